This is an optimization exercise on Yosys and OpenROAD, whose aim is a short achievable clock period and few clock cycles per item, not a production implementation. RTL that was checked went through simulation tests only; none was proved equivalent to the original. The runs stand in the order in which they began. Some may have run side by side, so a run need not build on the results above it, and the first need not be the original design. The series may have gaps, and a smaller design here may also do less where the tests do not look. For runs 1 to 3 and 6 to 8, only the layout was checked, not whether the RTL still works. Power figures rest on the tool's default switching activity, not on a simulated workload.

$ cat flow/config.mk
export PLATFORM = sky130hd
export DESIGN_NAME = exec_top
export DESIGN_NICKNAME = exec_top
export VERILOG_FILES = /design/flow/design.v
export SDC_FILE = /design/flow/constraint.sdc
export NUM_CORES = 4
export LEC_CHECK = 0
export ABC_CLOCK_PERIOD_IN_PS = 2000
export CAP_MARGIN = 20
export CORE_MARGIN = 2
export CORE_UTILIZATION = 40
export SETUP_SLACK_MARGIN = 3.2
export SLEW_MARGIN = 20
$ cat flow/constraint.sdc
create_clock -name core_clock -period 5.5 [get_ports {clk_i}]
set_input_delay 1.1000 -clock core_clock [delete_from_list [all_inputs] [get_ports {clk_i}]]
set_output_delay 1.1000 -clock core_clock [all_outputs]
set_load 0.01 [all_outputs]
$ cat flow/design.v
`default_nettype none
package exec_pkg;
    typedef logic [32-1:0]      word_t;     
    typedef logic [2*32-1:0]    dword_t;    
    typedef logic [4-1:0] rob_tag_t;  
    typedef logic [2-1:0]      fu_sel_t;   
    typedef logic [3-1:0]      op_t;       
    localparam fu_sel_t FU_ALU = 2'd1;
    localparam fu_sel_t FU_MUL = 2'd2;
    localparam fu_sel_t FU_DIV = 2'd3;
    localparam op_t OP_ADD  = 3'd0;  
    localparam op_t OP_SUB  = 3'd1;
    localparam op_t OP_BEQ  = 3'd2;
    localparam op_t OP_BNE  = 3'd3;
    localparam op_t OP_BLT  = 3'd4;
    localparam op_t OP_BGE  = 3'd5;
    localparam op_t OP_MULH = 3'd1;  
    localparam op_t OP_REM  = 3'd1;  
    typedef enum logic [1:0] {IDLE, BUSY, DONE} seq_state_e;  
    typedef struct packed {rob_tag_t tag; fu_sel_t fu; op_t op; word_t vj; word_t vk;} issue_s;
    typedef struct packed {rob_tag_t tag; op_t op; word_t vj; word_t vk;} fu_req_s;
    typedef struct packed {rob_tag_t tag; word_t value; logic taken;} fu_res_s;
    typedef struct packed {
        logic     valid;
        rob_tag_t tag;
        word_t    value;
        logic     taken;  
    } cdb_s;
endpackage
`default_nettype wire
`default_nettype none
module fu_dispatch (
    input  logic        clk_i,
    input  logic        reset_i,
    input  logic        issue_valid_i,
    input  logic [1:0]  issue_fu_i,
    input  logic [3:0]  issue_tag_i,
    output logic        issue_ready_o,
    input  logic [31:0] alu_value_i,   
    input  logic        alu_taken_i,
    input  logic        div_triv_i,
    input  logic [31:0] div_triv_val_i,
    input  logic        unit_done_i,   
    input  logic [31:0] unit_value_i,
    output logic        mul_start_o,
    output logic        div_start_o,   
    output logic        cdb_valid_o,
    output logic [3:0]  cdb_tag_o,
    output logic [31:0] cdb_value_o,
    output logic        cdb_taken_o
);
    logic       busy_q, ready_q;
    logic [3:0] tag_q;
    logic       accept, is_div, now;
    assign accept      = issue_valid_i & ready_q;
    assign is_div      = (issue_fu_i == 2'd3);
    assign mul_start_o = accept & (issue_fu_i == 2'd2);
    assign div_start_o = accept & is_div & ~div_triv_i;
    assign now         = accept & ~issue_fu_i[1] | accept & is_div & div_triv_i;  
    always_ff @(posedge clk_i or posedge reset_i) begin
        if (reset_i) begin
            busy_q      <= 1'b0;
            ready_q     <= 1'b1;
            cdb_valid_o <= 1'b0;
        end else begin
            busy_q      <= busy_q ? ~unit_done_i : (mul_start_o | div_start_o);
            ready_q     <= busy_q ? unit_done_i : ~(mul_start_o | div_start_o);
            cdb_valid_o <= busy_q ? unit_done_i : now;
        end
    end
    always_ff @(posedge clk_i) begin
        if (ready_q) tag_q <= issue_tag_i;  
        cdb_tag_o   <= ready_q ? issue_tag_i : tag_q;
        cdb_value_o <= busy_q ? unit_value_i : (is_div ? div_triv_val_i : alu_value_i);
        cdb_taken_o <= ~busy_q & ~issue_fu_i[1] & alu_taken_i;
    end
    assign issue_ready_o = ready_q;
endmodule
`default_nettype wire
`default_nettype none
module alu_unit (
    input  logic [2:0]  op_i,
    input  logic [31:0] a_i,
    input  logic [31:0] b_i,
    output logic [31:0] value_o,
    output logic        taken_o
);
    logic [31:0] sum, dif;
    logic        eq, lt;
    assign sum = a_i + b_i;  
    assign dif = a_i - b_i;
    assign eq  = (a_i == b_i);
    assign lt  = ($signed(a_i) < $signed(b_i));
    always_comb begin
        value_o = '0;  
        taken_o = 1'b0;
        case (op_i)
            3'd0:    value_o = sum;
            3'd1:    value_o = dif;
            3'd2:    taken_o = eq;
            3'd3:    taken_o = ~eq;
            3'd4:    taken_o = lt;
            3'd5:    taken_o = ~lt;
            default: ;
        endcase
    end
endmodule
`default_nettype wire
`default_nettype none
module booth_mult (
    input  logic        clk_i,
    input  logic [31:0] a_i,     
    input  logic [31:0] b_i,     
    output logic [63:0] prod_o   
);
    function automatic logic [127:0] csa(input logic [63:0] x, input logic [63:0] y,
                                         input logic [63:0] z);
        logic [63:0] s, c;
        s = x ^ y ^ z;
        c = ((x & y) | (x & z) | (y & z)) << 1;
        csa = {c, s};
    endfunction
    logic [32:0]       bx;  
    logic [63:0]       ae, mag, nb;
    logic [15:0]       neg, one, two;
    logic [16:0][63:0] pp;
    logic [11:0][63:0] l1;
    logic [7:0][63:0]  l2;
    assign bx = {b_i, 1'b0};
    assign ae = {{32{a_i[31]}}, a_i};
    always_comb begin
        nb = '0;
        for (int i = 0; i < 16; i++) begin
            neg[i] = bx[2*i+2] & ~(bx[2*i+1] & bx[2*i]);
            one[i] = bx[2*i+1] ^ bx[2*i];
            two[i] = (bx[2*i+2] & ~bx[2*i+1] & ~bx[2*i]) | (~bx[2*i+2] & bx[2*i+1] & bx[2*i]);
            mag    = one[i] ? ae : (two[i] ? (ae << 1) : '0);
            pp[i]  = (neg[i] ? ~mag : mag) << (2 * i);
            nb[2*i] = neg[i];
        end
        pp[16] = nb;  
        for (int g = 0; g < 5; g++) {l1[2*g+1], l1[2*g]} = csa(pp[3*g], pp[3*g+1], pp[3*g+2]);
        l1[10] = pp[15];
        l1[11] = pp[16];
        for (int g = 0; g < 4; g++) {l2[2*g+1], l2[2*g]} = csa(l1[3*g], l1[3*g+1], l1[3*g+2]);
    end
    logic [7:0][63:0] r1_q;
    always_ff @(posedge clk_i) r1_q <= l2;
    logic [5:0][63:0] l3;
    logic [3:0][63:0] l4;
    logic [2:0][63:0] l5;
    logic [1:0][63:0] l6;
    always_comb begin
        for (int g = 0; g < 2; g++) {l3[2*g+1], l3[2*g]} = csa(r1_q[3*g], r1_q[3*g+1], r1_q[3*g+2]);
        l3[4] = r1_q[6];
        l3[5] = r1_q[7];
        for (int g = 0; g < 2; g++) {l4[2*g+1], l4[2*g]} = csa(l3[3*g], l3[3*g+1], l3[3*g+2]);
        {l5[1], l5[0]} = csa(l4[0], l4[1], l4[2]);
        l5[2] = l4[3];
        {l6[1], l6[0]} = csa(l5[0], l5[1], l5[2]);
    end
    logic [1:0][63:0] r2_q;
    always_ff @(posedge clk_i) r2_q <= l6;
    assign prod_o = r2_q[0] + r2_q[1];
endmodule
`default_nettype wire
`default_nettype none
module nrd_div (
    input  logic        clk_i,
    input  logic        reset_i,
    input  logic [2:0]  op_i,      
    input  logic [31:0] a_i,       
    input  logic [31:0] b_i,       
    input  logic        start_i,   
    output logic        triv_o,    
    output logic [31:0] triv_val_o,
    output logic        fix_o,     
    output logic [31:0] value_o
);
    function automatic logic [4:0] lzc32(input logic [31:0] x);
        logic [4:0] n;
        n = 5'd31;
        for (int i = 0; i < 32; i++) if (x[i]) n = 5'(31 - i);
        lzc32 = n;
    endfunction
    logic               sa, sb, bzero, mag_lt, rem;
    logic signed [33:0] ae, be, sab;
    logic [31:0]        ma, mb;
    assign sa    = a_i[31];
    assign sb    = b_i[31];
    assign ae    = {{2{a_i[31]}}, a_i};
    assign be    = {{2{b_i[31]}}, b_i};
    assign sab   = ae + be;
    assign ma    = sa ? -a_i : a_i;
    assign mb    = sb ? -b_i : b_i;
    assign bzero = (b_i == '0);
    assign rem   = (op_i == 3'd1);
    always_comb begin
        case ({sa, sb})
            2'b00:   mag_lt = (ae < be);
            2'b11:   mag_lt = (be < ae);
            2'b01:   mag_lt = (sab < 0);
            default: mag_lt = (sab > 0);
        endcase
    end
    assign triv_o     = bzero | mag_lt;
    assign triv_val_o = rem ? a_i : {32{bzero}};  
    logic [31:0] ma_q, mb_q;
    logic [4:0]  lza_q, lzb_q;
    logic        negq1_q, negr1_q, rem1_q;
    always_ff @(posedge clk_i) begin
        ma_q    <= ma;
        mb_q    <= mb;
        lza_q   <= lzc32(ma);
        lzb_q   <= lzc32(mb);
        negq1_q <= sa ^ sb;
        negr1_q <= sa;
        rem1_q  <= rem;
    end
    logic [5:0]  nbits;   
    logic [4:0]  nsteps;  
    logic [31:0] z0, r0;
    assign nbits  = {1'b0, lzb_q} - {1'b0, lza_q} + 6'd1;
    assign nsteps = 5'((nbits + 6'd1) >> 1);
    assign z0     = ma_q << (6'd32 - {nsteps, 1'b0});  
    assign r0     = ma_q >> {nsteps, 1'b0};             
    logic        load_q, run_q, fix_q, last;
    logic [4:0]  cnt_q;
    logic [31:0] z_q, q_q, r_q;
    logic [33:0] d1_q, d2_q, d3_q;
    logic        negq_q, negr_q, rem_q;
    always_ff @(posedge clk_i or posedge reset_i) begin
        if (reset_i) begin
            load_q <= 1'b0;
            run_q  <= 1'b0;
            fix_q  <= 1'b0;
        end else begin
            load_q <= start_i;
            run_q  <= load_q | (run_q & ~last);
            fix_q  <= last;
        end
    end
    assign last = run_q & (cnt_q == 5'd1);
    logic [33:0] r4;
    logic [34:0] t1, t2, t3;  
    logic [1:0]  dig;
    logic [31:0] rn;
    always_comb begin
        r4 = {r_q, z_q[31:30]};
        t1 = {1'b0, r4} - {1'b0, d1_q};
        t2 = {1'b0, r4} - {1'b0, d2_q};
        t3 = {1'b0, r4} - {1'b0, d3_q};
        if (!t3[34]) begin
            dig = 2'd3; rn = t3[31:0];
        end else if (!t2[34]) begin
            dig = 2'd2; rn = t2[31:0];
        end else if (!t1[34]) begin
            dig = 2'd1; rn = t1[31:0];
        end else begin
            dig = 2'd0; rn = r4[31:0];
        end
    end
    always_ff @(posedge clk_i) begin
        if (load_q) begin
            cnt_q  <= nsteps;
            z_q    <= z0;
            r_q    <= r0;
            q_q    <= '0;
            d1_q   <= {2'b00, mb_q};
            d2_q   <= {1'b0, mb_q, 1'b0};
            d3_q   <= {2'b00, mb_q} + {1'b0, mb_q, 1'b0};
            negq_q <= negq1_q;
            negr_q <= negr1_q;
            rem_q  <= rem1_q;
        end else if (run_q) begin
            cnt_q <= cnt_q - 5'd1;
            z_q   <= {z_q[29:0], 2'b00};
            r_q   <= rn;
            q_q   <= {q_q[29:0], dig};
        end
    end
    assign fix_o   = fix_q;
    assign value_o = rem_q ? (negr_q ? -r_q : r_q) : (negq_q ? -q_q : q_q);
endmodule
`default_nettype wire
`default_nettype none
module cdb_arbiter (
    input  logic        mul_done_i,
    input  logic        mul_hi_i,
    input  logic [63:0] prod_i,
    input  logic        div_done_i,
    input  logic [31:0] div_value_i,
    output logic        done_o,
    output logic [31:0] value_o
);
    assign done_o  = mul_done_i | div_done_i;
    assign value_o = mul_done_i ? (mul_hi_i ? prod_i[63:32] : prod_i[31:0]) : div_value_i;
endmodule
`default_nettype wire
`default_nettype none
module exec_core (
    input  logic             clk_i,
    input  logic             reset_i,
    input  logic             issue_valid_i,
    input  exec_pkg::issue_s issue_i,
    output logic             issue_ready_o,
    output exec_pkg::cdb_s   cdb_o
);
    logic [31:0] alu_value;
    logic        alu_taken;
    alu_unit alu_inst (
        .op_i(issue_i.op), .a_i(issue_i.vj), .b_i(issue_i.vk),
        .value_o(alu_value), .taken_o(alu_taken)
    );
    logic [63:0] prod;
    booth_mult mul_inst (
        .clk_i(clk_i), .a_i(issue_i.vj), .b_i(issue_i.vk), .prod_o(prod)
    );
    logic        mul_start, div_start;
    logic        m1_q, m2_q;  
    logic        mhi1_q, mhi2_q;
    always_ff @(posedge clk_i or posedge reset_i) begin
        if (reset_i) begin
            m1_q <= 1'b0;
            m2_q <= 1'b0;
        end else begin
            m1_q <= mul_start;
            m2_q <= m1_q;
        end
    end
    always_ff @(posedge clk_i) begin
        mhi1_q <= (issue_i.op == 3'd1);  
        mhi2_q <= mhi1_q;
    end
    logic        div_triv, div_fix;
    logic [31:0] div_triv_val, div_value;
    nrd_div div_inst (
        .clk_i(clk_i), .reset_i(reset_i), .op_i(issue_i.op), .a_i(issue_i.vj), .b_i(issue_i.vk),
        .start_i(div_start), .triv_o(div_triv), .triv_val_o(div_triv_val),
        .fix_o(div_fix), .value_o(div_value)
    );
    logic        unit_done;
    logic [31:0] unit_value;
    cdb_arbiter arb_inst (
        .mul_done_i(m2_q), .mul_hi_i(mhi2_q), .prod_i(prod),
        .div_done_i(div_fix), .div_value_i(div_value),
        .done_o(unit_done), .value_o(unit_value)
    );
    fu_dispatch dispatch_inst (
        .clk_i(clk_i), .reset_i(reset_i),
        .issue_valid_i(issue_valid_i), .issue_fu_i(issue_i.fu), .issue_tag_i(issue_i.tag),
        .issue_ready_o(issue_ready_o),
        .alu_value_i(alu_value), .alu_taken_i(alu_taken),
        .div_triv_i(div_triv), .div_triv_val_i(div_triv_val),
        .unit_done_i(unit_done), .unit_value_i(unit_value),
        .mul_start_o(mul_start), .div_start_o(div_start),
        .cdb_valid_o(cdb_o.valid), .cdb_tag_o(cdb_o.tag),
        .cdb_value_o(cdb_o.value), .cdb_taken_o(cdb_o.taken)
    );
endmodule
`default_nettype wire
`default_nettype none
module exec_top (
    input  logic        clk_i,
    input  logic        reset_i,
    input  logic        issue_valid_i,
    input  logic [3:0]  issue_tag_i,
    input  logic [1:0]  issue_fu_i,
    input  logic [2:0]  issue_op_i,
    input  logic [31:0] issue_vj_i,
    input  logic [31:0] issue_vk_i,
    output logic        issue_ready_o,
    output logic        cdb_valid_o,
    output logic [3:0]  cdb_tag_o,
    output logic [31:0] cdb_value_o,
    output logic        cdb_taken_o
);
    exec_pkg::issue_s issue;
    exec_pkg::cdb_s   cdb;
    assign issue.tag = issue_tag_i;
    assign issue.fu  = issue_fu_i;
    assign issue.op  = issue_op_i;
    assign issue.vj  = issue_vj_i;
    assign issue.vk  = issue_vk_i;
    exec_core core_inst (
        .clk_i(clk_i), .reset_i(reset_i),
        .issue_valid_i(issue_valid_i), .issue_i(issue), .issue_ready_o(issue_ready_o),
        .cdb_o(cdb)
    );
    assign cdb_valid_o = cdb.valid;
    assign cdb_tag_o   = cdb.tag;
    assign cdb_value_o = cdb.value;
    assign cdb_taken_o = cdb.taken;
endmodule
`default_nettype wire
$ cat flow/run.sh
#!/bin/bash
# synth_recipe.tcl (not shown) runs the flow's synth.tcl, then flattens the netlist and writes it again
# the make line also repeats each setting of config.mk as NAME=value (left out here)
make -C /OpenROAD-flow-scripts/flow DESIGN_CONFIG=/design/flow/config.mk WORK_HOME=/design/flow/orfs CLKGATE_MAP_FILE= SYNTH_SCRIPT=/design/flow/synth_recipe.tcl finish
==> key figures, run 1 <==
Global routing
  • Grt met3 use: 0.0755
  • First-pass GRT wire length: around 430000 um
  • GRT busiest layer: met2
  • Largest net degree at the start of global routing: 77
  • GRT Residual Overflow: 0
  • Grt met1 use: 0.461
  • Total track usage: 0.349
  • Number of global-route vias before repair: 61500
  • M2 GR Usage: 0.536
  • Initial antenna violation count: 22

Critical path
  • Critical Path, Cell by Cell: buf_2 > buf_4 > ha_1 > a21oi_1 > o31ai_2 > o211a_1 > o31a_1 > o211ai_1 > a311oi_1 > buf_4 > buf_4 > o22ai_4 > a22oi_2 > o21ai_1 > a22o_1
  • Worst Setup End Kind: flip-flop
  • Startpoint types: input port
  • Slowest-stage cell, CP: buf_4
  • Worst Path Required: 6110 ps
  • Max incr delay on CP: slightly below 700 ps
  • WP data arrival: 4410 ps
  • Max FO, Critical Path: 36
  • Top cell by count, worst path: buf_4
  • Critical path type: in -> reg
  • Worst Path Buf+Inv: 4
  • Critical path's top delay family: compound AO/OA/AOI/OAI gates

Cells and area
  • Synth-to-layout area growth: 41.5%
  • Most frequent cells in the layout: inv_1 (565), buf_4 (541), nor2_1 (524)
  • Fraction of layout cells with a size suffix above 1: 0.377
  • Most common cell after layout, fill and taps aside: inv_1
  • Fin nets: around 9200
  • Layout fillers: 13900

Floorplanning
  • Die area: 0.170 mm2
  • Initial Util: 0.404
  • Die Height: between 400 and 500 um
  • Chip width: 413 um
  • Placement Rows: 149
  • # IOs: between 100 and 150
  • CORE AREA: 0.165 mm2

Timing
  • Hold violation count in the final report: 0
  • Actual transition at the worst max-transition pin: about 1000 ps
  • Fin. max-slew vios: 0
  • Clock skew: 37.5 ps
  • Setup violators final: 0
  • Relative slew margins: 0.304
  • Worst Slack Setup Final: 1700 ps
  • Setup TNS: 0 ps
  • Fin crit period: 3800 ps
  • Fmax: 263 MHz
  • Period utilisation layout: 0.690
  • RSZ-0062 raised after global routing: yes
  • Worst Hold Slack: 358 ps

Placement
  • IO Port Bufs: 114
  • Post-DP HPWL: roughly 200000 um
  • Placement Setup Slack: 105 ps
  • GP Congestion: just over 1

Logic synthesis
  • Mapped Nets: 8488
  • Number of synthesized flops with an enable pin: 141
  • Syn. warnings: 5
  • Async SR Flop Fraction: 0.0108
  • Mux cell area share after synthesis: 0.0725
  • Share of the yosys chip area belonging to registers: 0.245
  • Post-synthesis xor/xnor area fraction: 0.112
  • Compound-Gate Fraction of Synth Area: 0.146
  • Prevailing post-synth register cell: dfxtp_1
  • Post-synth cell types: a little over 90
  • Post-Syn Area: between 0.06 and 0.07 mm2
  • Flops & latches, synth: ~740
  • Largest family of logic cells by synthesized area: adder cells
  • Avg Cell Area, Syn: 8.98 um2
  • Adder-cell share of the synthesized area: 0.243
  • Simple-Gate Fraction of Synth Area: 0.110
  • Post-Syn Instances: 7438

Power
  • Sw Share: 0.476
  • Logic gate share of total power: 0.714
  • Internal Pwr Total: roughly 31000 uW
  • Leak: 0.0395 uW
  • PwrDens: between 600 and 700 mW/mm2
  • Net Switching: 28400 uW
  • Worst IR drop on VDD: slightly below 0.7 mV
  • Clock power frac: 0.108
  • Flop pwr share: 0.178
  • Design Power: between 50000 and 60000 uW

Drt
  • Via count: 61400
  • Drc violations: 0
  • Routed vias/inst: 5.90
  • Post-Route WL: slightly above 300000 um
  • Pre-antenna DRT Iters: 10
  • 1st-iter DRT viols: 6428
  • Antenna-violating nets left: 0
  • Routed len/inst: around 29 um

Clocking
  • Clock slew seen by the registers of the worst setup and hold paths: 60 ps
  • Clock latency (worst-skew pair): 740 ps
  • Num CTS Buffers: 90
  • CTS tree: done
  • CTS Hold Buffers Added: 0
  • CTS Sinks: 744
  • Clock tree buffer depth: 3
  • CTS root buf: clkbuf_16
  • H-tree Lvls: 3

Hold path
  • HP Class: reg -> reg

Flow run
  • Max_cap viols: 0

Status
  • Run status: complete, no violations
## cell usage after synthesis, drive strengths merged (141+ instances only)
cell type,n,area (um2)
mux2i,434,4340
nor2,722,2710
a21oi,404,2030
ha,440,5510
nand2,323,1210
clkbuf,405,1520
edfxtp,141,4230
a22oi,141,1060
inv,813,3050
xor2,289,2530
xnor2,566,4960
fa,534,10700
dfxtp,595,11900
o21ai,294,1480
## final cells by class
cell class              instances  area (um2)  share of cell area
well taps                    2189        2740              0.0290
inverters                     822        3400              0.0360
clock inverters                43         591             0.00625
diodes                         11        27.5            0.000291
repair inverters                2        17.5            0.000185
multi-input cells            5411       55900               0.592
flip-flops and latches        744       16500               0.175
repair buffers               1064       12700               0.135
clock buffers                 123        2540              0.0269
## power groups by stage
stage	Clock (uW)	Sequential [uW]	Combinational, uW
floorplan	0	9810	23200
global placement	0	10600	33700
detailed placement	0	10600	34500
CTS	6500	10600	40000
global route	6710	10800	46500
finish	6440	10600	42600
## cells by family (layout without fill, tap and decap cells)
family,after synthesis,in the layout
xor gates and xnor gates,855,855
AOI/OAI and AO/OA,1505,1505
DFF,744,744
muxes,469,469
and+or+nand+nor,1604,1608
adders and majority gates,974,974
other,0,11
buffers and inverters,1287,2054
## worst paths after layout
kind / from / end / slack (ps) / cells past startpoint
hold / removal: core_inst.m1_q$_DFF_PP0_ / core_inst.m2_q$_DFF_PP0_ / 360 / 0
setup / recovery: issue_vj_i[20] / core_inst.dispatch_inst.cdb_value_o[30]$_DFF_P_ / 1700 / 15
min in group asynchronous: reset_i / core_inst.dispatch_inst.busy_q$_DFF_PP0_ / 720 / 2
hold reg to reg: core_inst.m1_q$_DFF_PP0_ / core_inst.m2_q$_DFF_PP0_ / 360 / 0
max in group asynchronous: reset_i / core_inst.dispatch_inst.ready_q$_DFF_PP1_ / 4510 / 2
setup reg to reg: core_inst.div_inst.d3_q[0]$_DFFE_PP_ / core_inst.div_inst.r_q[19]$_DFFE_PP_ / 1810 / 15
## through the flow
step / instance area [um2] / utilization / cells
detailed placement: 74900 / 0.453 / 9526
global placement: 74900 / 0.453 / 9526
global route: 94500 / 0.571 / 10400
finish: 94500 / 0.571 / 10400
CTS: 90500 / 0.547 / 10200
floorplan: 72400 / - / 7438
## metal layers
layer	wire, um	vias up
met2	133000	3097
met4	20000	4
met1	122000	30900
met5	27	-
li1	-	26600
met3	29400	816
## what timing repair did
item | in CTS | in global routing
gates resized for setup | 1831 | 576
pin swaps | 602 | 379
setup buffers | 483 | 152
cloned | 66 | 5
endpoints found under the setup margin | 695 | 623
## registers in the layout, summed over array words and instances (netlist names), 4 cells and up
signal / flops
core_inst.dispatch_inst.cdb_value_o: 32
core_inst.dispatch_inst.tag_q: 4
core_inst.div_inst.cnt_q: 5
core_inst.div_inst.d2_q: 31
core_inst.div_inst.d3_q: 34
core_inst.div_inst.lza_q: 5
core_inst.div_inst.lzb_q: 5
core_inst.div_inst.ma_q: 32
core_inst.div_inst.mb_q: 32
core_inst.div_inst.q_q: 32
core_inst.div_inst.r_q: 32
core_inst.div_inst.z_q: 32
core_inst.mul_inst.r1_q: 329
core_inst.mul_inst.r2_q: 123
==> inputs of run 2 (changes only) <==
--- a/flow/design.v
+++ b/flow/design.v
@@ -79,4 +79,37 @@
 `default_nettype wire
 `default_nettype none
+module ks_adder #(
+    parameter int W = 32
+) (
+    input  logic [W-1:0] a_i,
+    input  logic [W-1:0] b_i,
+    input  logic         cin_i,
+    output logic [W-1:0] sum_o,
+    output logic         cout_o
+);
+    localparam int LV = $clog2(W + 1);
+    logic [LV:0][W:0] g, p;
+    always_comb begin
+        g[0][0] = cin_i;
+        p[0][0] = 1'b0;
+        for (int i = 0; i < W; i++) begin
+            g[0][i+1] = a_i[i] & b_i[i];
+            p[0][i+1] = a_i[i] ^ b_i[i];
+        end
+        for (int l = 0; l < LV; l++) begin
+            for (int i = 0; i <= W; i++) begin
+                if (i >= (1 << l)) begin
+                    g[l+1][i] = g[l][i] | (p[l][i] & g[l][i - (1 << l)]);
+                    p[l+1][i] = p[l][i] & p[l][i - (1 << l)];
+                end else begin
+                    g[l+1][i] = g[l][i];
+                    p[l+1][i] = p[l][i];
+                end
+            end
+        end
+        for (int i = 0; i < W; i++) sum_o[i] = p[0][i+1] ^ g[LV][i];
+        cout_o = g[LV][W];
+    end
+endmodule
 module alu_unit (
     input  logic [2:0]  op_i,
@@ -84,12 +117,23 @@
     input  logic [31:0] b_i,
     output logic [31:0] value_o,
-    output logic        taken_o
+    output logic        taken_o,
+    output logic        mag_lt_o   
 );
     logic [31:0] sum, dif;
-    logic        eq, lt;
-    assign sum = a_i + b_i;  
-    assign dif = a_i - b_i;
-    assign eq  = (a_i == b_i);
-    assign lt  = ($signed(a_i) < $signed(b_i));
+    logic        cs, cd, eq, lt;
+    ks_adder #(.W(32)) add_inst (.a_i(a_i), .b_i(b_i), .cin_i(1'b0), .sum_o(sum), .cout_o(cs));
+    ks_adder #(.W(32)) sub_inst (.a_i(a_i), .b_i(~b_i), .cin_i(1'b1), .sum_o(dif), .cout_o(cd));
+    assign eq = (a_i == b_i);
+    assign lt = a_i[31] ^ ~b_i[31] ^ cd;  
+    logic zs;
+    assign zs = &((a_i ^ b_i) ~^ {a_i[30:0] | b_i[30:0], 1'b0});
+    always_comb begin
+        case ({a_i[31], b_i[31]})
+            2'b00:   mag_lt_o = lt;
+            2'b11:   mag_lt_o = ~lt & ~eq;
+            2'b01:   mag_lt_o = sum[31];
+            default: mag_lt_o = ~sum[31] & ~zs;
+        endcase
+    end
     always_comb begin
         value_o = '0;  
@@ -112,5 +156,6 @@
     input  logic [31:0] a_i,     
     input  logic [31:0] b_i,     
-    output logic [63:0] prod_o   
+    output logic [31:0] lo_o,    
+    output logic [31:0] hi_o     
 );
     function automatic logic [127:0] csa(input logic [63:0] x, input logic [63:0] y,
@@ -127,4 +172,6 @@
     logic [11:0][63:0] l1;
     logic [7:0][63:0]  l2;
+    logic [5:0][63:0]  l3;
+    logic [3:0][63:0]  l4;
     assign bx = {b_i, 1'b0};
     assign ae = {{32{a_i[31]}}, a_i};
@@ -144,23 +191,24 @@
         l1[11] = pp[16];
         for (int g = 0; g < 4; g++) {l2[2*g+1], l2[2*g]} = csa(l1[3*g], l1[3*g+1], l1[3*g+2]);
+        for (int g = 0; g < 2; g++) {l3[2*g+1], l3[2*g]} = csa(l2[3*g], l2[3*g+1], l2[3*g+2]);
+        l3[4] = l2[6];
+        l3[5] = l2[7];
     end
-    logic [7:0][63:0] r1_q;
-    always_ff @(posedge clk_i) r1_q <= l2;
-    logic [5:0][63:0] l3;
-    logic [3:0][63:0] l4;
+    logic [5:0][63:0] r1_q;
+    always_ff @(posedge clk_i) r1_q <= l3;
     logic [2:0][63:0] l5;
     logic [1:0][63:0] l6;
     always_comb begin
-        for (int g = 0; g < 2; g++) {l3[2*g+1], l3[2*g]} = csa(r1_q[3*g], r1_q[3*g+1], r1_q[3*g+2]);
-        l3[4] = r1_q[6];
-        l3[5] = r1_q[7];
-        for (int g = 0; g < 2; g++) {l4[2*g+1], l4[2*g]} = csa(l3[3*g], l3[3*g+1], l3[3*g+2]);
+        for (int g = 0; g < 2; g++) {l4[2*g+1], l4[2*g]} = csa(r1_q[3*g], r1_q[3*g+1], r1_q[3*g+2]);
         {l5[1], l5[0]} = csa(l4[0], l4[1], l4[2]);
         l5[2] = l4[3];
         {l6[1], l6[0]} = csa(l5[0], l5[1], l5[2]);
     end
+    assign lo_o = l6[0][31:0] + l6[1][31:0];
     logic [1:0][63:0] r2_q;
     always_ff @(posedge clk_i) r2_q <= l6;
-    assign prod_o = r2_q[0] + r2_q[1];
+    logic [63:0] prod;
+    assign prod = r2_q[0] + r2_q[1];
+    assign hi_o = prod[63:32];
 endmodule
 `default_nettype wire
@@ -173,4 +221,5 @@
     input  logic [31:0] b_i,       
     input  logic        start_i,   
+    input  logic        mag_lt_i,  
     output logic        triv_o,    
     output logic [31:0] triv_val_o,
@@ -184,25 +233,13 @@
         lzc32 = n;
     endfunction
-    logic               sa, sb, bzero, mag_lt, rem;
-    logic signed [33:0] ae, be, sab;
+    logic               sa, sb, bzero, rem;
     logic [31:0]        ma, mb;
     assign sa    = a_i[31];
     assign sb    = b_i[31];
-    assign ae    = {{2{a_i[31]}}, a_i};
-    assign be    = {{2{b_i[31]}}, b_i};
-    assign sab   = ae + be;
     assign ma    = sa ? -a_i : a_i;
     assign mb    = sb ? -b_i : b_i;
     assign bzero = (b_i == '0);
     assign rem   = (op_i == 3'd1);
-    always_comb begin
-        case ({sa, sb})
-            2'b00:   mag_lt = (ae < be);
-            2'b11:   mag_lt = (be < ae);
-            2'b01:   mag_lt = (sab < 0);
-            default: mag_lt = (sab > 0);
-        endcase
-    end
-    assign triv_o     = bzero | mag_lt;
+    assign triv_o     = bzero | mag_lt_i;
     assign triv_val_o = rem ? a_i : {32{bzero}};  
     logic [31:0] ma_q, mb_q;
@@ -286,7 +323,8 @@
 `default_nettype none
 module cdb_arbiter (
-    input  logic        mul_done_i,
-    input  logic        mul_hi_i,
-    input  logic [63:0] prod_i,
+    input  logic        mul_lo_done_i,
+    input  logic [31:0] mul_lo_i,
+    input  logic        mul_hi_done_i,
+    input  logic [31:0] mul_hi_i,
     input  logic        div_done_i,
     input  logic [31:0] div_value_i,
@@ -294,6 +332,8 @@
     output logic [31:0] value_o
 );
-    assign done_o  = mul_done_i | div_done_i;
-    assign value_o = mul_done_i ? (mul_hi_i ? prod_i[63:32] : prod_i[31:0]) : div_value_i;
+    assign done_o  = mul_lo_done_i | mul_hi_done_i | div_done_i;
+    assign value_o = ({32{mul_lo_done_i}} & mul_lo_i)
+                   | ({32{mul_hi_done_i}} & mul_hi_i)
+                   | ({32{div_done_i}}    & div_value_i);
 endmodule
 `default_nettype wire
@@ -308,16 +348,16 @@
 );
     logic [31:0] alu_value;
-    logic        alu_taken;
+    logic        alu_taken, mag_lt;
     alu_unit alu_inst (
         .op_i(issue_i.op), .a_i(issue_i.vj), .b_i(issue_i.vk),
-        .value_o(alu_value), .taken_o(alu_taken)
+        .value_o(alu_value), .taken_o(alu_taken), .mag_lt_o(mag_lt)
     );
-    logic [63:0] prod;
+    logic [31:0] mul_lo, mul_hi;
     booth_mult mul_inst (
-        .clk_i(clk_i), .a_i(issue_i.vj), .b_i(issue_i.vk), .prod_o(prod)
+        .clk_i(clk_i), .a_i(issue_i.vj), .b_i(issue_i.vk), .lo_o(mul_lo), .hi_o(mul_hi)
     );
     logic        mul_start, div_start;
     logic        m1_q, m2_q;  
-    logic        mhi1_q, mhi2_q;
+    logic        mhi_q;       
     always_ff @(posedge clk_i or posedge reset_i) begin
         if (reset_i) begin
@@ -326,10 +366,9 @@
         end else begin
             m1_q <= mul_start;
-            m2_q <= m1_q;
+            m2_q <= m1_q & mhi_q;
         end
     end
     always_ff @(posedge clk_i) begin
-        mhi1_q <= (issue_i.op == 3'd1);  
-        mhi2_q <= mhi1_q;
+        if (!m1_q) mhi_q <= (issue_i.op == 3'd1);  
     end
     logic        div_triv, div_fix;
@@ -337,5 +376,5 @@
     nrd_div div_inst (
         .clk_i(clk_i), .reset_i(reset_i), .op_i(issue_i.op), .a_i(issue_i.vj), .b_i(issue_i.vk),
-        .start_i(div_start), .triv_o(div_triv), .triv_val_o(div_triv_val),
+        .start_i(div_start), .mag_lt_i(mag_lt), .triv_o(div_triv), .triv_val_o(div_triv_val),
         .fix_o(div_fix), .value_o(div_value)
     );
@@ -343,5 +382,5 @@
     logic [31:0] unit_value;
     cdb_arbiter arb_inst (
-        .mul_done_i(m2_q), .mul_hi_i(mhi2_q), .prod_i(prod),
+        .mul_lo_done_i(m1_q & ~mhi_q), .mul_lo_i(mul_lo), .mul_hi_done_i(m2_q), .mul_hi_i(mul_hi),
         .div_done_i(div_fix), .div_value_i(div_value),
         .done_o(unit_done), .value_o(unit_value)
==> run 2 against run 1 <==
Compared with the run above: final cell count about the same; area after synthesis is 0.65% lower; wire length decreased by 3.3%; largest cell class unchanged.
==> key figures, run 2 <==
Status
  • Run status: complete, no violations

Cells and area
  • Finished Core Util: 0.573
  • Layout fillers: 13500
  • Max reg flops: approximately 270
  • Biggest registers after layout: core_inst.mul_inst.r1_q x273, core_inst.mul_inst.r2_q x121, core_inst.div_inst.d3_q x34
  • Synth-to-layout area growth: 42.5%
  • Layout Cells excl Fill: 10400
  • Fraction of layout cells with a size suffix above 1: 0.371
  • Largest Register: core_inst.mul_inst.r1_q
  • Multi-input gate area: 0.0573 mm2
  • Fin nets: 9215
  • Most common cell after layout, fill and taps aside: nor2_1
  • Reg area: 0.0153 mm2
  • Most frequent cells in the layout: nor2_1 (617), buf_4 (548), inv_1 (530)

Clocking
  • Clock slew seen by the registers of the worst setup and hold paths: 60 ps
  • Num CTS Buffers: 84
  • CTS Hold Buffers Added: 0
  • CTS Sinks: 686
  • CTS tree: done
  • CTS root buf: clkbuf_16
  • H-tree Lvls: 3
  • Clock tree buffer depth: 3
  • Clock latency (worst-skew pair): 740 ps

Critical path
  • Worst Path Buf+Inv: 3
  • Worst Setup SP: core_inst.mul_inst.r1_q[87]$_DFF_P_
  • Critical path's top delay family: adder cells
  • R2R Setup Slk: between 1000 and 1500 ps
  • Worst reg2reg endpoint: core_inst.dispatch_inst.cdb_value_o[26]$_DFF_P_
  • Worst Setup End Kind: flip-flop
  • Critical Path, Cell by Cell: fa_1 > inv_2 > fa_1 > fa_2 > inv_2 > ha_4 > a21o_1 > or3_4 > o21ai_4 > nand2b_4 > a21oi_4 > xor2_4 > a221oi_2 > buf_4 > a31oi_4
  • Worst R2R Start: core_inst.mul_inst.r1_q[87]$_DFF_P_
  • Critical path type: reg -> reg
  • Slowest-stage cell, CP: fa_2
  • Max FO, Critical Path: 4
  • WP depth: 15
  • Startpoint types: flip-flop
  • WP data arrival: 4730 ps
  • Setup crit end: core_inst.dispatch_inst.cdb_value_o[26]$_DFF_P_
  • Max incr delay on CP: 600 ps
  • Worst Path Required: ~6000 ps
  • Worst r2r path cells: 15

Global routing
  • Number of global-route vias before repair: between 60000 and 70000
  • Largest net degree at the start of global routing: 56
  • Total track usage: 0.334
  • Initial antenna violation count: 22
  • GRT Residual Overflow: 0
  • First-pass GRT wire length: 415000 um

Logic synthesis
  • Async SR Flop Fraction: 0.0117
  • Post-Syn Instances: roughly 7400
  • Avg Cell Area, Syn: 8.97 um2
  • Mapped Nets: 8468
  • Synth cell count leaders: nor2_1 (829), inv_1 (733), xnor2_1 (640), dfxtp_1 (536), fa_1 (533)
  • Largest area contributor in the netlist: dfxtp_1
  • Share of the yosys chip area belonging to registers: 0.229
  • Top cells by area, synth: dfxtp_1 (16%), fa_1 (16%), ha_1 (8.8%), xnor2_1 (8.4%), mux2i_1 (7.8%)
  • Syn. warnings: 6
  • Number of synthesized flops with an enable pin: approximately 140
  • Post-synth cell types: 95
  • Flops & latches, synth: 686
  • Synth top area share: 0.162
  • Prevailing post-synth register cell: dfxtp_1
  • Most frequent cell after synthesis: nor2_1
  • Post-Syn Area: 0.0663 mm2

Drt
  • Antenna-violating nets left: 0
  • Pre-antenna DRT Iters: 6
  • 1st-iter DRT viols: 5887
  • Routed vias/inst: a little under 6
  • Post-Route WL: 294000 um
  • Drc violations: 0
  • Via count: 61000
  • Routed len/inst: 28.3 um

Power
  • Worst IR drop on VDD: 0.921 mV
  • PwrDens: 552 mW/mm2
  • Leak: 0.0391 uW

Floorplanning
  • CORE AREA: between 0.15 and 0.2 mm2
  • Chip width: ~410 um
  • Placement Rows: 149
  • Initial Util: 0.403
  • Die area: 0.169 mm2
  • Die Height: 411 um
  • # IOs: 115

Timing
  • Relative slew margins: 0.312
  • Fin crit period: 4150 ps
  • Hold violation count in the final report: 0
  • Worst Hold Slack: 404 ps
  • Fmax: between 200 and 250 MHz
  • Actual transition at the worst max-transition pin: 1030 ps
  • RSZ-0062 raised after global routing: yes
  • Worst Slack Setup Final: about 1300 ps
  • Clock skew: ~52 ps
  • Setup violators final: 0
  • Fin. max-slew vios: 0
  • Period utilisation layout: 0.755

Placement
  • Post-DP HPWL: 198000 um
  • Placed insts: 9481
  • Placement Setup Slack: -223 ps
  • IO Port Bufs: 114
  • GP Congestion: between 1 and 1.5

Hold path
  • HP Class: reg -> reg

Flow run
  • Max_cap viols: 0
## run 2: cell types whose count changed after synthesis, sizes merged, moves of 25 or more
cell	before	now
nor2	722	830
a22oi	141	37
mux2i	434	519
xnor2	566	640
inv	813	740
xor2	289	218
dfxtp	595	536
o22ai	59	16
o21ai	294	258
a21oi	404	370
a211oi	74	102
ha	440	467
o2bb2ai	3	28
## run 2: layout make-up
type / instances / share of cell area
inverter: 746 / 0.0324
multi-input combinational: 5504 / 0.606
clock buffer: 109 / 0.0245
tap: 2189 / 0.0290
clock inverter: 48 / 0.00608
sequential: 686 / 0.162
timing repair buffer: 1117 / 0.140
antenna: 11 / 0.000291
## run 2: worst min path at each step
stage / end / start / depth (start not counted)
2_1_floorplan: core_inst.div_inst.negq_q$_DFFE_PP_ / core_inst.div_inst.negq1_q$_DFF_P_ / 0
3_3_place_gp: core_inst.div_inst.negr_q$_DFFE_PP_ / core_inst.div_inst.negr1_q$_DFF_P_ / 0
3_5_place_dp: core_inst.div_inst.negr_q$_DFFE_PP_ / core_inst.div_inst.negr1_q$_DFF_P_ / 0
4_1_cts: core_inst.div_inst.negr_q$_DFFE_PP_ / core_inst.div_inst.negr1_q$_DFF_P_ / 0
5_1_grt: core_inst.div_inst.negq_q$_DFFE_PP_ / core_inst.div_inst.negq1_q$_DFF_P_ / 0
6_report: core_inst.div_inst.negr_q$_DFFE_PP_ / core_inst.div_inst.negr1_q$_DFF_P_ / 0
## run 2: worst reg2reg max path, stage by stage, from the launching register on
cell and delay, ps:
dfxtp_2 320, fa_1 540, inv_2 40, fa_1 490
fa_2 600, inv_2 80, ha_4 250, a21o_1 220
or3_4 390, o21ai_4 170, nand2b_4 170, a21oi_4 70
xor2_4 180, a221oi_2 270, buf_4 190, a31oi_4 40
## run 2: metal layers
metal  GRT usage  vias to the layer above  share of wire
met1       0.405                    30300           0.37
met2       0.540                     3111           0.45
met3      0.0682                      992          0.089
met4       0.214                       18          0.085
li1            -                    26600              -
met5           0                        -        0.00041
## run 2: report_power, final
| part | leakage [uW] | internal (uW) | switching [uW] | total, uW |
|---|---|---|---|---|
| Sequential | 0.00579 | 7030 | 827 | 7850 |
| Clock | 0.00140 | 3400 | 2530 | 5930 |
| Combinational | 0.0319 | 16600 | 21700 | 38300 |
| Total | 0.0391 | 27100 | 25000 | 52100 |
## run 2: through the flow
stage | cell area (um2) | setup TNS [ps] | total power [uW]
final | 94500 | 0 | 52100
after global routing | 94500 | 0 | 54900
after detailed placement | 73800 | -642 | 37300
after global placement | 73700 | -312 | 36600
after CTS | 89700 | 0 | 49300
after floorplan | 71300 | 0 | 26600
## run 2: kinds of logic after synthesis
kind of cell               Yosys count  share of synthesized area
buffers and inverters             1206                     0.0685
adders and majority gates         1000                      0.249
and+or+nand+nor                   1748                      0.120
muxes                              563                     0.0888
DFF                                686                      0.229
AOI/OAI and AO/OA                 1331                      0.131
xor gates and xnor gates           858                      0.113
## run 2: what timing repair did
item,CTS,global route
gates resized for setup,1869,616
setup endpoints to repair,567,485
pin swaps,702,475
cloned,60,10
setup buffers,488,203
==> inputs of run 3 (changes only) <==
==> flow/design.v (replaced) <==
`default_nettype none
package exec_pkg;
    typedef logic [32-1:0]      word_t;     
    typedef logic [2*32-1:0]    dword_t;    
    typedef logic [4-1:0] rob_tag_t;  
    typedef logic [2-1:0]      fu_sel_t;   
    typedef logic [3-1:0]      op_t;       
    localparam fu_sel_t FU_ALU = 2'd1;
    localparam fu_sel_t FU_MUL = 2'd2;
    localparam fu_sel_t FU_DIV = 2'd3;
    localparam op_t OP_ADD  = 3'd0;  
    localparam op_t OP_SUB  = 3'd1;
    localparam op_t OP_BEQ  = 3'd2;
    localparam op_t OP_BNE  = 3'd3;
    localparam op_t OP_BLT  = 3'd4;
    localparam op_t OP_BGE  = 3'd5;
    localparam op_t OP_MULH = 3'd1;  
    localparam op_t OP_REM  = 3'd1;  
    typedef enum logic [1:0] {IDLE, BUSY, DONE} seq_state_e;  
    typedef struct packed {rob_tag_t tag; fu_sel_t fu; op_t op; word_t vj; word_t vk;} issue_s;
    typedef struct packed {rob_tag_t tag; op_t op; word_t vj; word_t vk;} fu_req_s;
    typedef struct packed {rob_tag_t tag; word_t value; logic taken;} fu_res_s;
    typedef struct packed {
        logic     valid;
        rob_tag_t tag;
        word_t    value;
        logic     taken;  
    } cdb_s;
endpackage
`default_nettype wire
`default_nettype none
module fu_dispatch (
    input  logic        clk_i,
    input  logic        reset_i,
    input  logic        issue_valid_i,
    input  logic [1:0]  issue_fu_i,
    input  logic [3:0]  issue_tag_i,
    output logic        issue_ready_o,
    input  logic        div_triv_i,   
    input  logic        unit_done_i,  
    output logic        alu_acc_o,
    output logic        mul_acc_o,
    output logic        div_acc_o,
    output logic        div_start_o,  
    output logic        v_q_o,        
    output logic        sel_res_q_o,  
    output logic [3:0]  tag_q_o
);
    logic busy_q, dv_q, accept;
    assign div_start_o   = dv_q & ~div_triv_i;
    assign issue_ready_o = ~busy_q & ~div_start_o;
    assign accept        = issue_valid_i & issue_ready_o;
    assign alu_acc_o     = accept & ~issue_fu_i[1];
    assign mul_acc_o     = accept & (issue_fu_i == 2'd2);
    assign div_acc_o     = accept & (issue_fu_i == 2'd3);
    always_ff @(posedge clk_i or posedge reset_i) begin
        if (reset_i) begin
            busy_q      <= 1'b0;
            dv_q        <= 1'b0;
            v_q_o       <= 1'b0;
            sel_res_q_o <= 1'b0;
        end else begin
            busy_q      <= mul_acc_o | div_start_o | (busy_q & ~unit_done_i);
            dv_q        <= div_acc_o;
            v_q_o       <= alu_acc_o | unit_done_i;
            sel_res_q_o <= div_acc_o | unit_done_i;
        end
    end
    always_ff @(posedge clk_i) begin
        if (issue_ready_o) tag_q_o <= issue_tag_i;  
    end
endmodule
`default_nettype wire
`default_nettype none
module ks_adder #(
    parameter int W = 32
) (
    input  logic [W-1:0] a_i,
    input  logic [W-1:0] b_i,
    input  logic         cin_i,
    output logic [W-1:0] sum_o,
    output logic         cout_o
);
    localparam int LV = $clog2(W + 1);
    logic [LV:0][W:0] g, p;
    always_comb begin
        g[0][0] = cin_i;
        p[0][0] = 1'b0;
        for (int i = 0; i < W; i++) begin
            g[0][i+1] = a_i[i] & b_i[i];
            p[0][i+1] = a_i[i] ^ b_i[i];
        end
        for (int l = 0; l < LV; l++) begin
            for (int i = 0; i <= W; i++) begin
                if (i >= (1 << l)) begin
                    g[l+1][i] = g[l][i] | (p[l][i] & g[l][i - (1 << l)]);
                    p[l+1][i] = p[l][i] & p[l][i - (1 << l)];
                end else begin
                    g[l+1][i] = g[l][i];
                    p[l+1][i] = p[l][i];
                end
            end
        end
        for (int i = 0; i < W; i++) sum_o[i] = p[0][i+1] ^ g[LV][i];
        cout_o = g[LV][W];
    end
endmodule
module alu_unit (
    input  logic        clk_i,
    input  logic        alu_acc_i,   
    input  logic        div_acc_i,   
    input  logic [2:0]  op_i,
    input  logic [31:0] a_i,
    input  logic [31:0] b_i,
    output logic [15:0] lo_q_o,      
    output logic [15:0] hi0_q_o,     
    output logic [15:0] hi1_q_o,     
    output logic        sel_lo_q_o,  
    output logic        sel0_q_o,    
    output logic        sel1_q_o,    
    output logic        taken_o,     
    output logic        triv_o       
);
    logic [16:0] s_lo, d_lo, s_h0, s_h1, d_h0, d_h1;
    ks_adder #(.W(16)) add_lo (.a_i(a_i[15:0]),  .b_i(b_i[15:0]),   .cin_i(1'b0), .sum_o(s_lo[15:0]), .cout_o(s_lo[16]));
    ks_adder #(.W(16)) sub_lo (.a_i(a_i[15:0]),  .b_i(~b_i[15:0]),  .cin_i(1'b1), .sum_o(d_lo[15:0]), .cout_o(d_lo[16]));
    ks_adder #(.W(16)) add_h0 (.a_i(a_i[31:16]), .b_i(b_i[31:16]),  .cin_i(1'b0), .sum_o(s_h0[15:0]), .cout_o(s_h0[16]));
    ks_adder #(.W(16)) add_h1 (.a_i(a_i[31:16]), .b_i(b_i[31:16]),  .cin_i(1'b1), .sum_o(s_h1[15:0]), .cout_o(s_h1[16]));
    ks_adder #(.W(16)) sub_h0 (.a_i(a_i[31:16]), .b_i(~b_i[31:16]), .cin_i(1'b0), .sum_o(d_h0[15:0]), .cout_o(d_h0[16]));
    ks_adder #(.W(16)) sub_h1 (.a_i(a_i[31:16]), .b_i(~b_i[31:16]), .cin_i(1'b1), .sum_o(d_h1[15:0]), .cout_o(d_h1[16]));
    logic eq, zs, bzero, sa, sb;
    logic lt0, lt1;    
    logic arith, is_sub;
    assign eq     = (a_i == b_i);
    assign zs     = &((a_i ^ b_i) ~^ {a_i[30:0] | b_i[30:0], 1'b0});  
    assign bzero  = (b_i == '0);
    assign sa     = a_i[31];
    assign sb     = b_i[31];
    assign lt0    = sa ^ ~sb ^ d_h0[16];
    assign lt1    = sa ^ ~sb ^ d_h1[16];
    assign arith  = (op_i[2:1] == 2'b00);
    assign is_sub = op_i[0];
    function automatic logic take(input logic [2:0] op, input logic e, input logic l);
        case (op)
            3'd2:    take = e;
            3'd3:    take = ~e;
            3'd4:    take = l;
            3'd5:    take = ~l;
            default: take = 1'b0;
        endcase
    endfunction
    function automatic logic maglt(input logic s_a, input logic s_b, input logic l,
                                   input logic e, input logic s31, input logic z);
        case ({s_a, s_b})
            2'b00:   maglt = l;
            2'b11:   maglt = ~l & ~e;
            2'b01:   maglt = s31;
            default: maglt = ~s31 & ~z;
        endcase
    endfunction
    logic       c_lo;
    logic [3:0] tv_d;  
    assign c_lo = is_sub ? d_lo[16] : s_lo[16];
    always_comb begin
        for (int k = 0; k < 4; k++) begin
            tv_d[k] = div_acc_i & (bzero | maglt(sa, sb, k[1] ? lt1 : lt0, eq,
                                                 k[0] ? s_h1[15] : s_h0[15], zs));
        end
    end
    logic       cd_q, cs_q, t0_q, t1_q;
    logic [3:0] tv_q;
    always_ff @(posedge clk_i) begin
        lo_q_o     <= is_sub ? d_lo[15:0] : s_lo[15:0];
        hi0_q_o    <= is_sub ? d_h0[15:0] : s_h0[15:0];
        hi1_q_o    <= is_sub ? d_h1[15:0] : s_h1[15:0];
        sel_lo_q_o <= alu_acc_i & arith;
        sel0_q_o   <= alu_acc_i & arith & ~c_lo;
        sel1_q_o   <= alu_acc_i & arith & c_lo;
        t0_q       <= alu_acc_i & take(op_i, eq, lt0);
        t1_q       <= alu_acc_i & take(op_i, eq, lt1);
        tv_q       <= tv_d;
        cd_q       <= d_lo[16];
        cs_q       <= s_lo[16];
    end
    assign taken_o = cd_q ? t1_q : t0_q;
    assign triv_o  = tv_q[{cd_q, cs_q}];
endmodule
`default_nettype wire
`default_nettype none
module booth_mult (
    input  logic        clk_i,
    input  logic [31:0] a_i,     
    input  logic [31:0] b_i,     
    output logic [63:0] prod_o   
);
    function automatic logic [127:0] csa(input logic [63:0] x, input logic [63:0] y,
                                         input logic [63:0] z);
        logic [63:0] s, c;
        s = x ^ y ^ z;
        c = ((x & y) | (x & z) | (y & z)) << 1;
        csa = {c, s};
    endfunction
    logic [32:0]       bx;  
    logic [63:0]       ae, mag, nb;
    logic [15:0]       neg, one, two;
    logic [16:0][63:0] pp;
    logic [11:0][63:0] l1;
    logic [7:0][63:0]  l2;
    assign bx = {b_i, 1'b0};
    assign ae = {{32{a_i[31]}}, a_i};
    always_comb begin
        nb = '0;
        for (int i = 0; i < 16; i++) begin
            neg[i] = bx[2*i+2] & ~(bx[2*i+1] & bx[2*i]);
            one[i] = bx[2*i+1] ^ bx[2*i];
            two[i] = (bx[2*i+2] & ~bx[2*i+1] & ~bx[2*i]) | (~bx[2*i+2] & bx[2*i+1] & bx[2*i]);
            mag    = one[i] ? ae : (two[i] ? (ae << 1) : '0);
            pp[i]  = (neg[i] ? ~mag : mag) << (2 * i);
            nb[2*i] = neg[i];
        end
        pp[16] = nb;  
        for (int g = 0; g < 5; g++) {l1[2*g+1], l1[2*g]} = csa(pp[3*g], pp[3*g+1], pp[3*g+2]);
        l1[10] = pp[15];
        l1[11] = pp[16];
        for (int g = 0; g < 4; g++) {l2[2*g+1], l2[2*g]} = csa(l1[3*g], l1[3*g+1], l1[3*g+2]);
    end
    logic [7:0][63:0] r1_q;
    always_ff @(posedge clk_i) r1_q <= l2;
    logic [5:0][63:0] l3;
    logic [3:0][63:0] l4;
    logic [2:0][63:0] l5;
    logic [1:0][63:0] l6;
    always_comb begin
        for (int g = 0; g < 2; g++) {l3[2*g+1], l3[2*g]} = csa(r1_q[3*g], r1_q[3*g+1], r1_q[3*g+2]);
        l3[4] = r1_q[6];
        l3[5] = r1_q[7];
        for (int g = 0; g < 2; g++) {l4[2*g+1], l4[2*g]} = csa(l3[3*g], l3[3*g+1], l3[3*g+2]);
        {l5[1], l5[0]} = csa(l4[0], l4[1], l4[2]);
        l5[2] = l4[3];
        {l6[1], l6[0]} = csa(l5[0], l5[1], l5[2]);
    end
    logic [1:0][63:0] r2_q;
    always_ff @(posedge clk_i) r2_q <= l6;
    logic unused_c;
    ks_adder #(.W(64)) cpa (.a_i(r2_q[0]), .b_i(r2_q[1]), .cin_i(1'b0), .sum_o(prod_o), .cout_o(unused_c));
endmodule
`default_nettype wire
`default_nettype none
module lzc32 (
    input  logic [31:0] x_i,
    output logic [4:0]  n_o
);
    logic [15:0]      v1;  
    logic [15:0][0:0] n1;  
    logic [7:0]       v2;
    logic [7:0][1:0]  n2;
    logic [3:0]       v3;
    logic [3:0][2:0]  n3;
    logic [1:0]       v4;
    logic [1:0][3:0]  n4;
    always_comb begin
        for (int i = 0; i < 16; i++) begin
            v1[i] = x_i[2*i+1] | x_i[2*i];
            n1[i] = ~x_i[2*i+1];
        end
        for (int i = 0; i < 8; i++) begin
            v2[i] = v1[2*i+1] | v1[2*i];
            n2[i] = v1[2*i+1] ? {1'b0, n1[2*i+1]} : {1'b1, n1[2*i]};
        end
        for (int i = 0; i < 4; i++) begin
            v3[i] = v2[2*i+1] | v2[2*i];
            n3[i] = v2[2*i+1] ? {1'b0, n2[2*i+1]} : {1'b1, n2[2*i]};
        end
        for (int i = 0; i < 2; i++) begin
            v4[i] = v3[2*i+1] | v3[2*i];
            n4[i] = v3[2*i+1] ? {1'b0, n3[2*i+1]} : {1'b1, n3[2*i]};
        end
        n_o = v4[1] ? {1'b0, n4[1]} : {1'b1, n4[0]};
    end
endmodule
module nrd_div (
    input  logic        clk_i,
    input  logic        reset_i,
    input  logic [2:0]  op_i,      
    input  logic [31:0] a_i,       
    input  logic [31:0] b_i,       
    input  logic        start_i,   
    output logic [31:0] triv_val_o,  
    output logic        fix_o,     
    output logic [31:0] value_o
);
    logic        sa, sb, rem, bzero;
    logic [31:0] ma, mb;
    assign sa    = a_i[31];
    assign sb    = b_i[31];
    assign rem   = (op_i == 3'd1);
    assign bzero = (b_i == '0);
    logic [31:0] na, nb;
    logic [4:0]  lza, lzb;
    logic        unused_c0, unused_c1;
    ks_adder #(.W(32)) neg_a (.a_i(~a_i), .b_i('0), .cin_i(1'b1), .sum_o(na), .cout_o(unused_c0));
    ks_adder #(.W(32)) neg_b (.a_i(~b_i), .b_i('0), .cin_i(1'b1), .sum_o(nb), .cout_o(unused_c1));
    assign ma = sa ? na : a_i;
    assign mb = sb ? nb : b_i;
    lzc32 lz_a (.x_i(ma), .n_o(lza));
    lzc32 lz_b (.x_i(mb), .n_o(lzb));
    assign triv_val_o = rem ? a_i : {32{bzero}};  
    logic [31:0] ma_q, mb_q;
    logic [4:0]  lza_q, lzb_q;
    logic        negq1_q, negr1_q, rem1_q;
    always_ff @(posedge clk_i) begin
        ma_q    <= ma;
        mb_q    <= mb;
        lza_q   <= lza;
        lzb_q   <= lzb;
        negq1_q <= sa ^ sb;
        negr1_q <= sa;
        rem1_q  <= rem;
    end
    logic [5:0]  nbits;   
    logic [4:0]  nsteps;  
    assign nbits  = {1'b0, lzb_q} - {1'b0, lza_q} + 6'd1;
    assign nsteps = 5'((nbits + 6'd1) >> 1);
    logic [33:0] mb3;
    logic        uc3;
    ks_adder #(.W(34)) mul3 (.a_i({2'b00, mb_q}), .b_i({1'b0, mb_q, 1'b0}), .cin_i(1'b0), .sum_o(mb3), .cout_o(uc3));
    logic        run_q, fix_q, last;
    logic [4:0]  cnt_q;
    logic [31:0] z_q, q_q, r_q;
    logic [33:0] d1_q, d2_q, d3_q;
    logic        negq_q, negr_q, rem_q;
    always_ff @(posedge clk_i or posedge reset_i) begin
        if (reset_i) begin
            run_q <= 1'b0;
            fix_q <= 1'b0;
        end else begin
            run_q <= start_i | (run_q & ~last);
            fix_q <= last;
        end
    end
    assign last = run_q & (cnt_q == 5'd1);
    logic [33:0] r4;
    logic [34:0] t1, t2, t3;  
    logic [1:0]  dig;
    logic [31:0] rn;
    logic [2:0] uc;
    assign r4 = {r_q, z_q[31:30]};
    ks_adder #(.W(35)) sub1 (.a_i({1'b0, r4}), .b_i(~{1'b0, d1_q}), .cin_i(1'b1), .sum_o(t1), .cout_o(uc[0]));
    ks_adder #(.W(35)) sub2 (.a_i({1'b0, r4}), .b_i(~{1'b0, d2_q}), .cin_i(1'b1), .sum_o(t2), .cout_o(uc[1]));
    ks_adder #(.W(35)) sub3 (.a_i({1'b0, r4}), .b_i(~{1'b0, d3_q}), .cin_i(1'b1), .sum_o(t3), .cout_o(uc[2]));
    always_comb begin
        if (!t3[34]) begin
            dig = 2'd3; rn = t3[31:0];
        end else if (!t2[34]) begin
            dig = 2'd2; rn = t2[31:0];
        end else if (!t1[34]) begin
            dig = 2'd1; rn = t1[31:0];
        end else begin
            dig = 2'd0; rn = r4[31:0];
        end
    end
    always_ff @(posedge clk_i) begin
        if (!run_q) begin
            cnt_q  <= nsteps;
            z_q    <= ma_q << (6'd32 - {nsteps, 1'b0});  
            r_q    <= ma_q >> {nsteps, 1'b0};             
            q_q    <= '0;
            d1_q   <= {2'b00, mb_q};
            d2_q   <= {1'b0, mb_q, 1'b0};
            d3_q   <= mb3;
            negq_q <= negq1_q;
            negr_q <= negr1_q;
            rem_q  <= rem1_q;
        end else begin
            cnt_q <= cnt_q - 5'd1;
            z_q   <= {z_q[29:0], 2'b00};
            r_q   <= rn;
            q_q   <= {q_q[29:0], dig};
        end
    end
    assign fix_o   = fix_q;
    logic [31:0] nr, nq;
    logic [1:0]  ucf;
    ks_adder #(.W(32)) neg_r (.a_i(~r_q), .b_i('0), .cin_i(1'b1), .sum_o(nr), .cout_o(ucf[0]));
    ks_adder #(.W(32)) neg_q (.a_i(~q_q), .b_i('0), .cin_i(1'b1), .sum_o(nq), .cout_o(ucf[1]));
    assign value_o = rem_q ? (negr_q ? nr : r_q) : (negq_q ? nq : q_q);
endmodule
`default_nettype wire
`default_nettype none
module cdb_arbiter (
    input  logic [15:0] lo_i,
    input  logic [15:0] hi0_i,
    input  logic [15:0] hi1_i,
    input  logic        sel_lo_i,
    input  logic        sel0_i,
    input  logic        sel1_i,
    input  logic [31:0] res_i,
    input  logic        sel_res_i,
    output logic [31:0] value_o
);
    assign value_o[15:0]  = ({16{sel_lo_i}} & lo_i) | ({16{sel_res_i}} & res_i[15:0]);
    assign value_o[31:16] = ({16{sel0_i}} & hi0_i) | ({16{sel1_i}} & hi1_i)
                          | ({16{sel_res_i}} & res_i[31:16]);
endmodule
`default_nettype wire
`default_nettype none
module exec_core (
    input  logic             clk_i,
    input  logic             reset_i,
    input  logic             issue_valid_i,
    input  exec_pkg::issue_s issue_i,
    output logic             issue_ready_o,
    output exec_pkg::cdb_s   cdb_o
);
    logic alu_acc, mul_acc, div_acc, div_start, div_triv, unit_done;
    logic v_q, sel_res_q;
    fu_dispatch dispatch_inst (
        .clk_i(clk_i), .reset_i(reset_i),
        .issue_valid_i(issue_valid_i), .issue_fu_i(issue_i.fu), .issue_tag_i(issue_i.tag),
        .issue_ready_o(issue_ready_o), .div_triv_i(div_triv), .unit_done_i(unit_done),
        .alu_acc_o(alu_acc), .mul_acc_o(mul_acc), .div_acc_o(div_acc), .div_start_o(div_start),
        .v_q_o(v_q), .sel_res_q_o(sel_res_q), .tag_q_o(cdb_o.tag)
    );
    logic [15:0] alu_lo, alu_hi0, alu_hi1;
    logic        sel_lo, sel0, sel1;
    alu_unit alu_inst (
        .clk_i(clk_i), .alu_acc_i(alu_acc), .div_acc_i(div_acc),
        .op_i(issue_i.op), .a_i(issue_i.vj), .b_i(issue_i.vk),
        .lo_q_o(alu_lo), .hi0_q_o(alu_hi0), .hi1_q_o(alu_hi1),
        .sel_lo_q_o(sel_lo), .sel0_q_o(sel0), .sel1_q_o(sel1),
        .taken_o(cdb_o.taken), .triv_o(div_triv)
    );
    logic [63:0] prod;
    logic        m1_q, m2_q;  
    logic        mhi1_q, mhi2_q;
    booth_mult mul_inst (
        .clk_i(clk_i), .a_i(issue_i.vj), .b_i(issue_i.vk), .prod_o(prod)
    );
    always_ff @(posedge clk_i or posedge reset_i) begin
        if (reset_i) begin
            m1_q <= 1'b0;
            m2_q <= 1'b0;
        end else begin
            m1_q <= mul_acc;
            m2_q <= m1_q;
        end
    end
    always_ff @(posedge clk_i) begin
        mhi1_q <= (issue_i.op == 3'd1);  
        mhi2_q <= mhi1_q;
    end
    logic        div_fix;
    logic [31:0] div_triv_val, div_value;
    nrd_div div_inst (
        .clk_i(clk_i), .reset_i(reset_i), .op_i(issue_i.op), .a_i(issue_i.vj), .b_i(issue_i.vk),
        .start_i(div_start), .triv_val_o(div_triv_val), .fix_o(div_fix), .value_o(div_value)
    );
    logic [31:0] res_q;
    assign unit_done = m2_q | div_fix;
    always_ff @(posedge clk_i) begin
        if (m2_q)         res_q <= mhi2_q ? prod[63:32] : prod[31:0];
        else if (div_fix) res_q <= div_value;
        else              res_q <= div_triv_val;
    end
    cdb_arbiter arb_inst (
        .lo_i(alu_lo), .hi0_i(alu_hi0), .hi1_i(alu_hi1),
        .sel_lo_i(sel_lo), .sel0_i(sel0), .sel1_i(sel1),
        .res_i(res_q), .sel_res_i(sel_res_q), .value_o(cdb_o.value)
    );
    assign cdb_o.valid = v_q | div_triv;
endmodule
`default_nettype wire
`default_nettype none
module exec_top (
    input  logic        clk_i,
    input  logic        reset_i,
    input  logic        issue_valid_i,
    input  logic [3:0]  issue_tag_i,
    input  logic [1:0]  issue_fu_i,
    input  logic [2:0]  issue_op_i,
    input  logic [31:0] issue_vj_i,
    input  logic [31:0] issue_vk_i,
    output logic        issue_ready_o,
    output logic        cdb_valid_o,
    output logic [3:0]  cdb_tag_o,
    output logic [31:0] cdb_value_o,
    output logic        cdb_taken_o
);
    exec_pkg::issue_s issue;
    exec_pkg::cdb_s   cdb;
    assign issue.tag = issue_tag_i;
    assign issue.fu  = issue_fu_i;
    assign issue.op  = issue_op_i;
    assign issue.vj  = issue_vj_i;
    assign issue.vk  = issue_vk_i;
    exec_core core_inst (
        .clk_i(clk_i), .reset_i(reset_i),
        .issue_valid_i(issue_valid_i), .issue_i(issue), .issue_ready_o(issue_ready_o),
        .cdb_o(cdb)
    );
    assign cdb_valid_o = cdb.valid;
    assign cdb_tag_o   = cdb.tag;
    assign cdb_value_o = cdb.value;
    assign cdb_taken_o = cdb.taken;
endmodule
`default_nettype wire
==> run 3 against run 2 <==
Compared with the run above: die area is 1.6% higher; still clean; via count down 0.24%; critical path type is now reg -> out; area after synthesis rose by 1.6%.
==> key figures, run 3 <==
Status
  • Run status: complete, no violations

Critical path
  • Setup crit end: cdb_value_o[19]
  • Max FO, Critical Path: 5
  • Worst r2r path cells: 15
  • Worst Setup SP: core_inst.dispatch_inst.sel_res_q_o$_DFF_PP0_
  • Worst reg2reg endpoint: core_inst.div_inst.r_q[1]$_DFF_P_
  • Startpoint types: flip-flop
  • Worst Setup End Kind: output pin
  • WP data arrival: 2320 ps
  • Worst Path Required: between 4000 and 5000 ps
  • Worst R2R Start: core_inst.div_inst.d3_q[0]$_DFFE_PN_
  • R2R Setup Slk: 2100 ps
  • Critical path type: reg -> out

Timing
  • Hold violation count in the final report: 0
  • Worst Slack Setup Final: 2080 ps
  • Relative slew margins: 0.241
  • Setup TNS: 0 ps
  • Clock skew: 39.6 ps
  • Fin. max-slew vios: 0
  • Fmax: 292 MHz
  • Period utilisation layout: 0.622
  • Fin crit period: 3420 ps
  • RSZ-0062 raised after global routing: yes
  • Setup violators final: 0
  • Actual transition at the worst max-transition pin: between 1000 and 1500 ps

Global routing
  • First-pass GRT wire length: 425000 um
  • Initial antenna violation count: 10
  • GRT Residual Overflow: 0
  • Largest net degree at the start of global routing: 76
  • Number of global-route vias before repair: 61700
  • Total track usage: 0.334

Floorplanning
  • CORE AREA: 0.167 mm2
  • # IOs: 115
  • Initial Util: 0.403
  • Chip width: a little over 400 um
  • Die area: approximately 0.17 mm2
  • Placement Rows: 150
  • Die Height: about 410 um

Drt
  • Routed vias/inst: 5.88
  • Via count: 60900
  • Pre-antenna DRT Iters: 6
  • Routed len/inst: 28.6 um
  • 1st-iter DRT viols: roughly 5900
  • Drc violations: 0
  • Antenna-violating nets left: 0
  • Post-Route WL: 296000 um

Logic synthesis
  • Avg Cell Area, Syn: 9.07 um2
  • Prevailing post-synth register cell: dfxtp_1
  • Flops & latches, synth: about 800
  • Largest area contributor in the netlist: dfxtp_1
  • Number of synthesized flops with an enable pin: 72
  • Syn. warnings: 11
  • Synth top area share: 0.214
  • Top cells by area, synth: dfxtp_1 (21%), fa_1 (16%), ha_1 (8.2%), xnor2_1 (8.0%), mux2i_1 (5.4%)
  • Most frequent cell after synthesis: inv_1
  • Async SR Flop Fraction: 0.00998
  • Share of the yosys chip area belonging to registers: 0.249
  • Post-synth cell types: around 100
  • Post-Syn Area: 0.0674 mm2
  • Synth cell count leaders: inv_1 (801), dfxtp_1 (722), xnor2_1 (613), nor2_1 (608), fa_1 (532)
  • Post-Syn Instances: 7433
  • Mapped Nets: 8484

Placement
  • Placement Setup Slack: roughly 480 ps
  • IO Port Bufs: roughly 110
  • Post-DP HPWL: 195000 um
  • GP Congestion: 1.01
  • Post-DP Area: about 0.075 mm2

Cells and area
  • Layout fillers: 13800
  • Most frequent cells in the layout: dfxtp_1 (610), inv_1 (543), buf_4 (466)
  • Biggest registers after layout: core_inst.mul_inst.r1_q x329, core_inst.mul_inst.r2_q x123, core_inst.div_inst.d3_q x34
  • Fin area: 0.0954 mm2
  • Fraction of layout cells with a size suffix above 1: 0.388
  • Synth-to-layout area growth: 41.6%
  • Multi-input gate area: 0.0560 mm2
  • Most common cell after layout, fill and taps aside: dfxtp_1
  • Reg area: 0.0170 mm2
  • Largest Register: core_inst.mul_inst.r1_q
  • Fin nets: 9113
  • Max reg flops: 329

Clocking
  • Clock tree buffer depth: 3
  • Num CTS Buffers: 96
  • CTS Sinks: 802
  • H-tree Lvls: 3
  • CTS root buf: clkbuf_16
  • Clock latency (worst-skew pair): 750 ps
  • Clock slew seen by the registers of the worst setup and hold paths: 60 ps
  • CTS tree: done

Power
  • Leak: 0.0398 uW
  • PwrDens: 650 mW/mm2
  • Internal Pwr Total: 32500 uW
  • Flop pwr share: 0.172
  • Design Power: 62000 uW
  • Net Switching: 29500 uW
  • Worst IR drop on VDD: a little under 0.6 mV
  • Clock power frac: 0.116
  • Logic gate share of total power: 0.712
  • Sw Share: 0.476

Hold path
  • HP Class: reg -> reg

Flow run
  • Max_cap viols: 0
[run 3: cell types whose count changed after synthesis, moves of 49 or more]
cell | previous run | this run
inv_1 | 733 | 801
nor2_1 | 829 | 608
dfxtp_1 | 536 | 722
clkbuf_1 | 400 | 449
mux2i_1 | 519 | 364
edfxtp_1 | 142 | 72
a22oi_1 | 37 | 200
[run 3: kinds of logic after synthesis]
group,share of synthesized area
compound gates,0.157
xor+xnor,0.114
fa+ha+maj,0.240
buf+inv,0.0737
flops,0.249
mux,0.0639
simple gates,0.102
[run 3: power by group through the flow]
stage                     logic (uW)  registers, uW  clock network, uW
after floorplan                24700           9870                  0
after global placement         35200          10600                  0
after detailed placement       35800          10600                  0
after CTS                      41800          10600               7220
after global routing           48600          10800               7450
final                          44200          10700               7170
[run 3: routing by layer]
| metal | global-route usage | wire (um) | up-vias |
|---|---|---|---|
| met5 | 0 | 0 | - |
| met4 | 0.221 | 23600 | 0 |
| met3 | 0.0669 | 26000 | 881 |
| met2 | 0.527 | 132000 | 2992 |
| met1 | 0.416 | 115000 | 30500 |
| li1 | - | - | 26400 |
[run 3: timing repair]
action,CTS,global route
pin swaps,737,476
gates resized for setup,2024,513
gates cloned,60,5
endpoints found under the hold margin,0,0
endpoints found under the setup margin,674,634
hold buffers,0,0
setup buffers,526,149
[run 3: cell type report]
type / count / share of cell area
diodes: 5 / 0.000131
clock buffers: 129 / 0.0293
clock inverters: 52 / 0.00796
inverters: 813 / 0.0352
multi-input cells: 5314 / 0.586
flip-flops and latches: 802 / 0.178
well taps: 2204 / 0.0289
repair buffers: 1035 / 0.134
[run 3: worst min path at each step]
stage	startpoint	endpoint	slack [ps]	cells past startpoint
6_report	core_inst.mhi1_q$_DFF_P_	core_inst.mhi2_q$_DFF_P_	340	0
5_1_grt	core_inst.m1_q$_DFF_PP0_	core_inst.m2_q$_DFF_PP0_	350	0
4_1_cts	core_inst.mhi1_q$_DFF_P_	core_inst.mhi2_q$_DFF_P_	340	0
3_5_place_dp	core_inst.mhi1_q$_DFF_P_	core_inst.mhi2_q$_DFF_P_	340	0
3_3_place_gp	core_inst.mhi1_q$_DFF_P_	core_inst.mhi2_q$_DFF_P_	330	0
2_1_floorplan	core_inst.mhi1_q$_DFF_P_	core_inst.mhi2_q$_DFF_P_	330	0
[run 3: stage by stage]
stage / hold slack, ps / std cells / util
5_1_grt: 353 / 10400 / 0.571
4_1_cts: 344 / 10200 / 0.549
3_3_place_gp: 330 / 9427 / 0.446
3_5_place_dp: 335 / 9427 / 0.446
2_1_floorplan: 327 / 7433 / -
6_report: 345 / 10400 / 0.571
[run 3: worst max-delay path, cell delays in order, from the launching register on]
cell	delay (ps)
dfrtp_4	580
buf_12	190
a222oi_1	580
inv_1	80
buf_2	160
==> inputs of run 4 (changes only) <==
==> flow/design.v (replaced) <==
`default_nettype none
package exec_pkg;
    typedef logic [32-1:0]      word_t;     
    typedef logic [2*32-1:0]    dword_t;    
    typedef logic [4-1:0] rob_tag_t;  
    typedef logic [2-1:0]      fu_sel_t;   
    typedef logic [3-1:0]      op_t;       
    localparam fu_sel_t FU_ALU = 2'd1;
    localparam fu_sel_t FU_MUL = 2'd2;
    localparam fu_sel_t FU_DIV = 2'd3;
    localparam op_t OP_ADD  = 3'd0;  
    localparam op_t OP_SUB  = 3'd1;
    localparam op_t OP_BEQ  = 3'd2;
    localparam op_t OP_BNE  = 3'd3;
    localparam op_t OP_BLT  = 3'd4;
    localparam op_t OP_BGE  = 3'd5;
    localparam op_t OP_MULH = 3'd1;  
    localparam op_t OP_REM  = 3'd1;  
    typedef enum logic [1:0] {IDLE, BUSY, DONE} seq_state_e;  
    typedef struct packed {rob_tag_t tag; fu_sel_t fu; op_t op; word_t vj; word_t vk;} issue_s;
    typedef struct packed {rob_tag_t tag; op_t op; word_t vj; word_t vk;} fu_req_s;
    typedef struct packed {rob_tag_t tag; word_t value; logic taken;} fu_res_s;
    typedef struct packed {
        logic     valid;
        rob_tag_t tag;
        word_t    value;
        logic     taken;  
    } cdb_s;
endpackage
`default_nettype wire
`default_nettype none
module fu_dispatch (
    input  logic        clk_i,
    input  logic        reset_i,
    input  logic        issue_valid_i,
    input  logic [1:0]  issue_fu_i,
    input  logic [3:0]  issue_tag_i,
    output logic        issue_ready_o,
    input  logic [31:0] alu_value_i,   
    input  logic        alu_taken_i,
    input  logic        div_triv_i,
    input  logic [31:0] div_triv_val_i,
    input  logic        unit_done_i,   
    input  logic [31:0] unit_value_i,
    output logic        mul_start_o,
    output logic        div_start_o,   
    output logic        cdb_valid_o,
    output logic [3:0]  cdb_tag_o,
    output logic [31:0] cdb_value_o,
    output logic        cdb_taken_o
);
    logic       busy_q, ready_q;
    logic [3:0] tag_q;
    logic       accept, is_div, now;
    assign accept      = issue_valid_i & ready_q;
    assign is_div      = (issue_fu_i == 2'd3);
    assign mul_start_o = accept & (issue_fu_i == 2'd2);
    assign div_start_o = accept & is_div & ~div_triv_i;
    assign now         = accept & ~issue_fu_i[1] | accept & is_div & div_triv_i;  
    always_ff @(posedge clk_i or posedge reset_i) begin
        if (reset_i) begin
            busy_q      <= 1'b0;
            ready_q     <= 1'b1;
            cdb_valid_o <= 1'b0;
        end else begin
            busy_q      <= busy_q ? ~unit_done_i : (mul_start_o | div_start_o);
            ready_q     <= busy_q ? unit_done_i : ~(mul_start_o | div_start_o);
            cdb_valid_o <= busy_q ? unit_done_i : now;
        end
    end
    always_ff @(posedge clk_i) begin
        if (ready_q) tag_q <= issue_tag_i;  
        cdb_tag_o   <= ready_q ? issue_tag_i : tag_q;
        cdb_value_o <= busy_q ? unit_value_i : (is_div ? div_triv_val_i : alu_value_i);
        cdb_taken_o <= ~busy_q & ~issue_fu_i[1] & alu_taken_i;
    end
    assign issue_ready_o = ready_q;
endmodule
`default_nettype wire
`default_nettype none
module ks_adder #(
    parameter int W = 32
) (
    input  logic [W-1:0] a_i,
    input  logic [W-1:0] b_i,
    input  logic         cin_i,
    output logic [W-1:0] sum_o,
    output logic         cout_o
);
    localparam int LV = (W < 2) ? 1 : (W < 4) ? 2 : (W < 8) ? 3 : (W < 16) ? 4 :
                        (W < 32) ? 5 : (W < 64) ? 6 : 7;  
    logic [LV:0][W:0] g, p;
    always_comb begin
        g[0][0] = cin_i;
        p[0][0] = 1'b0;
        for (int i = 0; i < W; i++) begin
            g[0][i+1] = a_i[i] & b_i[i];
            p[0][i+1] = a_i[i] ^ b_i[i];
        end
        for (int l = 0; l < LV; l++) begin
            for (int i = 0; i <= W; i++) begin
                if (i >= (1 << l)) begin
                    g[l+1][i] = g[l][i] | (p[l][i] & g[l][i - (1 << l)]);
                    p[l+1][i] = p[l][i] & p[l][i - (1 << l)];
                end else begin
                    g[l+1][i] = g[l][i];
                    p[l+1][i] = p[l][i];
                end
            end
        end
        for (int i = 0; i < W; i++) sum_o[i] = p[0][i+1] ^ g[LV][i];
        cout_o = g[LV][W];
    end
endmodule
module alu_unit (
    input  logic [2:0]  op_i,
    input  logic [31:0] a_i,
    input  logic [31:0] b_i,
    output logic [31:0] value_o,
    output logic        taken_o,
    output logic        mag_lt_o   
);
    logic [31:0] sum, dif;
    logic        cs, cd, eq, lt;
    ks_adder #(.W(32)) add_inst (.a_i(a_i), .b_i(b_i), .cin_i(1'b0), .sum_o(sum), .cout_o(cs));
    ks_adder #(.W(32)) sub_inst (.a_i(a_i), .b_i(~b_i), .cin_i(1'b1), .sum_o(dif), .cout_o(cd));
    assign eq = (a_i == b_i);
    assign lt = a_i[31] ^ ~b_i[31] ^ cd;  
    logic zs;
    assign zs = &((a_i ^ b_i) ~^ {a_i[30:0] | b_i[30:0], 1'b0});
    always_comb begin
        case ({a_i[31], b_i[31]})
            2'b00:   mag_lt_o = lt;
            2'b11:   mag_lt_o = ~lt & ~eq;
            2'b01:   mag_lt_o = sum[31];
            default: mag_lt_o = ~sum[31] & ~zs;
        endcase
    end
    always_comb begin
        value_o = '0;  
        taken_o = 1'b0;
        case (op_i)
            3'd0:    value_o = sum;
            3'd1:    value_o = dif;
            3'd2:    taken_o = eq;
            3'd3:    taken_o = ~eq;
            3'd4:    taken_o = lt;
            3'd5:    taken_o = ~lt;
            default: ;
        endcase
    end
endmodule
`default_nettype wire
`default_nettype none
module booth_mult (
    input  logic        clk_i,
    input  logic [31:0] a_i,     
    input  logic [31:0] b_i,     
    output logic [31:0] lo_o,    
    output logic [31:0] hi_o     
);
    function automatic logic [127:0] csa(input logic [63:0] x, input logic [63:0] y,
                                         input logic [63:0] z);
        logic [63:0] s, c;
        s = x ^ y ^ z;
        c = ((x & y) | (x & z) | (y & z)) << 1;
        csa = {c, s};
    endfunction
    logic [32:0]       bx;  
    logic [63:0]       ae, mag, nb;
    logic [15:0]       neg, one, two;
    logic [16:0][63:0] pp;
    logic [11:0][63:0] l1;
    logic [7:0][63:0]  l2;
    logic [5:0][63:0]  l3;
    logic [3:0][63:0]  l4;
    assign bx = {b_i, 1'b0};
    assign ae = {{32{a_i[31]}}, a_i};
    always_comb begin
        nb = '0;
        for (int i = 0; i < 16; i++) begin
            neg[i] = bx[2*i+2] & ~(bx[2*i+1] & bx[2*i]);
            one[i] = bx[2*i+1] ^ bx[2*i];
            two[i] = (bx[2*i+2] & ~bx[2*i+1] & ~bx[2*i]) | (~bx[2*i+2] & bx[2*i+1] & bx[2*i]);
            mag    = one[i] ? ae : (two[i] ? (ae << 1) : '0);
            pp[i]  = (neg[i] ? ~mag : mag) << (2 * i);
            nb[2*i] = neg[i];
        end
        pp[16] = nb;  
        for (int g = 0; g < 5; g++) {l1[2*g+1], l1[2*g]} = csa(pp[3*g], pp[3*g+1], pp[3*g+2]);
        l1[10] = pp[15];
        l1[11] = pp[16];
        for (int g = 0; g < 4; g++) {l2[2*g+1], l2[2*g]} = csa(l1[3*g], l1[3*g+1], l1[3*g+2]);
        for (int g = 0; g < 2; g++) {l3[2*g+1], l3[2*g]} = csa(l2[3*g], l2[3*g+1], l2[3*g+2]);
        l3[4] = l2[6];
        l3[5] = l2[7];
    end
    logic [5:0][63:0] r1_q;
    always_ff @(posedge clk_i) r1_q <= l3;
    logic [2:0][63:0] l5;
    logic [1:0][63:0] l6;
    always_comb begin
        for (int g = 0; g < 2; g++) {l4[2*g+1], l4[2*g]} = csa(r1_q[3*g], r1_q[3*g+1], r1_q[3*g+2]);
        {l5[1], l5[0]} = csa(l4[0], l4[1], l4[2]);
        l5[2] = l4[3];
        {l6[1], l6[0]} = csa(l5[0], l5[1], l5[2]);
    end
    assign lo_o = l6[0][31:0] + l6[1][31:0];
    logic [1:0][63:0] r2_q;
    always_ff @(posedge clk_i) r2_q <= l6;
    logic [63:0] prod;
    assign prod = r2_q[0] + r2_q[1];
    assign hi_o = prod[63:32];
endmodule
`default_nettype wire
`default_nettype none
module nrd_div (
    input  logic        clk_i,
    input  logic        reset_i,
    input  logic [2:0]  op_i,      
    input  logic [31:0] a_i,       
    input  logic [31:0] b_i,       
    input  logic        start_i,   
    input  logic        mag_lt_i,  
    output logic        triv_o,    
    output logic [31:0] triv_val_o,
    output logic        fix_o,     
    output logic [31:0] value_o
);
    function automatic logic [4:0] lzc32(input logic [31:0] x);
        logic [4:0] n;
        n = 5'd31;
        for (int i = 0; i < 32; i++) if (x[i]) n = 5'(31 - i);
        lzc32 = n;
    endfunction
    logic               sa, sb, bzero, rem;
    logic [31:0]        ma, mb;
    assign sa    = a_i[31];
    assign sb    = b_i[31];
    assign ma    = sa ? -a_i : a_i;
    assign mb    = sb ? -b_i : b_i;
    assign bzero = (b_i == '0);
    assign rem   = (op_i == 3'd1);
    assign triv_o     = bzero | mag_lt_i;
    assign triv_val_o = rem ? a_i : {32{bzero}};  
    logic [31:0] ma_q, mb_q;
    logic [4:0]  lza_q, lzb_q;
    logic        negq1_q, negr1_q, rem1_q;
    always_ff @(posedge clk_i) begin
        ma_q    <= ma;
        mb_q    <= mb;
        lza_q   <= lzc32(ma);
        lzb_q   <= lzc32(mb);
        negq1_q <= sa ^ sb;
        negr1_q <= sa;
        rem1_q  <= rem;
    end
    logic [5:0]  nbits;   
    logic [4:0]  nsteps;  
    logic [31:0] z0, r0;
    assign nbits  = {1'b0, lzb_q} - {1'b0, lza_q} + 6'd1;
    assign nsteps = 5'((nbits + 6'd1) >> 1);
    assign z0     = ma_q << (6'd32 - {nsteps, 1'b0});  
    assign r0     = ma_q >> {nsteps, 1'b0};             
    logic        load_q, run_q, fix_q, last;
    logic [4:0]  cnt_q;
    logic [31:0] z_q, q_q, r_q;
    logic [33:0] d1_q, d2_q, d3_q;
    logic        negq_q, negr_q, rem_q;
    always_ff @(posedge clk_i or posedge reset_i) begin
        if (reset_i) begin
            load_q <= 1'b0;
            run_q  <= 1'b0;
            fix_q  <= 1'b0;
        end else begin
            load_q <= start_i;
            run_q  <= load_q | (run_q & ~last);
            fix_q  <= last;
        end
    end
    assign last = run_q & (cnt_q == 5'd1);
    logic [33:0] r4;
    logic [34:0] t1, t2, t3;  
    logic [1:0]  dig;
    logic [31:0] rn;
    always_comb begin
        r4 = {r_q, z_q[31:30]};
        t1 = {1'b0, r4} - {1'b0, d1_q};
        t2 = {1'b0, r4} - {1'b0, d2_q};
        t3 = {1'b0, r4} - {1'b0, d3_q};
        if (!t3[34]) begin
            dig = 2'd3; rn = t3[31:0];
        end else if (!t2[34]) begin
            dig = 2'd2; rn = t2[31:0];
        end else if (!t1[34]) begin
            dig = 2'd1; rn = t1[31:0];
        end else begin
            dig = 2'd0; rn = r4[31:0];
        end
    end
    always_ff @(posedge clk_i) begin
        if (load_q) begin
            cnt_q  <= nsteps;
            z_q    <= z0;
            r_q    <= r0;
            q_q    <= '0;
            d1_q   <= {2'b00, mb_q};
            d2_q   <= {1'b0, mb_q, 1'b0};
            d3_q   <= {2'b00, mb_q} + {1'b0, mb_q, 1'b0};
            negq_q <= negq1_q;
            negr_q <= negr1_q;
            rem_q  <= rem1_q;
        end else if (run_q) begin
            cnt_q <= cnt_q - 5'd1;
            z_q   <= {z_q[29:0], 2'b00};
            r_q   <= rn;
            q_q   <= {q_q[29:0], dig};
        end
    end
    assign fix_o   = fix_q;
    assign value_o = rem_q ? (negr_q ? -r_q : r_q) : (negq_q ? -q_q : q_q);
endmodule
`default_nettype wire
`default_nettype none
module cdb_arbiter (
    input  logic        mul_lo_done_i,
    input  logic [31:0] mul_lo_i,
    input  logic        mul_hi_done_i,
    input  logic [31:0] mul_hi_i,
    input  logic        div_done_i,
    input  logic [31:0] div_value_i,
    output logic        done_o,
    output logic [31:0] value_o
);
    assign done_o  = mul_lo_done_i | mul_hi_done_i | div_done_i;
    assign value_o = ({32{mul_lo_done_i}} & mul_lo_i)
                   | ({32{mul_hi_done_i}} & mul_hi_i)
                   | ({32{div_done_i}}    & div_value_i);
endmodule
`default_nettype wire
`default_nettype none
module exec_core (
    input  logic             clk_i,
    input  logic             reset_i,
    input  logic             issue_valid_i,
    input  exec_pkg::issue_s issue_i,
    output logic             issue_ready_o,
    output exec_pkg::cdb_s   cdb_o
);
    logic [31:0] alu_value;
    logic        alu_taken, mag_lt;
    alu_unit alu_inst (
        .op_i(issue_i.op), .a_i(issue_i.vj), .b_i(issue_i.vk),
        .value_o(alu_value), .taken_o(alu_taken), .mag_lt_o(mag_lt)
    );
    logic [31:0] mul_lo, mul_hi;
    booth_mult mul_inst (
        .clk_i(clk_i), .a_i(issue_i.vj), .b_i(issue_i.vk), .lo_o(mul_lo), .hi_o(mul_hi)
    );
    logic        mul_start, div_start;
    logic        m1_q, m2_q;  
    logic        mhi_q;       
    always_ff @(posedge clk_i or posedge reset_i) begin
        if (reset_i) begin
            m1_q <= 1'b0;
            m2_q <= 1'b0;
        end else begin
            m1_q <= mul_start;
            m2_q <= m1_q & mhi_q;
        end
    end
    always_ff @(posedge clk_i) begin
        if (!m1_q) mhi_q <= (issue_i.op == 3'd1);  
    end
    logic        div_triv, div_fix;
    logic [31:0] div_triv_val, div_value;
    nrd_div div_inst (
        .clk_i(clk_i), .reset_i(reset_i), .op_i(issue_i.op), .a_i(issue_i.vj), .b_i(issue_i.vk),
        .start_i(div_start), .mag_lt_i(mag_lt), .triv_o(div_triv), .triv_val_o(div_triv_val),
        .fix_o(div_fix), .value_o(div_value)
    );
    logic        unit_done;
    logic [31:0] unit_value;
    cdb_arbiter arb_inst (
        .mul_lo_done_i(m1_q & ~mhi_q), .mul_lo_i(mul_lo), .mul_hi_done_i(m2_q), .mul_hi_i(mul_hi),
        .div_done_i(div_fix), .div_value_i(div_value),
        .done_o(unit_done), .value_o(unit_value)
    );
    fu_dispatch dispatch_inst (
        .clk_i(clk_i), .reset_i(reset_i),
        .issue_valid_i(issue_valid_i), .issue_fu_i(issue_i.fu), .issue_tag_i(issue_i.tag),
        .issue_ready_o(issue_ready_o),
        .alu_value_i(alu_value), .alu_taken_i(alu_taken),
        .div_triv_i(div_triv), .div_triv_val_i(div_triv_val),
        .unit_done_i(unit_done), .unit_value_i(unit_value),
        .mul_start_o(mul_start), .div_start_o(div_start),
        .cdb_valid_o(cdb_o.valid), .cdb_tag_o(cdb_o.tag),
        .cdb_value_o(cdb_o.value), .cdb_taken_o(cdb_o.taken)
    );
endmodule
`default_nettype wire
`default_nettype none
module exec_top (
    input  logic        clk_i,
    input  logic        reset_i,
    input  logic        issue_valid_i,
    input  logic [3:0]  issue_tag_i,
    input  logic [1:0]  issue_fu_i,
    input  logic [2:0]  issue_op_i,
    input  logic [31:0] issue_vj_i,
    input  logic [31:0] issue_vk_i,
    output logic        issue_ready_o,
    output logic        cdb_valid_o,
    output logic [3:0]  cdb_tag_o,
    output logic [31:0] cdb_value_o,
    output logic        cdb_taken_o
);
    exec_pkg::issue_s issue;
    exec_pkg::cdb_s   cdb;
    assign issue.tag = issue_tag_i;
    assign issue.fu  = issue_fu_i;
    assign issue.op  = issue_op_i;
    assign issue.vj  = issue_vj_i;
    assign issue.vk  = issue_vk_i;
    exec_core core_inst (
        .clk_i(clk_i), .reset_i(reset_i),
        .issue_valid_i(issue_valid_i), .issue_i(issue), .issue_ready_o(issue_ready_o),
        .cdb_o(cdb)
    );
    assign cdb_valid_o = cdb.valid;
    assign cdb_tag_o   = cdb.tag;
    assign cdb_value_o = cdb.value;
    assign cdb_taken_o = cdb.taken;
endmodule
`default_nettype wire
==> run 4 against run 3 <==
Compared with the run above: sequential power shrank 27%; non-clock buffer count up 82; area after synthesis fell by 1.6%; setup slack worse by 730 ps; clock skew grew 12 ps; critical path type is now reg -> reg; highest routed layer is now met5.
==> key figures, run 4 <==
Cells and area
  • Synth-to-layout area growth: 42.5%
  • Most common cell after layout, fill and taps aside: nor2_1
  • Biggest registers after layout: core_inst.mul_inst.r1_q x273, core_inst.mul_inst.r2_q x121, core_inst.div_inst.d3_q x34
  • Fraction of layout cells with a size suffix above 1: 0.371
  • Layout fillers: about 14000
  • Multi-input gate area: 0.0573 mm2
  • Fin nets: 9215
  • Layout Cells excl Fill: 10400
  • Reg area: ~0.015 mm2
  • Most frequent cells in the layout: nor2_1 (617), buf_4 (548), inv_1 (530)
  • Largest Register: core_inst.mul_inst.r1_q
  • Finished Core Util: 0.573
  • Max reg flops: 273

Floorplanning
  • # IOs: 115
  • CORE AREA: 0.165 mm2
  • Placement Rows: 149
  • Chip width: 411 um
  • Initial Util: 0.403
  • Die Height: 411 um
  • Die area: between 0.15 and 0.2 mm2

Clocking
  • Num CTS Buffers: 84
  • CTS root buf: clkbuf_16
  • Clock latency (worst-skew pair): 740 ps
  • CTS tree: done
  • CTS Sinks: 686
  • H-tree Lvls: 3
  • Clock slew seen by the registers of the worst setup and hold paths: roughly 60 ps
  • Clock tree buffer depth: 3

Timing
  • Fin crit period: a little over 4000 ps
  • Fmax: 241 MHz
  • Actual transition at the worst max-transition pin: roughly 1000 ps
  • Relative slew margins: 0.312
  • Hold violation count in the final report: 0
  • RSZ-0062 raised after global routing: yes
  • Worst Hold Slack: 404 ps
  • Fin. max-slew vios: 0
  • Clock skew: between 50 and 60 ps
  • Period utilisation layout: 0.755
  • Setup TNS: 0 ps
  • Setup violators final: 0

Global routing
  • Largest net degree at the start of global routing: 56
  • M2 GR Usage: 0.540
  • Grt met1 use: 0.405
  • Number of global-route vias before repair: approximately 61000
  • First-pass GRT wire length: just over 400000 um
  • Grt met3 use: 0.0682
  • GRT busiest layer: met2
  • Total track usage: 0.334
  • GRT Residual Overflow: 0
  • Initial antenna violation count: 22

Critical path
  • Critical path type: reg -> reg
  • Worst r2r path cells: 15
  • Worst R2R Start: core_inst.mul_inst.r1_q[87]$_DFF_P_
  • Startpoint types: flip-flop
  • R2R Setup Slk: 1350 ps
  • Worst Path Required: a little over 6000 ps
  • Worst Setup End Kind: flip-flop
  • WP data arrival: about 4700 ps
  • Worst reg2reg endpoint: core_inst.dispatch_inst.cdb_value_o[26]$_DFF_P_
  • Max FO, Critical Path: 4

Hold path
  • HP Class: reg -> reg
  • Worst hold path depth: 0
  • End point of the worst hold path: core_inst.div_inst.negr_q$_DFFE_PP_
  • Worst Hold Launch: core_inst.div_inst.negr1_q$_DFF_P_

Logic synthesis
  • Syn. warnings: 6
  • Post-Syn Instances: about 7400
  • Share of the yosys chip area belonging to registers: 0.229
  • Post-synth cell types: 95
  • Largest area contributor in the netlist: dfxtp_1
  • Avg Cell Area, Syn: 8.97 um2
  • Mapped Nets: 8468
  • Post-Syn Area: around 0.066 mm2
  • Async SR Flop Fraction: 0.0117
  • Most frequent cell after synthesis: nor2_1
  • Prevailing post-synth register cell: dfxtp_1
  • Top cells by area, synth: dfxtp_1 (16%), fa_1 (16%), ha_1 (8.8%), xnor2_1 (8.4%), mux2i_1 (7.8%)
  • Number of synthesized flops with an enable pin: 142
  • Flops & latches, synth: 686
  • Synth cell count leaders: nor2_1 (829), inv_1 (733), xnor2_1 (640), dfxtp_1 (536), fa_1 (533)
  • Synth top area share: 0.162

Drt
  • Drc violations: 0
  • Antenna-violating nets left: 0
  • Post-Route WL: 294000 um
  • Via count: 61000
  • 1st-iter DRT viols: 5887
  • Routed vias/inst: 5.86
  • Routed len/inst: 28.3 um
  • Pre-antenna DRT Iters: 6

Power
  • PwrDens: 552 mW/mm2
  • Worst IR drop on VDD: 0.921 mV
  • Logic gate share of total power: 0.736
  • Flop pwr share: 0.151
  • Leak: 0.0391 uW
  • Internal Pwr Total: 27100 uW
  • Sw Share: 0.481
  • Clock power frac: 0.114
  • Net Switching: 25000 uW

Flow run
  • Max_cap viols: 0

Placement
  • Post-DP HPWL: 198000 um
  • IO Port Bufs: 114
  • Placed insts: about 9500
  • GP Congestion: 1.04

Status
  • Run status: complete, no violations
run 4: changes by cell type after synthesis, sizes merged, moves of 34 or more:
cell / before / now
edfxtp: 72 / 142
mux2i: 364 / 519
nor2: 609 / 830
a211oi: 61 / 102
a22o: 37 / 2
clkbuf: 449 / 400
nand2: 294 / 328
inv: 808 / 740
a21o: 131 / 85
dfxtp: 722 / 536
xor2: 264 / 218
a21oi: 416 / 370
a22oi: 200 / 37
run 4: worst max path at each step:
stage	depth (start not counted)	to	startpoint	slack, ps
after floorplan	13	core_inst.mul_inst.r1_q[42]$_DFF_P_	issue_vk_i[0]	1390
after global placement	12	core_inst.dispatch_inst.cdb_value_o[25]$_DFF_P_	issue_vk_i[5]	-210
after detailed placement	12	core_inst.dispatch_inst.cdb_value_o[25]$_DFF_P_	issue_vk_i[5]	-220
after CTS	16	core_inst.dispatch_inst.cdb_value_o[26]$_DFF_P_	core_inst.mul_inst.r1_q[21]$_DFF_P_	1340
after global routing	15	core_inst.dispatch_inst.cdb_value_o[26]$_DFF_P_	core_inst.mul_inst.r1_q[87]$_DFF_P_	1300
final	15	core_inst.dispatch_inst.cdb_value_o[26]$_DFF_P_	core_inst.mul_inst.r1_q[87]$_DFF_P_	1350
run 4: worst max-delay path, cell delays in order (launching register included):
cell and delay, ps:
dfxtp_2 320, fa_1 540, inv_2 40, fa_1 490, fa_2 600, inv_2 80
ha_4 250, a21o_1 220, or3_4 390, o21ai_4 170, nand2b_4 170, a21oi_4 70
xor2_4 180, a221oi_2 270, buf_4 190, a31oi_4 40
run 4: kinds of logic (layout without fill, tap and decap cells):
group,Yosys count,in the layout,share of synthesized area
and+or+nand+nor,1748,1750,0.120
AOI/OAI and AO/OA,1331,1331,0.131
buffers and inverters,1206,2020,0.0685
adders and majority gates,1000,1000,0.249
xor gates and xnor gates,858,860,0.113
DFF,686,686,0.229
muxes,563,563,0.0888
other,0,11,0
run 4: per-layer routing:
metal | vias to the layer above | wire length [um]
met5 | - | 120
met4 | 18 | 25000
met3 | 992 | 26100
met2 | 3111 | 134000
met1 | 30300 | 110000
li1 | 26600 | -
run 4: through the flow:
stage | setup slack (ps) | power (uW) | area (um2)
after floorplan | 1390 | 26600 | 71300
after global routing | 1300 | 54900 | 94500
after global placement | -212 | 36600 | 73700
after CTS | 1340 | 49300 | 89700
final | 1350 | 52100 | 94500
after detailed placement | -223 | 37300 | 73800
run 4: what timing repair did:
item	in CTS	in global routing
endpoints found under the setup margin	567	485
gates resized for setup	1869	616
cloned	60	10
setup buffers	488	203
hold buffers	0	0
pin swaps	702	475
run 4: power by group through the flow:
stage               clock [uW]  sequential [uW]  combinational [uW]
floorplan                    0             7600               19000
global placement             0             7910               28700
detailed placement           0             7920               29400
CTS                       5980             7830               35500
global route              6190             7970               40700
finish                    5930             7850               38300
run 4: cell type report:
cell class,count,area share
clock inverter,48,0.00608
sequential,686,0.162
tap,2189,0.0290
inverter,746,0.0324
timing repair buffer,1117,0.140
multi-input combinational,5504,0.606
clock buffer,109,0.0245
antenna,11,0.000291
Testbench counts for the RTL of run 4, summed over its fixed seeds: cycles 3,945, items 2,400.
==> inputs of run 5 (changes only) <==
==> flow/design.v (replaced) <==
`default_nettype none
package exec_pkg;
    typedef logic [32-1:0]      word_t;     
    typedef logic [2*32-1:0]    dword_t;    
    typedef logic [4-1:0] rob_tag_t;  
    typedef logic [2-1:0]      fu_sel_t;   
    typedef logic [3-1:0]      op_t;       
    localparam fu_sel_t FU_ALU = 2'd1;
    localparam fu_sel_t FU_MUL = 2'd2;
    localparam fu_sel_t FU_DIV = 2'd3;
    localparam op_t OP_ADD  = 3'd0;  
    localparam op_t OP_SUB  = 3'd1;
    localparam op_t OP_BEQ  = 3'd2;
    localparam op_t OP_BNE  = 3'd3;
    localparam op_t OP_BLT  = 3'd4;
    localparam op_t OP_BGE  = 3'd5;
    localparam op_t OP_MULH = 3'd1;  
    localparam op_t OP_REM  = 3'd1;  
    typedef enum logic [1:0] {IDLE, BUSY, DONE} seq_state_e;  
    typedef struct packed {rob_tag_t tag; fu_sel_t fu; op_t op; word_t vj; word_t vk;} issue_s;
    typedef struct packed {rob_tag_t tag; op_t op; word_t vj; word_t vk;} fu_req_s;
    typedef struct packed {rob_tag_t tag; word_t value; logic taken;} fu_res_s;
    typedef struct packed {
        logic     valid;
        rob_tag_t tag;
        word_t    value;
        logic     taken;  
    } cdb_s;
endpackage
`default_nettype wire
`default_nettype none
module fu_dispatch (
    input  logic        clk_i,
    input  logic        reset_i,
    input  logic        issue_valid_i,
    input  logic [1:0]  issue_fu_i,
    input  logic [3:0]  issue_tag_i,
    output logic        issue_ready_o,
    input  logic        div_triv_i,   
    input  logic        unit_done_i,  
    output logic        alu_acc_o,
    output logic        mul_acc_o,
    output logic        div_acc_o,
    output logic        div_start_o,  
    output logic        v_q_o,        
    output logic        sel_res_q_o,  
    output logic [3:0]  tag_q_o
);
    logic busy_q, dv_q, accept;
    assign div_start_o   = dv_q & ~div_triv_i;
    assign issue_ready_o = ~busy_q & ~div_start_o;
    assign accept        = issue_valid_i & issue_ready_o;
    assign alu_acc_o     = accept & ~issue_fu_i[1];
    assign mul_acc_o     = accept & (issue_fu_i == 2'd2);
    assign div_acc_o     = accept & (issue_fu_i == 2'd3);
    always_ff @(posedge clk_i or posedge reset_i) begin
        if (reset_i) begin
            busy_q      <= 1'b0;
            dv_q        <= 1'b0;
            v_q_o       <= 1'b0;
            sel_res_q_o <= 1'b0;
        end else begin
            busy_q      <= mul_acc_o | div_start_o | (busy_q & ~unit_done_i);
            dv_q        <= div_acc_o;
            v_q_o       <= alu_acc_o | unit_done_i;
            sel_res_q_o <= div_acc_o | unit_done_i;
        end
    end
    always_ff @(posedge clk_i) begin
        if (issue_ready_o) tag_q_o <= issue_tag_i;  
    end
endmodule
`default_nettype wire
`default_nettype none
module ks_adder #(
    parameter int W = 32
) (
    input  logic [W-1:0] a_i,
    input  logic [W-1:0] b_i,
    input  logic         cin_i,
    output logic [W-1:0] sum_o,
    output logic         cout_o
);
    localparam int LV = (W < 2) ? 1 : (W < 4) ? 2 : (W < 8) ? 3 : (W < 16) ? 4 :
                        (W < 32) ? 5 : (W < 64) ? 6 : 7;  
    logic [LV:0][W:0] g, p;
    always_comb begin
        g[0][0] = cin_i;
        p[0][0] = 1'b0;
        for (int i = 0; i < W; i++) begin
            g[0][i+1] = a_i[i] & b_i[i];
            p[0][i+1] = a_i[i] ^ b_i[i];
        end
        for (int l = 0; l < LV; l++) begin
            for (int i = 0; i <= W; i++) begin
                if (i >= (1 << l)) begin
                    g[l+1][i] = g[l][i] | (p[l][i] & g[l][i - (1 << l)]);
                    p[l+1][i] = p[l][i] & p[l][i - (1 << l)];
                end else begin
                    g[l+1][i] = g[l][i];
                    p[l+1][i] = p[l][i];
                end
            end
        end
        for (int i = 0; i < W; i++) sum_o[i] = p[0][i+1] ^ g[LV][i];
        cout_o = g[LV][W];
    end
endmodule
module alu_unit (
    input  logic        clk_i,
    input  logic        alu_acc_i,   
    input  logic        div_acc_i,   
    input  logic [2:0]  op_i,
    input  logic [31:0] a_i,
    input  logic [31:0] b_i,
    output logic [15:0] lo_q_o,      
    output logic [15:0] hi0_q_o,     
    output logic [15:0] hi1_q_o,     
    output logic        sel_lo_q_o,  
    output logic        sel0_q_o,    
    output logic        sel1_q_o,    
    output logic        taken_o,     
    output logic        triv_o       
);
    logic [16:0] s_lo, d_lo, s_h0, s_h1, d_h0, d_h1;
    ks_adder #(.W(16)) add_lo (.a_i(a_i[15:0]),  .b_i(b_i[15:0]),   .cin_i(1'b0), .sum_o(s_lo[15:0]), .cout_o(s_lo[16]));
    ks_adder #(.W(16)) sub_lo (.a_i(a_i[15:0]),  .b_i(~b_i[15:0]),  .cin_i(1'b1), .sum_o(d_lo[15:0]), .cout_o(d_lo[16]));
    ks_adder #(.W(16)) add_h0 (.a_i(a_i[31:16]), .b_i(b_i[31:16]),  .cin_i(1'b0), .sum_o(s_h0[15:0]), .cout_o(s_h0[16]));
    ks_adder #(.W(16)) add_h1 (.a_i(a_i[31:16]), .b_i(b_i[31:16]),  .cin_i(1'b1), .sum_o(s_h1[15:0]), .cout_o(s_h1[16]));
    ks_adder #(.W(16)) sub_h0 (.a_i(a_i[31:16]), .b_i(~b_i[31:16]), .cin_i(1'b0), .sum_o(d_h0[15:0]), .cout_o(d_h0[16]));
    ks_adder #(.W(16)) sub_h1 (.a_i(a_i[31:16]), .b_i(~b_i[31:16]), .cin_i(1'b1), .sum_o(d_h1[15:0]), .cout_o(d_h1[16]));
    logic eq, zs, bzero, sa, sb;
    logic lt0, lt1;    
    logic arith, is_sub;
    assign eq     = (a_i == b_i);
    assign zs     = &((a_i ^ b_i) ~^ {a_i[30:0] | b_i[30:0], 1'b0});  
    assign bzero  = (b_i == '0);
    assign sa     = a_i[31];
    assign sb     = b_i[31];
    assign lt0    = sa ^ ~sb ^ d_h0[16];
    assign lt1    = sa ^ ~sb ^ d_h1[16];
    assign arith  = (op_i[2:1] == 2'b00);
    assign is_sub = op_i[0];
    function automatic logic take(input logic [2:0] op, input logic e, input logic l);
        case (op)
            3'd2:    take = e;
            3'd3:    take = ~e;
            3'd4:    take = l;
            3'd5:    take = ~l;
            default: take = 1'b0;
        endcase
    endfunction
    function automatic logic maglt(input logic s_a, input logic s_b, input logic l,
                                   input logic e, input logic s31, input logic z);
        case ({s_a, s_b})
            2'b00:   maglt = l;
            2'b11:   maglt = ~l & ~e;
            2'b01:   maglt = s31;
            default: maglt = ~s31 & ~z;
        endcase
    endfunction
    logic       c_lo;
    logic [3:0] tv_d;  
    assign c_lo = is_sub ? d_lo[16] : s_lo[16];
    always_comb begin
        for (int k = 0; k < 4; k++) begin
            tv_d[k] = div_acc_i & (bzero | maglt(sa, sb, k[1] ? lt1 : lt0, eq,
                                                 k[0] ? s_h1[15] : s_h0[15], zs));
        end
    end
    logic       cd_q, cs_q, t0_q, t1_q;
    logic [3:0] tv_q;
    always_ff @(posedge clk_i) begin
        lo_q_o     <= is_sub ? d_lo[15:0] : s_lo[15:0];
        hi0_q_o    <= is_sub ? d_h0[15:0] : s_h0[15:0];
        hi1_q_o    <= is_sub ? d_h1[15:0] : s_h1[15:0];
        sel_lo_q_o <= alu_acc_i & arith;
        sel0_q_o   <= alu_acc_i & arith & ~c_lo;
        sel1_q_o   <= alu_acc_i & arith & c_lo;
        t0_q       <= alu_acc_i & take(op_i, eq, lt0);
        t1_q       <= alu_acc_i & take(op_i, eq, lt1);
        tv_q       <= tv_d;
        cd_q       <= d_lo[16];
        cs_q       <= s_lo[16];
    end
    assign taken_o = cd_q ? t1_q : t0_q;
    assign triv_o  = tv_q[{cd_q, cs_q}];
endmodule
`default_nettype wire
`default_nettype none
module booth_mult (
    input  logic        clk_i,
    input  logic [31:0] a_i,     
    input  logic [31:0] b_i,     
    output logic [63:0] prod_o   
);
    function automatic logic [127:0] csa(input logic [63:0] x, input logic [63:0] y,
                                         input logic [63:0] z);
        logic [63:0] s, c;
        s = x ^ y ^ z;
        c = ((x & y) | (x & z) | (y & z)) << 1;
        csa = {c, s};
    endfunction
    logic [32:0]       bx;  
    logic [63:0]       ae, mag, nb;
    logic [15:0]       neg, one, two;
    logic [16:0][63:0] pp;
    logic [11:0][63:0] l1;
    logic [7:0][63:0]  l2;
    assign bx = {b_i, 1'b0};
    assign ae = {{32{a_i[31]}}, a_i};
    always_comb begin
        nb = '0;
        for (int i = 0; i < 16; i++) begin
            neg[i] = bx[2*i+2] & ~(bx[2*i+1] & bx[2*i]);
            one[i] = bx[2*i+1] ^ bx[2*i];
            two[i] = (bx[2*i+2] & ~bx[2*i+1] & ~bx[2*i]) | (~bx[2*i+2] & bx[2*i+1] & bx[2*i]);
            mag    = one[i] ? ae : (two[i] ? (ae << 1) : '0);
            pp[i]  = (neg[i] ? ~mag : mag) << (2 * i);
            nb[2*i] = neg[i];
        end
        pp[16] = nb;  
        for (int g = 0; g < 5; g++) {l1[2*g+1], l1[2*g]} = csa(pp[3*g], pp[3*g+1], pp[3*g+2]);
        l1[10] = pp[15];
        l1[11] = pp[16];
        for (int g = 0; g < 4; g++) {l2[2*g+1], l2[2*g]} = csa(l1[3*g], l1[3*g+1], l1[3*g+2]);
    end
    logic [7:0][63:0] r1_q;
    always_ff @(posedge clk_i) r1_q <= l2;
    logic [5:0][63:0] l3;
    logic [3:0][63:0] l4;
    logic [2:0][63:0] l5;
    logic [1:0][63:0] l6;
    always_comb begin
        for (int g = 0; g < 2; g++) {l3[2*g+1], l3[2*g]} = csa(r1_q[3*g], r1_q[3*g+1], r1_q[3*g+2]);
        l3[4] = r1_q[6];
        l3[5] = r1_q[7];
        for (int g = 0; g < 2; g++) {l4[2*g+1], l4[2*g]} = csa(l3[3*g], l3[3*g+1], l3[3*g+2]);
        {l5[1], l5[0]} = csa(l4[0], l4[1], l4[2]);
        l5[2] = l4[3];
        {l6[1], l6[0]} = csa(l5[0], l5[1], l5[2]);
    end
    logic [1:0][63:0] r2_q;
    always_ff @(posedge clk_i) r2_q <= l6;
    logic unused_c;
    ks_adder #(.W(64)) cpa (.a_i(r2_q[0]), .b_i(r2_q[1]), .cin_i(1'b0), .sum_o(prod_o), .cout_o(unused_c));
endmodule
`default_nettype wire
`default_nettype none
module lzc32 (
    input  logic [31:0] x_i,
    output logic [4:0]  n_o
);
    logic [15:0]      v1;  
    logic [15:0][0:0] n1;  
    logic [7:0]       v2;
    logic [7:0][1:0]  n2;
    logic [3:0]       v3;
    logic [3:0][2:0]  n3;
    logic [1:0]       v4;
    logic [1:0][3:0]  n4;
    always_comb begin
        for (int i = 0; i < 16; i++) begin
            v1[i] = x_i[2*i+1] | x_i[2*i];
            n1[i] = ~x_i[2*i+1];
        end
        for (int i = 0; i < 8; i++) begin
            v2[i] = v1[2*i+1] | v1[2*i];
            n2[i] = v1[2*i+1] ? {1'b0, n1[2*i+1]} : {1'b1, n1[2*i]};
        end
        for (int i = 0; i < 4; i++) begin
            v3[i] = v2[2*i+1] | v2[2*i];
            n3[i] = v2[2*i+1] ? {1'b0, n2[2*i+1]} : {1'b1, n2[2*i]};
        end
        for (int i = 0; i < 2; i++) begin
            v4[i] = v3[2*i+1] | v3[2*i];
            n4[i] = v3[2*i+1] ? {1'b0, n3[2*i+1]} : {1'b1, n3[2*i]};
        end
        n_o = v4[1] ? {1'b0, n4[1]} : {1'b1, n4[0]};
    end
endmodule
module nrd_div (
    input  logic        clk_i,
    input  logic        reset_i,
    input  logic [2:0]  op_i,      
    input  logic [31:0] a_i,       
    input  logic [31:0] b_i,       
    input  logic        start_i,   
    output logic [31:0] triv_val_o,  
    output logic        fix_o,     
    output logic [31:0] value_o
);
    logic        sa, sb, rem, bzero;
    logic [31:0] ma, mb;
    assign sa    = a_i[31];
    assign sb    = b_i[31];
    assign rem   = (op_i == 3'd1);
    assign bzero = (b_i == '0);
    logic [31:0] na, nb;
    logic [4:0]  lza, lzb;
    logic        unused_c0, unused_c1;
    ks_adder #(.W(32)) neg_a (.a_i(~a_i), .b_i('0), .cin_i(1'b1), .sum_o(na), .cout_o(unused_c0));
    ks_adder #(.W(32)) neg_b (.a_i(~b_i), .b_i('0), .cin_i(1'b1), .sum_o(nb), .cout_o(unused_c1));
    assign ma = sa ? na : a_i;
    assign mb = sb ? nb : b_i;
    lzc32 lz_a (.x_i(ma), .n_o(lza));
    lzc32 lz_b (.x_i(mb), .n_o(lzb));
    assign triv_val_o = rem ? a_i : {32{bzero}};  
    logic [31:0] ma_q, mb_q;
    logic [4:0]  lza_q, lzb_q;
    logic        negq1_q, negr1_q, rem1_q;
    always_ff @(posedge clk_i) begin
        ma_q    <= ma;
        mb_q    <= mb;
        lza_q   <= lza;
        lzb_q   <= lzb;
        negq1_q <= sa ^ sb;
        negr1_q <= sa;
        rem1_q  <= rem;
    end
    logic [5:0]  nbits;   
    logic [4:0]  nsteps;  
    assign nbits  = {1'b0, lzb_q} - {1'b0, lza_q} + 6'd1;
    assign nsteps = 5'((nbits + 6'd1) >> 1);
    logic [33:0] mb3;
    logic        uc3;
    ks_adder #(.W(34)) mul3 (.a_i({2'b00, mb_q}), .b_i({1'b0, mb_q, 1'b0}), .cin_i(1'b0), .sum_o(mb3), .cout_o(uc3));
    logic        run_q, fix_q, last;
    logic [4:0]  cnt_q;
    logic [31:0] z_q, q_q, r_q;
    logic [33:0] d1_q, d2_q, d3_q;
    logic        negq_q, negr_q, rem_q;
    always_ff @(posedge clk_i or posedge reset_i) begin
        if (reset_i) begin
            run_q <= 1'b0;
            fix_q <= 1'b0;
        end else begin
            run_q <= start_i | (run_q & ~last);
            fix_q <= last;
        end
    end
    assign last = run_q & (cnt_q == 5'd1);
    logic [33:0] r4;
    logic [34:0] t1, t2, t3;  
    logic [1:0]  dig;
    logic [31:0] rn;
    logic [2:0] uc;
    assign r4 = {r_q, z_q[31:30]};
    ks_adder #(.W(35)) sub1 (.a_i({1'b0, r4}), .b_i(~{1'b0, d1_q}), .cin_i(1'b1), .sum_o(t1), .cout_o(uc[0]));
    ks_adder #(.W(35)) sub2 (.a_i({1'b0, r4}), .b_i(~{1'b0, d2_q}), .cin_i(1'b1), .sum_o(t2), .cout_o(uc[1]));
    ks_adder #(.W(35)) sub3 (.a_i({1'b0, r4}), .b_i(~{1'b0, d3_q}), .cin_i(1'b1), .sum_o(t3), .cout_o(uc[2]));
    always_comb begin
        if (!t3[34]) begin
            dig = 2'd3; rn = t3[31:0];
        end else if (!t2[34]) begin
            dig = 2'd2; rn = t2[31:0];
        end else if (!t1[34]) begin
            dig = 2'd1; rn = t1[31:0];
        end else begin
            dig = 2'd0; rn = r4[31:0];
        end
    end
    always_ff @(posedge clk_i) begin
        if (!run_q) begin
            cnt_q  <= nsteps;
            z_q    <= ma_q << (6'd32 - {nsteps, 1'b0});  
            r_q    <= ma_q >> {nsteps, 1'b0};             
            q_q    <= '0;
            d1_q   <= {2'b00, mb_q};
            d2_q   <= {1'b0, mb_q, 1'b0};
            d3_q   <= mb3;
            negq_q <= negq1_q;
            negr_q <= negr1_q;
            rem_q  <= rem1_q;
        end else begin
            cnt_q <= cnt_q - 5'd1;
            z_q   <= {z_q[29:0], 2'b00};
            r_q   <= rn;
            q_q   <= {q_q[29:0], dig};
        end
    end
    assign fix_o   = fix_q;
    logic [31:0] nr, nq;
    logic [1:0]  ucf;
    ks_adder #(.W(32)) neg_r (.a_i(~r_q), .b_i('0), .cin_i(1'b1), .sum_o(nr), .cout_o(ucf[0]));
    ks_adder #(.W(32)) neg_q (.a_i(~q_q), .b_i('0), .cin_i(1'b1), .sum_o(nq), .cout_o(ucf[1]));
    assign value_o = rem_q ? (negr_q ? nr : r_q) : (negq_q ? nq : q_q);
endmodule
`default_nettype wire
`default_nettype none
module cdb_arbiter (
    input  logic [15:0] lo_i,
    input  logic [15:0] hi0_i,
    input  logic [15:0] hi1_i,
    input  logic        sel_lo_i,
    input  logic        sel0_i,
    input  logic        sel1_i,
    input  logic [31:0] res_i,
    input  logic        sel_res_i,
    output logic [31:0] value_o
);
    assign value_o[15:0]  = ({16{sel_lo_i}} & lo_i) | ({16{sel_res_i}} & res_i[15:0]);
    assign value_o[31:16] = ({16{sel0_i}} & hi0_i) | ({16{sel1_i}} & hi1_i)
                          | ({16{sel_res_i}} & res_i[31:16]);
endmodule
`default_nettype wire
`default_nettype none
module exec_core (
    input  logic             clk_i,
    input  logic             reset_i,
    input  logic             issue_valid_i,
    input  exec_pkg::issue_s issue_i,
    output logic             issue_ready_o,
    output exec_pkg::cdb_s   cdb_o
);
    logic alu_acc, mul_acc, div_acc, div_start, div_triv, unit_done;
    logic v_q, sel_res_q;
    fu_dispatch dispatch_inst (
        .clk_i(clk_i), .reset_i(reset_i),
        .issue_valid_i(issue_valid_i), .issue_fu_i(issue_i.fu), .issue_tag_i(issue_i.tag),
        .issue_ready_o(issue_ready_o), .div_triv_i(div_triv), .unit_done_i(unit_done),
        .alu_acc_o(alu_acc), .mul_acc_o(mul_acc), .div_acc_o(div_acc), .div_start_o(div_start),
        .v_q_o(v_q), .sel_res_q_o(sel_res_q), .tag_q_o(cdb_o.tag)
    );
    logic [15:0] alu_lo, alu_hi0, alu_hi1;
    logic        sel_lo, sel0, sel1;
    alu_unit alu_inst (
        .clk_i(clk_i), .alu_acc_i(alu_acc), .div_acc_i(div_acc),
        .op_i(issue_i.op), .a_i(issue_i.vj), .b_i(issue_i.vk),
        .lo_q_o(alu_lo), .hi0_q_o(alu_hi0), .hi1_q_o(alu_hi1),
        .sel_lo_q_o(sel_lo), .sel0_q_o(sel0), .sel1_q_o(sel1),
        .taken_o(cdb_o.taken), .triv_o(div_triv)
    );
    logic [63:0] prod;
    logic        m1_q, m2_q;  
    logic        mhi1_q, mhi2_q;
    booth_mult mul_inst (
        .clk_i(clk_i), .a_i(issue_i.vj), .b_i(issue_i.vk), .prod_o(prod)
    );
    always_ff @(posedge clk_i or posedge reset_i) begin
        if (reset_i) begin
            m1_q <= 1'b0;
            m2_q <= 1'b0;
        end else begin
            m1_q <= mul_acc;
            m2_q <= m1_q;
        end
    end
    always_ff @(posedge clk_i) begin
        mhi1_q <= (issue_i.op == 3'd1);  
        mhi2_q <= mhi1_q;
    end
    logic        div_fix;
    logic [31:0] div_triv_val, div_value;
    nrd_div div_inst (
        .clk_i(clk_i), .reset_i(reset_i), .op_i(issue_i.op), .a_i(issue_i.vj), .b_i(issue_i.vk),
        .start_i(div_start), .triv_val_o(div_triv_val), .fix_o(div_fix), .value_o(div_value)
    );
    logic [31:0] res_q;
    assign unit_done = m2_q | div_fix;
    always_ff @(posedge clk_i) begin
        if (m2_q)         res_q <= mhi2_q ? prod[63:32] : prod[31:0];
        else if (div_fix) res_q <= div_value;
        else              res_q <= div_triv_val;
    end
    cdb_arbiter arb_inst (
        .lo_i(alu_lo), .hi0_i(alu_hi0), .hi1_i(alu_hi1),
        .sel_lo_i(sel_lo), .sel0_i(sel0), .sel1_i(sel1),
        .res_i(res_q), .sel_res_i(sel_res_q), .value_o(cdb_o.value)
    );
    assign cdb_o.valid = v_q | div_triv;
endmodule
`default_nettype wire
`default_nettype none
module exec_top (
    input  logic        clk_i,
    input  logic        reset_i,
    input  logic        issue_valid_i,
    input  logic [3:0]  issue_tag_i,
    input  logic [1:0]  issue_fu_i,
    input  logic [2:0]  issue_op_i,
    input  logic [31:0] issue_vj_i,
    input  logic [31:0] issue_vk_i,
    output logic        issue_ready_o,
    output logic        cdb_valid_o,
    output logic [3:0]  cdb_tag_o,
    output logic [31:0] cdb_value_o,
    output logic        cdb_taken_o
);
    exec_pkg::issue_s issue;
    exec_pkg::cdb_s   cdb;
    assign issue.tag = issue_tag_i;
    assign issue.fu  = issue_fu_i;
    assign issue.op  = issue_op_i;
    assign issue.vj  = issue_vj_i;
    assign issue.vk  = issue_vk_i;
    exec_core core_inst (
        .clk_i(clk_i), .reset_i(reset_i),
        .issue_valid_i(issue_valid_i), .issue_i(issue), .issue_ready_o(issue_ready_o),
        .cdb_o(cdb)
    );
    assign cdb_valid_o = cdb.valid;
    assign cdb_tag_o   = cdb.tag;
    assign cdb_value_o = cdb.value;
    assign cdb_taken_o = cdb.taken;
endmodule
`default_nettype wire
==> run 5 against run 4 <==
Compared with the run above: critical path type is now reg -> out; global-route usage about the same; area after synthesis increased by 1.6%; clock skew decreased by 12 ps; highest routed layer is now met4; final area increased by 0.99%; maximum frequency increased by 21%; register-to-register slack improved by 750 ps; total power increased by 19%; largest cell class unchanged; still clean; first-iteration DRC count decreased by 0.37%; final cell count decreased by 0.54%.
==> key figures, run 5 <==
Cells and area
  • Synth-to-layout area growth: 41.6%
  • Fraction of layout cells with a size suffix above 1: 0.388
  • Fin area: 0.0954 mm2
  • Fin nets: 9113
  • Layout fillers: 13800
  • Most frequent cells in the layout: dfxtp_1 (610), inv_1 (543), buf_4 (466)
  • Max reg flops: 329
  • Biggest registers after layout: core_inst.mul_inst.r1_q x329, core_inst.mul_inst.r2_q x123, core_inst.div_inst.d3_q x34
  • Largest Register: core_inst.mul_inst.r1_q
  • Most common cell after layout, fill and taps aside: dfxtp_1
  • Reg area: 0.0170 mm2
  • Multi-input gate area: 0.0560 mm2

Logic synthesis
  • Synth top area share: 0.214
  • Largest area contributor in the netlist: dfxtp_1
  • Async SR Flop Fraction: 0.00998
  • Syn. warnings: 11
  • Prevailing post-synth register cell: dfxtp_1
  • Top cells by area, synth: dfxtp_1 (21%), fa_1 (16%), ha_1 (8.2%), xnor2_1 (8.0%), mux2i_1 (5.4%)
  • Post-Syn Instances: 7433
  • Post-synth cell types: 102
  • Most frequent cell after synthesis: inv_1
  • Synth cell count leaders: inv_1 (801), dfxtp_1 (722), xnor2_1 (613), nor2_1 (608), fa_1 (532)
  • Avg Cell Area, Syn: 9.07 um2
  • Flops & latches, synth: roughly 800
  • Number of synthesized flops with an enable pin: 72
  • Post-Syn Area: 0.0674 mm2
  • Share of the yosys chip area belonging to registers: 0.249
  • Mapped Nets: 8484

Drt
  • Drc violations: 0
  • Routed len/inst: between 20 and 30 um
  • Antenna-violating nets left: 0
  • Post-Route WL: 296000 um
  • Pre-antenna DRT Iters: 6
  • Routed vias/inst: 5.88
  • 1st-iter DRT viols: ~5900
  • Via count: 60900

Timing
  • Period utilisation layout: 0.622
  • Hold violation count in the final report: 0
  • Relative slew margins: 0.241
  • Fmax: 292 MHz
  • RSZ-0062 raised after global routing: yes
  • Setup TNS: 0 ps
  • Setup violators final: 0
  • Actual transition at the worst max-transition pin: 1140 ps
  • Fin crit period: 3420 ps
  • Fin. max-slew vios: 0
  • Clock skew: 39.6 ps

Power
  • Internal Pwr Total: between 30000 and 40000 uW
  • Logic gate share of total power: 0.712
  • PwrDens: 650 mW/mm2
  • Flop pwr share: 0.172
  • Net Switching: 29500 uW
  • Sw Share: 0.476
  • Clock power frac: 0.116
  • Worst IR drop on VDD: slightly below 0.6 mV
  • Leak: 0.0398 uW

Critical path
  • Critical Path, Cell by Cell: buf_12 > a222oi_1 > inv_1 > buf_2
  • Max incr delay on CP: 580 ps
  • Worst Path Buf+Inv: 3
  • Slowest-stage cell, CP: dfrtp_4
  • Worst r2r path cells: 15
  • Critical path's top delay family: flip-flops
  • Worst Setup SP: core_inst.dispatch_inst.sel_res_q_o$_DFF_PP0_
  • R2R Setup Slk: 2100 ps
  • Max FO, Critical Path: 5
  • Worst R2R Start: core_inst.div_inst.d3_q[0]$_DFFE_PN_
  • Worst reg2reg endpoint: core_inst.div_inst.r_q[1]$_DFF_P_
  • Worst Setup End Kind: output pin
  • Critical path type: reg -> out
  • WP data arrival: 2320 ps
  • Startpoint types: flip-flop
  • Worst Path Required: 4400 ps

Hold path
  • Worst hold path depth: 0
  • End point of the worst hold path: core_inst.mhi2_q$_DFF_P_
  • Worst Hold Launch: core_inst.mhi1_q$_DFF_P_
  • HP Class: reg -> reg

Global routing
  • Number of global-route vias before repair: 61700
  • Largest net degree at the start of global routing: 76
  • Total track usage: 0.334
  • Initial antenna violation count: 10
  • GRT Residual Overflow: 0
  • First-pass GRT wire length: 425000 um

Clocking
  • CTS Sinks: 802
  • CTS root buf: clkbuf_16
  • H-tree Lvls: 3
  • Clock slew seen by the registers of the worst setup and hold paths: 60 ps
  • Clock latency (worst-skew pair): 750 ps
  • Num CTS Buffers: 96
  • Clock tree buffer depth: 3
  • CTS tree: done

Floorplanning
  • # IOs: ~120
  • Die area: 0.172 mm2
  • Die Height: 415 um
  • Chip width: 415 um
  • Placement Rows: 150
  • Initial Util: 0.403
  • CORE AREA: 0.167 mm2

Placement
  • Post-DP Area: 0.0746 mm2
  • IO Port Bufs: between 100 and 150
  • Post-DP HPWL: approximately 200000 um
  • GP Congestion: 1.01

Flow run
  • Max_cap viols: 0

Status
  • Run status: complete, no violations
## run 5: changes by cell type after synthesis, sizes merged, moves of 49 or more
cell / previous run / this run
nor2: 830 / 609
clkbuf: 400 / 449
a22oi: 37 / 200
mux2i: 519 / 364
inv: 740 / 808
dfxtp: 536 / 722
edfxtp: 142 / 72
## run 5: cells by family (layout without fill, tap and decap cells)
logic type      count (synthesis)  in the layout  share of synthesized area
compound gates               1588           1588                      0.157
simple gates                 1465           1465                      0.102
buf+inv                      1318           2029                     0.0737
fa+ha+maj                     975            975                      0.240
xor+xnor                      877            878                      0.114
flops                         802            802                      0.249
mux                           408            408                     0.0639
other cells                     0              5                          0
## run 5: what timing repair did
action                                  in CTS  in global routing
endpoints found under the setup margin     674                634
gates resized for setup                   2024                513
hold endpoints to repair                     0                  0
hold buffers                                 0                  0
setup buffers                              526                149
pin swaps                                  737                476
gates cloned                                60                  5
## run 5: per-stage QoR
stage          hold WS, ps  worst slack (ps)  total power [uW]  std cells   util
2_1_floorplan          327              1570             34500       7433      -
3_3_place_gp           330               513             45800       9427  0.446
3_5_place_dp           335               475             46400       9427  0.446
4_1_cts                344              2060             59600      10200  0.549
5_1_grt                353              2030             66900      10400  0.571
6_report               345              2080             62000      10400  0.571
## run 5: worst max-delay path by stage
stage                                        end  cells after the start  slack (ps)
2_1_floorplan    core_inst.alu_inst.t0_q$_DFF_P_                     13        1570
3_3_place_gp     core_inst.alu_inst.t1_q$_DFF_P_                     12         510
3_5_place_dp     core_inst.alu_inst.t0_q$_DFF_P_                     12         480
4_1_cts                          cdb_value_o[19]                      4        2060
5_1_grt        core_inst.div_inst.r_q[1]$_DFF_P_                     15        2030
6_report                         cdb_value_o[19]                      4        2080
## run 5: power groups by stage
stage / Clock [uW] / Sequential (uW) / Combinational, uW
6_report: 7170 / 10700 / 44200
5_1_grt: 7450 / 10800 / 48600
4_1_cts: 7220 / 10600 / 41800
3_5_place_dp: 0 / 10600 / 35800
3_3_place_gp: 0 / 10600 / 35200
2_1_floorplan: 0 / 9870 / 24700
## run 5: area by class of cell
type | count | share of cell area
tap | 2204 | 0.0289
sequential | 802 | 0.178
multi-input combinational | 5314 | 0.586
antenna | 5 | 0.000131
inverter | 813 | 0.0352
clock inverter | 52 | 0.00796
timing repair buffer | 1035 | 0.134
clock buffer | 129 | 0.0293
## run 5: per-layer routing
metal  track usage  wire length, um
met3        0.0669            26000
met1         0.416           115000
met2         0.527           132000
met4         0.221            23600
met5             0                0
Testbench counts for the RTL of run 5, summed over its fixed seeds: cycles 4,304, items 2,400.
==> inputs of run 6 (changes only) <==
--- a/flow/design.v
+++ b/flow/design.v
@@ -39,4 +39,5 @@
     input  logic        div_triv_i,   
     input  logic        unit_done_i,  
+    input  logic        res_done_i,   
     output logic        alu_acc_o,
     output logic        mul_acc_o,
@@ -56,16 +57,16 @@
     always_ff @(posedge clk_i or posedge reset_i) begin
         if (reset_i) begin
-            busy_q      <= 1'b0;
-            dv_q        <= 1'b0;
-            v_q_o       <= 1'b0;
-            sel_res_q_o <= 1'b0;
+            busy_q <= 1'b0;
+            dv_q   <= 1'b0;
         end else begin
-            busy_q      <= mul_acc_o | div_start_o | (busy_q & ~unit_done_i);
-            dv_q        <= div_acc_o;
-            v_q_o       <= alu_acc_o | unit_done_i;
-            sel_res_q_o <= div_acc_o | unit_done_i;
+            busy_q <= mul_acc_o | div_start_o | (busy_q & ~unit_done_i);
+            dv_q   <= div_acc_o;
         end
     end
     always_ff @(posedge clk_i) begin
+        v_q_o       <= alu_acc_o | unit_done_i;
+        sel_res_q_o <= div_acc_o | res_done_i;
+    end
+    always_ff @(posedge clk_i) begin
         if (issue_ready_o) tag_q_o <= issue_tag_i;  
     end
@@ -107,4 +108,45 @@
     end
 endmodule
+module ks_adder2 #(
+    parameter int W = 32
+) (
+    input  logic [W-1:0] a_i,
+    input  logic [W-1:0] b_i,
+    output logic [W-1:0] sum0_o,  
+    output logic [W-1:0] sum1_o,  
+    output logic         cout0_o,
+    output logic         cout1_o
+);
+    localparam int LV = (W < 2) ? 1 : (W < 4) ? 2 : (W < 8) ? 3 : (W < 16) ? 4 :
+                        (W < 32) ? 5 : (W < 64) ? 6 : 7;  
+    logic [LV:0][W-1:0] g, p;
+    logic [W-1:0]       x;
+    always_comb begin
+        for (int i = 0; i < W; i++) begin
+            g[0][i] = a_i[i] & b_i[i];
+            p[0][i] = a_i[i] ^ b_i[i];
+        end
+        x = p[0];
+        for (int l = 0; l < LV; l++) begin
+            for (int i = 0; i < W; i++) begin
+                if (i >= (1 << l)) begin
+                    g[l+1][i] = g[l][i] | (p[l][i] & g[l][i - (1 << l)]);
+                    p[l+1][i] = p[l][i] & p[l][i - (1 << l)];
+                end else begin
+                    g[l+1][i] = g[l][i];
+                    p[l+1][i] = p[l][i];
+                end
+            end
+        end
+        sum0_o[0] = x[0];
+        sum1_o[0] = ~x[0];
+        for (int i = 1; i < W; i++) begin
+            sum0_o[i] = x[i] ^ g[LV][i-1];
+            sum1_o[i] = x[i] ^ (g[LV][i-1] | p[LV][i-1]);
+        end
+        cout0_o = g[LV][W-1];
+        cout1_o = g[LV][W-1] | p[LV][W-1];
+    end
+endmodule
 module alu_unit (
     input  logic        clk_i,
@@ -114,4 +156,9 @@
     input  logic [31:0] a_i,
     input  logic [31:0] b_i,
+    input  logic        mul_i,       
+    input  logic [15:0] mul_lo_i,
+    input  logic [15:0] mul_hi0_i,
+    input  logic [15:0] mul_hi1_i,
+    input  logic        mul_c_i,
     output logic [15:0] lo_q_o,      
     output logic [15:0] hi0_q_o,     
@@ -126,8 +173,8 @@
     ks_adder #(.W(16)) add_lo (.a_i(a_i[15:0]),  .b_i(b_i[15:0]),   .cin_i(1'b0), .sum_o(s_lo[15:0]), .cout_o(s_lo[16]));
     ks_adder #(.W(16)) sub_lo (.a_i(a_i[15:0]),  .b_i(~b_i[15:0]),  .cin_i(1'b1), .sum_o(d_lo[15:0]), .cout_o(d_lo[16]));
-    ks_adder #(.W(16)) add_h0 (.a_i(a_i[31:16]), .b_i(b_i[31:16]),  .cin_i(1'b0), .sum_o(s_h0[15:0]), .cout_o(s_h0[16]));
-    ks_adder #(.W(16)) add_h1 (.a_i(a_i[31:16]), .b_i(b_i[31:16]),  .cin_i(1'b1), .sum_o(s_h1[15:0]), .cout_o(s_h1[16]));
-    ks_adder #(.W(16)) sub_h0 (.a_i(a_i[31:16]), .b_i(~b_i[31:16]), .cin_i(1'b0), .sum_o(d_h0[15:0]), .cout_o(d_h0[16]));
-    ks_adder #(.W(16)) sub_h1 (.a_i(a_i[31:16]), .b_i(~b_i[31:16]), .cin_i(1'b1), .sum_o(d_h1[15:0]), .cout_o(d_h1[16]));
+    ks_adder2 #(.W(16)) add_h (.a_i(a_i[31:16]), .b_i(b_i[31:16]), .sum0_o(s_h0[15:0]), .sum1_o(s_h1[15:0]),
+                               .cout0_o(s_h0[16]), .cout1_o(s_h1[16]));
+    ks_adder2 #(.W(16)) sub_h (.a_i(a_i[31:16]), .b_i(~b_i[31:16]), .sum0_o(d_h0[15:0]), .sum1_o(d_h1[15:0]),
+                               .cout0_o(d_h0[16]), .cout1_o(d_h1[16]));
     logic eq, zs, bzero, sa, sb;
     logic lt0, lt1;    
@@ -170,20 +217,20 @@
     end
     logic       cd_q, cs_q, t0_q, t1_q;
-    logic [3:0] tv_q;
+    logic [3:0] tv_q;  
     always_ff @(posedge clk_i) begin
-        lo_q_o     <= is_sub ? d_lo[15:0] : s_lo[15:0];
-        hi0_q_o    <= is_sub ? d_h0[15:0] : s_h0[15:0];
-        hi1_q_o    <= is_sub ? d_h1[15:0] : s_h1[15:0];
-        sel_lo_q_o <= alu_acc_i & arith;
-        sel0_q_o   <= alu_acc_i & arith & ~c_lo;
-        sel1_q_o   <= alu_acc_i & arith & c_lo;
+        lo_q_o     <= mul_i ? mul_lo_i  : (is_sub ? d_lo[15:0] : s_lo[15:0]);
+        hi0_q_o    <= mul_i ? mul_hi0_i : (is_sub ? d_h0[15:0] : s_h0[15:0]);
+        hi1_q_o    <= mul_i ? mul_hi1_i : (is_sub ? d_h1[15:0] : s_h1[15:0]);
+        sel_lo_q_o <= alu_acc_i & arith | mul_i;
+        sel0_q_o   <= alu_acc_i & arith & ~c_lo | mul_i & ~mul_c_i;
+        sel1_q_o   <= alu_acc_i & arith & c_lo | mul_i & mul_c_i;
         t0_q       <= alu_acc_i & take(op_i, eq, lt0);
         t1_q       <= alu_acc_i & take(op_i, eq, lt1);
-        tv_q       <= tv_d;
+        for (int k = 0; k < 4; k++) tv_q[k] <= tv_d[k] & (k[1] == d_lo[16]) & (k[0] == s_lo[16]);
         cd_q       <= d_lo[16];
         cs_q       <= s_lo[16];
     end
     assign taken_o = cd_q ? t1_q : t0_q;
-    assign triv_o  = tv_q[{cd_q, cs_q}];
+    assign triv_o  = |tv_q;
 endmodule
 `default_nettype wire
@@ -193,12 +240,29 @@
     input  logic [31:0] a_i,     
     input  logic [31:0] b_i,     
+    output logic [15:0] lo_o,    
+    output logic [15:0] hi0_o,   
+    output logic [15:0] hi1_o,   
+    output logic        c_o,     
     output logic [63:0] prod_o   
 );
-    function automatic logic [127:0] csa(input logic [63:0] x, input logic [63:0] y,
-                                         input logic [63:0] z);
-        logic [63:0] s, c;
-        s = x ^ y ^ z;
-        c = ((x & y) | (x & z) | (y & z)) << 1;
-        csa = {c, s};
+    function automatic logic [127:0] c42(input logic [63:0] x1, input logic [63:0] x2,
+                                         input logic [63:0] x3, input logic [63:0] x4);
+        logic [63:0] t, u, co, ci, s1, s, c;
+        t  = x1 ^ x2;
+        u  = x3 ^ x4;
+        for (int j = 0; j < 64; j++) co[j] = t[j] ? x3[j] : x1[j];
+        ci = {co[62:0], 1'b0};
+        s1 = t ^ u;
+        s  = s1 ^ ci;
+        for (int j = 0; j < 64; j++) c[j] = s1[j] ? ci[j] : x4[j];
+        c42 = {c[62:0], 1'b0, s};
+    endfunction
+    function automatic logic [127:0] c32(input logic [63:0] x1, input logic [63:0] x2,
+                                         input logic [63:0] x3);
+        logic [63:0] t, s, c;
+        t = x1 ^ x2;
+        s = t ^ x3;
+        for (int j = 0; j < 64; j++) c[j] = t[j] ? x3[j] : x1[j];
+        c32 = {c[62:0], 1'b0, s};
     endfunction
     logic [32:0]       bx;  
@@ -206,6 +270,6 @@
     logic [15:0]       neg, one, two;
     logic [16:0][63:0] pp;
-    logic [11:0][63:0] l1;
-    logic [7:0][63:0]  l2;
+    logic [8:0][63:0]  la;
+    logic [4:0][63:0]  lb;
     assign bx = {b_i, 1'b0};
     assign ae = {{32{a_i[31]}}, a_i};
@@ -221,24 +285,28 @@
         end
         pp[16] = nb;  
-        for (int g = 0; g < 5; g++) {l1[2*g+1], l1[2*g]} = csa(pp[3*g], pp[3*g+1], pp[3*g+2]);
-        l1[10] = pp[15];
-        l1[11] = pp[16];
-        for (int g = 0; g < 4; g++) {l2[2*g+1], l2[2*g]} = csa(l1[3*g], l1[3*g+1], l1[3*g+2]);
-    end
-    logic [7:0][63:0] r1_q;
-    always_ff @(posedge clk_i) r1_q <= l2;
-    logic [5:0][63:0] l3;
-    logic [3:0][63:0] l4;
-    logic [2:0][63:0] l5;
+        for (int g = 0; g < 4; g++)
+            {la[2*g+1], la[2*g]} = c42(pp[4*g], pp[4*g+1], pp[4*g+2], pp[4*g+3]);
+        la[8] = pp[16];
+        for (int g = 0; g < 2; g++)
+            {lb[2*g+1], lb[2*g]} = c42(la[4*g], la[4*g+1], la[4*g+2], la[4*g+3]);
+        lb[4] = la[8];
+    end
+    logic [4:0][63:0] r1_q;
+    always_ff @(posedge clk_i) r1_q <= lb;
+    logic [2:0][63:0] lc;
     logic [1:0][63:0] l6;
     always_comb begin
-        for (int g = 0; g < 2; g++) {l3[2*g+1], l3[2*g]} = csa(r1_q[3*g], r1_q[3*g+1], r1_q[3*g+2]);
-        l3[4] = r1_q[6];
-        l3[5] = r1_q[7];
-        for (int g = 0; g < 2; g++) {l4[2*g+1], l4[2*g]} = csa(l3[3*g], l3[3*g+1], l3[3*g+2]);
-        {l5[1], l5[0]} = csa(l4[0], l4[1], l4[2]);
-        l5[2] = l4[3];
-        {l6[1], l6[0]} = csa(l5[0], l5[1], l5[2]);
-    end
+        {lc[1], lc[0]} = c32(r1_q[0], r1_q[1], r1_q[2]);
+        lc[2] = r1_q[3];
+        {l6[1], l6[0]} = c42(lc[0], lc[1], lc[2], r1_q[4]);
+    end
+    logic [16:0] s_lo, s_h0, s_h1;
+    ks_adder #(.W(16)) add_lo (.a_i(l6[0][15:0]),  .b_i(l6[1][15:0]),  .cin_i(1'b0), .sum_o(s_lo[15:0]), .cout_o(s_lo[16]));
+    ks_adder2 #(.W(16)) add_h (.a_i(l6[0][31:16]), .b_i(l6[1][31:16]), .sum0_o(s_h0[15:0]), .sum1_o(s_h1[15:0]),
+                               .cout0_o(s_h0[16]), .cout1_o(s_h1[16]));
+    assign lo_o  = s_lo[15:0];
+    assign hi0_o = s_h0[15:0];
+    assign hi1_o = s_h1[15:0];
+    assign c_o   = s_lo[16];
     logic [1:0][63:0] r2_q;
     always_ff @(posedge clk_i) r2_q <= l6;
@@ -297,21 +365,29 @@
     assign rem   = (op_i == 3'd1);
     assign bzero = (b_i == '0);
-    logic [31:0] na, nb;
+    logic [31:0] na, nb, ac, bc, sma;
     logic [4:0]  lza, lzb;
-    logic        unused_c0, unused_c1;
+    logic        unused_c0, unused_c1, forma;
     ks_adder #(.W(32)) neg_a (.a_i(~a_i), .b_i('0), .cin_i(1'b1), .sum_o(na), .cout_o(unused_c0));
     ks_adder #(.W(32)) neg_b (.a_i(~b_i), .b_i('0), .cin_i(1'b1), .sum_o(nb), .cout_o(unused_c1));
     assign ma = sa ? na : a_i;
     assign mb = sb ? nb : b_i;
-    lzc32 lz_a (.x_i(ma), .n_o(lza));
-    lzc32 lz_b (.x_i(mb), .n_o(lzb));
+    assign ac = a_i ^ {32{sa}};
+    assign bc = b_i ^ {32{sb}};
+    lzc32 lz_a (.x_i(ac), .n_o(lza));
+    lzc32 lz_b (.x_i(bc), .n_o(lzb));
+    always_comb begin
+        sma[31] = ac[31];
+        for (int i = 30; i >= 0; i--) sma[i] = sma[i+1] | ac[i];
+    end
+    assign forma = sa & (ac == sma);
     assign triv_val_o = rem ? a_i : {32{bzero}};  
     logic [31:0] ma_q, mb_q;
-    logic [4:0]  lza_q, lzb_q;
+    logic [4:0]  lzb_q;
+    logic [5:0]  ka_q;  
     logic        negq1_q, negr1_q, rem1_q;
     always_ff @(posedge clk_i) begin
         ma_q    <= ma;
         mb_q    <= mb;
-        lza_q   <= lza;
+        ka_q    <= ~{1'b0, lza} + 6'd2 + {5'd0, forma};
         lzb_q   <= lzb;
         negq1_q <= sa ^ sb;
@@ -321,6 +397,19 @@
     logic [5:0]  nbits;   
     logic [4:0]  nsteps;  
-    assign nbits  = {1'b0, lzb_q} - {1'b0, lza_q} + 6'd1;
-    assign nsteps = 5'((nbits + 6'd1) >> 1);
+    logic [63:0] al;      
+    always_comb begin
+        al = {ma_q, 32'd0};
+        if (nbits[0]) al = al >> 2;  
+        if (nbits[1]) al = al >> 2;
+        if (nbits[2]) al = al >> 4;
+        if (nbits[3]) al = al >> 8;
+        if (nbits[4]) al = al >> 16;
+        if (nbits[5]) al = al >> 32;
+    end
+    assign nbits  = {1'b0, lzb_q} + ka_q;
+    always_comb begin
+        nsteps = 5'((nbits + 6'd1) >> 1);
+        if (nbits > 6'd32) nsteps = 5'd16;  
+    end
     logic [33:0] mb3;
     logic        uc3;
@@ -328,5 +417,5 @@
     logic        run_q, fix_q, last;
     logic [4:0]  cnt_q;
-    logic [31:0] z_q, q_q, r_q;
+    logic [31:0] z_q, q_q, qm_q, r_q, rm_q;  
     logic [33:0] d1_q, d2_q, d3_q;
     logic        negq_q, negr_q, rem_q;
@@ -343,20 +432,31 @@
     logic [33:0] r4;
     logic [34:0] t1, t2, t3;  
+    logic [34:0] u0, u1, u2, u3;  
     logic [1:0]  dig;
-    logic [31:0] rn;
-    logic [2:0] uc;
+    logic [31:0] rn, rmn;
+    logic [6:0]  uc;
     assign r4 = {r_q, z_q[31:30]};
-    ks_adder #(.W(35)) sub1 (.a_i({1'b0, r4}), .b_i(~{1'b0, d1_q}), .cin_i(1'b1), .sum_o(t1), .cout_o(uc[0]));
-    ks_adder #(.W(35)) sub2 (.a_i({1'b0, r4}), .b_i(~{1'b0, d2_q}), .cin_i(1'b1), .sum_o(t2), .cout_o(uc[1]));
-    ks_adder #(.W(35)) sub3 (.a_i({1'b0, r4}), .b_i(~{1'b0, d3_q}), .cin_i(1'b1), .sum_o(t3), .cout_o(uc[2]));
+    ks_adder2 #(.W(35)) sub1 (.a_i({1'b0, r4}), .b_i(~{1'b0, d1_q}), .sum0_o(u1), .sum1_o(t1),
+                              .cout0_o(uc[0]), .cout1_o(uc[1]));
+    ks_adder2 #(.W(35)) sub2 (.a_i({1'b0, r4}), .b_i(~{1'b0, d2_q}), .sum0_o(u2), .sum1_o(t2),
+                              .cout0_o(uc[2]), .cout1_o(uc[3]));
+    ks_adder2 #(.W(35)) sub3 (.a_i({1'b0, r4}), .b_i(~{1'b0, d3_q}), .sum0_o(u3), .sum1_o(t3),
+                              .cout0_o(uc[4]), .cout1_o(uc[5]));
+    ks_adder  #(.W(35)) dec0 (.a_i({1'b0, r4}), .b_i('1), .cin_i(1'b0), .sum_o(u0), .cout_o(uc[6]));
+    logic c1, c2, c3;  
+    logic [1:0] digm;  
+    assign c1   = ~t1[34];
+    assign c2   = ~t2[34];
+    assign c3   = ~t3[34];
+    assign digm = {c3, c2 & ~c3};
     always_comb begin
         if (!t3[34]) begin
-            dig = 2'd3; rn = t3[31:0];
+            dig = 2'd3; rn = t3[31:0]; rmn = u3[31:0];
         end else if (!t2[34]) begin
-            dig = 2'd2; rn = t2[31:0];
+            dig = 2'd2; rn = t2[31:0]; rmn = u2[31:0];
         end else if (!t1[34]) begin
-            dig = 2'd1; rn = t1[31:0];
+            dig = 2'd1; rn = t1[31:0]; rmn = u1[31:0];
         end else begin
-            dig = 2'd0; rn = r4[31:0];
+            dig = 2'd0; rn = r4[31:0]; rmn = u0[31:0];
         end
     end
@@ -364,7 +464,9 @@
         if (!run_q) begin
             cnt_q  <= nsteps;
-            z_q    <= ma_q << (6'd32 - {nsteps, 1'b0});  
-            r_q    <= ma_q >> {nsteps, 1'b0};             
+            z_q    <= al[31:0];   
+            r_q    <= al[63:32];  
             q_q    <= '0;
+            qm_q   <= '1;
+            rm_q   <= '1;
             d1_q   <= {2'b00, mb_q};
             d2_q   <= {1'b0, mb_q, 1'b0};
@@ -378,12 +480,10 @@
             r_q   <= rn;
             q_q   <= {q_q[29:0], dig};
+            qm_q  <= c1 ? {q_q[29:0], digm} : {qm_q[29:0], 2'b11};
+            rm_q  <= rmn;
         end
     end
     assign fix_o   = fix_q;
-    logic [31:0] nr, nq;
-    logic [1:0]  ucf;
-    ks_adder #(.W(32)) neg_r (.a_i(~r_q), .b_i('0), .cin_i(1'b1), .sum_o(nr), .cout_o(ucf[0]));
-    ks_adder #(.W(32)) neg_q (.a_i(~q_q), .b_i('0), .cin_i(1'b1), .sum_o(nq), .cout_o(ucf[1]));
-    assign value_o = rem_q ? (negr_q ? nr : r_q) : (negq_q ? nq : q_q);
+    assign value_o = rem_q ? (negr_q ? ~rm_q : r_q) : (negq_q ? ~qm_q : q_q);  
 endmodule
 `default_nettype wire
@@ -419,13 +519,16 @@
         .clk_i(clk_i), .reset_i(reset_i),
         .issue_valid_i(issue_valid_i), .issue_fu_i(issue_i.fu), .issue_tag_i(issue_i.tag),
-        .issue_ready_o(issue_ready_o), .div_triv_i(div_triv), .unit_done_i(unit_done),
+        .issue_ready_o(issue_ready_o), .div_triv_i(div_triv), .unit_done_i(unit_done), .res_done_i(m2_q | div_fix),
         .alu_acc_o(alu_acc), .mul_acc_o(mul_acc), .div_acc_o(div_acc), .div_start_o(div_start),
         .v_q_o(v_q), .sel_res_q_o(sel_res_q), .tag_q_o(cdb_o.tag)
     );
     logic [15:0] alu_lo, alu_hi0, alu_hi1;
+    logic [15:0] mul_lo, mul_hi0, mul_hi1;
+    logic        mul_c, mlo_done;
     logic        sel_lo, sel0, sel1;
     alu_unit alu_inst (
         .clk_i(clk_i), .alu_acc_i(alu_acc), .div_acc_i(div_acc),
         .op_i(issue_i.op), .a_i(issue_i.vj), .b_i(issue_i.vk),
+        .mul_i(mlo_done), .mul_lo_i(mul_lo), .mul_hi0_i(mul_hi0), .mul_hi1_i(mul_hi1), .mul_c_i(mul_c),
         .lo_q_o(alu_lo), .hi0_q_o(alu_hi0), .hi1_q_o(alu_hi1),
         .sel_lo_q_o(sel_lo), .sel0_q_o(sel0), .sel1_q_o(sel1),
@@ -434,8 +537,10 @@
     logic [63:0] prod;
     logic        m1_q, m2_q;  
-    logic        mhi1_q, mhi2_q;
+    logic        mhi1_q;
     booth_mult mul_inst (
-        .clk_i(clk_i), .a_i(issue_i.vj), .b_i(issue_i.vk), .prod_o(prod)
+        .clk_i(clk_i), .a_i(issue_i.vj), .b_i(issue_i.vk),
+        .lo_o(mul_lo), .hi0_o(mul_hi0), .hi1_o(mul_hi1), .c_o(mul_c), .prod_o(prod)
     );
+    assign mlo_done = m1_q & ~mhi1_q;
     always_ff @(posedge clk_i or posedge reset_i) begin
         if (reset_i) begin
@@ -444,10 +549,9 @@
         end else begin
             m1_q <= mul_acc;
-            m2_q <= m1_q;
+            m2_q <= m1_q & mhi1_q;
         end
     end
     always_ff @(posedge clk_i) begin
         mhi1_q <= (issue_i.op == 3'd1);  
-        mhi2_q <= mhi1_q;
     end
     logic        div_fix;
@@ -458,7 +562,7 @@
     );
     logic [31:0] res_q;
-    assign unit_done = m2_q | div_fix;
+    assign unit_done = mlo_done | m2_q | div_fix;
     always_ff @(posedge clk_i) begin
-        if (m2_q)         res_q <= mhi2_q ? prod[63:32] : prod[31:0];
+        if (m2_q)         res_q <= prod[63:32];
         else if (div_fix) res_q <= div_value;
         else              res_q <= div_triv_val;
==> run 6 against run 5 <==
Compared with the run above: still clean; non-clock buffer count rose by 767; final cell count is 31% higher; synthesized cell count grew 31%; area after synthesis up 13%; setup slack worse by 360 ps; combinational power grew about 40%; total power increased by 26%; sequential share of layout area down 4.5 points; core utilization increased by 4.4 points; clock power decreased by 9.2%; largest power group unchanged.
==> key figures, run 6 <==
Status
  • Run status: complete, no violations

Drt
  • Drc violations: 0
  • Antenna-violating nets left: 0
  • Pre-antenna DRT Iters: 11
  • Routed len/inst: 30.4 um
  • Via count: 85800
  • Routed vias/inst: 6.31
  • 1st-iter DRT viols: 10200
  • Post-Route WL: 414000 um

Clocking
  • CTS root buf: clkbuf_16
  • H-tree Lvls: 3
  • CTS tree: done
  • CTS Sinks: ~730
  • CTS Hold Buffers Added: 0
  • Clock slew seen by the registers of the worst setup and hold paths: 70 ps
  • Clock tree buffer depth: 3
  • Clock latency (worst-skew pair): 780 ps
  • Num CTS Buffers: 90

Hold path
  • Worst hold path depth: 0
  • Worst Hold Launch: core_inst.mul_inst.r1_q[1]$_DFF_P_
  • HP Class: reg -> reg
  • End point of the worst hold path: core_inst.mul_inst.r2_q[1]$_DFF_P_

Cells and area
  • Most common cell after layout, fill and taps aside: buf_4
  • Most frequent cells in the layout: buf_4 (1012), xnor2_1 (916), nand2_1 (866)
  • Fin nets: 11500
  • Fin area: 0.117 mm2
  • Max reg flops: 197
  • Layout fillers: 15000
  • Biggest registers after layout: core_inst.mul_inst.r1_q x197, core_inst.mul_inst.r2_q x122, core_inst.div_inst.d3_q x34
  • Largest Register: core_inst.mul_inst.r1_q
  • Fraction of layout cells with a size suffix above 1: 0.424
  • Synth-to-layout area growth: 53.3%

Flow run
  • Max_cap viols: 0

Placement
  • Post-DP HPWL: 263000 um
  • Placement Setup Slack: 43.5 ps
  • GP Congestion: 1.02
  • IO Port Bufs: around 110
  • Post-DP Area: 0.0850 mm2

Power
  • Worst IR drop on VDD: a little over 0.7 mV
  • Leak: 0.0474 uW
  • PwrDens: approximately 670 mW/mm2
  • Design Power: ~78000 uW

Logic synthesis
  • Mapped Nets: 10300
  • Prevailing post-synth register cell: dfxtp_1
  • Number of synthesized flops with an enable pin: 72
  • Post-Syn Instances: roughly 9800
  • Synth cell count leaders: xnor2_1 (1386), nand2_1 (1054), nor2_1 (680), dfxtp_1 (654), a21oi_1 (613)
  • Largest area contributor in the netlist: dfxtp_1
  • Most frequent cell after synthesis: xnor2_1
  • Async SR Flop Fraction: 0.00820
  • Synth top area share: 0.172
  • Syn. warnings: 13
  • Flops & latches, synth: around 730
  • Share of the yosys chip area belonging to registers: 0.202
  • Largest family of logic cells by synthesized area: XOR/XNOR gates
  • Post-synth cell types: 107
  • Mux cell area share after synthesis: 0.0328
  • Adder-cell share of the synthesized area: 0.121
  • Post-synthesis xor/xnor area fraction: 0.224
  • Post-Syn Area: 0.0761 mm2
  • Avg Cell Area, Syn: ~7.8 um2
  • Top cells by area, synth: dfxtp_1 (17%), xnor2_1 (16%), ha_1 (7.1%), nand2_1 (5.2%), xor2_1 (4.5%)
  • Simple-Gate Fraction of Synth Area: 0.155
  • Compound-Gate Fraction of Synth Area: 0.208

Global routing
  • Initial antenna violation count: 41
  • First-pass GRT wire length: approximately 560000 um
  • GRT Residual Overflow: 0
  • Largest net degree at the start of global routing: 75
  • GRT busiest layer: met2
  • Grt met3 use: 0.108
  • Grt met1 use: 0.438
  • Total track usage: 0.394
  • M2 GR Usage: 0.618
  • Number of global-route vias before repair: 80800

Floorplanning
  • Die Height: around 440 um
  • CORE AREA: 0.190 mm2
  • Die area: 0.194 mm2
  • # IOs: 115
  • Initial Util: 0.401
  • Placement Rows: 160
  • Chip width: 440 um

Timing
  • Setup violators final: 0
  • Relative slew margins: 0.283
  • Fin crit period: 3780 ps
  • Setup TNS: 0 ps
  • Clock skew: around 71 ps
  • Actual transition at the worst max-transition pin: around 1100 ps
  • Fin. max-slew vios: 0
  • Worst Slack Setup Final: 1720 ps
  • Fmax: 265 MHz
  • Hold violation count in the final report: 0
  • Period utilisation layout: 0.687
  • RSZ-0062 raised after global routing: yes

Critical path
  • Worst Path Required: 6130 ps
  • Worst R2R Start: core_inst.mul_inst.r1_q[80]$_DFF_P_
  • WP data arrival: 4410 ps
  • Startpoint types: flip-flop
  • Max FO, Critical Path: 4
  • Worst r2r path cells: 17
  • Critical path type: reg -> reg
  • Worst Setup End Kind: flip-flop
  • R2R Setup Slk: 1720 ps
  • Worst reg2reg endpoint: core_inst.alu_inst.hi0_q_o[15]$_DFF_P_
[run 6: cell count changes in the layout (fill, tap and decap cells not counted), sizes merged, moves of 227 or more]
cell,delta
xnor2,+791
mux2i,-227
nand2,+763
buf,+756
inv,-439
fa,-523
o21ai,+348
maj3,+357
[run 6: area by class of cell]
class / instances / area, um2 / area share
sequential: 732 / 15500 / 0.133
timing repair inverter: 1 / 16.3 / 0.000139
inverter: 382 / 1850 / 0.0158
timing repair buffer: 1802 / 19400 / 0.166
tap: 2511 / 3140 / 0.0269
antenna: 40 / 100 / 0.000858
clock inverter: 53 / 694 / 0.00595
clock buffer: 115 / 2490 / 0.0213
multi-input combinational: 7969 / 73400 / 0.629
[run 6: cells by family after synthesis]
logic type	Yosys count
buffers and inverters	1091
adders and majority gates	799
xor gates and xnor gates	1848
AOI/OAI and AO/OA	2460
and+or+nand+nor	2600
muxes	237
DFF	732
[run 6: where the power goes]
part	internal (uW)	total, uW	switching, uW	leakage [uW]
sequential	7950	9880	1930	0.00628
combinational	28100	61900	33800	0.0396
clock	3680	6510	2830	0.00154
total	39700	78300	38500	0.0474
[run 6: repair_timing]
item	4_1_cts	5_1_grt
setup buffers	923	342
setup endpoints to repair	557	529
gates cloned	73	12
pin swaps	1154	868
resized for setup	2579	1078
[run 6: critical path, cell delays in order (launching register included)]
cell and delay (ps):
dfxtp_4 390, xnor2_4 170, xnor2_4 300, ha_4 260, a21o_1 160, o21ai_2 70, inv_2 70, ha_4 220
a21o_1 200, a21oi_4 150, o21ai_2 80, a21oi_2 160, o21ai_2 100, a211o_1 310, a2111oi_4 480, o31ai_2 140
xnor2_2 260, a21oi_1 100
[run 6: metal layers]
layer,share of wire,vias up
met5,0.00056,-
met1,0.35,41200
met2,0.44,5643
met3,0.10,2287
met4,0.11,20
li1,-,36700
[run 6: worst max-delay path by stage]
stage | from | to | slack (ps) | cells after the start
5_1_grt | core_inst.mul_inst.r1_q[87]$_DFF_P_ | core_inst.alu_inst.hi0_q_o[15]$_DFF_P_ | 1660 | 12
4_1_cts | core_inst.mul_inst.r1_q[16]$_DFF_P_ | core_inst.alu_inst.hi1_q_o[15]$_DFF_P_ | 1760 | 17
6_report | core_inst.mul_inst.r1_q[80]$_DFF_P_ | core_inst.alu_inst.hi0_q_o[15]$_DFF_P_ | 1720 | 17
2_1_floorplan | issue_vk_i[1] | core_inst.mul_inst.r1_q[77]$_DFF_P_ | 1550 | 14
3_3_place_gp | issue_vk_i[11] | core_inst.mul_inst.r1_q[20]$_DFF_P_ | 70 | 13
3_5_place_dp | issue_vk_i[3] | core_inst.mul_inst.r1_q[89]$_DFF_P_ | 40 | 11
[run 6: through the flow]
step           cells  hold WS [ps]  utilization
2_1_floorplan   9767           334            -
3_3_place_gp   12000           352        0.448
3_5_place_dp   12000           350        0.448
4_1_cts        13200           355        0.570
5_1_grt        13600           357        0.615
6_report       13600           358        0.615
==> inputs of run 7 (changes only) <==
--- a/flow/design.v
+++ b/flow/design.v
@@ -39,5 +39,4 @@
     input  logic        div_triv_i,   
     input  logic        unit_done_i,  
-    input  logic        res_done_i,   
     output logic        alu_acc_o,
     output logic        mul_acc_o,
@@ -45,5 +44,4 @@
     output logic        div_start_o,  
     output logic        v_q_o,        
-    output logic        sel_res_q_o,  
     output logic [3:0]  tag_q_o
 );
@@ -66,5 +64,4 @@
     always_ff @(posedge clk_i) begin
         v_q_o       <= alu_acc_o | unit_done_i;
-        sel_res_q_o <= div_acc_o | res_done_i;
     end
     always_ff @(posedge clk_i) begin
@@ -156,13 +153,7 @@
     input  logic [31:0] a_i,
     input  logic [31:0] b_i,
-    input  logic        mul_i,       
-    input  logic [15:0] mul_lo_i,
-    input  logic [15:0] mul_hi0_i,
-    input  logic [15:0] mul_hi1_i,
-    input  logic        mul_c_i,
     output logic [15:0] lo_q_o,      
     output logic [15:0] hi0_q_o,     
     output logic [15:0] hi1_q_o,     
-    output logic        sel_lo_q_o,  
     output logic        sel0_q_o,    
     output logic        sel1_q_o,    
@@ -219,10 +210,9 @@
     logic [3:0] tv_q;  
     always_ff @(posedge clk_i) begin
-        lo_q_o     <= mul_i ? mul_lo_i  : (is_sub ? d_lo[15:0] : s_lo[15:0]);
-        hi0_q_o    <= mul_i ? mul_hi0_i : (is_sub ? d_h0[15:0] : s_h0[15:0]);
-        hi1_q_o    <= mul_i ? mul_hi1_i : (is_sub ? d_h1[15:0] : s_h1[15:0]);
-        sel_lo_q_o <= alu_acc_i & arith | mul_i;
-        sel0_q_o   <= alu_acc_i & arith & ~c_lo | mul_i & ~mul_c_i;
-        sel1_q_o   <= alu_acc_i & arith & c_lo | mul_i & mul_c_i;
+        lo_q_o     <= (alu_acc_i & arith) ? (is_sub ? d_lo[15:0] : s_lo[15:0]) : '0;
+        hi0_q_o    <= is_sub ? d_h0[15:0] : s_h0[15:0];
+        hi1_q_o    <= is_sub ? d_h1[15:0] : s_h1[15:0];
+        sel0_q_o   <= alu_acc_i & arith & ~c_lo;
+        sel1_q_o   <= alu_acc_i & arith & c_lo;
         t0_q       <= alu_acc_i & take(op_i, eq, lt0);
         t1_q       <= alu_acc_i & take(op_i, eq, lt1);
@@ -240,8 +230,4 @@
     input  logic [31:0] a_i,     
     input  logic [31:0] b_i,     
-    output logic [15:0] lo_o,    
-    output logic [15:0] hi0_o,   
-    output logic [15:0] hi1_o,   
-    output logic        c_o,     
     output logic [63:0] prod_o   
 );
@@ -272,4 +258,5 @@
     logic [8:0][63:0]  la;
     logic [4:0][63:0]  lb;
+    logic [2:0][63:0]  lc;
     assign bx = {b_i, 1'b0};
     assign ae = {{32{a_i[31]}}, a_i};
@@ -288,29 +275,48 @@
             {la[2*g+1], la[2*g]} = c42(pp[4*g], pp[4*g+1], pp[4*g+2], pp[4*g+3]);
         la[8] = pp[16];
-        for (int g = 0; g < 2; g++)
-            {lb[2*g+1], lb[2*g]} = c42(la[4*g], la[4*g+1], la[4*g+2], la[4*g+3]);
-        lb[4] = la[8];
     end
-    logic [4:0][63:0] r1_q;
-    always_ff @(posedge clk_i) r1_q <= lb;
-    logic [2:0][63:0] lc;
+    logic [8:0][63:0] r1_q;
+    always_ff @(posedge clk_i) r1_q <= la;
     logic [1:0][63:0] l6;
+    logic [63:0]      g0, p0, g1, p1, g2, p2;
     always_comb begin
-        {lc[1], lc[0]} = c32(r1_q[0], r1_q[1], r1_q[2]);
-        lc[2] = r1_q[3];
-        {l6[1], l6[0]} = c42(lc[0], lc[1], lc[2], r1_q[4]);
-    end
-    logic [16:0] s_lo, s_h0, s_h1;
-    ks_adder #(.W(16)) add_lo (.a_i(l6[0][15:0]),  .b_i(l6[1][15:0]),  .cin_i(1'b0), .sum_o(s_lo[15:0]), .cout_o(s_lo[16]));
-    ks_adder2 #(.W(16)) add_h (.a_i(l6[0][31:16]), .b_i(l6[1][31:16]), .sum0_o(s_h0[15:0]), .sum1_o(s_h1[15:0]),
-                               .cout0_o(s_h0[16]), .cout1_o(s_h1[16]));
-    assign lo_o  = s_lo[15:0];
-    assign hi0_o = s_h0[15:0];
-    assign hi1_o = s_h1[15:0];
-    assign c_o   = s_lo[16];
-    logic [1:0][63:0] r2_q;
-    always_ff @(posedge clk_i) r2_q <= l6;
-    logic unused_c;
-    ks_adder #(.W(64)) cpa (.a_i(r2_q[0]), .b_i(r2_q[1]), .cin_i(1'b0), .sum_o(prod_o), .cout_o(unused_c));
+        for (int g = 0; g < 2; g++)
+            {lb[2*g+1], lb[2*g]} = c42(r1_q[4*g], r1_q[4*g+1], r1_q[4*g+2], r1_q[4*g+3]);
+        lb[4] = r1_q[8];
+        {lc[1], lc[0]} = c32(lb[0], lb[1], lb[2]);
+        lc[2] = lb[3];
+        {l6[1], l6[0]} = c42(lc[0], lc[1], lc[2], lb[4]);
+        g0 = l6[0] & l6[1];
+        p0 = l6[0] ^ l6[1];
+        for (int i = 0; i < 64; i++) begin
+            g1[i] = (i >= 1) ? g0[i] | (p0[i] & g0[i-1]) : g0[i];
+            p1[i] = (i >= 1) ? p0[i] & p0[i-1] : p0[i];
+            g2[i] = (i >= 2) ? g1[i] | (p1[i] & g1[i-2]) : g1[i];
+            p2[i] = (i >= 2) ? p1[i] & p1[i-2] : p1[i];
+        end
+    end
+    logic [63:0] x_q, g2_q, p2_q;
+    always_ff @(posedge clk_i) begin
+        x_q  <= p0;  
+        g2_q <= g2;  
+        p2_q <= p2;
+    end
+    logic [4:0][63:0] gg, pq;
+    always_comb begin
+        gg[0] = g2_q;
+        pq[0] = p2_q;
+        for (int l = 0; l < 4; l++) begin
+            for (int i = 0; i < 64; i++) begin
+                if (i >= (4 << l)) begin
+                    gg[l+1][i] = gg[l][i] | (pq[l][i] & gg[l][i - (4 << l)]);
+                    pq[l+1][i] = pq[l][i] & pq[l][i - (4 << l)];
+                end else begin
+                    gg[l+1][i] = gg[l][i];
+                    pq[l+1][i] = pq[l][i];
+                end
+            end
+        end
+        prod_o = x_q ^ {gg[4][62:0], 1'b0};
+    end
 endmodule
 `default_nettype wire
@@ -356,6 +362,13 @@
     input  logic        start_i,   
     output logic [31:0] triv_val_o,  
-    output logic        fix_o,     
-    output logic [31:0] value_o
+    output logic        done_o,    
+    output logic [31:0] q_o,       
+    output logic [31:0] qm_o,
+    output logic [31:0] r_o,
+    output logic [31:0] rm_o,
+    output logic        sel_q_o,   
+    output logic        sel_qm_o,  
+    output logic        sel_r_o,
+    output logic        sel_rm_o
 );
     logic        sa, sb, rem, bzero;
@@ -386,7 +399,10 @@
     logic [5:0]  ka_q;  
     logic        negq1_q, negr1_q, rem1_q;
+    logic run_q;
+    always_ff @(posedge clk_i) begin
+        if (!run_q && !start_i) mb_q <= mb;  
+    end
     always_ff @(posedge clk_i) begin
         ma_q    <= ma;
-        mb_q    <= mb;
         ka_q    <= ~{1'b0, lza} + 6'd2 + {5'd0, forma};
         lzb_q   <= lzb;
@@ -398,5 +414,8 @@
     logic [4:0]  nsteps;  
     logic [63:0] al;      
+    assign nbits = {1'b0, lzb_q} + ka_q;
     always_comb begin
+        nsteps = 5'((nbits + 6'd1) >> 1);
+        if (nbits > 6'd32) nsteps = 5'd16;  
         al = {ma_q, 32'd0};
         if (nbits[0]) al = al >> 2;  
@@ -407,58 +426,47 @@
         if (nbits[5]) al = al >> 32;
     end
-    assign nbits  = {1'b0, lzb_q} + ka_q;
-    always_comb begin
-        nsteps = 5'((nbits + 6'd1) >> 1);
-        if (nbits > 6'd32) nsteps = 5'd16;  
-    end
-    logic [33:0] mb3;
-    logic        uc3;
-    ks_adder #(.W(34)) mul3 (.a_i({2'b00, mb_q}), .b_i({1'b0, mb_q, 1'b0}), .cin_i(1'b0), .sum_o(mb3), .cout_o(uc3));
-    logic        run_q, fix_q, last;
+    logic [33:0]      m3;
+    logic             umc;
+    logic [3:1][33:0] dn_q;  
+    ks_adder #(.W(34)) mul3 (.a_i({2'b00, mb_q}), .b_i({1'b0, mb_q, 1'b0}), .cin_i(1'b0), .sum_o(m3), .cout_o(umc));
+    always_ff @(posedge clk_i) dn_q <= ~{m3, {1'b0, mb_q, 1'b0}, {2'b00, mb_q}};
+    logic        last;
     logic [4:0]  cnt_q;
-    logic [31:0] z_q, q_q, qm_q, r_q, rm_q;  
-    logic [33:0] d1_q, d2_q, d3_q;
+    logic [31:0] z_q, q_q, qm_q, r_q;  
     logic        negq_q, negr_q, rem_q;
     always_ff @(posedge clk_i or posedge reset_i) begin
         if (reset_i) begin
             run_q <= 1'b0;
-            fix_q <= 1'b0;
         end else begin
             run_q <= start_i | (run_q & ~last);
-            fix_q <= last;
         end
     end
-    assign last = run_q & (cnt_q == 5'd1);
-    logic [33:0] r4;
-    logic [34:0] t1, t2, t3;  
-    logic [34:0] u0, u1, u2, u3;  
-    logic [1:0]  dig;
-    logic [31:0] rn, rmn;
-    logic [6:0]  uc;
-    assign r4 = {r_q, z_q[31:30]};
-    ks_adder2 #(.W(35)) sub1 (.a_i({1'b0, r4}), .b_i(~{1'b0, d1_q}), .sum0_o(u1), .sum1_o(t1),
-                              .cout0_o(uc[0]), .cout1_o(uc[1]));
-    ks_adder2 #(.W(35)) sub2 (.a_i({1'b0, r4}), .b_i(~{1'b0, d2_q}), .sum0_o(u2), .sum1_o(t2),
-                              .cout0_o(uc[2]), .cout1_o(uc[3]));
-    ks_adder2 #(.W(35)) sub3 (.a_i({1'b0, r4}), .b_i(~{1'b0, d3_q}), .sum0_o(u3), .sum1_o(t3),
-                              .cout0_o(uc[4]), .cout1_o(uc[5]));
-    ks_adder  #(.W(35)) dec0 (.a_i({1'b0, r4}), .b_i('1), .cin_i(1'b0), .sum_o(u0), .cout_o(uc[6]));
-    logic c1, c2, c3;  
-    logic [1:0] digm;  
-    assign c1   = ~t1[34];
-    assign c2   = ~t2[34];
-    assign c3   = ~t3[34];
-    assign digm = {c3, c2 & ~c3};
-    always_comb begin
-        if (!t3[34]) begin
-            dig = 2'd3; rn = t3[31:0]; rmn = u3[31:0];
-        end else if (!t2[34]) begin
-            dig = 2'd2; rn = t2[31:0]; rmn = u2[31:0];
-        end else if (!t1[34]) begin
-            dig = 2'd1; rn = t1[31:0]; rmn = u1[31:0];
-        end else begin
-            dig = 2'd0; rn = r4[31:0]; rmn = u0[31:0];
-        end
+    assign last   = run_q & (cnt_q == 5'd1);
+    assign done_o = last;
+    logic [33:0]      r4;
+    logic [3:0][34:0] t;     
+    logic [3:0][34:0] u;     
+    logic [3:0]       c;     
+    logic [3:0]       uc;
+    logic [1:0]       dig, digm;  
+    logic [31:0]      rn, rmn;
+    assign r4   = {r_q, z_q[31:30]};
+    assign t[0] = {1'b0, r4};
+    for (genvar k = 1; k < 4; k++) begin : g_sub
+        ks_adder2 #(.W(35)) sub (.a_i({1'b0, r4}), .b_i({1'b1, dn_q[k]}), .sum0_o(u[k]), .sum1_o(t[k]),
+                                 .cout0_o(uc[k]), .cout1_o());
     end
+    ks_adder #(.W(35)) dec0 (.a_i({1'b0, r4}), .b_i('1), .cin_i(1'b0), .sum_o(u[0]), .cout_o(uc[0]));
+    always_comb begin
+        c[0] = 1'b1;
+        for (int k = 1; k < 4; k++) c[k] = ~t[k][34];
+        dig  = {c[2], c[3] | (c[1] & ~c[2])};
+        digm = {c[3], c[2] & ~c[3]};
+        rn  = c[2] ? (c[3] ? t[3][31:0] : t[2][31:0]) : (c[1] ? t[1][31:0] : t[0][31:0]);
+        rmn = c[2] ? (c[3] ? u[3][31:0] : u[2][31:0]) : (c[1] ? u[1][31:0] : u[0][31:0]);
+    end
+    logic [31:0] qn, qmn;
+    assign qn  = {q_q[29:0], dig};
+    assign qmn = c[1] ? {q_q[29:0], digm} : {qm_q[29:0], 2'b11};
     always_ff @(posedge clk_i) begin
         if (!run_q) begin
@@ -468,8 +476,4 @@
             q_q    <= '0;
             qm_q   <= '1;
-            rm_q   <= '1;
-            d1_q   <= {2'b00, mb_q};
-            d2_q   <= {1'b0, mb_q, 1'b0};
-            d3_q   <= mb3;
             negq_q <= negq1_q;
             negr_q <= negr1_q;
@@ -479,11 +483,18 @@
             z_q   <= {z_q[29:0], 2'b00};
             r_q   <= rn;
-            q_q   <= {q_q[29:0], dig};
-            qm_q  <= c1 ? {q_q[29:0], digm} : {qm_q[29:0], 2'b11};
-            rm_q  <= rmn;
+            q_q   <= qn;
+            qm_q  <= qmn;
         end
     end
-    assign fix_o   = fix_q;
-    assign value_o = rem_q ? (negr_q ? ~rm_q : r_q) : (negq_q ? ~qm_q : q_q);  
+    always_ff @(posedge clk_i) begin
+        q_o      <= qn;
+        qm_o     <= qmn;
+        r_o      <= rn;
+        rm_o     <= rmn;
+        sel_q_o  <= last & ~rem_q & ~negq_q;
+        sel_qm_o <= last & ~rem_q & negq_q;
+        sel_r_o  <= last & rem_q & ~negr_q;
+        sel_rm_o <= last & rem_q & negr_q;
+    end
 endmodule
 `default_nettype wire
@@ -493,14 +504,22 @@
     input  logic [15:0] hi0_i,
     input  logic [15:0] hi1_i,
-    input  logic        sel_lo_i,
     input  logic        sel0_i,
     input  logic        sel1_i,
     input  logic [31:0] res_i,
-    input  logic        sel_res_i,
+    input  logic [31:0] q_i,
+    input  logic [31:0] qm_i,
+    input  logic [31:0] r_i,
+    input  logic [31:0] rm_i,
+    input  logic        sel_q_i,
+    input  logic        sel_qm_i,
+    input  logic        sel_r_i,
+    input  logic        sel_rm_i,
     output logic [31:0] value_o
 );
-    assign value_o[15:0]  = ({16{sel_lo_i}} & lo_i) | ({16{sel_res_i}} & res_i[15:0]);
-    assign value_o[31:16] = ({16{sel0_i}} & hi0_i) | ({16{sel1_i}} & hi1_i)
-                          | ({16{sel_res_i}} & res_i[31:16]);
+    logic [31:0] dv;  
+    assign dv = ({32{sel_q_i}} & q_i) | ({32{sel_qm_i}} & ~qm_i)
+              | ({32{sel_r_i}} & r_i) | ({32{sel_rm_i}} & ~rm_i);
+    assign value_o[15:0]  = lo_i | res_i[15:0] | dv[15:0];
+    assign value_o[31:16] = ({16{sel0_i}} & hi0_i) | ({16{sel1_i}} & hi1_i) | res_i[31:16] | dv[31:16];
 endmodule
 `default_nettype wire
@@ -515,32 +534,27 @@
 );
     logic alu_acc, mul_acc, div_acc, div_start, div_triv, unit_done;
-    logic v_q, sel_res_q;
+    logic v_q;
     fu_dispatch dispatch_inst (
         .clk_i(clk_i), .reset_i(reset_i),
         .issue_valid_i(issue_valid_i), .issue_fu_i(issue_i.fu), .issue_tag_i(issue_i.tag),
-        .issue_ready_o(issue_ready_o), .div_triv_i(div_triv), .unit_done_i(unit_done), .res_done_i(m2_q | div_fix),
+        .issue_ready_o(issue_ready_o), .div_triv_i(div_triv), .unit_done_i(unit_done), 
         .alu_acc_o(alu_acc), .mul_acc_o(mul_acc), .div_acc_o(div_acc), .div_start_o(div_start),
-        .v_q_o(v_q), .sel_res_q_o(sel_res_q), .tag_q_o(cdb_o.tag)
+        .v_q_o(v_q), .tag_q_o(cdb_o.tag)
     );
     logic [15:0] alu_lo, alu_hi0, alu_hi1;
-    logic [15:0] mul_lo, mul_hi0, mul_hi1;
-    logic        mul_c, mlo_done;
-    logic        sel_lo, sel0, sel1;
+    logic        sel0, sel1;
     alu_unit alu_inst (
         .clk_i(clk_i), .alu_acc_i(alu_acc), .div_acc_i(div_acc),
         .op_i(issue_i.op), .a_i(issue_i.vj), .b_i(issue_i.vk),
-        .mul_i(mlo_done), .mul_lo_i(mul_lo), .mul_hi0_i(mul_hi0), .mul_hi1_i(mul_hi1), .mul_c_i(mul_c),
         .lo_q_o(alu_lo), .hi0_q_o(alu_hi0), .hi1_q_o(alu_hi1),
-        .sel_lo_q_o(sel_lo), .sel0_q_o(sel0), .sel1_q_o(sel1),
+        .sel0_q_o(sel0), .sel1_q_o(sel1),
         .taken_o(cdb_o.taken), .triv_o(div_triv)
     );
     logic [63:0] prod;
     logic        m1_q, m2_q;  
-    logic        mhi1_q;
+    logic        mhi1_q, mhi2_q;
     booth_mult mul_inst (
-        .clk_i(clk_i), .a_i(issue_i.vj), .b_i(issue_i.vk),
-        .lo_o(mul_lo), .hi0_o(mul_hi0), .hi1_o(mul_hi1), .c_o(mul_c), .prod_o(prod)
+        .clk_i(clk_i), .a_i(issue_i.vj), .b_i(issue_i.vk), .prod_o(prod)
     );
-    assign mlo_done = m1_q & ~mhi1_q;
     always_ff @(posedge clk_i or posedge reset_i) begin
         if (reset_i) begin
@@ -549,29 +563,34 @@
         end else begin
             m1_q <= mul_acc;
-            m2_q <= m1_q & mhi1_q;
+            m2_q <= m1_q;
         end
     end
     always_ff @(posedge clk_i) begin
         mhi1_q <= (issue_i.op == 3'd1);  
+        mhi2_q <= mhi1_q;
     end
-    logic        div_fix;
-    logic [31:0] div_triv_val, div_value;
+    logic        div_done, dsel_q, dsel_qm, dsel_r, dsel_rm;
+    logic [31:0] div_triv_val, dq, dqm, dr, drm;
     nrd_div div_inst (
         .clk_i(clk_i), .reset_i(reset_i), .op_i(issue_i.op), .a_i(issue_i.vj), .b_i(issue_i.vk),
-        .start_i(div_start), .triv_val_o(div_triv_val), .fix_o(div_fix), .value_o(div_value)
+        .start_i(div_start), .triv_val_o(div_triv_val), .done_o(div_done),
+        .q_o(dq), .qm_o(dqm), .r_o(dr), .rm_o(drm),
+        .sel_q_o(dsel_q), .sel_qm_o(dsel_qm), .sel_r_o(dsel_r), .sel_rm_o(dsel_rm)
     );
     logic [31:0] res_q;
-    assign unit_done = mlo_done | m2_q | div_fix;
+    assign unit_done = m2_q | div_done;
     always_ff @(posedge clk_i) begin
-        if (m2_q)         res_q <= prod[63:32];
-        else if (div_fix) res_q <= div_value;
-        else              res_q <= div_triv_val;
+        if (m2_q)         res_q <= mhi2_q ? prod[63:32] : prod[31:0];
+        else if (div_acc) res_q <= div_triv_val;
+        else              res_q <= '0;  
     end
     cdb_arbiter arb_inst (
         .lo_i(alu_lo), .hi0_i(alu_hi0), .hi1_i(alu_hi1),
-        .sel_lo_i(sel_lo), .sel0_i(sel0), .sel1_i(sel1),
-        .res_i(res_q), .sel_res_i(sel_res_q), .value_o(cdb_o.value)
+        .sel0_i(sel0), .sel1_i(sel1),
+        .res_i(res_q),
+        .q_i(dq), .qm_i(dqm), .r_i(dr), .rm_i(drm),
+        .sel_q_i(dsel_q), .sel_qm_i(dsel_qm), .sel_r_i(dsel_r), .sel_rm_i(dsel_rm), .value_o(cdb_o.value)
     );
-    assign cdb_o.valid = v_q | div_triv;
+    assign cdb_o.valid = (v_q | div_triv) & ~reset_i;  
 endmodule
 `default_nettype wire
--- a/flow/config.mk
+++ b/flow/config.mk
@@ -9,5 +9,6 @@
 export CAP_MARGIN = 20
 export CORE_MARGIN = 2
-export CORE_UTILIZATION = 40
+export CORE_UTILIZATION = 60
+export PLACE_DENSITY = 0.75
 export SETUP_SLACK_MARGIN = 3.2
 export SLEW_MARGIN = 20
==> run 7 against run 6 <==
Compared with the run above: the run now fails in 5_1_grt; area after synthesis is 6.0% higher; synthesized cell count is 7.3% higher.
==> key figures, run 7 <==
Status
  • Run status: did not finish
  • Fail Step: 5_1_grt
  • Err: [ERROR GRT-0116] Global routing finished with congestion. Check the congestion regions in the DRC Viewer.

Logic synthesis
  • Mapped Nets: 11000
  • Syn. warnings: 12
  • Post-synth cell types: 111
  • Share of the yosys chip area belonging to registers: 0.255
  • Async SR Flop Fraction: 0.00497
  • Number of synthesized flops with an enable pin: 39
  • Prevailing post-synth register cell: dfxtp_1
  • Post-Syn Area: 0.0807 mm2
  • Top cells by area, synth: dfxtp_1 (24%), xnor2_1 (15%), nand2_1 (7.2%), ha_1 (6.8%), xor2_1 (5.6%)
  • Flops & latches, synth: 1007
  • Post-Syn Instances: between 10000 and 15000
  • Most frequent cell after synthesis: nand2_1
  • Synth top area share: 0.239
  • Largest area contributor in the netlist: dfxtp_1
  • Synth cell count leaders: nand2_1 (1556), xnor2_1 (1412), dfxtp_1 (963), o21ai_0 (880), nor2_1 (829)
  • Avg Cell Area, Syn: between 7 and 8 um2

Clocking
  • CTS root buf: clkbuf_16
  • CTS Sinks: 1007
  • CTS Hold Buffers Added: 0
  • H-tree Lvls: 3
  • Num CTS Buffers: 108
  • Clock tree buffer depth: 3

Global routing
  • First-pass GRT wire length: between 900000 and 1000000 um
  • Total track usage: 0.918
  • Largest net degree at the start of global routing: 81
  • GRT Residual Overflow: 2856
  • Number of global-route vias before repair: 120000

Placement
  • GP Congestion: 1.05
  • IO Port Bufs: 114
  • Post-DP HPWL: 253000 um

Floorplanning
  • Placement Rows: 134
  • # IOs: 115
  • Die Height: 371 um
  • Initial Util: 0.604
  • Chip width: 371 um
-- run 7: changes by cell type after synthesis, sizes merged, moves of 33 or more --
cell	change
maj3	-142
o21ai	+282
a22oi	-153
o31ai	-71
nor2	+148
a211oi	-44
edfxtp	-33
mux2i	+62
xor2	+118
buf	-62
nand2	+502
nand3	-38
dfxtp	+309
-- run 7: timing repair --
| item | CTS |
|---|---|
| gates cloned | 83 |
| setup buffers | 914 |
| gates resized for setup | 3234 |
| endpoints found under the setup margin | 886 |
| pin swaps | 1326 |
-- run 7: worst min path at each step --
stage	end	start	slack, ps
floorplan	core_inst.mhi2_q$_DFF_P_	core_inst.mhi1_q$_DFF_P_	330
global placement	core_inst.mhi2_q$_DFF_P_	core_inst.mhi1_q$_DFF_P_	340
detailed placement	core_inst.m2_q$_DFF_PP0_	core_inst.m1_q$_DFF_PP0_	340
CTS	core_inst.mhi2_q$_DFF_P_	core_inst.mhi1_q$_DFF_P_	360
-- run 7: routing by layer --
metal,GRT usage,GRT overflow
met1,0.899,190
met2,1.02,1661
met3,0.837,227
met4,0.922,743
met5,0.702,35
-- run 7: per-stage QoR --
stage	cells	utilization	worst slack, ps	hold WS (ps)	instance area [um2]
2_1_floorplan	10500	-	1730	327	90500
3_3_place_gp	11900	0.681	667	338	90900
3_5_place_dp	11900	0.681	640	336	90900
4_1_cts	13100	0.890	1860	356	119000
-- run 7: kinds of logic after synthesis --
logic type / synth area share
adders and majority gates: 0.0969
muxes: 0.0347
buffers and inverters: 0.0492
and+or+nand+nor: 0.170
AOI/OAI and AO/OA: 0.184
DFF: 0.255
xor gates and xnor gates: 0.210
==> inputs of run 8 (changes only) <==
--- a/flow/design.v
+++ b/flow/design.v
@@ -44,4 +44,5 @@
     output logic        div_start_o,  
     output logic        v_q_o,        
+    output logic        sel_res_q_o,  
     output logic [3:0]  tag_q_o
 );
@@ -64,4 +65,5 @@
     always_ff @(posedge clk_i) begin
         v_q_o       <= alu_acc_o | unit_done_i;
+        sel_res_q_o <= div_acc_o | unit_done_i;
     end
     always_ff @(posedge clk_i) begin
@@ -105,45 +107,4 @@
     end
 endmodule
-module ks_adder2 #(
-    parameter int W = 32
-) (
-    input  logic [W-1:0] a_i,
-    input  logic [W-1:0] b_i,
-    output logic [W-1:0] sum0_o,  
-    output logic [W-1:0] sum1_o,  
-    output logic         cout0_o,
-    output logic         cout1_o
-);
-    localparam int LV = (W < 2) ? 1 : (W < 4) ? 2 : (W < 8) ? 3 : (W < 16) ? 4 :
-                        (W < 32) ? 5 : (W < 64) ? 6 : 7;  
-    logic [LV:0][W-1:0] g, p;
-    logic [W-1:0]       x;
-    always_comb begin
-        for (int i = 0; i < W; i++) begin
-            g[0][i] = a_i[i] & b_i[i];
-            p[0][i] = a_i[i] ^ b_i[i];
-        end
-        x = p[0];
-        for (int l = 0; l < LV; l++) begin
-            for (int i = 0; i < W; i++) begin
-                if (i >= (1 << l)) begin
-                    g[l+1][i] = g[l][i] | (p[l][i] & g[l][i - (1 << l)]);
-                    p[l+1][i] = p[l][i] & p[l][i - (1 << l)];
-                end else begin
-                    g[l+1][i] = g[l][i];
-                    p[l+1][i] = p[l][i];
-                end
-            end
-        end
-        sum0_o[0] = x[0];
-        sum1_o[0] = ~x[0];
-        for (int i = 1; i < W; i++) begin
-            sum0_o[i] = x[i] ^ g[LV][i-1];
-            sum1_o[i] = x[i] ^ (g[LV][i-1] | p[LV][i-1]);
-        end
-        cout0_o = g[LV][W-1];
-        cout1_o = g[LV][W-1] | p[LV][W-1];
-    end
-endmodule
 module alu_unit (
     input  logic        clk_i,
@@ -156,4 +117,5 @@
     output logic [15:0] hi0_q_o,     
     output logic [15:0] hi1_q_o,     
+    output logic        sel_lo_q_o,  
     output logic        sel0_q_o,    
     output logic        sel1_q_o,    
@@ -164,8 +126,8 @@
     ks_adder #(.W(16)) add_lo (.a_i(a_i[15:0]),  .b_i(b_i[15:0]),   .cin_i(1'b0), .sum_o(s_lo[15:0]), .cout_o(s_lo[16]));
     ks_adder #(.W(16)) sub_lo (.a_i(a_i[15:0]),  .b_i(~b_i[15:0]),  .cin_i(1'b1), .sum_o(d_lo[15:0]), .cout_o(d_lo[16]));
-    ks_adder2 #(.W(16)) add_h (.a_i(a_i[31:16]), .b_i(b_i[31:16]), .sum0_o(s_h0[15:0]), .sum1_o(s_h1[15:0]),
-                               .cout0_o(s_h0[16]), .cout1_o(s_h1[16]));
-    ks_adder2 #(.W(16)) sub_h (.a_i(a_i[31:16]), .b_i(~b_i[31:16]), .sum0_o(d_h0[15:0]), .sum1_o(d_h1[15:0]),
-                               .cout0_o(d_h0[16]), .cout1_o(d_h1[16]));
+    ks_adder #(.W(16)) add_h0 (.a_i(a_i[31:16]), .b_i(b_i[31:16]),  .cin_i(1'b0), .sum_o(s_h0[15:0]), .cout_o(s_h0[16]));
+    ks_adder #(.W(16)) add_h1 (.a_i(a_i[31:16]), .b_i(b_i[31:16]),  .cin_i(1'b1), .sum_o(s_h1[15:0]), .cout_o(s_h1[16]));
+    ks_adder #(.W(16)) sub_h0 (.a_i(a_i[31:16]), .b_i(~b_i[31:16]), .cin_i(1'b0), .sum_o(d_h0[15:0]), .cout_o(d_h0[16]));
+    ks_adder #(.W(16)) sub_h1 (.a_i(a_i[31:16]), .b_i(~b_i[31:16]), .cin_i(1'b1), .sum_o(d_h1[15:0]), .cout_o(d_h1[16]));
     logic eq, zs, bzero, sa, sb;
     logic lt0, lt1;    
@@ -208,9 +170,10 @@
     end
     logic       cd_q, cs_q, t0_q, t1_q;
-    logic [3:0] tv_q;  
+    logic [3:0] tv_q;
     always_ff @(posedge clk_i) begin
-        lo_q_o     <= (alu_acc_i & arith) ? (is_sub ? d_lo[15:0] : s_lo[15:0]) : '0;
+        lo_q_o     <= is_sub ? d_lo[15:0] : s_lo[15:0];
         hi0_q_o    <= is_sub ? d_h0[15:0] : s_h0[15:0];
         hi1_q_o    <= is_sub ? d_h1[15:0] : s_h1[15:0];
+        sel_lo_q_o <= alu_acc_i & arith;
         sel0_q_o   <= alu_acc_i & arith & ~c_lo;
         sel1_q_o   <= alu_acc_i & arith & c_lo;
@@ -222,5 +185,5 @@
     end
     assign taken_o = cd_q ? t1_q : t0_q;
-    assign triv_o  = |tv_q;
+    assign triv_o  = |tv_q;  
 endmodule
 `default_nettype wire
@@ -232,23 +195,10 @@
     output logic [63:0] prod_o   
 );
-    function automatic logic [127:0] c42(input logic [63:0] x1, input logic [63:0] x2,
-                                         input logic [63:0] x3, input logic [63:0] x4);
-        logic [63:0] t, u, co, ci, s1, s, c;
-        t  = x1 ^ x2;
-        u  = x3 ^ x4;
-        for (int j = 0; j < 64; j++) co[j] = t[j] ? x3[j] : x1[j];
-        ci = {co[62:0], 1'b0};
-        s1 = t ^ u;
-        s  = s1 ^ ci;
-        for (int j = 0; j < 64; j++) c[j] = s1[j] ? ci[j] : x4[j];
-        c42 = {c[62:0], 1'b0, s};
-    endfunction
-    function automatic logic [127:0] c32(input logic [63:0] x1, input logic [63:0] x2,
-                                         input logic [63:0] x3);
-        logic [63:0] t, s, c;
-        t = x1 ^ x2;
-        s = t ^ x3;
-        for (int j = 0; j < 64; j++) c[j] = t[j] ? x3[j] : x1[j];
-        c32 = {c[62:0], 1'b0, s};
+    function automatic logic [127:0] csa(input logic [63:0] x, input logic [63:0] y,
+                                         input logic [63:0] z);
+        logic [63:0] s, c;
+        s = x ^ y ^ z;
+        c = ((x & y) | (x & z) | (y & z)) << 1;
+        csa = {c, s};
     endfunction
     logic [32:0]       bx;  
@@ -256,7 +206,6 @@
     logic [15:0]       neg, one, two;
     logic [16:0][63:0] pp;
-    logic [8:0][63:0]  la;
-    logic [4:0][63:0]  lb;
-    logic [2:0][63:0]  lc;
+    logic [11:0][63:0] l1;
+    logic [7:0][63:0]  l2;
     assign bx = {b_i, 1'b0};
     assign ae = {{32{a_i[31]}}, a_i};
@@ -272,51 +221,28 @@
         end
         pp[16] = nb;  
-        for (int g = 0; g < 4; g++)
-            {la[2*g+1], la[2*g]} = c42(pp[4*g], pp[4*g+1], pp[4*g+2], pp[4*g+3]);
-        la[8] = pp[16];
-    end
-    logic [8:0][63:0] r1_q;
-    always_ff @(posedge clk_i) r1_q <= la;
+        for (int g = 0; g < 5; g++) {l1[2*g+1], l1[2*g]} = csa(pp[3*g], pp[3*g+1], pp[3*g+2]);
+        l1[10] = pp[15];
+        l1[11] = pp[16];
+        for (int g = 0; g < 4; g++) {l2[2*g+1], l2[2*g]} = csa(l1[3*g], l1[3*g+1], l1[3*g+2]);
+    end
+    logic [7:0][63:0] r1_q;
+    always_ff @(posedge clk_i) r1_q <= l2;
+    logic [5:0][63:0] l3;
+    logic [3:0][63:0] l4;
+    logic [2:0][63:0] l5;
     logic [1:0][63:0] l6;
-    logic [63:0]      g0, p0, g1, p1, g2, p2;
     always_comb begin
-        for (int g = 0; g < 2; g++)
-            {lb[2*g+1], lb[2*g]} = c42(r1_q[4*g], r1_q[4*g+1], r1_q[4*g+2], r1_q[4*g+3]);
-        lb[4] = r1_q[8];
-        {lc[1], lc[0]} = c32(lb[0], lb[1], lb[2]);
-        lc[2] = lb[3];
-        {l6[1], l6[0]} = c42(lc[0], lc[1], lc[2], lb[4]);
-        g0 = l6[0] & l6[1];
-        p0 = l6[0] ^ l6[1];
-        for (int i = 0; i < 64; i++) begin
-            g1[i] = (i >= 1) ? g0[i] | (p0[i] & g0[i-1]) : g0[i];
-            p1[i] = (i >= 1) ? p0[i] & p0[i-1] : p0[i];
-            g2[i] = (i >= 2) ? g1[i] | (p1[i] & g1[i-2]) : g1[i];
-            p2[i] = (i >= 2) ? p1[i] & p1[i-2] : p1[i];
-        end
-    end
-    logic [63:0] x_q, g2_q, p2_q;
-    always_ff @(posedge clk_i) begin
-        x_q  <= p0;  
-        g2_q <= g2;  
-        p2_q <= p2;
-    end
-    logic [4:0][63:0] gg, pq;
-    always_comb begin
-        gg[0] = g2_q;
-        pq[0] = p2_q;
-        for (int l = 0; l < 4; l++) begin
-            for (int i = 0; i < 64; i++) begin
-                if (i >= (4 << l)) begin
-                    gg[l+1][i] = gg[l][i] | (pq[l][i] & gg[l][i - (4 << l)]);
-                    pq[l+1][i] = pq[l][i] & pq[l][i - (4 << l)];
-                end else begin
-                    gg[l+1][i] = gg[l][i];
-                    pq[l+1][i] = pq[l][i];
-                end
-            end
-        end
-        prod_o = x_q ^ {gg[4][62:0], 1'b0};
-    end
+        for (int g = 0; g < 2; g++) {l3[2*g+1], l3[2*g]} = csa(r1_q[3*g], r1_q[3*g+1], r1_q[3*g+2]);
+        l3[4] = r1_q[6];
+        l3[5] = r1_q[7];
+        for (int g = 0; g < 2; g++) {l4[2*g+1], l4[2*g]} = csa(l3[3*g], l3[3*g+1], l3[3*g+2]);
+        {l5[1], l5[0]} = csa(l4[0], l4[1], l4[2]);
+        l5[2] = l4[3];
+        {l6[1], l6[0]} = csa(l5[0], l5[1], l5[2]);
+    end
+    logic [1:0][63:0] r2_q;
+    always_ff @(posedge clk_i) r2_q <= l6;
+    logic unused_c;
+    ks_adder #(.W(64)) cpa (.a_i(r2_q[0]), .b_i(r2_q[1]), .cin_i(1'b0), .sum_o(prod_o), .cout_o(unused_c));
 endmodule
 `default_nettype wire
@@ -362,13 +288,6 @@
     input  logic        start_i,   
     output logic [31:0] triv_val_o,  
-    output logic        done_o,    
-    output logic [31:0] q_o,       
-    output logic [31:0] qm_o,
-    output logic [31:0] r_o,
-    output logic [31:0] rm_o,
-    output logic        sel_q_o,   
-    output logic        sel_qm_o,  
-    output logic        sel_r_o,
-    output logic        sel_rm_o
+    output logic        fix_o,     
+    output logic [31:0] value_o
 );
     logic        sa, sb, rem, bzero;
@@ -378,11 +297,13 @@
     assign rem   = (op_i == 3'd1);
     assign bzero = (b_i == '0);
-    logic [31:0] na, nb, ac, bc, sma;
+    logic [31:0] na, nb;
     logic [4:0]  lza, lzb;
-    logic        unused_c0, unused_c1, forma;
+    logic        unused_c0, unused_c1;
     ks_adder #(.W(32)) neg_a (.a_i(~a_i), .b_i('0), .cin_i(1'b1), .sum_o(na), .cout_o(unused_c0));
     ks_adder #(.W(32)) neg_b (.a_i(~b_i), .b_i('0), .cin_i(1'b1), .sum_o(nb), .cout_o(unused_c1));
     assign ma = sa ? na : a_i;
     assign mb = sb ? nb : b_i;
+    logic [31:0] ac, bc, sma;
+    logic        forma;
     assign ac = a_i ^ {32{sa}};
     assign bc = b_i ^ {32{sb}};
@@ -399,10 +320,7 @@
     logic [5:0]  ka_q;  
     logic        negq1_q, negr1_q, rem1_q;
-    logic run_q;
-    always_ff @(posedge clk_i) begin
-        if (!run_q && !start_i) mb_q <= mb;  
-    end
     always_ff @(posedge clk_i) begin
         ma_q    <= ma;
+        mb_q    <= mb;
         ka_q    <= ~{1'b0, lza} + 6'd2 + {5'd0, forma};
         lzb_q   <= lzb;
@@ -426,47 +344,42 @@
         if (nbits[5]) al = al >> 32;
     end
-    logic [33:0]      m3;
-    logic             umc;
-    logic [3:1][33:0] dn_q;  
-    ks_adder #(.W(34)) mul3 (.a_i({2'b00, mb_q}), .b_i({1'b0, mb_q, 1'b0}), .cin_i(1'b0), .sum_o(m3), .cout_o(umc));
-    always_ff @(posedge clk_i) dn_q <= ~{m3, {1'b0, mb_q, 1'b0}, {2'b00, mb_q}};
-    logic        last;
+    logic [33:0] mb3;
+    logic        uc3;
+    ks_adder #(.W(34)) mul3 (.a_i({2'b00, mb_q}), .b_i({1'b0, mb_q, 1'b0}), .cin_i(1'b0), .sum_o(mb3), .cout_o(uc3));
+    logic        run_q, fix_q, last;
     logic [4:0]  cnt_q;
-    logic [31:0] z_q, q_q, qm_q, r_q;  
+    logic [31:0] z_q, q_q, r_q;
+    logic [33:0] d1_q, d2_q, d3_q;
     logic        negq_q, negr_q, rem_q;
     always_ff @(posedge clk_i or posedge reset_i) begin
         if (reset_i) begin
             run_q <= 1'b0;
+            fix_q <= 1'b0;
         end else begin
             run_q <= start_i | (run_q & ~last);
+            fix_q <= last;
         end
     end
-    assign last   = run_q & (cnt_q == 5'd1);
-    assign done_o = last;
-    logic [33:0]      r4;
-    logic [3:0][34:0] t;     
-    logic [3:0][34:0] u;     
-    logic [3:0]       c;     
-    logic [3:0]       uc;
-    logic [1:0]       dig, digm;  
-    logic [31:0]      rn, rmn;
-    assign r4   = {r_q, z_q[31:30]};
-    assign t[0] = {1'b0, r4};
-    for (genvar k = 1; k < 4; k++) begin : g_sub
-        ks_adder2 #(.W(35)) sub (.a_i({1'b0, r4}), .b_i({1'b1, dn_q[k]}), .sum0_o(u[k]), .sum1_o(t[k]),
-                                 .cout0_o(uc[k]), .cout1_o());
-    end
-    ks_adder #(.W(35)) dec0 (.a_i({1'b0, r4}), .b_i('1), .cin_i(1'b0), .sum_o(u[0]), .cout_o(uc[0]));
+    assign last = run_q & (cnt_q == 5'd1);
+    logic [33:0] r4;
+    logic [34:0] t1, t2, t3;  
+    logic [1:0]  dig;
+    logic [31:0] rn;
+    logic [2:0] uc;
+    assign r4 = {r_q, z_q[31:30]};
+    ks_adder #(.W(35)) sub1 (.a_i({1'b0, r4}), .b_i(~{1'b0, d1_q}), .cin_i(1'b1), .sum_o(t1), .cout_o(uc[0]));
+    ks_adder #(.W(35)) sub2 (.a_i({1'b0, r4}), .b_i(~{1'b0, d2_q}), .cin_i(1'b1), .sum_o(t2), .cout_o(uc[1]));
+    ks_adder #(.W(35)) sub3 (.a_i({1'b0, r4}), .b_i(~{1'b0, d3_q}), .cin_i(1'b1), .sum_o(t3), .cout_o(uc[2]));
     always_comb begin
-        c[0] = 1'b1;
-        for (int k = 1; k < 4; k++) c[k] = ~t[k][34];
-        dig  = {c[2], c[3] | (c[1] & ~c[2])};
-        digm = {c[3], c[2] & ~c[3]};
-        rn  = c[2] ? (c[3] ? t[3][31:0] : t[2][31:0]) : (c[1] ? t[1][31:0] : t[0][31:0]);
-        rmn = c[2] ? (c[3] ? u[3][31:0] : u[2][31:0]) : (c[1] ? u[1][31:0] : u[0][31:0]);
-    end
-    logic [31:0] qn, qmn;
-    assign qn  = {q_q[29:0], dig};
-    assign qmn = c[1] ? {q_q[29:0], digm} : {qm_q[29:0], 2'b11};
+        if (!t3[34]) begin
+            dig = 2'd3; rn = t3[31:0];
+        end else if (!t2[34]) begin
+            dig = 2'd2; rn = t2[31:0];
+        end else if (!t1[34]) begin
+            dig = 2'd1; rn = t1[31:0];
+        end else begin
+            dig = 2'd0; rn = r4[31:0];
+        end
+    end
     always_ff @(posedge clk_i) begin
         if (!run_q) begin
@@ -475,5 +388,7 @@
             r_q    <= al[63:32];  
             q_q    <= '0;
-            qm_q   <= '1;
+            d1_q   <= {2'b00, mb_q};
+            d2_q   <= {1'b0, mb_q, 1'b0};
+            d3_q   <= mb3;
             negq_q <= negq1_q;
             negr_q <= negr1_q;
@@ -483,18 +398,13 @@
             z_q   <= {z_q[29:0], 2'b00};
             r_q   <= rn;
-            q_q   <= qn;
-            qm_q  <= qmn;
+            q_q   <= {q_q[29:0], dig};
         end
     end
-    always_ff @(posedge clk_i) begin
-        q_o      <= qn;
-        qm_o     <= qmn;
-        r_o      <= rn;
-        rm_o     <= rmn;
-        sel_q_o  <= last & ~rem_q & ~negq_q;
-        sel_qm_o <= last & ~rem_q & negq_q;
-        sel_r_o  <= last & rem_q & ~negr_q;
-        sel_rm_o <= last & rem_q & negr_q;
-    end
+    assign fix_o   = fix_q;
+    logic [31:0] nr, nq;
+    logic [1:0]  ucf;
+    ks_adder #(.W(32)) neg_r (.a_i(~r_q), .b_i('0), .cin_i(1'b1), .sum_o(nr), .cout_o(ucf[0]));
+    ks_adder #(.W(32)) neg_q (.a_i(~q_q), .b_i('0), .cin_i(1'b1), .sum_o(nq), .cout_o(ucf[1]));
+    assign value_o = rem_q ? (negr_q ? nr : r_q) : (negq_q ? nq : q_q);
 endmodule
 `default_nettype wire
@@ -504,22 +414,14 @@
     input  logic [15:0] hi0_i,
     input  logic [15:0] hi1_i,
+    input  logic        sel_lo_i,
     input  logic        sel0_i,
     input  logic        sel1_i,
     input  logic [31:0] res_i,
-    input  logic [31:0] q_i,
-    input  logic [31:0] qm_i,
-    input  logic [31:0] r_i,
-    input  logic [31:0] rm_i,
-    input  logic        sel_q_i,
-    input  logic        sel_qm_i,
-    input  logic        sel_r_i,
-    input  logic        sel_rm_i,
+    input  logic        sel_res_i,
     output logic [31:0] value_o
 );
-    logic [31:0] dv;  
-    assign dv = ({32{sel_q_i}} & q_i) | ({32{sel_qm_i}} & ~qm_i)
-              | ({32{sel_r_i}} & r_i) | ({32{sel_rm_i}} & ~rm_i);
-    assign value_o[15:0]  = lo_i | res_i[15:0] | dv[15:0];
-    assign value_o[31:16] = ({16{sel0_i}} & hi0_i) | ({16{sel1_i}} & hi1_i) | res_i[31:16] | dv[31:16];
+    assign value_o[15:0]  = ({16{sel_lo_i}} & lo_i) | ({16{sel_res_i}} & res_i[15:0]);
+    assign value_o[31:16] = ({16{sel0_i}} & hi0_i) | ({16{sel1_i}} & hi1_i)
+                          | ({16{sel_res_i}} & res_i[31:16]);
 endmodule
 `default_nettype wire
@@ -534,19 +436,19 @@
 );
     logic alu_acc, mul_acc, div_acc, div_start, div_triv, unit_done;
-    logic v_q;
+    logic v_q, sel_res_q;
     fu_dispatch dispatch_inst (
         .clk_i(clk_i), .reset_i(reset_i),
         .issue_valid_i(issue_valid_i), .issue_fu_i(issue_i.fu), .issue_tag_i(issue_i.tag),
-        .issue_ready_o(issue_ready_o), .div_triv_i(div_triv), .unit_done_i(unit_done), 
+        .issue_ready_o(issue_ready_o), .div_triv_i(div_triv), .unit_done_i(unit_done),
         .alu_acc_o(alu_acc), .mul_acc_o(mul_acc), .div_acc_o(div_acc), .div_start_o(div_start),
-        .v_q_o(v_q), .tag_q_o(cdb_o.tag)
+        .v_q_o(v_q), .sel_res_q_o(sel_res_q), .tag_q_o(cdb_o.tag)
     );
     logic [15:0] alu_lo, alu_hi0, alu_hi1;
-    logic        sel0, sel1;
+    logic        sel_lo, sel0, sel1;
     alu_unit alu_inst (
         .clk_i(clk_i), .alu_acc_i(alu_acc), .div_acc_i(div_acc),
         .op_i(issue_i.op), .a_i(issue_i.vj), .b_i(issue_i.vk),
         .lo_q_o(alu_lo), .hi0_q_o(alu_hi0), .hi1_q_o(alu_hi1),
-        .sel0_q_o(sel0), .sel1_q_o(sel1),
+        .sel_lo_q_o(sel_lo), .sel0_q_o(sel0), .sel1_q_o(sel1),
         .taken_o(cdb_o.taken), .triv_o(div_triv)
     );
@@ -570,25 +472,21 @@
         mhi2_q <= mhi1_q;
     end
-    logic        div_done, dsel_q, dsel_qm, dsel_r, dsel_rm;
-    logic [31:0] div_triv_val, dq, dqm, dr, drm;
+    logic        div_fix;
+    logic [31:0] div_triv_val, div_value;
     nrd_div div_inst (
         .clk_i(clk_i), .reset_i(reset_i), .op_i(issue_i.op), .a_i(issue_i.vj), .b_i(issue_i.vk),
-        .start_i(div_start), .triv_val_o(div_triv_val), .done_o(div_done),
-        .q_o(dq), .qm_o(dqm), .r_o(dr), .rm_o(drm),
-        .sel_q_o(dsel_q), .sel_qm_o(dsel_qm), .sel_r_o(dsel_r), .sel_rm_o(dsel_rm)
+        .start_i(div_start), .triv_val_o(div_triv_val), .fix_o(div_fix), .value_o(div_value)
     );
     logic [31:0] res_q;
-    assign unit_done = m2_q | div_done;
+    assign unit_done = m2_q | div_fix;
     always_ff @(posedge clk_i) begin
         if (m2_q)         res_q <= mhi2_q ? prod[63:32] : prod[31:0];
-        else if (div_acc) res_q <= div_triv_val;
-        else              res_q <= '0;  
+        else if (div_fix) res_q <= div_value;
+        else              res_q <= div_triv_val;
     end
     cdb_arbiter arb_inst (
         .lo_i(alu_lo), .hi0_i(alu_hi0), .hi1_i(alu_hi1),
-        .sel0_i(sel0), .sel1_i(sel1),
-        .res_i(res_q),
-        .q_i(dq), .qm_i(dqm), .r_i(dr), .rm_i(drm),
-        .sel_q_i(dsel_q), .sel_qm_i(dsel_qm), .sel_r_i(dsel_r), .sel_rm_i(dsel_rm), .value_o(cdb_o.value)
+        .sel_lo_i(sel_lo), .sel0_i(sel0), .sel1_i(sel1),
+        .res_i(res_q), .sel_res_i(sel_res_q), .value_o(cdb_o.value)
     );
     assign cdb_o.valid = (v_q | div_triv) & ~reset_i;  
--- a/flow/config.mk
+++ b/flow/config.mk
@@ -9,6 +9,5 @@
 export CAP_MARGIN = 20
 export CORE_MARGIN = 2
-export CORE_UTILIZATION = 60
-export PLACE_DENSITY = 0.75
+export CORE_UTILIZATION = 40
 export SETUP_SLACK_MARGIN = 3.2
 export SLEW_MARGIN = 20
==> run 8 against run 7 <==
Compared with the run above: now clean on timing, DRC and antenna; synthesized cell count fell by 27%; area after synthesis fell by 16%.
==> key figures, run 8 <==
Status
  • Run status: complete, no violations

Timing
  • Setup TNS: 0 ps
  • Relative slew margins: 0.200
  • Clock skew: 53.0 ps
  • Actual transition at the worst max-transition pin: 1200 ps
  • RSZ-0062 raised after global routing: yes
  • Period utilisation layout: 0.627
  • Worst Hold Slack: approximately 380 ps
  • Hold violation count in the final report: 0
  • Fin. max-slew vios: 0
  • Setup violators final: 0
  • Worst Slack Setup Final: 2050 ps
  • Fmax: 290 MHz
  • Fin crit period: 3450 ps

Floorplanning
  • Die area: 0.173 mm2
  • Placement Rows: 151
  • Die Height: 416 um
  • Chip width: 416 um
  • Initial Util: 0.402
  • # IOs: between 100 and 150
  • CORE AREA: 0.169 mm2

Logic synthesis
  • Top cells by area, synth: dfxtp_1 (21%), fa_1 (16%), ha_1 (8.2%), xnor2_1 (7.3%), mux2i_1 (6.9%)
  • Compound-Gate Fraction of Synth Area: 0.138
  • Flops & latches, synth: between 800 and 900
  • Adder-cell share of the synthesized area: 0.239
  • Share of the yosys chip area belonging to registers: 0.248
  • Async SR Flop Fraction: 0.00748
  • Mux cell area share after synthesis: 0.0721
  • Largest family of logic cells by synthesized area: adder cells
  • Synth cell count leaders: nor2_1 (782), inv_1 (777), dfxtp_1 (724), xnor2_1 (569), fa_1 (532)
  • Synth top area share: 0.214
  • Avg Cell Area, Syn: 8.85 um2
  • Mapped Nets: 8715
  • Post-Syn Area: 0.0678 mm2
  • Post-synthesis xor/xnor area fraction: 0.115
  • Prevailing post-synth register cell: dfxtp_1
  • Post-synth cell types: 92
  • Largest area contributor in the netlist: dfxtp_1
  • Most frequent cell after synthesis: nor2_1
  • Syn. warnings: 11
  • Post-Syn Instances: roughly 7700
  • Number of synthesized flops with an enable pin: 72
  • Simple-Gate Fraction of Synth Area: 0.115

Critical path
  • Critical Path, Cell by Cell: inv_2 > ha_4 > nor2b_4 > o31a_1 > o221a_4 > or3b_4 > a21oi_4 > a211oi_4 > a2111oi_4 > o31ai_2 > a31oi_2 > xor2_1 > o221ai_1
  • WP data arrival: between 4000 and 5000 ps
  • Worst Setup End Kind: flip-flop
  • Worst r2r path cells: 13
  • Worst reg2reg endpoint: core_inst.div_inst.r_q[29]$_DFF_P_
  • Critical path's top delay family: compound AO/OA/AOI/OAI gates
  • Worst R2R Start: core_inst.div_inst.d3_q[1]$_DFFE_PN_
  • Startpoint types: flip-flop
  • R2R Setup Slk: approximately 2100 ps
  • Max FO, Critical Path: 3
  • Worst Path Required: about 6100 ps
  • Max incr delay on CP: 440 ps
  • Critical path type: reg -> reg
  • Worst Path Buf+Inv: 1
  • Slowest-stage cell, CP: edfxtp_1

Clocking
  • Clock slew seen by the registers of the worst setup and hold paths: 70 ps
  • Clock latency (worst-skew pair): 750 ps
  • CTS Sinks: 802
  • CTS tree: done
  • H-tree Lvls: 3
  • Num CTS Buffers: 100
  • Clock tree buffer depth: 3
  • CTS Hold Buffers Added: 0
  • CTS root buf: clkbuf_16

Drt
  • Routed len/inst: around 29 um
  • Post-Route WL: 310000 um
  • Routed vias/inst: 5.90
  • Pre-antenna DRT Iters: 8
  • 1st-iter DRT viols: ~6500
  • Antenna-violating nets left: 0
  • Drc violations: 0
  • Via count: around 63000

Power
  • Leak: around 0.041 uW
  • Worst IR drop on VDD: 0.609 mV
  • PwrDens: 645 mW/mm2

Hold path
  • Worst hold path depth: 0
  • End point of the worst hold path: core_inst.m2_q$_DFF_PP0_
  • HP Class: reg -> reg
  • Worst Hold Launch: core_inst.m1_q$_DFF_PP0_

Global routing
  • First-pass GRT wire length: 435000 um
  • Total track usage: 0.340
  • GRT Residual Overflow: 0
  • Largest net degree at the start of global routing: 73
  • Number of global-route vias before repair: 63500
  • Initial antenna violation count: 15

Cells and area
  • Most common cell after layout, fill and taps aside: dfxtp_1
  • Largest Register: core_inst.mul_inst.r1_q
  • Reg area: between 0.015 and 0.02 mm2
  • Fin nets: 9487
  • Max reg flops: approximately 330
  • Fraction of layout cells with a size suffix above 1: 0.429
  • Fin area: between 0.1 and 0.15 mm2
  • Most frequent cells in the layout: dfxtp_1 (595), inv_1 (543), buf_4 (540)
  • Biggest registers after layout: core_inst.mul_inst.r1_q x329, core_inst.mul_inst.r2_q x123, core_inst.div_inst.d3_q x34
  • Layout fillers: 13400
  • Layout Cells excl Fill: 10700
  • Synth-to-layout area growth: 48.2%
  • Multi-input gate area: 0.0595 mm2

Flow run
  • Max_cap viols: 0

Placement
  • IO Port Bufs: 114
  • Post-DP Area: 0.0754 mm2
  • Placed insts: 9667
  • GP Congestion: 0.978
  • Post-DP HPWL: 194000 um
  • Placement Setup Slack: about 530 ps
==> run 8: worst max path at each step <==
stage,slack [ps],start,cells after the start,end
after global routing,2090,core_inst.div_inst.d3_q[1]$_DFFE_PN_,15,core_inst.div_inst.r_q[27]$_DFF_P_
after detailed placement,530,issue_vk_i[4],9,core_inst.mul_inst.r1_q[26]$_DFF_P_
final,2050,core_inst.div_inst.d3_q[1]$_DFFE_PN_,13,core_inst.div_inst.r_q[29]$_DFF_P_
after floorplan,1720,issue_vk_i[23],11,core_inst.mul_inst.r1_q[312]$_DFF_P_
after global placement,590,issue_vk_i[3],13,core_inst.alu_inst.tv_q[1]$_DFF_P_
after CTS,2030,core_inst.div_inst.d3_q[1]$_DFFE_PN_,15,core_inst.div_inst.r_q[27]$_DFF_P_
==> run 8: routing by layer <==
metal / part of all wire / up-vias / GRT usage
met3: 0.083 / 1171 / 0.0595
met2: 0.45 / 3487 / 0.538
met5: 0.00017 / - / 0
met4: 0.097 / 8 / 0.256
met1: 0.37 / 31500 / 0.414
li1: - / 27200 / -
==> run 8: logic make-up after synthesis <==
logic type                 after synthesis
muxes                                  486
and+or+nand+nor                       1726
DFF                                    802
buffers and inverters                 1297
AOI/OAI and AO/OA                     1477
adders and majority gates              979
xor gates and xnor gates               893
==> run 8: metrics by stage <==
step	power (uW)	util
final	64800	0.595
after global routing	68800	0.595
after CTS	61000	0.556
after detailed placement	47500	0.446
after global placement	46900	0.446
after floorplan	33400	-
==> run 8: timing repair <==
| item | CTS | global route |
|---|---|---|
| setup endpoints to repair | 745 | 647 |
| cloned | 65 | 10 |
| setup buffers | 565 | 240 |
| resized for setup | 2239 | 981 |
| pin swaps | 785 | 662 |
==> run 8: worst register-to-register path: stages, from the launching register on <==
cell	delay (ps)
edfxtp_1	440
inv_2	100
ha_4	200
nor2b_4	120
o31a_1	270
o221a_4	250
or3b_4	410
a21oi_4	250
a211oi_4	110
a2111oi_4	280
o31ai_2	160
a31oi_2	260
xor2_1	270
o221ai_1	200
==> run 8: cell type report <==
cell class                 count  share of cell area
inverter                     796              0.0336
clock inverter                64             0.00866
sequential                   802               0.170
timing repair buffer        1167               0.141
timing repair inverter         3            0.000261
antenna                        5            0.000124
tap                         2218              0.0276
multi-input combinational   5562               0.592
clock buffer                 124              0.0273
==> run 8: power by group <==
part	internal [uW]	switching, uW
clock network	4290	3020
registers	9000	1910
logic	20300	26400
==> inputs of run 9 (changes only) <==
--- a/flow/design.v
+++ b/flow/design.v
@@ -44,5 +44,4 @@
     output logic        div_start_o,  
     output logic        v_q_o,        
-    output logic        sel_res_q_o,  
     output logic [3:0]  tag_q_o
 );
@@ -65,5 +64,4 @@
     always_ff @(posedge clk_i) begin
         v_q_o       <= alu_acc_o | unit_done_i;
-        sel_res_q_o <= div_acc_o | unit_done_i;
     end
     always_ff @(posedge clk_i) begin
@@ -107,4 +105,45 @@
     end
 endmodule
+module ks_adder2 #(
+    parameter int W = 32
+) (
+    input  logic [W-1:0] a_i,
+    input  logic [W-1:0] b_i,
+    output logic [W-1:0] sum0_o,  
+    output logic [W-1:0] sum1_o,  
+    output logic         cout0_o,
+    output logic         cout1_o
+);
+    localparam int LV = (W < 2) ? 1 : (W < 4) ? 2 : (W < 8) ? 3 : (W < 16) ? 4 :
+                        (W < 32) ? 5 : (W < 64) ? 6 : 7;  
+    logic [LV:0][W-1:0] g, p;
+    logic [W-1:0]       x;
+    always_comb begin
+        for (int i = 0; i < W; i++) begin
+            g[0][i] = a_i[i] & b_i[i];
+            p[0][i] = a_i[i] ^ b_i[i];
+        end
+        x = p[0];
+        for (int l = 0; l < LV; l++) begin
+            for (int i = 0; i < W; i++) begin
+                if (i >= (1 << l)) begin
+                    g[l+1][i] = g[l][i] | (p[l][i] & g[l][i - (1 << l)]);
+                    p[l+1][i] = p[l][i] & p[l][i - (1 << l)];
+                end else begin
+                    g[l+1][i] = g[l][i];
+                    p[l+1][i] = p[l][i];
+                end
+            end
+        end
+        sum0_o[0] = x[0];
+        sum1_o[0] = ~x[0];
+        for (int i = 1; i < W; i++) begin
+            sum0_o[i] = x[i] ^ g[LV][i-1];
+            sum1_o[i] = x[i] ^ (g[LV][i-1] | p[LV][i-1]);
+        end
+        cout0_o = g[LV][W-1];
+        cout1_o = g[LV][W-1] | p[LV][W-1];
+    end
+endmodule
 module alu_unit (
     input  logic        clk_i,
@@ -114,8 +153,12 @@
     input  logic [31:0] a_i,
     input  logic [31:0] b_i,
+    input  logic        mul_i,       
+    input  logic [15:0] mul_lo_i,
+    input  logic [15:0] mul_hi0_i,
+    input  logic [15:0] mul_hi1_i,
+    input  logic        mul_c_i,
     output logic [15:0] lo_q_o,      
     output logic [15:0] hi0_q_o,     
     output logic [15:0] hi1_q_o,     
-    output logic        sel_lo_q_o,  
     output logic        sel0_q_o,    
     output logic        sel1_q_o,    
@@ -126,8 +169,8 @@
     ks_adder #(.W(16)) add_lo (.a_i(a_i[15:0]),  .b_i(b_i[15:0]),   .cin_i(1'b0), .sum_o(s_lo[15:0]), .cout_o(s_lo[16]));
     ks_adder #(.W(16)) sub_lo (.a_i(a_i[15:0]),  .b_i(~b_i[15:0]),  .cin_i(1'b1), .sum_o(d_lo[15:0]), .cout_o(d_lo[16]));
-    ks_adder #(.W(16)) add_h0 (.a_i(a_i[31:16]), .b_i(b_i[31:16]),  .cin_i(1'b0), .sum_o(s_h0[15:0]), .cout_o(s_h0[16]));
-    ks_adder #(.W(16)) add_h1 (.a_i(a_i[31:16]), .b_i(b_i[31:16]),  .cin_i(1'b1), .sum_o(s_h1[15:0]), .cout_o(s_h1[16]));
-    ks_adder #(.W(16)) sub_h0 (.a_i(a_i[31:16]), .b_i(~b_i[31:16]), .cin_i(1'b0), .sum_o(d_h0[15:0]), .cout_o(d_h0[16]));
-    ks_adder #(.W(16)) sub_h1 (.a_i(a_i[31:16]), .b_i(~b_i[31:16]), .cin_i(1'b1), .sum_o(d_h1[15:0]), .cout_o(d_h1[16]));
+    ks_adder2 #(.W(16)) add_h (.a_i(a_i[31:16]), .b_i(b_i[31:16]), .sum0_o(s_h0[15:0]), .sum1_o(s_h1[15:0]),
+                               .cout0_o(s_h0[16]), .cout1_o(s_h1[16]));
+    ks_adder2 #(.W(16)) sub_h (.a_i(a_i[31:16]), .b_i(~b_i[31:16]), .sum0_o(d_h0[15:0]), .sum1_o(d_h1[15:0]),
+                               .cout0_o(d_h0[16]), .cout1_o(d_h1[16]));
     logic eq, zs, bzero, sa, sb;
     logic lt0, lt1;    
@@ -170,12 +213,11 @@
     end
     logic       cd_q, cs_q, t0_q, t1_q;
-    logic [3:0] tv_q;
+    logic [3:0] tv_q;  
     always_ff @(posedge clk_i) begin
-        lo_q_o     <= is_sub ? d_lo[15:0] : s_lo[15:0];
-        hi0_q_o    <= is_sub ? d_h0[15:0] : s_h0[15:0];
-        hi1_q_o    <= is_sub ? d_h1[15:0] : s_h1[15:0];
-        sel_lo_q_o <= alu_acc_i & arith;
-        sel0_q_o   <= alu_acc_i & arith & ~c_lo;
-        sel1_q_o   <= alu_acc_i & arith & c_lo;
+        lo_q_o     <= mul_i ? mul_lo_i : (alu_acc_i & arith) ? (is_sub ? d_lo[15:0] : s_lo[15:0]) : '0;
+        hi0_q_o    <= mul_i ? mul_hi0_i : (is_sub ? d_h0[15:0] : s_h0[15:0]);
+        hi1_q_o    <= mul_i ? mul_hi1_i : (is_sub ? d_h1[15:0] : s_h1[15:0]);
+        sel0_q_o   <= alu_acc_i & arith & ~c_lo | mul_i & ~mul_c_i;
+        sel1_q_o   <= alu_acc_i & arith & c_lo | mul_i & mul_c_i;
         t0_q       <= alu_acc_i & take(op_i, eq, lt0);
         t1_q       <= alu_acc_i & take(op_i, eq, lt1);
@@ -185,5 +227,5 @@
     end
     assign taken_o = cd_q ? t1_q : t0_q;
-    assign triv_o  = |tv_q;  
+    assign triv_o  = |tv_q;
 endmodule
 `default_nettype wire
@@ -193,12 +235,29 @@
     input  logic [31:0] a_i,     
     input  logic [31:0] b_i,     
+    output logic [15:0] lo_o,    
+    output logic [15:0] hi0_o,   
+    output logic [15:0] hi1_o,   
+    output logic        c_o,     
     output logic [63:0] prod_o   
 );
-    function automatic logic [127:0] csa(input logic [63:0] x, input logic [63:0] y,
-                                         input logic [63:0] z);
-        logic [63:0] s, c;
-        s = x ^ y ^ z;
-        c = ((x & y) | (x & z) | (y & z)) << 1;
-        csa = {c, s};
+    function automatic logic [127:0] c42(input logic [63:0] x1, input logic [63:0] x2,
+                                         input logic [63:0] x3, input logic [63:0] x4);
+        logic [63:0] t, u, co, ci, s1, s, c;
+        t  = x1 ^ x2;
+        u  = x3 ^ x4;
+        for (int j = 0; j < 64; j++) co[j] = t[j] ? x3[j] : x1[j];
+        ci = {co[62:0], 1'b0};
+        s1 = t ^ u;
+        s  = s1 ^ ci;
+        for (int j = 0; j < 64; j++) c[j] = s1[j] ? ci[j] : x4[j];
+        c42 = {c[62:0], 1'b0, s};
+    endfunction
+    function automatic logic [127:0] c32(input logic [63:0] x1, input logic [63:0] x2,
+                                         input logic [63:0] x3);
+        logic [63:0] t, s, c;
+        t = x1 ^ x2;
+        s = t ^ x3;
+        for (int j = 0; j < 64; j++) c[j] = t[j] ? x3[j] : x1[j];
+        c32 = {c[62:0], 1'b0, s};
     endfunction
     logic [32:0]       bx;  
@@ -206,6 +265,6 @@
     logic [15:0]       neg, one, two;
     logic [16:0][63:0] pp;
-    logic [11:0][63:0] l1;
-    logic [7:0][63:0]  l2;
+    logic [8:0][63:0]  la;
+    logic [4:0][63:0]  lb;
     assign bx = {b_i, 1'b0};
     assign ae = {{32{a_i[31]}}, a_i};
@@ -221,24 +280,28 @@
         end
         pp[16] = nb;  
-        for (int g = 0; g < 5; g++) {l1[2*g+1], l1[2*g]} = csa(pp[3*g], pp[3*g+1], pp[3*g+2]);
-        l1[10] = pp[15];
-        l1[11] = pp[16];
-        for (int g = 0; g < 4; g++) {l2[2*g+1], l2[2*g]} = csa(l1[3*g], l1[3*g+1], l1[3*g+2]);
-    end
-    logic [7:0][63:0] r1_q;
-    always_ff @(posedge clk_i) r1_q <= l2;
-    logic [5:0][63:0] l3;
-    logic [3:0][63:0] l4;
-    logic [2:0][63:0] l5;
+        for (int g = 0; g < 4; g++)
+            {la[2*g+1], la[2*g]} = c42(pp[4*g], pp[4*g+1], pp[4*g+2], pp[4*g+3]);
+        la[8] = pp[16];
+        for (int g = 0; g < 2; g++)
+            {lb[2*g+1], lb[2*g]} = c42(la[4*g], la[4*g+1], la[4*g+2], la[4*g+3]);
+        lb[4] = la[8];
+    end
+    logic [4:0][63:0] r1_q;
+    always_ff @(posedge clk_i) r1_q <= lb;
+    logic [2:0][63:0] lc;
     logic [1:0][63:0] l6;
     always_comb begin
-        for (int g = 0; g < 2; g++) {l3[2*g+1], l3[2*g]} = csa(r1_q[3*g], r1_q[3*g+1], r1_q[3*g+2]);
-        l3[4] = r1_q[6];
-        l3[5] = r1_q[7];
-        for (int g = 0; g < 2; g++) {l4[2*g+1], l4[2*g]} = csa(l3[3*g], l3[3*g+1], l3[3*g+2]);
-        {l5[1], l5[0]} = csa(l4[0], l4[1], l4[2]);
-        l5[2] = l4[3];
-        {l6[1], l6[0]} = csa(l5[0], l5[1], l5[2]);
-    end
+        {lc[1], lc[0]} = c32(r1_q[0], r1_q[1], r1_q[2]);
+        lc[2] = r1_q[3];
+        {l6[1], l6[0]} = c42(lc[0], lc[1], lc[2], r1_q[4]);
+    end
+    logic [16:0] s_lo, s_h0, s_h1;
+    ks_adder #(.W(16)) add_lo (.a_i(l6[0][15:0]),  .b_i(l6[1][15:0]),  .cin_i(1'b0), .sum_o(s_lo[15:0]), .cout_o(s_lo[16]));
+    ks_adder2 #(.W(16)) add_h (.a_i(l6[0][31:16]), .b_i(l6[1][31:16]), .sum0_o(s_h0[15:0]), .sum1_o(s_h1[15:0]),
+                               .cout0_o(s_h0[16]), .cout1_o(s_h1[16]));
+    assign lo_o  = s_lo[15:0];
+    assign hi0_o = s_h0[15:0];
+    assign hi1_o = s_h1[15:0];
+    assign c_o   = s_lo[16];
     logic [1:0][63:0] r2_q;
     always_ff @(posedge clk_i) r2_q <= l6;
@@ -288,6 +351,13 @@
     input  logic        start_i,   
     output logic [31:0] triv_val_o,  
-    output logic        fix_o,     
-    output logic [31:0] value_o
+    output logic        done_o,    
+    output logic [31:0] q_o,       
+    output logic [31:0] qm_o,
+    output logic [31:0] r_o,
+    output logic [31:0] rm_o,
+    output logic        sel_q_o,   
+    output logic        sel_qm_o,  
+    output logic        sel_r_o,
+    output logic        sel_rm_o
 );
     logic        sa, sb, rem, bzero;
@@ -297,13 +367,11 @@
     assign rem   = (op_i == 3'd1);
     assign bzero = (b_i == '0);
-    logic [31:0] na, nb;
+    logic [31:0] na, nb, ac, bc, sma;
     logic [4:0]  lza, lzb;
-    logic        unused_c0, unused_c1;
+    logic        unused_c0, unused_c1, forma;
     ks_adder #(.W(32)) neg_a (.a_i(~a_i), .b_i('0), .cin_i(1'b1), .sum_o(na), .cout_o(unused_c0));
     ks_adder #(.W(32)) neg_b (.a_i(~b_i), .b_i('0), .cin_i(1'b1), .sum_o(nb), .cout_o(unused_c1));
     assign ma = sa ? na : a_i;
     assign mb = sb ? nb : b_i;
-    logic [31:0] ac, bc, sma;
-    logic        forma;
     assign ac = a_i ^ {32{sa}};
     assign bc = b_i ^ {32{sb}};
@@ -317,94 +385,114 @@
     assign triv_val_o = rem ? a_i : {32{bzero}};  
     logic [31:0] ma_q, mb_q;
-    logic [4:0]  lzb_q;
-    logic [5:0]  ka_q;  
+    logic [5:0]  nbits;   
+    logic [3:0]  nsteps;  
+    logic [5:0]  nbits_q;
     logic        negq1_q, negr1_q, rem1_q;
+    logic run_q;
+    always_ff @(posedge clk_i) begin
+        if (!run_q && !start_i) mb_q <= mb;  
+    end
     always_ff @(posedge clk_i) begin
         ma_q    <= ma;
-        mb_q    <= mb;
-        ka_q    <= ~{1'b0, lza} + 6'd2 + {5'd0, forma};
-        lzb_q   <= lzb;
+        nbits_q  <= nbits;
         negq1_q <= sa ^ sb;
         negr1_q <= sa;
         rem1_q  <= rem;
     end
-    logic [5:0]  nbits;   
-    logic [4:0]  nsteps;  
-    logic [63:0] al;      
-    assign nbits = {1'b0, lzb_q} + ka_q;
+    assign nbits = {1'b0, lzb} + ~{1'b0, lza} + 6'd2 + {5'd0, forma};  
     always_comb begin
-        nsteps = 5'((nbits + 6'd1) >> 1);
-        if (nbits > 6'd32) nsteps = 5'd16;  
-        al = {ma_q, 32'd0};
-        if (nbits[0]) al = al >> 2;  
-        if (nbits[1]) al = al >> 2;
-        if (nbits[2]) al = al >> 4;
-        if (nbits[3]) al = al >> 8;
-        if (nbits[4]) al = al >> 16;
-        if (nbits[5]) al = al >> 32;
-    end
-    logic [33:0] mb3;
-    logic        uc3;
-    ks_adder #(.W(34)) mul3 (.a_i({2'b00, mb_q}), .b_i({1'b0, mb_q, 1'b0}), .cin_i(1'b0), .sum_o(mb3), .cout_o(uc3));
-    logic        run_q, fix_q, last;
-    logic [4:0]  cnt_q;
-    logic [31:0] z_q, q_q, r_q;
-    logic [33:0] d1_q, d2_q, d3_q;
+        nsteps = 4'd11;  
+        for (int n = 32; n >= 1; n--) if (nbits_q == 6'(n)) nsteps = 4'((n + 2) / 3);
+    end
+    logic [64:0] al;  
+    always_comb begin
+        al = {ma_q, 33'd0};
+        if (nsteps[0]) al = al >> 3;
+        if (nsteps[1]) al = al >> 6;
+        if (nsteps[2]) al = al >> 12;
+        if (nsteps[3]) al = al >> 24;
+    end
+    logic [33:0] m1, m2, m3, m4, m5, m6, m7;
+    logic [2:0]  umc;
+    assign m1 = {2'b00, mb_q};
+    assign m2 = {1'b0, mb_q, 1'b0};
+    assign m4 = {mb_q, 2'b00};
+    ks_adder #(.W(34)) mul3 (.a_i(m1), .b_i(m2), .cin_i(1'b0), .sum_o(m3), .cout_o(umc[0]));
+    ks_adder #(.W(34)) mul5 (.a_i(m1), .b_i(m4), .cin_i(1'b0), .sum_o(m5), .cout_o(umc[1]));
+    ks_adder #(.W(34)) mul7 (.a_i({mb_q, 2'b00} << 1), .b_i(~m1), .cin_i(1'b1), .sum_o(m7), .cout_o(umc[2]));
+    assign m6 = {m3[32:0], 1'b0};
+    logic        last;
+    logic [3:0]  cnt_q;
+    logic [32:0] z_q;
+    logic [31:0] q_q, qm_q, r_q;  
+    logic [7:1][33:0] dn_q;  
     logic        negq_q, negr_q, rem_q;
     always_ff @(posedge clk_i or posedge reset_i) begin
         if (reset_i) begin
             run_q <= 1'b0;
-            fix_q <= 1'b0;
         end else begin
             run_q <= start_i | (run_q & ~last);
-            fix_q <= last;
         end
     end
-    assign last = run_q & (cnt_q == 5'd1);
-    logic [33:0] r4;
-    logic [34:0] t1, t2, t3;  
-    logic [1:0]  dig;
-    logic [31:0] rn;
-    logic [2:0] uc;
-    assign r4 = {r_q, z_q[31:30]};
-    ks_adder #(.W(35)) sub1 (.a_i({1'b0, r4}), .b_i(~{1'b0, d1_q}), .cin_i(1'b1), .sum_o(t1), .cout_o(uc[0]));
-    ks_adder #(.W(35)) sub2 (.a_i({1'b0, r4}), .b_i(~{1'b0, d2_q}), .cin_i(1'b1), .sum_o(t2), .cout_o(uc[1]));
-    ks_adder #(.W(35)) sub3 (.a_i({1'b0, r4}), .b_i(~{1'b0, d3_q}), .cin_i(1'b1), .sum_o(t3), .cout_o(uc[2]));
-    always_comb begin
-        if (!t3[34]) begin
-            dig = 2'd3; rn = t3[31:0];
-        end else if (!t2[34]) begin
-            dig = 2'd2; rn = t2[31:0];
-        end else if (!t1[34]) begin
-            dig = 2'd1; rn = t1[31:0];
-        end else begin
-            dig = 2'd0; rn = r4[31:0];
-        end
+    assign last   = run_q & (cnt_q == 4'd1);
+    assign done_o = last;
+    logic [34:0]      r8;
+    logic [7:0][35:0] t;     
+    logic [7:0][35:0] u;     
+    logic [7:0]       c;     
+    logic [7:0]       h;     
+    logic [7:0]       uc;
+    logic [2:0]       dig, digm;  
+    logic [31:0]      rn, rmn;
+    assign r8   = {r_q, z_q[32:30]};
+    assign t[0] = run_q ? {1'b0, r8} : {4'd0, al[64:33]};  
+    for (genvar k = 1; k < 8; k++) begin : g_sub
+        ks_adder2 #(.W(36)) sub (.a_i({1'b0, r8}), .b_i({2'b11, dn_q[k]}), .sum0_o(u[k]), .sum1_o(t[k]),
+                                 .cout0_o(uc[k]), .cout1_o());
     end
+    ks_adder #(.W(36)) dec0 (.a_i({1'b0, r8}), .b_i('1), .cin_i(1'b0), .sum_o(u[0]), .cout_o(uc[0]));
+    always_comb begin
+        c[0] = 1'b1;
+        for (int k = 1; k < 8; k++) c[k] = ~t[k][35] & run_q;  
+        for (int k = 0; k < 7; k++) h[k] = c[k] & ~c[k+1];
+        h[7] = c[7];
+        dig  = {h[4] | h[5] | h[6] | h[7], h[2] | h[3] | h[6] | h[7], h[1] | h[3] | h[5] | h[7]};
+        digm = {h[5] | h[6] | h[7], h[3] | h[4] | h[7], h[2] | h[4] | h[6]};
+        rn  = c[4] ? (c[6] ? (c[7] ? t[7][31:0] : t[6][31:0]) : (c[5] ? t[5][31:0] : t[4][31:0]))
+                   : (c[2] ? (c[3] ? t[3][31:0] : t[2][31:0]) : (c[1] ? t[1][31:0] : t[0][31:0]));
+        rmn = c[4] ? (c[6] ? (c[7] ? u[7][31:0] : u[6][31:0]) : (c[5] ? u[5][31:0] : u[4][31:0]))
+                   : (c[2] ? (c[3] ? u[3][31:0] : u[2][31:0]) : (c[1] ? u[1][31:0] : u[0][31:0]));
+    end
+    logic [31:0] qn, qmn;
+    assign qn  = {q_q[28:0], dig};
+    assign qmn = c[1] ? {q_q[28:0], digm} : {qm_q[28:0], 3'b111};
     always_ff @(posedge clk_i) begin
         if (!run_q) begin
             cnt_q  <= nsteps;
-            z_q    <= al[31:0];   
-            r_q    <= al[63:32];  
-            q_q    <= '0;
-            d1_q   <= {2'b00, mb_q};
-            d2_q   <= {1'b0, mb_q, 1'b0};
-            d3_q   <= mb3;
+            z_q    <= al[32:0];   
             negq_q <= negq1_q;
             negr_q <= negr1_q;
             rem_q  <= rem1_q;
         end else begin
-            cnt_q <= cnt_q - 5'd1;
-            z_q   <= {z_q[29:0], 2'b00};
-            r_q   <= rn;
-            q_q   <= {q_q[29:0], dig};
+            cnt_q <= cnt_q - 4'd1;
+            z_q   <= {z_q[29:0], 3'b000};
         end
     end
-    assign fix_o   = fix_q;
-    logic [31:0] nr, nq;
-    logic [1:0]  ucf;
-    ks_adder #(.W(32)) neg_r (.a_i(~r_q), .b_i('0), .cin_i(1'b1), .sum_o(nr), .cout_o(ucf[0]));
-    ks_adder #(.W(32)) neg_q (.a_i(~q_q), .b_i('0), .cin_i(1'b1), .sum_o(nq), .cout_o(ucf[1]));
-    assign value_o = rem_q ? (negr_q ? nr : r_q) : (negq_q ? nq : q_q);
+    always_ff @(posedge clk_i) begin
+        r_q  <= rn;
+        q_q  <= qn & {32{run_q}};
+        qm_q <= qmn | {32{~run_q}};
+    end
+    always_ff @(posedge clk_i) dn_q <= ~{m7, m6, m5, m4, m3, m2, m1};
+    always_ff @(posedge clk_i) begin
+        q_o      <= qn;
+        qm_o     <= qmn;
+        r_o      <= rn;
+        rm_o     <= rmn;
+        sel_q_o  <= last & ~rem_q & ~negq_q;
+        sel_qm_o <= last & ~rem_q & negq_q;
+        sel_r_o  <= last & rem_q & ~negr_q;
+        sel_rm_o <= last & rem_q & negr_q;
+    end
 endmodule
 `default_nettype wire
@@ -414,14 +502,22 @@
     input  logic [15:0] hi0_i,
     input  logic [15:0] hi1_i,
-    input  logic        sel_lo_i,
     input  logic        sel0_i,
     input  logic        sel1_i,
     input  logic [31:0] res_i,
-    input  logic        sel_res_i,
+    input  logic [31:0] q_i,
+    input  logic [31:0] qm_i,
+    input  logic [31:0] r_i,
+    input  logic [31:0] rm_i,
+    input  logic        sel_q_i,
+    input  logic        sel_qm_i,
+    input  logic        sel_r_i,
+    input  logic        sel_rm_i,
     output logic [31:0] value_o
 );
-    assign value_o[15:0]  = ({16{sel_lo_i}} & lo_i) | ({16{sel_res_i}} & res_i[15:0]);
-    assign value_o[31:16] = ({16{sel0_i}} & hi0_i) | ({16{sel1_i}} & hi1_i)
-                          | ({16{sel_res_i}} & res_i[31:16]);
+    logic [31:0] dv;  
+    assign dv = ({32{sel_q_i}} & q_i) | ({32{sel_qm_i}} & ~qm_i)
+              | ({32{sel_r_i}} & r_i) | ({32{sel_rm_i}} & ~rm_i);
+    assign value_o[15:0]  = lo_i | res_i[15:0] | dv[15:0];
+    assign value_o[31:16] = ({16{sel0_i}} & hi0_i) | ({16{sel1_i}} & hi1_i) | res_i[31:16] | dv[31:16];
 endmodule
 `default_nettype wire
@@ -436,27 +532,32 @@
 );
     logic alu_acc, mul_acc, div_acc, div_start, div_triv, unit_done;
-    logic v_q, sel_res_q;
+    logic v_q;
     fu_dispatch dispatch_inst (
         .clk_i(clk_i), .reset_i(reset_i),
         .issue_valid_i(issue_valid_i), .issue_fu_i(issue_i.fu), .issue_tag_i(issue_i.tag),
-        .issue_ready_o(issue_ready_o), .div_triv_i(div_triv), .unit_done_i(unit_done),
+        .issue_ready_o(issue_ready_o), .div_triv_i(div_triv), .unit_done_i(unit_done), 
         .alu_acc_o(alu_acc), .mul_acc_o(mul_acc), .div_acc_o(div_acc), .div_start_o(div_start),
-        .v_q_o(v_q), .sel_res_q_o(sel_res_q), .tag_q_o(cdb_o.tag)
+        .v_q_o(v_q), .tag_q_o(cdb_o.tag)
     );
     logic [15:0] alu_lo, alu_hi0, alu_hi1;
-    logic        sel_lo, sel0, sel1;
+    logic [15:0] mul_lo, mul_hi0, mul_hi1;
+    logic        mul_c, mlo_done;
+    logic        sel0, sel1;
     alu_unit alu_inst (
         .clk_i(clk_i), .alu_acc_i(alu_acc), .div_acc_i(div_acc),
         .op_i(issue_i.op), .a_i(issue_i.vj), .b_i(issue_i.vk),
+        .mul_i(mlo_done), .mul_lo_i(mul_lo), .mul_hi0_i(mul_hi0), .mul_hi1_i(mul_hi1), .mul_c_i(mul_c),
         .lo_q_o(alu_lo), .hi0_q_o(alu_hi0), .hi1_q_o(alu_hi1),
-        .sel_lo_q_o(sel_lo), .sel0_q_o(sel0), .sel1_q_o(sel1),
+        .sel0_q_o(sel0), .sel1_q_o(sel1),
         .taken_o(cdb_o.taken), .triv_o(div_triv)
     );
     logic [63:0] prod;
     logic        m1_q, m2_q;  
-    logic        mhi1_q, mhi2_q;
+    logic        mhi1_q;
     booth_mult mul_inst (
-        .clk_i(clk_i), .a_i(issue_i.vj), .b_i(issue_i.vk), .prod_o(prod)
+        .clk_i(clk_i), .a_i(issue_i.vj), .b_i(issue_i.vk),
+        .lo_o(mul_lo), .hi0_o(mul_hi0), .hi1_o(mul_hi1), .c_o(mul_c), .prod_o(prod)
     );
+    assign mlo_done = m1_q & ~mhi1_q;
     always_ff @(posedge clk_i or posedge reset_i) begin
         if (reset_i) begin
@@ -465,28 +566,31 @@
         end else begin
             m1_q <= mul_acc;
-            m2_q <= m1_q;
+            m2_q <= m1_q & mhi1_q;
         end
     end
     always_ff @(posedge clk_i) begin
         mhi1_q <= (issue_i.op == 3'd1);  
-        mhi2_q <= mhi1_q;
     end
-    logic        div_fix;
-    logic [31:0] div_triv_val, div_value;
+    logic        div_done, dsel_q, dsel_qm, dsel_r, dsel_rm;
+    logic [31:0] div_triv_val, dq, dqm, dr, drm;
     nrd_div div_inst (
         .clk_i(clk_i), .reset_i(reset_i), .op_i(issue_i.op), .a_i(issue_i.vj), .b_i(issue_i.vk),
-        .start_i(div_start), .triv_val_o(div_triv_val), .fix_o(div_fix), .value_o(div_value)
+        .start_i(div_start), .triv_val_o(div_triv_val), .done_o(div_done),
+        .q_o(dq), .qm_o(dqm), .r_o(dr), .rm_o(drm),
+        .sel_q_o(dsel_q), .sel_qm_o(dsel_qm), .sel_r_o(dsel_r), .sel_rm_o(dsel_rm)
     );
     logic [31:0] res_q;
-    assign unit_done = m2_q | div_fix;
+    assign unit_done = mlo_done | m2_q | div_done;
     always_ff @(posedge clk_i) begin
-        if (m2_q)         res_q <= mhi2_q ? prod[63:32] : prod[31:0];
-        else if (div_fix) res_q <= div_value;
-        else              res_q <= div_triv_val;
+        if (m2_q)         res_q <= prod[63:32];
+        else if (div_acc) res_q <= div_triv_val;
+        else              res_q <= '0;  
     end
     cdb_arbiter arb_inst (
         .lo_i(alu_lo), .hi0_i(alu_hi0), .hi1_i(alu_hi1),
-        .sel_lo_i(sel_lo), .sel0_i(sel0), .sel1_i(sel1),
-        .res_i(res_q), .sel_res_i(sel_res_q), .value_o(cdb_o.value)
+        .sel0_i(sel0), .sel1_i(sel1),
+        .res_i(res_q),
+        .q_i(dq), .qm_i(dqm), .r_i(dr), .rm_i(drm),
+        .sel_q_i(dsel_q), .sel_qm_i(dsel_qm), .sel_r_i(dsel_r), .sel_rm_i(dsel_rm), .value_o(cdb_o.value)
     );
     assign cdb_o.valid = (v_q | div_triv) & ~reset_i;  
==> run 9 against run 8 <==
Compared with the run above: setup slack lost 350 ps; register-to-register slack worse by 350 ps; final area up 36%; first-iteration DRC count up 68%; core utilization rose by 1.6 points; clock skew is 8.9 ps higher; sequential share of layout area fell by 4.1 points; non-clock buffer count rose by 894; final cell count increased by 51%.
==> key figures, run 9 <==
Status
  • Run status: complete, no violations

Logic synthesis
  • Syn. warnings: 13
  • Post-synth cell types: approximately 120
  • Synth cell count leaders: xnor2_1 (1635), nand2_1 (1369), a21oi_1 (832), dfxtp_1 (806), nor2_1 (771)
  • Prevailing post-synth register cell: dfxtp_1
  • Share of the yosys chip area belonging to registers: 0.194
  • Async SR Flop Fraction: 0.00588
  • Largest area contributor in the netlist: dfxtp_1
  • Top cells by area, synth: dfxtp_1 (18%), xnor2_1 (16%), ha_1 (8.6%), nand2_1 (5.7%), xor2_1 (5.3%)
  • Most frequent cell after synthesis: xnor2_1
  • Mapped Nets: around 12000
  • Post-Syn Instances: 11700
  • Post-Syn Area: ~0.090 mm2
  • Flops & latches, synth: 850
  • Number of synthesized flops with an enable pin: 39
  • Avg Cell Area, Syn: roughly 7.7 um2
  • Synth top area share: 0.180

Hold path
  • Worst Hold Launch: core_inst.mul_inst.r1_q[1]$_DFF_P_
  • Worst hold path depth: 0
  • HP Class: reg -> reg

Critical path
  • WP data arrival: roughly 4500 ps
  • Worst R2R Start: core_inst.div_inst.z_q[31]$_DFF_P_
  • Worst Setup End Kind: flip-flop
  • Startpoint types: flip-flop
  • Worst Path Required: approximately 6200 ps
  • Worst Setup SP: core_inst.div_inst.z_q[31]$_DFF_P_
  • Critical path type: reg -> reg
  • Max FO, Critical Path: 8
  • Worst r2r path cells: 16

Placement
  • Placed insts: 14500
  • GP Congestion: 1.08
  • IO Port Bufs: approximately 110
  • Post-DP HPWL: 347000 um

Floorplanning
  • Placement Rows: roughly 170
  • Die Height: between 400 and 500 um
  • Chip width: around 480 um
  • CORE AREA: 0.224 mm2
  • Initial Util: 0.401
  • # IOs: 115
  • Die area: 0.229 mm2

Clocking
  • CTS root buf: clkbuf_16
  • CTS tree: done
  • Num CTS Buffers: 105
  • H-tree Lvls: 3
  • Clock latency (worst-skew pair): 870 ps
  • Clock tree buffer depth: 3
  • Clock slew seen by the registers of the worst setup and hold paths: 60 ps
  • CTS Sinks: 850

Flow run
  • Max_cap viols: 0

Timing
  • Actual transition at the worst max-transition pin: 1340 ps
  • Clock skew: around 62 ps
  • Fin. max-slew vios: 0
  • Hold violation count in the final report: 0
  • Period utilisation layout: 0.691
  • RSZ-0062 raised after global routing: yes
  • Relative slew margins: 0.0983
  • Fin crit period: 3800 ps
  • Fmax: ~260 MHz
  • Setup TNS: 0 ps
  • Setup violators final: 0

Drt
  • Routed len/inst: 31.5 um
  • Via count: between 100k and 150k
  • Antenna-violating nets left: 0
  • 1st-iter DRT viols: 11000
  • Pre-antenna DRT Iters: 10
  • Routed vias/inst: around 6.3
  • Post-Route WL: 512000 um
  • Drc violations: 0

Cells and area
  • Biggest registers after layout: core_inst.mul_inst.r1_q x197, core_inst.div_inst.dn_q x129, core_inst.mul_inst.r2_q x122
  • Reg area: 0.0176 mm2
  • Max reg flops: roughly 200
  • Most common cell after layout, fill and taps aside: buf_4
  • Layout fillers: 18000
  • Most frequent cells in the layout: buf_4 (1201), nand2_1 (1083), xnor2_1 (1049)
  • Multi-input gate area: around 0.09 mm2
  • Synth-to-layout area growth: 52.3%
  • Fraction of layout cells with a size suffix above 1: 0.412
  • Layout Cells excl Fill: 16200
  • Largest Register: core_inst.mul_inst.r1_q
  • Fin nets: 13800
  • Finished Core Util: 0.611

Global routing
  • First-pass GRT wire length: ~700000 um
  • Total track usage: 0.415
  • Number of global-route vias before repair: 98200
  • Initial antenna violation count: 34
  • GRT Residual Overflow: 0
  • Largest net degree at the start of global routing: ~110
## run 9: cell count changes after synthesis, moves of 218 or more
cell	delta
a21oi_1	+359
fa_1	-521
inv_1	-386
maj3_1	+290
mux2i_1	-331
nand2_1	+1015
o21ai_0	+434
xnor2_1	+1066
xor2_1	+218
## run 9: repair_timing
item	4_1_cts	5_1_grt
pin swaps	1331	926
hold endpoints to repair	0	0
resized for setup	3136	1161
setup buffers	1100	347
cloned	59	13
endpoints found under the setup margin	622	606
hold buffers	0	0
## run 9: cell type report
type,instances,share of cell area
diodes,27,0.000493
flip-flops and latches,850,0.129
well taps,2992,0.0273
clock buffers,134,0.0210
repair buffers,2061,0.159
inverters,407,0.0141
multi-input cells,9694,0.643
clock inverters,64,0.00662
## run 9: critical path, stage by stage (launching register included)
cell	delay, ps
dfxtp_4	490
ha_4	260
a211oi_4	300
o21bai_4	140
o2111a_1	280
o211ai_1	250
a211o_1	270
a31o_4	250
o211ai_1	110
buf_4	180
buf_12	150
and2_4	190
buf_12	140
buf_12	140
a21oi_2	120
o21ai_1	90
a211oi_2	280
## run 9: cells by family after synthesis
kind of cell               synth area share
muxes                                0.0197
adders and majority gates             0.126
xor gates and xnor gates              0.227
buffers and inverters                0.0538
AOI/OAI and AO/OA                     0.219
and+or+nand+nor                       0.160
DFF                                   0.194
## run 9: final timing paths
check	to	slack (ps)
setup / recovery	core_inst.div_inst.rm_o[30]$_DFF_P_	1700
hold / removal	core_inst.mul_inst.r2_q[1]$_DFF_P_	360
min in group asynchronous	core_inst.m2_q$_DFF_PP0_	600
hold reg to reg	core_inst.mul_inst.r2_q[1]$_DFF_P_	360
max in group asynchronous	core_inst.div_inst.run_q$_DFF_PP0_	4700
setup reg to reg	core_inst.div_inst.rm_o[30]$_DFF_P_	1700
## run 9: metrics by stage
step,setup slack [ps],hold slack [ps],cell area (um2)
floorplan,1480,331,96700
global placement,158,335,99800
detailed placement,204,342,99900
CTS,1820,354,128000
global route,1640,371,137000
finish,1700,357,137000
## run 9: routing by layer
metal / track usage / share of wire / up-vias
met5: 0 / 0.00043 / -
met4: 0.385 / 0.12 / 26
met3: 0.0928 / 0.094 / 2684
met2: 0.671 / 0.44 / 6712
met1: 0.452 / 0.34 / 48900
li1: - / - / 43800
Testbench counts for the RTL of run 9, summed over its fixed seeds: cycles 3,566, items 2,400.
Power of run 9 is not shown: the default activity estimate is doubtful for this run.
==> inputs of run 10 (changes only) <==
--- a/flow/config.mk
+++ b/flow/config.mk
@@ -10,4 +10,5 @@
 export CORE_MARGIN = 2
 export CORE_UTILIZATION = 40
+export PLACE_DENSITY = 0.75
 export SETUP_SLACK_MARGIN = 3.2
 export SLEW_MARGIN = 20
==> run 10 against run 9 <==
Compared with the run above: the flow now stops in 5_1_grt; synthesized cell count unchanged; area after synthesis is the same.
==> key figures, run 10 <==
Logic synthesis
  • Avg Cell Area, Syn: between 7 and 8 um2
  • Synth cell count leaders: xnor2_1 (1635), nand2_1 (1369), a21oi_1 (832), dfxtp_1 (806), nor2_1 (771)
  • Largest area contributor in the netlist: dfxtp_1
  • Flops & latches, synth: 850
  • Post-Syn Area: 0.0899 mm2
  • Share of the yosys chip area belonging to registers: 0.194
  • Post-Syn Instances: roughly 12000
  • Prevailing post-synth register cell: dfxtp_1
  • Top cells by area, synth: dfxtp_1 (18%), xnor2_1 (16%), ha_1 (8.6%), nand2_1 (5.7%), xor2_1 (5.3%)
  • Mapped Nets: 12400
  • Post-synth cell types: ~120
  • Most frequent cell after synthesis: xnor2_1
  • Number of synthesized flops with an enable pin: 39
  • Async SR Flop Fraction: 0.00588
  • Syn. warnings: 13
  • Synth top area share: 0.180

Global routing
  • Total track usage: 0.610
  • Largest net degree at the start of global routing: 64
  • GRT Residual Overflow: 222

Status
  • Fail Step: 5_1_grt
  • Run status: did not finish
  • Err: [ERROR GRT-0232] Routing congestion too high. Check the congestion heatmap in the GUI.

Floorplanning
  • Placement Rows: between 150 and 200
  • Chip width: around 480 um
  • Initial Util: 0.401
  • Die Height: 478 um
  • # IOs: 115

Timing
  • Worst ep type: register data pin
  • Worst setup endpoint GRT: core_inst.alu_inst.hi1_q_o[15]$_DFF_P_/D

Clocking
  • H-tree Lvls: 3
  • CTS Hold Buffers Added: 0
  • CTS Sinks: 850
  • Clock tree buffer depth: 3
  • Num CTS Buffers: 103
  • CTS root buf: clkbuf_16

Placement
  • GP Congestion: 1.06
  • Post-DP HPWL: 311000 um
  • IO Port Bufs: 114
## run 10: metrics by stage
step / setup slack [ps] / utilization / cells / hold WS, ps / instance area (um2)
3_5_place_dp: 34.3 / 0.444 / 14400 / 340 / 99400
4_1_cts: 1860 / 0.563 / 15800 / 355 / 126000
2_1_floorplan: 1480 / - / 11700 / 331 / 96700
3_3_place_gp: 88.9 / 0.444 / 14400 / 336 / 99400
## run 10: how the worst max path moves through the flow
stage	end	from	cells after the start	slack [ps]
after floorplan	core_inst.div_inst.nbits_q[5]$_DFF_P_	issue_vj_i[18]	21	1480
after global placement	core_inst.mul_inst.r1_q[105]$_DFF_P_	issue_vk_i[3]	15	90
after detailed placement	core_inst.mul_inst.r1_q[105]$_DFF_P_	issue_vk_i[3]	15	30
after CTS	core_inst.div_inst.r_q[20]$_DFF_P_	core_inst.div_inst.z_q[32]$_DFF_P_	17	1860
## run 10: cell families after synthesis
logic type / synth area share
buf+inv: 0.0538
xor+xnor: 0.227
flops: 0.194
fa+ha+maj: 0.126
compound gates: 0.219
mux: 0.0197
simple gates: 0.160
## run 10: metal layers
metal  GRT overflow  global-route usage
met1             22               0.607
met2             91               0.731
met3             27               0.514
met4             80               0.559
met5              2               0.385
## run 10: repair_timing
action	in CTS
endpoints found under the setup margin	624
setup buffers	1087
pin swaps	1276
gates cloned	54
gates resized for setup	3058
==> inputs of run 11 (changes only) <==
--- a/flow/config.mk
+++ b/flow/config.mk
@@ -10,5 +10,5 @@
 export CORE_MARGIN = 2
 export CORE_UTILIZATION = 40
-export PLACE_DENSITY = 0.75
+export PLACE_DENSITY = 0.66
 export SETUP_SLACK_MARGIN = 3.2
 export SLEW_MARGIN = 20
==> run 11 against run 10 <==
Compared with the run above: now clean on timing, DRC and antenna; area after synthesis did not move; synthesized cell count stayed put.
==> key figures, run 11 <==
Placement
  • Post-DP HPWL: 306000 um
  • Placed insts: 14400
  • IO Port Bufs: ~110
  • GP Congestion: 1.06

Clocking
  • Clock tree buffer depth: 3
  • CTS Sinks: 850
  • Clock latency (worst-skew pair): roughly 830 ps
  • Num CTS Buffers: between 100 and 150
  • CTS Hold Buffers Added: 0
  • CTS root buf: clkbuf_16
  • CTS tree: done
  • H-tree Lvls: 3
  • Clock slew seen by the registers of the worst setup and hold paths: 60 ps

Global routing
  • Largest net degree at the start of global routing: 53
  • Initial antenna violation count: 50
  • Total track usage: 0.376
  • GRT Residual Overflow: 0
  • Number of global-route vias before repair: 96100
  • First-pass GRT wire length: 645000 um

Logic synthesis
  • Flops & latches, synth: 850
  • Most frequent cell after synthesis: xnor2_1
  • Async SR Flop Fraction: 0.00588
  • Post-synthesis xor/xnor area fraction: 0.227
  • Post-Syn Area: 0.0899 mm2
  • Top cells by area, synth: dfxtp_1 (18%), xnor2_1 (16%), ha_1 (8.6%), nand2_1 (5.7%), xor2_1 (5.3%)
  • Simple-Gate Fraction of Synth Area: 0.160
  • Syn. warnings: 13
  • Synth cell count leaders: xnor2_1 (1635), nand2_1 (1369), a21oi_1 (832), dfxtp_1 (806), nor2_1 (771)
  • Mapped Nets: 12400
  • Prevailing post-synth register cell: dfxtp_1
  • Post-synth cell types: 116
  • Adder-cell share of the synthesized area: 0.126
  • Mux cell area share after synthesis: 0.0197
  • Compound-Gate Fraction of Synth Area: 0.219
  • Largest area contributor in the netlist: dfxtp_1
  • Number of synthesized flops with an enable pin: 39
  • Post-Syn Instances: 11700
  • Share of the yosys chip area belonging to registers: 0.194
  • Synth top area share: 0.180
  • Largest family of logic cells by synthesized area: XOR/XNOR gates
  • Avg Cell Area, Syn: 7.66 um2

Drt
  • Antenna-violating nets left: 0
  • Routed len/inst: 29.9 um
  • Via count: just over 100k
  • 1st-iter DRT viols: 13200
  • Drc violations: 0
  • Post-Route WL: slightly below 500000 um
  • Pre-antenna DRT Iters: 10
  • Routed vias/inst: 6.40

Timing
  • Hold violation count in the final report: 0
  • Setup violators final: 0
  • Fin. max-slew vios: 0
  • Setup TNS: 0 ps
  • RSZ-0062 raised after global routing: yes
  • Period utilisation layout: 0.716
  • Fmax: about 250 MHz
  • Relative slew margins: 0.212
  • Actual transition at the worst max-transition pin: 1170 ps
  • Clock skew: between 80 and 90 ps
  • Fin crit period: approximately 4000 ps

Floorplanning
  • Chip width: 478 um
  • # IOs: roughly 120
  • Initial Util: 0.401
  • Die Height: 478 um
  • CORE AREA: 0.224 mm2
  • Placement Rows: 174
  • Die area: 0.229 mm2

Cells and area
  • Fraction of layout cells with a size suffix above 1: 0.412
  • Layout fillers: approximately 17000
  • Fin nets: approximately 14000
  • Largest Register: core_inst.mul_inst.r1_q
  • Finished Core Util: 0.610
  • Most common cell after layout, fill and taps aside: buf_4
  • Most frequent cells in the layout: buf_4 (1178), xnor2_1 (1090), nand2_1 (1089)
  • Max reg flops: between 150 and 200
  • Biggest registers after layout: core_inst.mul_inst.r1_q x197, core_inst.div_inst.dn_q x129, core_inst.mul_inst.r2_q x122
  • Synth-to-layout area growth: 51.9%
  • Layout Cells excl Fill: 16200

Critical path
  • Max FO, Critical Path: 8
  • Worst Path Buf+Inv: 7
  • Slowest-stage cell, CP: o21ai_1
  • WP depth: 18
  • Critical path type: in -> reg
  • Startpoint types: input port
  • Worst Setup End Kind: flip-flop
  • WP data arrival: 4690 ps
  • Worst r2r path cells: 19
  • Critical Path, Cell by Cell: buf_8 > buf_8 > inv_8 > ha_4 > buf_12 > buf_12 > buf_4 > o21ai_1 > nand2_4 > xor2_1 > xnor2_1 > xnor2_2 > xnor2_1 > xor2_1 > buf_4 > xnor2_2 > xnor2_1 > xnor2_1
  • R2R Setup Slk: 1700 ps
  • Critical path's top delay family: XOR/XNOR gates
  • Worst Path Required: 6250 ps
  • Top cell by count, worst path: xnor2_1
  • Max incr delay on CP: 610 ps

Hold path
  • HP Class: reg -> reg
  • Worst hold path depth: 0

Flow run
  • Max_cap viols: 0

Status
  • Run status: complete, no violations
[run 11: cell counts after synthesis]
No cell type changed its count.
[run 11: layout make-up]
| cell class | count | area, um2 | area share |
|---|---|---|---|
| multi-input cells | 9703 | 87500 | 0.641 |
| clock inverters | 69 | 971 | 0.00711 |
| diodes | 39 | 97.6 | 0.000715 |
| clock buffers | 127 | 2820 | 0.0206 |
| flip-flops and latches | 850 | 17700 | 0.129 |
| inverters | 407 | 1930 | 0.0141 |
| repair buffers | 2027 | 21800 | 0.160 |
| well taps | 2992 | 3740 | 0.0274 |
[run 11: worst reg2reg max path: stages, from the launching register on]
cell and delay (ps):
dfxtp_4 430, buf_6 130, buf_12 110, inv_12 40, ha_4 330, nand2_8 90
nor2_4 170, nand4_1 120, buf_4 170, nor2_4 170, o21ai_4 90, buf_12 130
a21o_4 230, a21boi_4 220, buf_4 160, nand2_4 110, buf_12 220, a22oi_2 240
o211ai_1 270, o211ai_1 270
[run 11: path summary, 6_finish.rpt]
kind	from	to
setup / recovery	issue_vk_i[10]	core_inst.mul_inst.r1_q[39]$_DFF_P_
hold / removal	core_inst.div_inst.q_q[28]$_DFF_P_	core_inst.div_inst.q_o[31]$_DFF_P_
setup reg to reg	core_inst.div_inst.z_q[30]$_DFF_P_	core_inst.div_inst.rm_o[18]$_DFF_P_
hold reg to reg	core_inst.div_inst.q_q[28]$_DFF_P_	core_inst.div_inst.q_o[31]$_DFF_P_
max in group asynchronous	reset_i	core_inst.div_inst.run_q$_DFF_PP0_
min in group asynchronous	reset_i	core_inst.dispatch_inst.dv_q$_DFF_PP0_
[run 11: per-stage QoR]
step / worst slack [ps] / hold slack (ps) / area (um2)
after floorplan: 1480 / 331 / 96700
final: 1560 / 349 / 137000
after detailed placement: 316 / 344 / 99200
after global routing: 1570 / 354 / 136000
after CTS: 1880 / 352 / 126000
after global placement: 272 / 337 / 99200
[run 11: cells by family (layout without fill, tap and decap cells)]
logic type,Yosys count,in the layout
DFF,850,850
muxes,172,172
and+or+nand+nor,3187,3203
adders and majority gates,958,958
buffers and inverters,1195,2630
AOI/OAI and AO/OA,3120,3121
other,0,39
xor gates and xnor gates,2248,2249
[run 11: what timing repair did]
| item | in CTS | in global routing |
|---|---|---|
| resized for setup | 3064 | 1263 |
| setup buffers | 1054 | 401 |
| pin swaps | 1298 | 948 |
| gates cloned | 83 | 17 |
| setup endpoints to repair | 635 | 600 |
[run 11: metal layers]
layer | GRT usage | part of all wire
met4 | 0.343 | 0.12
met3 | 0.0990 | 0.12
met1 | 0.429 | 0.34
met5 | 0.00189 | 0.00089
met2 | 0.575 | 0.42
Power of run 11 is not shown: the default activity estimate is doubtful for this run.

## port drivers added, routing unchanged
The results above use ideal ports. As a check the final layouts listed here were re-extracted and re-timed, cells and wires unchanged. Step 1 assumes that a clkbuf_16 drives the clock port and a buf_2 every other input. Step 2 times the ports against the registers' clock, not the clock port: input delays grow and output delays shrink by t, the midpoint of the rising clock arrivals with the driver on. Slacks: ideal / step 1 / step 2; pairs: ideal / step 1.
run | shift t [ns] | setup slack, ns | latest minus earliest clock arrival (ns) | slew at the worst register clock pin (ns) | pins driven straight from the clock port
run 1 | 0.802 | 1.703 / 1.755 / 0.953 | 0.044 / 0.045 | 0.08 / 0.08 | 1
run 2 | 0.794 | 1.347 / 1.347 / 0.871 | 0.052 / 0.052 | 0.08 / 0.08 | 1
run 3 | 0.821 | 2.078 / 1.993 / 1.350 | 0.052 / 0.052 | 0.07 / 0.07 | 1
run 4 | 0.794 | 1.347 / 1.347 / 0.871 | 0.052 / 0.052 | 0.08 / 0.08 | 1
run 5 | 0.821 | 2.078 / 1.993 / 1.350 | 0.052 / 0.052 | 0.07 / 0.07 | 1
run 6 | 0.844 | 1.720 / 1.680 / 0.836 | 0.080 / 0.080 | 0.07 / 0.07 | 1
run 8 | 0.810 | 2.053 / 2.053 / 1.308 | 0.057 / 0.057 | 0.07 / 0.07 | 1
run 9 | 0.925 | 1.700 / 1.700 / 0.818 | 0.064 / 0.064 | 0.07 / 0.07 | 1
run 11 | 0.896 | 1.560 / 1.615 / 0.719 | 0.089 / 0.089 | 0.07 / 0.07 | 1
After both steps setup and hold are still met in every run listed. The setup slack of run 6, which loses most, moves by -0.040 ns with the drivers and by -0.884 ns with both steps.
